Background: an optimization exercise with open tools, aiming at small area. Do not read the settings as production practice.
RTL that was checked went through simulation tests only; none was proved equivalent to the original.
Order is by start time. A run may have started before the one above it ended, and the first run may already hold edits.
Not every run is shown, and edits may drop behaviour that the tests do not exercise.
No functional check of the RTL was part of runs 3, 4, 7 and 20.
No activity file was given, so power comes from the tool's default toggle rates.

**run.sh**
```bash
#!/bin/bash
# synth_recipe.tcl (not shown) runs the flow's synth.tcl, then flattens the netlist and writes it again
# the make line also repeats each setting of config.mk as NAME=value (left out here)
make -C /OpenROAD-flow-scripts/flow DESIGN_CONFIG=/design/flow/config.mk WORK_HOME=/design/flow/orfs CLKGATE_MAP_FILE= SYNTH_SCRIPT=/design/flow/synth_recipe.tcl finish
```
**constraint.sdc**
```tcl
create_clock -name core_clock -period 5.0 [get_ports {clkWizard}]
set_input_delay 1.0000 -clock core_clock [delete_from_list [all_inputs] [get_ports {clkWizard}]]
set_output_delay 1.0000 -clock core_clock [all_outputs]
set_load 0.01 [all_outputs]
```
**config.mk**
```make
export PLATFORM = sky130hd
export DESIGN_NAME = tdc_readout_top
export DESIGN_NICKNAME = tdc_readout_top
export VERILOG_FILES = /design/flow/design.v
export SDC_FILE = /design/flow/constraint.sdc
export NUM_CORES = 4
export LEC_CHECK = 0
export CAP_MARGIN = 20
export CORE_MARGIN = 2
export CORE_UTILIZATION = 40
export SLEW_MARGIN = 20
```
**design.v**
```verilog
`timescale 1ns/100ps
`default_nettype none
package tdc_readout_pkg;
    localparam int NB_BYTE        = 8;
    localparam int BYTES_PER_WORD = 4;
    localparam int NB_WORD        = NB_BYTE * BYTES_PER_WORD;
    localparam int NB_FINE   = 12;
    localparam int NB_COARSE = NB_WORD - NB_FINE;
    localparam int UART_DATA_BITS  = 8;
    localparam int UART_FRAME_BITS = UART_DATA_BITS + 2;
    typedef struct packed {
        logic [NB_COARSE-1:0] coarse_count;
        logic [NB_FINE-1:0]   fine_code;
    } tdc_meas_t;
    typedef union packed {
        tdc_meas_t                              meas;
        logic [BYTES_PER_WORD-1:0][NB_BYTE-1:0] bytes;
    } tdc_word_u;
endpackage
`default_nettype wire
`timescale 1ns/100ps
`default_nettype none
import tdc_readout_pkg::*;
module acq_control
(
    input  wire            clkWizard,
    input  wire            finish_mem_reset,
    input  wire            measure_done,
    input  tdc_readout_pkg::tdc_word_u measure_word,
    input  wire            start_writing,
    input  wire            start_reading,
    input  wire            stage_full,
    output logic           push,
    output tdc_readout_pkg::tdc_word_u      push_word,
    output logic           read_enable,
    output logic           led_write_err,
    output logic           led_write_stage,
    output logic           led_read_stage
);
    localparam logic [1:0] ST_WAITING = 2'd0;
    localparam logic [1:0] ST_WRITING = 2'd1;
    localparam logic [1:0] ST_READING = 2'd2;
    logic [1:0] state;
    logic       writing;
    assign writing = (state == ST_WRITING);
    always_ff @(posedge clkWizard) begin
        if (finish_mem_reset) begin
            state <= ST_WAITING;
        end else begin
            case (state)
                ST_WAITING: begin
                    if (start_writing) begin
                        state <= ST_WRITING;
                    end else if (start_reading) begin
                        state <= ST_READING;
                    end
                end
                ST_WRITING: begin
                    if (start_reading) begin
                        state <= ST_READING;
                    end
                end
                ST_READING: state <= ST_READING;
                default:    state <= ST_WAITING;
            endcase
        end
    end
    assign push = measure_done && writing && !stage_full;
    always_comb begin
        push_word.meas.coarse_count = measure_word.meas.coarse_count;
        push_word.meas.fine_code    = measure_word.meas.fine_code;
    end
    assign read_enable = (state == ST_READING);
    always_ff @(posedge clkWizard) begin
        if (finish_mem_reset) begin
            led_write_err   <= 1'b0;
            led_write_stage <= 1'b0;
            led_read_stage  <= 1'b0;
        end else begin
            led_write_err   <= measure_done && writing && stage_full;
            led_write_stage <= writing;
            led_read_stage  <= (state == ST_READING);
        end
    end
endmodule
`default_nettype wire
`timescale 1ns/100ps
`default_nettype none
import tdc_readout_pkg::*;
module fifo_stage
#(
    parameter int STAGE_DEPTH = 8
) (
    input  wire            clkWizard,
    input  wire            finish_mem_reset,
    input  wire            up_valid,
    input  tdc_readout_pkg::tdc_word_u up_word,
    output logic           up_take,
    output logic           head_valid,
    output tdc_readout_pkg::tdc_word_u      head_word,
    input  wire            take,
    output logic           full
);
    localparam int         AW        = $clog2(STAGE_DEPTH);
    localparam logic [AW:0] DEPTH_CNT = (AW + 1)'(STAGE_DEPTH);
    logic [NB_WORD-1:0] mem [0:STAGE_DEPTH-1];
    logic [AW-1:0] wr_ptr;
    logic [AW-1:0] rd_ptr;
    logic [AW:0]   count;
    assign full       = (count == DEPTH_CNT);
    assign head_valid = (count != '0);
    assign head_word  = mem[rd_ptr];
    assign up_take = up_valid && !full;
    always_ff @(posedge clkWizard) begin
        if (up_take) begin
            mem[wr_ptr] <= up_word;
        end
    end
    always_ff @(posedge clkWizard) begin
        if (finish_mem_reset) begin
            wr_ptr <= '0;
            rd_ptr <= '0;
            count  <= '0;
        end else begin
            if (up_take) begin
                wr_ptr <= wr_ptr + 1'b1;
            end
            if (take) begin
                rd_ptr <= rd_ptr + 1'b1;
            end
            case ({up_take, take})
                2'b10:   count <= count + 1'b1;
                2'b01:   count <= count - 1'b1;
                default: count <= count;
            endcase
        end
    end
endmodule
`default_nettype wire
`timescale 1ns/100ps
`default_nettype none
import tdc_readout_pkg::*;
module uart_tx
#(
    parameter int CLKS_PER_BIT = 64
) (
    input  wire     clkWizard,
    input  wire     finish_mem_reset,
    input  wire     send,
    input  byte     tx_byte,
    output logic    busy,
    output logic    tx
);
    localparam int TICK_W = $clog2(CLKS_PER_BIT);
    localparam int BIT_W  = $clog2(UART_FRAME_BITS);
    localparam logic [TICK_W-1:0] TICK_LAST = TICK_W'(CLKS_PER_BIT - 1);
    localparam logic [BIT_W-1:0]  BIT_LAST  = BIT_W'(UART_FRAME_BITS - 1);
    logic [TICK_W-1:0] tick_cnt;
    logic [BIT_W-1:0]  bit_idx;
    logic              bit_end;
    logic [UART_DATA_BITS:0] shreg;
    assign bit_end = (tick_cnt == TICK_LAST);
    always_ff @(posedge clkWizard) begin
        if (send && !busy) begin
            shreg <= {1'b1, tx_byte};
        end else if (busy && bit_end) begin
            shreg <= {1'b1, shreg[UART_DATA_BITS:1]};
        end
    end
    always_ff @(posedge clkWizard) begin
        if (finish_mem_reset) begin
            busy     <= 1'b0;
            tx       <= 1'b1;
            tick_cnt <= '0;
            bit_idx  <= '0;
        end else if (!busy) begin
            tick_cnt <= '0;
            bit_idx  <= '0;
            if (send) begin
                busy <= 1'b1;
                tx   <= 1'b0;
            end
        end else if (bit_end) begin
            tick_cnt <= '0;
            if (bit_idx == BIT_LAST) begin
                busy <= 1'b0;
                tx   <= 1'b1;
            end else begin
                bit_idx <= bit_idx + 1'b1;
                tx      <= shreg[0];
            end
        end else begin
            tick_cnt <= tick_cnt + 1'b1;
        end
    end
endmodule
`default_nettype wire
`timescale 1ns/100ps
`default_nettype none
import tdc_readout_pkg::*;
module uart_readout
#(
    parameter int CLKS_PER_BIT = 64,
    parameter int READ_LIMIT   = 1024
) (
    input  wire            clkWizard,
    input  wire            finish_mem_reset,
    input  wire            read_enable,
    input  wire            head_valid,
    input  tdc_readout_pkg::tdc_word_u head_word,
    output logic           take,
    output logic           tx
);
    localparam int CNT_W = $clog2(READ_LIMIT + 1);
    localparam int IDX_W = $clog2(BYTES_PER_WORD);
    localparam logic [CNT_W-1:0] LIMIT_CNT = CNT_W'(READ_LIMIT);
    localparam logic [IDX_W-1:0] IDX_LAST  = IDX_W'(BYTES_PER_WORD - 1);
    tdc_readout_pkg::tdc_word_u word_reg;
    logic              holding;
    logic [IDX_W-1:0]  byte_idx;
    logic [CNT_W-1:0]  words_sent;
    logic send;
    logic busy;
    byte  tx_byte;
    assign take = read_enable && head_valid && !holding && (words_sent < LIMIT_CNT);
    always_ff @(posedge clkWizard) begin
        if (take) begin
            word_reg <= head_word;
        end
    end
    assign tx_byte = word_reg.bytes[byte_idx];
    always_ff @(posedge clkWizard) begin
        if (finish_mem_reset) begin
            holding    <= 1'b0;
            byte_idx   <= '0;
            words_sent <= '0;
            send       <= 1'b0;
        end else begin
            send <= holding && !busy && !send;
            if (take) begin
                holding    <= 1'b1;
                byte_idx   <= '0;
                words_sent <= words_sent + 1'b1;
            end else if (send) begin
                if (byte_idx == IDX_LAST) begin
                    holding  <= 1'b0;
                    byte_idx <= '0;
                end else begin
                    byte_idx <= byte_idx + 1'b1;
                end
            end
        end
    end
    uart_tx #(
        .CLKS_PER_BIT (CLKS_PER_BIT)
    ) u_uart_tx (
        .clkWizard        (clkWizard),
        .finish_mem_reset (finish_mem_reset),
        .send             (send),
        .tx_byte          (tx_byte),
        .busy             (busy),
        .tx               (tx)
    );
endmodule
`default_nettype wire
`timescale 1ns/100ps
`default_nettype none
import tdc_readout_pkg::*;
module tdc_readout_top
#(
    parameter int FIFO_STAGES  = 4,
    parameter int STAGE_DEPTH  = 8,
    parameter int CLKS_PER_BIT = 64,
    parameter int READ_LIMIT   = 1024
) (
    input  wire            clkWizard,
    input  wire            finish_mem_reset,
    input  wire            measure_done,
    input  wire [31:0]     measure_word,
    input  wire            start_writing,
    input  wire            start_reading,
    output logic           led_write_err,
    output logic           led_write_stage,
    output logic           led_read_stage,
    output logic           tx
);
    wire            chain_valid [0:FIFO_STAGES];
    logic [FIFO_STAGES:0][NB_WORD-1:0] chain_word;
    wire            chain_take  [0:FIFO_STAGES];
    wire            full        [0:FIFO_STAGES-1];
    wire            read_enable;
    acq_control u_acq_control (
        .clkWizard        (clkWizard),
        .finish_mem_reset (finish_mem_reset),
        .measure_done     (measure_done),
        .measure_word     (measure_word),
        .start_writing    (start_writing),
        .start_reading    (start_reading),
        .stage_full       (full[0]),
        .push             (chain_valid[0]),
        .push_word        (chain_word[0]),
        .read_enable      (read_enable),
        .led_write_err    (led_write_err),
        .led_write_stage  (led_write_stage),
        .led_read_stage   (led_read_stage)
    );
    for (genvar k = 0; k < FIFO_STAGES; k++) begin : g_stage
        fifo_stage #(
            .STAGE_DEPTH (STAGE_DEPTH)
        ) u_fifo_stage (
            .clkWizard        (clkWizard),
            .finish_mem_reset (finish_mem_reset),
            .up_valid         (chain_valid[k]),
            .up_word          (chain_word[k]),
            .up_take          (chain_take[k]),
            .head_valid       (chain_valid[k+1]),
            .head_word        (chain_word[k+1]),
            .take             (chain_take[k+1]),
            .full             (full[k])
        );
    end
    uart_readout #(
        .CLKS_PER_BIT (CLKS_PER_BIT),
        .READ_LIMIT   (READ_LIMIT)
    ) u_uart_readout (
        .clkWizard        (clkWizard),
        .finish_mem_reset (finish_mem_reset),
        .read_enable      (read_enable),
        .head_valid       (chain_valid[FIFO_STAGES]),
        .head_word        (chain_word[FIFO_STAGES]),
        .take             (chain_take[FIFO_STAGES]),
        .tx               (tx)
    );
endmodule
`default_nettype wire
```
==> impl_metrics.ini, run 1 <==
[route]
wl_per_cell_um = 22.5
ant_nets = 0
drtPass1Iterations = 5
wirelength_mm = 81.1
drc_errors = 0
vias_per_cell = 5.26
vias = 19000
drtIter0Drc = 1109

[power_and_ir_drop]
irDropWorstVdd_uv = 331
power_mw = 28.2
power_density_nw_per_um2 = 569
leakagePower_nw = 15.3

[clock_network]
cts-htree-levels = 3
cts_tree = done
cts_setup_buffers = 0
cts_hold_buf = 0
insertion_delay_ps = 680
post_cts_resized = 0
max-clock-path-buffers = 3
cts_buffers = 111
path_clk_slew_ps = 60
clock-sinks = 1145
cts_root_buffer = clkbuf_16

[setup_path]
cp_common_cell = a21oi_1
path_max_fanout = 8
max_stage_delay_ps = 980
slowest_stage = nor4b_1
path_class = reg2reg
timing.rr.start = g_stage[0].u_fifo_stage.count[0]
crit_start = g_stage[0].u_fifo_stage.count[0]
start_kind = flop
worstPathCellList = nor4b_1 > and4bb_2 > inv_2 > ha_1 > ha_1 > a21oi_1 > a21oi_1 > or4_1 > a21oi_1
crit_arrival_ps = 4110
worstPathRequired_ps = 5610
cp-end-kind = flop

[synthesis]
syn-num-nets = 2052
synth.top_cell.area_share = 0.732
syn-cell-area_sq_um = 43600
async_flop_share = 0
synthFlopType = edfxtp_1
synth_edf_count = 1064
ys_types = 54
synth-seq-cells = 1145
syn_avg_cell_area_sq_um = 22.0
synth_top_cell_by_area = edfxtp_1
yosysWarnings = 5
ys_seq_area_frac = 0.770
ys_top_cells_by_area = edfxtp_1, mux4_2, dfxtp_1
netlist_instances = 1987

[timing]
slew_headroom = 0.239
slew_violations = 0
tightest_slew_ps = 1120
skew_ps = 27.7
setup_viol = 0
finalCritPeriodShare = 0.701
fmax_ghz = 0.285
post-route-min-period_ps = 3500
fin_setup_tns_ps = 0
finalHoldViolations = 0
rsz0062_at_grt = false

[cells_and_area]
nFillCells = 8878
multiInputGateArea_sq_um = 9780
register_area_sq_um = 33600
syn_to_final_growth_pct = 13.8
largest_reg_flops = 1024
nets = 2163
drive_gt1_frac = 0.306
final_util = 0.457

[global_route]
grt_usage = 0.147
antenna_found_initial = 2
grt_start_max_net_pins = 52
grt_pass1_vias = 20400
grt_pass1_wl_mm = 124
grt_overflow_total = 0

[floorplanning]
ios = 41
die_area_sq_um = 112000
rows = 121
core_sq_um = 109000
start_util = 0.402
die_x_um = 334
die_y_um = 334

[outcome]
status = timing/DRC/antenna clean

[placed_design]
io_buffers = 40
dp_hpwl_mm = 45.0
place_congestion = 0.687

[min_path]
min_from = u_uart_readout.u_uart_tx.tick_cnt[0]
min_path_type = reg2reg

[job]
maxCapViolCount = 0
## placed cells by master, fill, tap and decap left out, types with 8 or more instances in the layout
master	Yosys	final
clkinv_1	0	19
ha_1	25	25
nand3_1	16	16
xnor2_1	19	19
a21oi_1	30	30
inv_1	13	13
xor2_1	19	19
clkbuf_16	0	114
nor3_2	1	12
nand2b_1	9	9
clkbuf_1	51	25
bufinv_16	0	10
clkdlybuf4s50_1	0	39
buf_4	2	49
nand2_1	51	51
dfxtp_1	81	72
edfxtp_1	1064	1064
nor2_1	71	65
nor3b_2	2	8
mux2_2	130	130
clkinv_2	0	23
mux4_2	264	264
## worst paths after layout
path / to / slack (ps) / cells past startpoint
hold / removal: u_uart_readout.u_uart_tx.tick_cnt[0] / 450 / 1
hold reg to reg: u_uart_readout.u_uart_tx.tick_cnt[0] / 450 / 1
setup reg to reg: g_stage[0].u_fifo_stage.count[3] / 1500 / 9
setup / recovery: g_stage[0].u_fifo_stage.count[3] / 1500 / 9
## critical path, delay by kind of cell, from the launching register on
| kind | cells | cell delay [ps] |
|---|---|---|
| adders and majority gates | 2 | 510 |
| and+or+nand+nor | 3 | 1870 |
| AOI/OAI and AO/OA | 3 | 490 |
| DFF | 1 | 360 |
| buffers and inverters | 1 | 180 |
## final cells by class
cell class                      instances  share of cell area
Clock inverter                         62              0.0115
Antenna cell                            1           0.0000504
Timing Repair Buffer                   90              0.0159
Clock buffer                          146              0.0613
Multi-Input combinational cell        733               0.197
Inverter                               17             0.00129
Tap cell                             1414              0.0357
Sequential cell                      1145               0.677
## logic make-up after synthesis
logic type / share of synthesized area
compound gates: 0.00585
xor+xnor: 0.00763
fa+ha+maj: 0.00855
buf+inv: 0.0106
flops: 0.770
mux: 0.171
simple gates: 0.0270
## synth_stat cells (3+ instances only)
master,instances
or4_1,6
o21ai_0,5
xnor2_1,19
nand3_1,16
dfxtp_1,81
nand2b_1,9
nand2_2,3
and3_1,7
inv_1,13
clkbuf_1,51
mux2i_1,4
mux4_2,264
a21oi_1,30
nor3_1,15
nor4_1,6
mux2_2,130
o31ai_1,3
buf_2,29
xor2_1,19
nor2_1,71
nor3b_1,8
inv_2,4
edfxtp_1,1064
nor4b_1,8
nand2_1,51
ha_1,25
buf_1,9
fa_1,3
## power breakdown
| part | total [mW] | leakage [nW] | internal [mW] | switching (mW) |
|---|---|---|---|---|
| logic | 6.08 | 3.19 | 2.59 | 3.48 |
| registers | 13.9 | 10.3 | 13.2 | 0.694 |
| clock network | 8.21 | 1.77 | 4.79 | 3.42 |
## per-layer routing
| metal | vias to the layer above | routed length (um) | share of wire | GRT usage |
|---|---|---|---|---|
| met3 | 128 | 2860 | 0.035 | 0.0267 |
| met2 | 282 | 41700 | 0.51 | 0.257 |
| met1 | 10100 | 34800 | 0.43 | 0.190 |
| met5 | - | 13 | 0.00016 | 0 |
| li1 | 8441 | - | - | - |
| met4 | 2 | 1660 | 0.020 | 0.0373 |
## through the flow
stage	std cells	hold WS, ps	instance area (sq um)	setup slack (ps)
after global placement	3398	429	46000	1370
final	3608	450	49600	1500
after floorplan	1987	418	43600	81.6
after detailed placement	3398	441	46000	1360
after CTS	3606	449	49600	1740
after global routing	3607	470	49600	1480
==> run 2: changes to the inputs <==
==> design.v (replaced) <==
`timescale 1ns/100ps
`default_nettype none
package tdc_readout_pkg;
    localparam int NB_BYTE        = 8;
    localparam int BYTES_PER_WORD = 4;
    localparam int NB_WORD        = NB_BYTE * BYTES_PER_WORD;
    localparam int NB_FINE   = 12;
    localparam int NB_COARSE = NB_WORD - NB_FINE;
    localparam int UART_DATA_BITS  = 8;
    localparam int UART_FRAME_BITS = UART_DATA_BITS + 2;
    typedef struct packed {
        logic [NB_COARSE-1:0] coarse_count;
        logic [NB_FINE-1:0]   fine_code;
    } tdc_meas_t;
    typedef union packed {
        tdc_meas_t                              meas;
        logic [BYTES_PER_WORD-1:0][NB_BYTE-1:0] bytes;
    } tdc_word_u;
endpackage
`default_nettype wire
`timescale 1ns/100ps
`default_nettype none
module tdc_readout_top
#(
    parameter int FIFO_STAGES  = 4,
    parameter int STAGE_DEPTH  = 8,
    parameter int CLKS_PER_BIT = 64,
    parameter int READ_LIMIT   = 1024
) (
    input  wire            clkWizard,
    input  wire            finish_mem_reset,
    input  wire            measure_done,
    input  wire [31:0]     measure_word,
    input  wire            start_writing,
    input  wire            start_reading,
    output logic           led_write_err,
    output logic           led_write_stage,
    output logic           led_read_stage,
    output logic           tx
);
    localparam int DEPTH = FIFO_STAGES * STAGE_DEPTH;    
    localparam int CW    = $clog2(DEPTH + 1);            
    localparam int SW    = $clog2(DEPTH);                
    wire rst = finish_mem_reset;
    logic writing, reading;
    always_ff @(posedge clkWizard) begin
        if (rst) begin
            writing <= 1'b0;
            reading <= 1'b0;
        end else if (!writing && !reading) begin
            writing <= start_writing;
            reading <= !start_writing && start_reading;
        end else if (writing && start_reading) begin
            writing <= 1'b0;
            reading <= 1'b1;
        end
    end
    logic [CW-1:0] cnt;
    wire           full = cnt[CW-1];
    wire           push = measure_done && writing && !full;
    always_ff @(posedge clkWizard) begin
        if (rst) begin
            led_write_err   <= 1'b0;
            led_write_stage <= 1'b0;
            led_read_stage  <= 1'b0;
        end else begin
            led_write_err   <= measure_done && writing && full;
            led_write_stage <= writing;
            led_read_stage  <= reading;
        end
    end
    logic [2:0] arrived;
    wire        head_valid = arrived[2] && (cnt != '0);
    logic       holding;
    wire        take = reading && head_valid && !holding;
    always_ff @(posedge clkWizard) begin
        if (rst) begin
            cnt     <= '0;
            arrived <= '0;
        end else begin
            arrived <= {arrived[1:0], cnt != '0};
            if (push)
                cnt <= cnt + 1'b1;
            else if (take)
                cnt <= cnt - 1'b1;
        end
    end
    logic [SW-1:0] shifts;       
    logic          consume;      
    wire           align = reading && (shifts != '0);
    wire           shift = push || align || consume;
    logic [31:0] mem [0:DEPTH-1];
    always_ff @(posedge clkWizard) begin
        if (shift) begin
            mem[0] <= measure_word;
            for (int i = 1; i < DEPTH; i++)
                mem[i] <= mem[i-1];
        end
    end
    always_ff @(posedge clkWizard) begin
        if (rst)
            shifts <= '0;
        else if (push || align)
            shifts <= shifts + 1'b1;
    end
    logic [1:0] byte_idx;        
    logic       send;
    logic       busy;
    always_ff @(posedge clkWizard) begin
        if (rst) begin
            holding  <= 1'b0;
            byte_idx <= '0;
            send     <= 1'b0;
        end else begin
            send <= holding && !busy && !send;
            if (take)
                holding <= 1'b1;
            else if (send && byte_idx == 2'd3)
                holding <= 1'b0;
            if (send)
                byte_idx <= byte_idx + 1'b1;
        end
    end
    logic [5:0] tick;
    logic [3:0] bit_idx;
    wire        bit_end = (tick == 6'd63);
    wire [1:0] cur_byte = byte_idx - 1'b1;
    wire       data_bit = mem[DEPTH-1][{cur_byte, bit_idx[2:0]}];
    assign consume = busy && bit_end && (bit_idx == 4'd8) && (cur_byte == 2'd3);
    always_ff @(posedge clkWizard) begin
        if (rst) begin
            busy    <= 1'b0;
            tx      <= 1'b1;
            tick    <= '0;
            bit_idx <= '0;
        end else if (!busy) begin
            if (send) begin
                busy <= 1'b1;
                tx   <= 1'b0;
            end
        end else begin
            tick <= tick + 1'b1;
            if (bit_end) begin
                if (bit_idx == 4'd9) begin
                    busy    <= 1'b0;
                    tx      <= 1'b1;
                    bit_idx <= '0;
                end else begin
                    bit_idx <= bit_idx + 1'b1;
                    tx      <= bit_idx[3] ? 1'b1 : data_bit;
                end
            end
        end
    end
endmodule
`default_nettype wire
==> impl_metrics.ini, run 2 <==
[global_route]
antenna_found_initial = 0
grt_pass1_wl_mm = 53.1
grt_usage = 0.0780
grt_overflow_total = 0
grt_start_max_net_pins = 138
grt_pass1_vias = 10800

[synthesis]
ys_top_cells_by_area = edfxtp_1, dfxtp_1, mux2i_1
ys_seq_area_frac = 0.964
syn_avg_cell_area_sq_um = 26.7
syn-cell-area_sq_um = 32600
synth_edf_count = 1024
synth.top_cell.area_share = 0.942
synth_most_common_cell = edfxtp_1
ys_types = 46
synth-seq-cells = 1059
netlist_instances = 1221
yosysWarnings = 2
synth_commonest_cells = edfxtp_1, dfxtp_1, nor2_1, mux2i_1, nor2b_1
synth_top_cell_by_area = edfxtp_1
async_flop_share = 0
syn-num-nets = 1268
synthFlopType = edfxtp_1

[route]
ant_nets = 0
vias = 11000
wl_per_cell_um = 13.0
vias_per_cell = 4.36
drtIter0Drc = 866
drtPass1Iterations = 4
drc_errors = 0
wirelength_mm = 32.7

[floorplanning]
start_util = 0.405
core_sq_um = 80700
ios = 41
die_y_um = 290
die_x_um = 290
die_area_sq_um = 83900
rows = 104

[timing]
post-route-min-period_ps = 3110
tightest_slew_ps = 776
rsz0062_at_grt = false
slew_violations = 0
finalHoldViolations = 0
slew_headroom = 0.482
skew_ps = 19.9
fmax_ghz = 0.321
finalCritPeriodShare = 0.623
setup_viol = 0

[min_path]
min_path_type = reg2reg
min_from = mem[6][19]
min_path_cells = 0

[placed_design]
io_buffers = 40
dp_hpwl_mm = 15.9
place_congestion = 0.658

[cells_and_area]
register_area_sq_um = 31500
largest_reg_flops = 1024
nets = 1428
mostFrequentLayoutCell = edfxtp_1
final_util = 0.468
multiInputGateArea_sq_um = 1110
num_antenna_cells = 0
nFillCells = 6530
mostFrequentLayoutCells = edfxtp_1, clkbuf_16, clkdlybuf4s50_1
drive_gt1_frac = 0.123
regMostFlops = mem
syn_to_final_growth_pct = 15.6

[clock_network]
cts_root_buffer = clkbuf_16
cts_setup_buffers = 0
insertion_delay_ps = 630
cts_buffers = 96
cts-htree-levels = 3
clock-sinks = 1059
cts_hold_buf = 0
post_cts_resized = 0
max-clock-path-buffers = 3
path_clk_slew_ps = 60
cts_tree = done

[outcome]
status = timing/DRC/antenna clean

[setup_path]
path_class = in2reg
worstPathRequired_ps = 5510
ff2ff_path_depth = 6
crit_start = measure_done
path_max_fanout = 6
start_kind = input port
cp-end-kind = flop
timing.rr.start = tick[0]
crit_arrival_ps = 3620

[job]
maxCapViolCount = 0

[power_and_ir_drop]
leakagePower_nw = 11.9
power_density_nw_per_um2 = 468
irDropWorstVdd_uv = 367
power_mw = 17.7
==> run 2: changes by cell type after synthesis, sizes merged, moves of 13 or more <==
cell    before   now
nor2        72    32
dfxtp       81    35
ha          25     9
buf         41     4
edfxtp    1064  1024
nor3        16     3
mux4       264     6
a21oi       30    10
clkbuf      51     8
nand2       54     9
mux2       130     1
==> run 2: metrics by stage <==
| stage | area, sq um | hold WS [ps] | setup slack, ps | TNS [ps] | std cells |
|---|---|---|---|---|---|
| 2_1_floorplan | 32700 | 400 | -963 | -986130 | 1221 |
| 5_1_grt | 37700 | 413 | 1860 | 0 | 2519 |
| 4_1_cts | 37700 | 411 | 2010 | 0 | 2519 |
| 6_report | 37700 | 406 | 1890 | 0 | 2519 |
| 3_5_place_dp | 34700 | 405 | 1340 | 0 | 2343 |
| 3_3_place_gp | 34700 | 400 | 1390 | 0 | 2343 |
==> run 2: cells by family (layout without fill, tap and decap cells) <==
group | after synthesis | count (layout) | synth area share
flops | 1059 | 1059 | 0.964
simple gates | 71 | 71 | 0.0108
compound gates | 28 | 28 | 0.00587
mux | 19 | 19 | 0.00863
buf+inv | 19 | 257 | 0.00299
xor+xnor | 15 | 15 | 0.00403
fa+ha+maj | 10 | 10 | 0.00406
==> run 2: critical path, stage by stage <==
cell and delay [ps]:
clkdlybuf4s50_1 510, and3b_1 400, inv_1 210, ha_1 330, a21o_1 190, a21oi_1 260
o21bai_1 100, a211oi_1 280, mux2_2 360
==> run 2: power breakdown <==
group,switching (mW),internal (mW)
Combinational,0.293,0.104
Sequential,0.105,10.3
Clock,2.95,3.92
Total,3.35,14.3
==> run 2: metal layers <==
layer	GRT usage	share of wire	up-vias
met4	0.0378	0.031	0
met5	0	0	-
met2	0.121	0.47	180
li1	-	-	5236
met1	0.101	0.45	5482
met3	0.0245	0.046	90
==> run 2: final timing paths <==
check	endpoint	slack, ps
max	cnt[5]	1890
min	mem[7][19]	410
min reg2reg	mem[7][19]	410
max reg2reg	mem[20][3]	2040
==> run 2: area by class of cell <==
class	instances	area share
repair buffers	74	0.0210
clock buffers	121	0.0684
well taps	1060	0.0352
inverters	7	0.000697
flip-flops and latches	1059	0.834
multi-input cells	143	0.0295
clock inverters	55	0.0115
==> run 3: changes to the inputs <==
--- a/design.v
+++ b/design.v
@@ -45,13 +45,9 @@
     logic writing, reading;
+    wire  idle = !writing && !reading;
+    wire  writing_nx = !rst && (idle ? start_writing : (writing && !start_reading));
+    wire  reading_nx = !rst && (reading || (idle ? !start_writing && start_reading
+                                                 : (writing && start_reading)));
     always_ff @(posedge clkWizard) begin
-        if (rst) begin
-            writing <= 1'b0;
-            reading <= 1'b0;
-        end else if (!writing && !reading) begin
-            writing <= start_writing;
-            reading <= !start_writing && start_reading;
-        end else if (writing && start_reading) begin
-            writing <= 1'b0;
-            reading <= 1'b1;
-        end
+        writing <= writing_nx;
+        reading <= reading_nx;
     end
@@ -59,3 +55,4 @@
     wire           full = cnt[CW-1];
-    wire           push = measure_done && writing && !full;
+    logic          can_push, cant_push;
+    wire           push = measure_done && can_push;
     always_ff @(posedge clkWizard) begin
@@ -75,13 +72,13 @@
     wire        take = reading && head_valid && !holding;
+    wire [CW-1:0] cnt_nx = rst  ? '0 :
+                           push ? cnt + 1'b1 :
+                           take ? cnt - 1'b1 : cnt;
     always_ff @(posedge clkWizard) begin
-        if (rst) begin
-            cnt     <= '0;
+        cnt       <= cnt_nx;
+        can_push  <= writing_nx && !cnt_nx[CW-1];
+        cant_push <= !(writing_nx && !cnt_nx[CW-1]);
+        if (rst)
             arrived <= '0;
-        end else begin
+        else
             arrived <= {arrived[1:0], cnt != '0};
-            if (push)
-                cnt <= cnt + 1'b1;
-            else if (take)
-                cnt <= cnt - 1'b1;
-        end
     end
@@ -90,10 +87,26 @@
     wire           align = reading && (shifts != '0);
-    wire           shift = push || align || consume;
+    logic          rd_shift, rd_hold;
+    always_ff @(posedge clkWizard) begin
+        if (rst) begin
+            rd_shift <= 1'b0;
+            rd_hold  <= 1'b1;
+        end else begin
+            rd_shift <= align || consume;
+            rd_hold  <= !(align || consume);
+        end
+    end
+    wire shift = (measure_done && can_push) || rd_shift;
+    wire hold  = (!measure_done || cant_push) && rd_hold;
+    logic        phase;
     logic [31:0] mem [0:DEPTH-1];
     always_ff @(posedge clkWizard) begin
-        if (shift) begin
-            mem[0] <= measure_word;
-            for (int i = 1; i < DEPTH; i++)
-                mem[i] <= mem[i-1];
-        end
+        if (rst)
+            phase <= 1'b0;
+        else
+            phase <= !phase;
+    end
+    always_ff @(posedge clkWizard) begin
+        mem[0] <= ~(((measure_word ^ {32{phase}}) & {32{shift}}) | (mem[0] & {32{hold}}));
+        for (int i = 1; i < DEPTH; i++)
+            mem[i] <= ~((mem[i-1] & {32{shift}}) | (mem[i] & {32{hold}}));
     end
@@ -127,3 +140,3 @@
     wire [1:0] cur_byte = byte_idx - 1'b1;
-    wire       data_bit = mem[DEPTH-1][{cur_byte, bit_idx[2:0]}];
+    wire       data_bit = mem[DEPTH-1][{cur_byte, bit_idx[2:0]}] ^ phase;
     assign consume = busy && bit_end && (bit_idx == 4'd8) && (cur_byte == 2'd3);
==> impl_metrics.ini, run 3 <==
[route]
vias = 19800
wirelength_mm = 52.0
drtIter0Drc = 1696
ant_nets = 0
vias_per_cell = 5.51
drtPass1Iterations = 8
drc_errors = 0
wl_per_cell_um = 14.5

[job]
maxCapViolCount = 0

[timing]
finalHoldViolations = 0
fin_setup_tns_ps = 0
slew_headroom = 0.300
tightest_slew_ps = 1050
rsz0062_at_grt = false
skew_ps = 48.0
setup_viol = 0
fmax_ghz = 0.364
finalCritPeriodShare = 0.550
post-route-min-period_ps = 2750
slew_violations = 0

[synthesis]
ys_top_cells_by_area = dfxtp_1, a22oi_1, clkbuf_1
async_flop_share = 0
synth_most_common_cell = dfxtp_1
syn-cell-area_sq_um = 31400
ys_types = 40
syn_avg_cell_area_sq_um = 12.4
ys_seq_area_frac = 0.679
synth_edf_count = 0
syn-num-nets = 2584
synth_top_cell_by_area = dfxtp_1
yosysWarnings = 2
synth.top_cell.area_share = 0.679
synth-seq-cells = 1064
synth_commonest_cells = dfxtp_1, a22oi_1, clkbuf_1, buf_2, xor2_1
synthFlopType = dfxtp_1
netlist_instances = 2539

[power_and_ir_drop]
irDropWorstVdd_uv = 339
power_density_nw_per_um2 = 720
leakagePower_nw = 15.4
power_mw = 25.9

[cells_and_area]
register_area_sq_um = 21300
drive_gt1_frac = 0.0784
largest_reg_flops = 1024
postLayoutCellArea_sq_um = 35900
nFillCells = 7063
multiInputGateArea_sq_um = 9080
mostFrequentLayoutCell = dfxtp_1
final_util = 0.463
mostFrequentLayoutCells = dfxtp_1, a22oi_1, clkbuf_16
num_antenna_cells = 0
nets = 2513
regMostFlops = mem
syn_to_final_growth_pct = 14.5

[floorplanning]
start_util = 0.404
ios = 41
die_area_sq_um = 80700
core_sq_um = 77600
die_y_um = 284
rows = 102
die_x_um = 284

[placed_design]
place_congestion = 0.726
placed_cell_area_sq_um = 32600
io_buffers = 40
dp_hpwl_mm = 28.3

[clock_network]
path_clk_slew_ps = 60
cts_buffers = 98
cts-htree-levels = 3
max-clock-path-buffers = 3
cts_hold_buf = 0
cts_setup_buffers = 0
post_cts_resized = 0
insertion_delay_ps = 650
clock-sinks = 1064
cts_root_buffer = clkbuf_16
cts_tree = done

[setup_path]
path_class = in2reg
worstPathRequired_ps = 5460
worstPathCellList = clkdlybuf4s50_1 > nand2_1 > nand2b_4 > buf_12 > a22oi_1
crit_family = buffers and inverters
max_stage_delay_ps = 640
start_kind = input port
cp_num_buf_inv = 2
slowest_stage = nand2b_4
cp-end-kind = flop
crit_arrival_ps = 3210
path_max_fanout = 129

[global_route]
grt_pass1_vias = 19200
grt_usage = 0.127
grt_overflow_total = 0
grt_pass1_wl_mm = 90.8
grt_start_max_net_pins = 149
antenna_found_initial = 0

[min_path]
min_path_type = reg2reg

[outcome]
status = timing/DRC/antenna clean
[run 3: cell count changes in the layout (fill, tap and decap cells not counted), moves of 8 or more]
cell,change
clkinv_1,-19
clkbuf_8,+27
clkinv_2,-8
edfxtp_1,-1024
xor2_1,+33
dfxtp_1,+1028
buf_4,-10
nand2_1,+12
a22oi_1,+1028
[run 3: final timing paths]
| check | endpoint | depth (start not counted) | start | slack [ps] |
|---|---|---|---|---|
| worst min register to register | mem[23][20] | 1 | mem[22][20] | 420 |
| worst min-delay path | mem[23][20] | 1 | mem[22][20] | 420 |
| worst max register to register | mem[12][15] | 4 | cant_push | 2880 |
| worst max-delay path | mem[22][16] | 5 | measure_done | 2250 |
[run 3: layout make-up]
class / count / share of cell area
multi-input cells: 1224 / 0.253
repair buffers: 70 / 0.0232
well taps: 1040 / 0.0362
flip-flops and latches: 1064 / 0.593
clock inverters: 31 / 0.0109
inverters: 10 / 0.00104
clock buffers: 153 / 0.0832
[run 3: where the power goes]
| group | total, mW | leakage [nW] | switching [mW] | internal (mW) |
|---|---|---|---|---|
| sequential | 15.2 | 8.97 | 2.39 | 12.9 |
| clock | 7.50 | 1.66 | 3.06 | 4.44 |
| combinational | 3.12 | 4.75 | 1.19 | 1.93 |
[run 3: logic make-up (layout without fill, tap and decap cells)]
group / count (synthesis) / in the layout / synth area share
compound gates: 1055 / 1055 / 0.252
xor+xnor: 48 / 48 / 0.0134
fa+ha+maj: 8 / 8 / 0.00319
buf+inv: 251 / 264 / 0.0324
flops: 1064 / 1064 / 0.679
mux: 18 / 18 / 0.00574
simple gates: 95 / 95 / 0.0149
[run 3: through the flow]
stage / std cells / hold slack, ps / worst slack, ps
2_1_floorplan: 2539 / 414 / 2780
3_3_place_gp: 3408 / 418 / 1680
3_5_place_dp: 3408 / 430 / 1610
4_1_cts: 3592 / 416 / 2270
5_1_grt: 3592 / 446 / 2090
6_report: 3592 / 416 / 2250
[run 3: metal layers]
layer | track usage | routed length (um) | vias up | part of all wire
met5 | 0 | 0 | - | 0
met4 | 0.0437 | 1200 | 0 | 0.023
met3 | 0.0258 | 1620 | 92 | 0.031
met2 | 0.210 | 24500 | 256 | 0.47
met1 | 0.166 | 24700 | 9750 | 0.47
li1 | - | - | 9677 | -
==> run 4: changes to the inputs <==
--- a/config.mk
+++ b/config.mk
@@ -10,2 +10,3 @@
 export CORE_UTILIZATION = 40
+export CTS_BUF_LIST = sky130_fd_sc_hd__clkbuf_4
 export SLEW_MARGIN = 20
==> impl_metrics.ini, run 4 <==
[outcome]
status = timing/DRC/antenna clean

[cells_and_area]
mostFrequentLayoutCells = dfxtp_1, a22oi_1, clkbuf_4
regMostFlops = mem
final_util = 0.458
mostFrequentLayoutCell = dfxtp_1
postLayoutCellArea_sq_um = 35500
nets = 2689
largest_reg_flops = 1024
drive_gt1_frac = 0.149
syn_to_final_growth_pct = 13.3

[floorplanning]
rows = 102
core_sq_um = 77600
die_x_um = 284
ios = 41
die_y_um = 284
die_area_sq_um = 80700
start_util = 0.404

[clock_network]
cts-htree-levels = 5
cts_setup_buffers = 0
clock-sinks = 1064
cts_buffers = 274
post_cts_resized = 0
max-clock-path-buffers = 4
path_clk_slew_ps = 60
insertion_delay_ps = 1080
cts_hold_buf = 0
cts_tree = done
cts_root_buffer = clkbuf_4

[global_route]
grt_pass1_wl_mm = 93.9
antenna_found_initial = 1
grt_usage = 0.133
grt_pass1_vias = 20400
grt_overflow_total = 0
grt_start_max_net_pins = 149

[synthesis]
ys_types = 40
ys_seq_area_frac = 0.679
synth_edf_count = 0
synthFlopType = dfxtp_1
async_flop_share = 0
yosysWarnings = 2
synth_most_common_cell = dfxtp_1
syn_avg_cell_area_sq_um = 12.4
syn-cell-area_sq_um = 31400
syn-num-nets = 2584
ys_top_cells_by_area = dfxtp_1, a22oi_1, clkbuf_1
synth_commonest_cells = dfxtp_1, a22oi_1, clkbuf_1, buf_2, xor2_1
netlist_instances = 2539
synth_top_cell_by_area = dfxtp_1
synth.top_cell.area_share = 0.679
synth-seq-cells = 1064

[setup_path]
worstPathCellList = clkdlybuf4s50_1
endpoint = tx
cp_num_buf_inv = 1
crit_arrival_ps = 1950
crit_start = tx
reg2reg_slack_ps = 2820
ff2ff_path_depth = 5
worstPathRequired_ps = 4000
slowest_stage = clkdlybuf4s50_1
start_kind = flop
path_max_fanout = 2
path_class = reg2out
worstReg2RegEnd = mem[22][14]
cp-end-kind = output port
timing.rr.start = cant_push
crit_family = buffers and inverters
cp.depth = 1
max_stage_delay_ps = 620

[timing]
rsz0062_at_grt = false
post-route-min-period_ps = 2950
tightest_slew_ps = 1070
skew_ps = 98.8
setup_viol = 0
fin_hold_ws_ps = 394
finalCritPeriodShare = 0.589
slew_headroom = 0.284
fmax_ghz = 0.339
slew_violations = 0
fin_setup_tns_ps = 0
finalHoldViolations = 0

[power_and_ir_drop]
power_mw = 24.9
leakagePower_nw = 15.5
power_density_nw_per_um2 = 701
irDropWorstVdd_uv = 334

[route]
drc_errors = 0
wirelength_mm = 53.8
ant_nets = 0
vias = 20600
drtIter0Drc = 1527
wl_per_cell_um = 14.1
vias_per_cell = 5.40
drtPass1Iterations = 6

[placed_design]
io_buffers = 40
place_congestion = 0.726
dp_hpwl_mm = 28.3
placed_cell_area_sq_um = 32600

[min_path]
min_path_type = reg2reg

[job]
maxCapViolCount = 0
run 4: changes by cell type in the layout (fill, tap and decap cells not counted), sizes merged:
cell	previous run	this run
bufinv	6	3
clkbuf	153	360
clkinv	17	41
clkinvlp	4	0
diode	0	1
inv	14	17
run 4: layout make-up:
class                      instances  area (sq um)
antenna                            1          2.50
clock buffer                     360          2700
clock inverter                    51           284
fill                            7264         42100
inverter                          10          37.5
multi-input combinational       1224          9080
sequential                      1064         21300
tap                             1040          1300
timing repair buffer              70           833
run 4: logic make-up (layout without fill, tap and decap cells):
kind of cell | count (synthesis) | in the layout | share of synthesized area
simple gates | 95 | 95 | 0.0149
mux | 18 | 18 | 0.00574
buf+inv | 251 | 491 | 0.0324
flops | 1064 | 1064 | 0.679
fa+ha+maj | 8 | 8 | 0.00319
compound gates | 1055 | 1055 | 0.252
other cells | 0 | 1 | 0
xor+xnor | 48 | 48 | 0.0134
run 4: worst min path at each step:
| stage | from | to | slack (ps) | cells after the start |
|---|---|---|---|---|
| after global routing | finish_mem_reset | shifts[1] | 390 | 2 |
| after CTS | mem[14][27] | mem[15][27] | 380 | 1 |
| after global placement | arrived[0] | arrived[1] | 420 | 1 |
| final | mem[30][23] | mem[31][23] | 390 | 1 |
| after detailed placement | arrived[0] | arrived[1] | 430 | 1 |
| after floorplan | arrived[0] | arrived[1] | 410 | 1 |
run 4: layer usage:
| layer | wire [um] | vias to the layer above | track usage | part of all wire |
|---|---|---|---|---|
| met4 | 1520 | 0 | 0.0820 | 0.028 |
| met1 | 25400 | 10000 | 0.173 | 0.47 |
| met3 | 1850 | 115 | 0.0322 | 0.034 |
| li1 | - | 10100 | - | - |
| met5 | 0 | - | 0 | 0 |
| met2 | 25000 | 341 | 0.200 | 0.46 |
run 4: report_power, final:
part           internal, mW  total, mW  switching (mW)
sequential             12.8       15.2            2.39
clock                  3.46       6.54            3.08
combinational          1.93       3.12            1.19
run 4: per-stage QoR:
stage | instances | setup slack, ps
after floorplan | 2539 | 2780
after global placement | 3408 | 1680
after detailed placement | 3408 | 1610
after CTS | 3819 | 1900
after global routing | 3820 | 1930
final | 3820 | 2050
==> run 5: changes to the inputs <==
--- a/design.v
+++ b/design.v
@@ -41,2 +41,3 @@
     localparam int DEPTH = FIFO_STAGES * STAGE_DEPTH;    
+    localparam int PAIRS = DEPTH / 2;
     localparam int CW    = $clog2(DEPTH + 1);            
@@ -55,3 +56,3 @@
     wire           full = cnt[CW-1];
-    logic          can_push, cant_push;
+    logic          can_push;     
     wire           push = measure_done && can_push;
@@ -75,6 +76,6 @@
                            take ? cnt - 1'b1 : cnt;
+    wire          can_push_nx = writing_nx && !cnt_nx[CW-1];
     always_ff @(posedge clkWizard) begin
-        cnt       <= cnt_nx;
-        can_push  <= writing_nx && !cnt_nx[CW-1];
-        cant_push <= !(writing_nx && !cnt_nx[CW-1]);
+        cnt      <= cnt_nx;
+        can_push <= can_push_nx;
         if (rst)
@@ -84,35 +85,55 @@
     end
+    logic          odd;          
+    logic          pending;      
+    logic          direct;       
+    logic          pending_n;    
+    logic          direct_n;     
     logic [SW-1:0] shifts;       
+    logic          cons_pend;    
     logic          consume;      
-    wire           align = reading && (shifts != '0);
-    logic          rd_shift, rd_hold;
+    wire align  = reading && (shifts != '0);
+    wire rd_go  = (align || cons_pend) && !odd;
+    wire shift  = pending || (measure_done && direct) || rd_go;
+    wire hold   = pending_n && (!measure_done || direct_n) && !rd_go;
+    wire odd_nx     = !rst && !shift && !odd;
+    wire pending_nx = !rst && push && (pending || odd);
+    wire direct_nx  = can_push_nx && !odd_nx && !pending_nx;
+    always_ff @(posedge clkWizard) begin
+        odd       <= odd_nx;
+        pending   <= pending_nx;
+        pending_n <= !pending_nx;
+        direct    <= direct_nx;
+        direct_n  <= !direct_nx;
+        if (rst) begin
+            shifts    <= '0;
+            cons_pend <= 1'b0;
+        end else begin
+            if (shift && !cons_pend)
+                shifts <= shifts + 1'b1;
+            cons_pend <= consume || (cons_pend && odd);
+        end
+    end
+    logic        ph_a, ph_b;
+    logic [31:0] dly;
+    logic [31:0] pos_e [0:PAIRS-1];
+    logic [31:0] pos_o [0:PAIRS-1];
     always_ff @(posedge clkWizard) begin
         if (rst) begin
-            rd_shift <= 1'b0;
-            rd_hold  <= 1'b1;
+            ph_a <= 1'b0;
+            ph_b <= 1'b0;
         end else begin
-            rd_shift <= align || consume;
-            rd_hold  <= !(align || consume);
+            ph_a <= !ph_b;
+            ph_b <= ph_a;
         end
     end
-    wire shift = (measure_done && can_push) || rd_shift;
-    wire hold  = (!measure_done || cant_push) && rd_hold;
-    logic        phase;
-    logic [31:0] mem [0:DEPTH-1];
     always_ff @(posedge clkWizard) begin
-        if (rst)
-            phase <= 1'b0;
-        else
-            phase <= !phase;
+        dly <= measure_word;
     end
+    wire [31:0] src = (pending ? dly : measure_word) ^ {32{ph_b}};
     always_ff @(posedge clkWizard) begin
-        mem[0] <= ~(((measure_word ^ {32{phase}}) & {32{shift}}) | (mem[0] & {32{hold}}));
-        for (int i = 1; i < DEPTH; i++)
-            mem[i] <= ~((mem[i-1] & {32{shift}}) | (mem[i] & {32{hold}}));
-    end
-    always_ff @(posedge clkWizard) begin
-        if (rst)
-            shifts <= '0;
-        else if (push || align)
-            shifts <= shifts + 1'b1;
+        pos_e[0] <= ~((src & {32{shift}}) | (pos_o[0] & {32{hold}}));
+        for (int i = 1; i < PAIRS; i++)
+            pos_e[i] <= ~((pos_o[i-1] & {32{shift}}) | (pos_o[i] & {32{hold}}));
+        for (int i = 0; i < PAIRS; i++)
+            pos_o[i] <= pos_e[i];
     end
@@ -140,3 +161,9 @@
     wire [1:0] cur_byte = byte_idx - 1'b1;
-    wire       data_bit = mem[DEPTH-1][{cur_byte, bit_idx[2:0]}] ^ phase;
+    wire       head_bit = pos_o[PAIRS-1][{cur_byte, bit_idx[2:0]}] ^ ph_b;
+    logic      pre;
+    wire       data_bit = odd ? pre : head_bit;
+    always_ff @(posedge clkWizard) begin
+        if (!odd)
+            pre <= head_bit;
+    end
     assign consume = busy && bit_end && (bit_idx == 4'd8) && (cur_byte == 2'd3);
--- a/config.mk
+++ b/config.mk
@@ -9,4 +9,6 @@
 export CORE_MARGIN = 2
-export CORE_UTILIZATION = 40
-export CTS_BUF_LIST = sky130_fd_sc_hd__clkbuf_4
+export CORE_UTILIZATION = 60
+export CTS_BUF_LIST = sky130_fd_sc_hd__clkbuf_8
+export CTS_CLUSTER_DIAMETER = 60
+export CTS_CLUSTER_SIZE = 20
 export SLEW_MARGIN = 20
==> impl_metrics.ini, run 5 <==
[outcome]
status = timing/DRC/antenna clean

[cells_and_area]
syn_to_final_growth_pct = 5.72
mostFrequentLayoutCell = dfxtp_1
register_area_sq_um = 22000
mostFrequentLayoutCells = dfxtp_1, a22oi_1, clkbuf_8
nets = 2033
drive_gt1_frac = 0.0481
nFillCells = 3493
multiInputGateArea_sq_um = 5640
num_antenna_cells = 0
final_cell_count_no_fill = 2602

[route]
drtPass1Iterations = 5
drc_errors = 0
wirelength_mm = 42.8
drtIter0Drc = 1109
vias_per_cell = 5.55
wl_per_cell_um = 16.5
ant_nets = 0
vias = 14400

[timing]
rsz0062_at_grt = false
fmax_ghz = 0.323
slew_headroom = 0.387
post-route-min-period_ps = 3100
slew_violations = 0
fin_setup_tns_ps = 0
finalHoldViolations = 0
finalCritPeriodShare = 0.620
setup_viol = 0
skew_ps = 16.8
tightest_slew_ps = 916

[synthesis]
synth-compound-area-share = 0.143
ys_top_cells_by_area = dfxtp_1, a22oi_1, mux2i_1
syn_avg_cell_area_sq_um = 14.2
synth_xor_area_frac = 0.0151
synth_edf_count = 0
synth_commonest_cells = dfxtp_1, a22oi_1, buf_2, mux2i_1, xnor2_1
synth.top_cell.area_share = 0.776
synth_fa_ha_area_frac = 0.00352
synthMuxAreaShare = 0.0176
syn-cell-area_sq_um = 28400
netlist_instances = 2000
synth-seq-cells = 1101
ys_seq_area_frac = 0.776
synth_most_common_cell = dfxtp_1
ys_types = 44
synth_comb_area_leader = compound AO/OA/AOI/OAI gates
synthFlopType = dfxtp_1
async_flop_share = 0
synth_top_cell_by_area = dfxtp_1
syn-num-nets = 2045
synthSimpleGateAreaFrac = 0.0190
yosysWarnings = 3

[clock_network]
cts_tree = done
insertion_delay_ps = 700
cts_hold_buf = 0
cts-htree-levels = 2
path_clk_slew_ps = 120
max-clock-path-buffers = 3
cts_root_buffer = clkbuf_8
cts_setup_buffers = 0
post_cts_resized = 0
cts_buffers = 61
clock-sinks = 1101

[setup_path]
crit_arrival_ps = 3640
max_stage_delay_ps = 690
path_class = reg2reg
path_max_fanout = 55
worstPathRequired_ps = 5540
timing.rr.start = shifts[0]
crit_start = shifts[0]
start_kind = flop
slowest_stage = o221a_4
worstPathCellList = inv_1 > ha_1 > or4b_1 > a21oi_1 > o221a_4 > buf_4 > a22oi_1
cp-end-kind = flop

[floorplanning]
start_util = 0.609
die_area_sq_um = 49100
die_y_um = 222
core_sq_um = 46700
ios = 41
die_x_um = 222
rows = 79

[global_route]
antenna_found_initial = 0
grt_pass1_vias = 14400
grt_usage = 0.176
grt_pass1_wl_mm = 72.4
grt_overflow_total = 0
grt_start_max_net_pins = 197

[min_path]
min_path_type = reg2reg
min_from = pos_e[4][5]

[placed_design]
place_congestion = 0.772
dp_hpwl_mm = 24.1
io_buffers = 40
dpl.cell_count = 2532

[power_and_ir_drop]
leakagePower_nw = 12.6
irDropWorstVdd_uv = 391
power_density_nw_per_um2 = 678

[job]
maxCapViolCount = 0
==> run 5: logic make-up (layout without fill, tap and decap cells) <==
logic type / after synthesis / in the layout
fa+ha+maj: 8 / 8
xor+xnor: 49 / 49
simple gates: 105 / 105
mux: 50 / 50
buf+inv: 142 / 137
flops: 1101 / 1101
compound gates: 545 / 545
==> run 5: worst paths after layout <==
check	end	slack [ps]	cells past startpoint
hold / removal	pos_o[4][5]	330	0
setup / recovery	pos_e[9][19]	1900	7
setup reg to reg	pos_e[9][19]	1900	7
hold reg to reg	pos_o[4][5]	330	0
==> run 5: routing by layer <==
layer / routed length (um) / up-vias / track usage / part of all wire
met5: 0 / - / 0 / 0
met1: 20400 / 7165 / 0.242 / 0.48
met3: 1180 / 60 / 0.0282 / 0.027
met4: 1030 / 0 / 0.0615 / 0.024
met2: 20200 / 130 / 0.283 / 0.47
li1: - / 7092 / - / -
==> run 5: layout make-up <==
cell class / instances / area share
tap: 607 / 0.0253
clock buffer: 65 / 0.0298
multi-input combinational: 757 / 0.188
timing repair buffer: 57 / 0.0197
clock inverter: 5 / 0.00183
sequential: 1101 / 0.734
inverter: 10 / 0.00125
==> run 5: critical path, delay by kind of cell, from the launching register on <==
family | cells | cell delay (ps)
compound gates | 3 | 1270
fa+ha+maj | 1 | 130
buf+inv | 2 | 670
flops | 1 | 370
simple gates | 1 | 450
==> run 5: metrics by stage <==
stage	total power, mW	setup slack (ps)	cell area (sq um)	util	hold slack [ps]
finish	20.4	1900	30000	0.644	325
detailed placement	17.0	1520	29100	0.623	312
global placement	16.8	1530	29100	0.623	310
CTS	20.6	1890	30000	0.644	321
global route	21.6	1710	30000	0.644	336
floorplan	16.0	2140	28400	-	310
==> run 5: where the power goes <==
group / switching (mW) / total, mW / internal (mW)
registers: 1.80 / 15.0 / 13.2
clock network: 2.37 / 3.60 / 1.22
logic: 0.754 / 1.82 / 1.07
total: 4.92 / 20.4 / 15.4
==> run 6: changes to the inputs <==
--- a/config.mk
+++ b/config.mk
@@ -9,6 +9,6 @@
 export CORE_MARGIN = 2
-export CORE_UTILIZATION = 60
-export CTS_BUF_LIST = sky130_fd_sc_hd__clkbuf_8
+export CORE_UTILIZATION = 70
+export CTS_BUF_LIST = sky130_fd_sc_hd__clkbuf_16
 export CTS_CLUSTER_DIAMETER = 60
-export CTS_CLUSTER_SIZE = 20
+export CTS_CLUSTER_SIZE = 30
 export SLEW_MARGIN = 20
==> impl_metrics.ini, run 6 <==
[timing]
tightest_slew_ps = 1080
finalHoldViolations = 0
setup_viol = 0
slew_violations = 0
rsz0062_at_grt = false
fmax_ghz = 0.341
post-route-min-period_ps = 2930
skew_ps = 20.9
fin_ws_ps = 2070
slew_headroom = 0.280
finalCritPeriodShare = 0.586
fin_setup_tns_ps = 0
fin_hold_ws_ps = 326

[floorplanning]
die_area_sq_um = 42200
core_sq_um = 39900
die_y_um = 205
die_x_um = 205
start_util = 0.712
ios = 41
rows = 73

[power_and_ir_drop]
power_frac_seq = 0.702
power_frac_comb = 0.085
leakagePower_nw = 12.8
sw_frac_of_total = 0.241
p_switching_mw = 5.16
irDropWorstVdd_uv = 619
power_density_nw_per_um2 = 702
p_clk_frac = 0.213
internal_power_mw = 16.2

[synthesis]
synth.top_cell.area_share = 0.776
synth_most_common_cell = dfxtp_1
synth_commonest_cells = dfxtp_1, a22oi_1, buf_2, mux2i_1, xnor2_1
synthFlopType = dfxtp_1
ys_types = 44
async_flop_share = 0
synth-seq-cells = 1101
synth_top_cell_by_area = dfxtp_1
syn-num-nets = 2045
synth_edf_count = 0
ys_top_cells_by_area = dfxtp_1, a22oi_1, mux2i_1
syn-cell-area_sq_um = 28400
yosysWarnings = 3
netlist_instances = 2000
syn_avg_cell_area_sq_um = 14.2
ys_seq_area_frac = 0.776

[clock_network]
cts_setup_buffers = 0
cts_tree = done
max-clock-path-buffers = 3
clock-sinks = 1101
cts_root_buffer = clkbuf_16
insertion_delay_ps = 610
path_clk_slew_ps = 100
post_cts_resized = 0
cts_buffers = 46
cts_hold_buf = 0
cts-htree-levels = 2

[setup_path]
cp-end-kind = flop
start_kind = flop
worstPathRequired_ps = 5460
crit_start = shifts[0]
timing.rr.start = shifts[0]
path_max_fanout = 61
crit_arrival_ps = 3390
path_class = reg2reg

[route]
drtPass1Iterations = 5
drtIter0Drc = 1183
wl_per_cell_um = 16.6
vias = 14300
ant_nets = 0
vias_per_cell = 5.70
wirelength_mm = 41.9
drc_errors = 0

[global_route]
grt_overflow_total = 0
grt_start_max_net_pins = 172
antenna_found_initial = 0
grt_pass1_vias = 14000
grt_pass1_wl_mm = 70.0
grt_usage = 0.201

[cells_and_area]
mostFrequentLayoutCell = dfxtp_1
mostFrequentLayoutCells = dfxtp_1, a22oi_1, mux2i_1
syn_to_final_growth_pct = 7.29
nets = 2015
drive_gt1_frac = 0.0447
num_antenna_cells = 0

[min_path]
min_path_type = reg2reg
min_from = pos_e[9][11]

[placed_design]
dp_hpwl_mm = 23.6
place_ws_ps = 1510
io_buffers = 40
place_congestion = 0.756

[outcome]
status = timing/DRC/antenna clean

[job]
maxCapViolCount = 0
run 6: changes by cell type in the layout (fill, tap and decap cells not counted), sizes merged:
cell      before  now
buf           17   14
bufinv         1    3
clkbuf        65   49
clkinv         1    4
clkinvlp       1    2
inv           12   21
run 6: cell families after synthesis:
| kind of cell | Yosys count | synth area share |
|---|---|---|
| XOR/XNOR | 49 | 0.0151 |
| adder cells (fa/ha/maj) | 8 | 0.00352 |
| AO/OA/AOI/OAI | 545 | 0.143 |
| flip-flops | 1101 | 0.776 |
| multiplexers | 50 | 0.0176 |
| AND/OR/NAND/NOR | 105 | 0.0190 |
| buffers and inverters | 142 | 0.0259 |
run 6: path summary, 6_finish.rpt:
kind / end / slack [ps] / cells past startpoint
worst min register to register: pos_o[9][11] / 330 / 0
worst max register to register: pos_e[10][21] / 2070 / 8
worst max-delay path: pos_e[10][21] / 2070 / 8
worst min-delay path: pos_o[9][11] / 330 / 0
run 6: power groups by stage:
stage	sequential, mW	clock, mW	combinational [mW]
global route	15.5	4.98	2.11
floorplan	14.4	0	1.56
detailed placement	15.1	0	1.86
finish	15.0	4.55	1.83
CTS	15.0	4.67	1.88
global placement	15.0	0	1.74
run 6: stage by stage:
stage	utilization	cells	instance area, sq um	power (mW)
6_report	0.763	2516	30500	21.4
5_1_grt	0.763	2516	30500	22.5
4_1_cts	0.763	2516	30500	21.6
3_5_place_dp	0.727	2447	29000	17.0
3_3_place_gp	0.727	2447	29000	16.8
2_1_floorplan	-	2000	28400	16.0
run 6: area by class of cell:
| cell class | count | area [sq um] |
|---|---|---|
| Tap cell | 525 | 657 |
| Clock inverter | 20 | 246 |
| Multi-Input combinational cell | 757 | 5640 |
| Inverter | 10 | 37.5 |
| Clock buffer | 49 | 1230 |
| Fill cell | 2553 | 9440 |
| Sequential cell | 1101 | 22000 |
| Timing Repair Buffer | 54 | 618 |
run 6: metal layers:
| layer | routed length, um | part of all wire | vias up | track usage |
|---|---|---|---|---|
| met4 | 939 | 0.022 | 0 | 0.0614 |
| met5 | 0 | 0 | - | 0 |
| li1 | - | - | 7078 | - |
| met2 | 20000 | 0.48 | 127 | 0.329 |
| met3 | 972 | 0.023 | 56 | 0.0280 |
| met1 | 19900 | 0.48 | 7083 | 0.282 |
run 6: critical path, cell delays in order (launching register included):
cell     delay, ps
dfxtp_1        360
inv_1           70
ha_1           130
or4b_1         460
a21oi_1        370
o221a_4        570
buf_12         320
buf_12         300
a22oi_1        130
==> run 7: changes to the inputs <==
--- a/design.v
+++ b/design.v
@@ -41,5 +41,6 @@
     localparam int DEPTH = FIFO_STAGES * STAGE_DEPTH;    
-    localparam int PAIRS = DEPTH / 2;
     localparam int CW    = $clog2(DEPTH + 1);            
     localparam int SW    = $clog2(DEPTH);                
+    localparam int RING  = 4;                            
+    localparam int RW    = $clog2(RING);
     wire rst = finish_mem_reset;
@@ -85,55 +86,72 @@
     end
-    logic          odd;          
-    logic          pending;      
-    logic          direct;       
-    logic          pending_n;    
-    logic          direct_n;     
-    logic [SW-1:0] shifts;       
-    logic          cons_pend;    
-    logic          consume;      
-    wire align  = reading && (shifts != '0);
-    wire rd_go  = (align || cons_pend) && !odd;
-    wire shift  = pending || (measure_done && direct) || rd_go;
-    wire hold   = pending_n && (!measure_done || direct_n) && !rd_go;
-    wire odd_nx     = !rst && !shift && !odd;
-    wire pending_nx = !rst && push && (pending || odd);
-    wire direct_nx  = can_push_nx && !odd_nx && !pending_nx;
-    always_ff @(posedge clkWizard) begin
-        odd       <= odd_nx;
-        pending   <= pending_nx;
-        pending_n <= !pending_nx;
+    logic [RW-1:0]  rot;         
+    logic [RING-1:1] waiting;    
+    logic           direct;      
+    logic           direct_n;    
+    logic           go;          
+    logic           go_n;        
+    logic [SW-1:0]  shifts;      
+    logic           cons_pend;   
+    logic           consume;     
+    wire shift = (measure_done && direct) || go;
+    wire hold  = (!measure_done || direct_n) && go_n;
+    logic [RW-1:0] oldest;
+    always_comb begin
+        oldest = '0;
+        for (int k = 1; k < RING; k++)
+            if (waiting[k])
+                oldest = RW'(k);
+    end
+    wire [RING-1:1] waiting_sh = waiting & ~((RING-1)'(1) << (oldest - 1'b1)) ;
+    logic [RING-1:1] waiting_nx;
+    always_comb begin
+        if (rst)
+            waiting_nx = '0;
+        else begin
+            waiting_nx = (shift && oldest != '0) ? waiting_sh : waiting;
+            waiting_nx = {waiting_nx[RING-2:1], push && !(shift && oldest == '0 && direct)};
+        end
+    end
+    wire [RW-1:0] rot_nx   = (rst || shift) ? '0 : rot + 1'b1;
+    wire          align_nx = reading_nx && ((shift && !cons_pend) ? shifts + 1'b1 : shifts) != '0;
+    wire          cons_nx  = !rst && (consume || (cons_pend && !(go && waiting == '0)));
+    wire          go_nx    = !rst && (rot_nx == '0) && (waiting_nx != '0 || align_nx || cons_nx);
+    wire          direct_nx = can_push_nx && (rot_nx == '0) && (waiting_nx == '0);
+    always_ff @(posedge clkWizard) begin
+        rot       <= rot_nx;
+        waiting   <= waiting_nx;
         direct    <= direct_nx;
         direct_n  <= !direct_nx;
-        if (rst) begin
-            shifts    <= '0;
-            cons_pend <= 1'b0;
-        end else begin
-            if (shift && !cons_pend)
-                shifts <= shifts + 1'b1;
-            cons_pend <= consume || (cons_pend && odd);
-        end
-    end
-    logic        ph_a, ph_b;
-    logic [31:0] dly;
-    logic [31:0] pos_e [0:PAIRS-1];
-    logic [31:0] pos_o [0:PAIRS-1];
-    always_ff @(posedge clkWizard) begin
-        if (rst) begin
-            ph_a <= 1'b0;
-            ph_b <= 1'b0;
-        end else begin
-            ph_a <= !ph_b;
-            ph_b <= ph_a;
-        end
-    end
-    always_ff @(posedge clkWizard) begin
-        dly <= measure_word;
-    end
-    wire [31:0] src = (pending ? dly : measure_word) ^ {32{ph_b}};
-    always_ff @(posedge clkWizard) begin
-        pos_e[0] <= ~((src & {32{shift}}) | (pos_o[0] & {32{hold}}));
-        for (int i = 1; i < PAIRS; i++)
-            pos_e[i] <= ~((pos_o[i-1] & {32{shift}}) | (pos_o[i] & {32{hold}}));
-        for (int i = 0; i < PAIRS; i++)
-            pos_o[i] <= pos_e[i];
+        go        <= go_nx;
+        go_n      <= !go_nx;
+        cons_pend <= cons_nx;
+        if (rst)
+            shifts <= '0;
+        else if (shift && !cons_pend)
+            shifts <= shifts + 1'b1;
+    end
+    logic [RING-1:0] ph;
+    logic [31:0]     tap [0:RING-1];     
+    logic [31:0]     pos [0:DEPTH-1];
+    always_ff @(posedge clkWizard) begin
+        if (rst)
+            ph <= '0;
+        else
+            ph <= {ph[RING-2:0], !ph[RING-1]};
+    end
+    assign tap[0] = measure_word;
+    always_ff @(posedge clkWizard) begin
+        for (int k = 1; k < RING; k++)
+            tap[k] <= tap[k-1];
+    end
+    wire [31:0] src = tap[oldest] ^ {32{ph[RING-1]}};
+    always_ff @(posedge clkWizard) begin
+        for (int i = 0; i < DEPTH; i++) begin
+            if (i % RING != 0)
+                pos[i] <= pos[i-1];
+            else if (i == 0)
+                pos[i] <= ~((src & {32{shift}}) | (pos[i+RING-1] & {32{hold}}));
+            else
+                pos[i] <= ~((pos[i-1] & {32{shift}}) | (pos[i+RING-1] & {32{hold}}));
+        end
     end
@@ -161,7 +179,8 @@
     wire [1:0] cur_byte = byte_idx - 1'b1;
-    wire       head_bit = pos_o[PAIRS-1][{cur_byte, bit_idx[2:0]}] ^ ph_b;
+    wire       head_bit = pos[DEPTH-1][{cur_byte, bit_idx[2:0]}] ^ ph[RING-1];
     logic      pre;
-    wire       data_bit = odd ? pre : head_bit;
-    always_ff @(posedge clkWizard) begin
-        if (!odd)
+    wire       in_order = (rot == '0);
+    wire       data_bit = in_order ? head_bit : pre;
+    always_ff @(posedge clkWizard) begin
+        if (in_order)
             pre <= head_bit;
--- a/config.mk
+++ b/config.mk
@@ -9,6 +9,6 @@
 export CORE_MARGIN = 2
-export CORE_UTILIZATION = 70
-export CTS_BUF_LIST = sky130_fd_sc_hd__clkbuf_16
+export CORE_UTILIZATION = 60
+export CTS_BUF_LIST = sky130_fd_sc_hd__clkbuf_8
 export CTS_CLUSTER_DIAMETER = 60
-export CTS_CLUSTER_SIZE = 30
+export CTS_CLUSTER_SIZE = 20
 export SLEW_MARGIN = 20
==> impl_metrics.ini, run 7 <==
[route]
drc_errors = 0
vias_per_cell = 5.11
vias = 13000
drtPass1Iterations = 5
wirelength_mm = 39.4
ant_nets = 0
wl_per_cell_um = 15.5
drtIter0Drc = 818

[min_path]
hold_end = pos[29][6]
min_from = pos[28][6]
min_path_type = reg2reg
min_path_cells = 0

[timing]
fin_hold_ws_ps = 319
post-route-min-period_ps = 2910
finalHoldViolations = 0
rsz0062_at_grt = false
skew_ps = 26.0
tightest_slew_ps = 1070
slew_violations = 0
fmax_ghz = 0.344
fin_setup_tns_ps = 0
setup_viol = 0
finalCritPeriodShare = 0.581
slew_headroom = 0.283

[outcome]
status = timing/DRC/antenna clean

[floorplanning]
rows = 79
start_util = 0.606
die_y_um = 220
die_x_um = 220
core_sq_um = 46400
ios = 41
die_area_sq_um = 48600

[cells_and_area]
mostFrequentLayoutCells = dfxtp_1, a22oi_1, clkbuf_8
regMostFlops = pos
syn_to_final_growth_pct = 7.15
final_util = 0.650
postLayoutCellArea_sq_um = 30100
nets = 1975
drive_gt1_frac = 0.0541
mostFrequentLayoutCell = dfxtp_1
num_antenna_cells = 0
largest_reg_flops = 1024

[setup_path]
worstPathRequired_ps = 5590
cp.depth = 7
start_kind = flop
crit_start = bit_idx[1]
crit_family = flip-flops
timing.rr.start = bit_idx[1]
reg2reg_slack_ps = 2090
cp_num_buf_inv = 0
worstPathCellList = mux2i_1 > a22oi_1 > nand4_1 > a21oi_1 > nor3_1 > mux2_4 > a41oi_2
crit_arrival_ps = 3490
cp-end-kind = flop
ff2ff_path_depth = 7
worstReg2RegEnd = tx
slowest_stage = dfxtp_1
path_class = reg2reg
max_stage_delay_ps = 1040
path_max_fanout = 19

[global_route]
antenna_found_initial = 0
grt_start_max_net_pins = 122
grt_usage = 0.165
grt_pass1_vias = 12200
grt_overflow_total = 0
grt_pass1_wl_mm = 63.4

[clock_network]
cts_setup_buffers = 0
post_cts_resized = 0
cts_root_buffer = clkbuf_8
insertion_delay_ps = 670
cts_hold_buf = 0
clock-sinks = 1171
path_clk_slew_ps = 110
cts-htree-levels = 3
max-clock-path-buffers = 3
cts_buffers = 69
cts_tree = done

[synthesis]
syn_avg_cell_area_sq_um = 14.8
ys_seq_area_frac = 0.834
synth_most_common_cell = dfxtp_1
syn-num-nets = 1943
synth_commonest_cells = dfxtp_1, a22oi_1, clkbuf_1, nand2_1, o21ai_0
synth_top_cell_by_area = dfxtp_1
synth.top_cell.area_share = 0.834
synth-seq-cells = 1171
syn-cell-area_sq_um = 28100
async_flop_share = 0
netlist_instances = 1898
ys_types = 50
synthFlopType = dfxtp_1
synth_edf_count = 0
yosysWarnings = 3
ys_top_cells_by_area = dfxtp_1, a22oi_1, mux2i_1

[placed_design]
dp_hpwl_mm = 23.1
place_congestion = 0.713
placed_cell_area_sq_um = 29100
io_buffers = 40

[power_and_ir_drop]
irDropWorstVdd_uv = 378
leakagePower_nw = 12.0
power_density_nw_per_um2 = 659

[job]
maxCapViolCount = 0
[run 7: cell count changes after synthesis, sizes merged, moves of 4 or more]
cell / delta
o21ai: +55
nor3b: +4
dfxtp: +70
nand3: +4
clkbuf: +39
nor2: +9
a22oi: -256
xnor2: -10
xor2: +10
a21oi: +15
buf: -81
nand2: +31
mux2i: -22
o22ai: +22
[run 7: logic make-up (layout without fill, tap and decap cells)]
group                      count (synthesis)  count (layout)  share of synthesized area
AOI/OAI and AO/OA                        389             389                     0.0959
buffers and inverters                    100             142                     0.0146
muxes                                     29              29                     0.0105
DFF                                     1171            1171                      0.834
xor gates and xnor gates                  49              49                     0.0153
and+or+nand+nor                          152             152                     0.0263
adders and majority gates                  8               8                    0.00356
[run 7: per-stage QoR]
| stage | std cells | power [mW] | setup slack, ps |
|---|---|---|---|
| floorplan | 1898 | 15.4 | 2810 |
| global placement | 2466 | 16.0 | 1770 |
| detailed placement | 2466 | 16.2 | 1730 |
| CTS | 2547 | 20.1 | 2030 |
| global route | 2547 | 20.9 | 1950 |
| finish | 2547 | 19.8 | 2090 |
[run 7: how the worst max path moves through the flow]
stage             end  slack [ps]
6_report           tx        2090
5_1_grt            tx        1950
4_1_cts            tx        2030
3_5_place_dp     go_n        1730
3_3_place_gp     go_n        1770
2_1_floorplan  direct        2810
[run 7: layout make-up]
type,instances,area [sq um]
clock inverters,10,77.6
inverters,10,37.5
clock buffers,71,977
flip-flops and latches,1171,23400
multi-input cells,627,4280
well taps,607,759
fillers,3500,16200
repair buffers,51,541
[run 7: power by group]
group          leakage [nW]  total [mW]  switching [mW]  internal (mW)
logic                  1.61        1.05           0.454          0.595
registers              9.88        14.9            1.38           13.5
clock network         0.545        3.88            2.56           1.32
[run 7: per-layer routing]
metal | global-route usage | vias up | wire (um)
met2 | 0.235 | 177 | 16000
met4 | 0.0593 | 0 | 1140
met3 | 0.0344 | 91 | 1320
li1 | - | 6520 | -
met1 | 0.250 | 6236 | 20900
met5 | 0 | - | 0
==> run 8: changes to the inputs <==
==> design.v: back to that of run 5 <==
==> flow/run.sh (new file) <==
#!/bin/bash
set -euo pipefail
export BUFFER_PORTS_ARGS="-buffer_cell sky130_fd_sc_hd__buf_1"
bash standard.sh > make.log 2>&1
==> standard.sh (new file) <==
#!/bin/bash
# synth_recipe.tcl (not shown) runs the flow's synth.tcl, then flattens the netlist and writes it again
# the make line also repeats each setting of config.mk as NAME=value (left out here)
make -C /OpenROAD-flow-scripts/flow DESIGN_CONFIG=/design/flow/config.mk WORK_HOME=/design/flow/orfs CLKGATE_MAP_FILE= SYNTH_SCRIPT=/design/flow/synth_recipe.tcl "${@:-finish}"
removed: run.sh
==> impl_metrics.ini, run 8 <==
[power_and_ir_drop]
power_density_nw_per_um2 = 686
p_switching_mw = 4.97
p_clk_frac = 0.184
internal_power_mw = 15.5
irDropWorstVdd_uv = 462
sw_frac_of_total = 0.242
power_frac_seq = 0.729
leakagePower_nw = 12.6
power_frac_comb = 0.087

[route]
wl_per_cell_um = 16.2
wirelength_mm = 42.4
vias_per_cell = 5.54
drtPass1Iterations = 7
drtIter0Drc = 1030
vias = 14500
ant_nets = 0
drc_errors = 0

[timing]
post-route-min-period_ps = 2990
fmax_ghz = 0.335
setup_viol = 0
tightest_slew_ps = 1040
fin_setup_tns_ps = 0
slew_headroom = 0.305
slew_violations = 0
fin_ws_ps = 2010
finalHoldViolations = 0
finalCritPeriodShare = 0.597
rsz0062_at_grt = false
skew_ps = 27.6

[synthesis]
ys_seq_area_frac = 0.776
synth_edf_count = 0
async_flop_share = 0
synth_commonest_cells = dfxtp_1, a22oi_1, buf_2, mux2i_1, xnor2_1
netlist_instances = 2000
synth-seq-cells = 1101
synth_top_cell_by_area = dfxtp_1
synth_most_common_cell = dfxtp_1
ys_types = 44
yosysWarnings = 3
synthFlopType = dfxtp_1
syn_avg_cell_area_sq_um = 14.2
synth.top_cell.area_share = 0.776
syn-num-nets = 2045
syn-cell-area_sq_um = 28400
ys_top_cells_by_area = dfxtp_1, a22oi_1, mux2i_1

[clock_network]
max-clock-path-buffers = 3
cts_tree = done
post_cts_resized = 0
cts_hold_buf = 0
insertion_delay_ps = 670
cts_buffers = 66
cts-htree-levels = 3
cts_setup_buffers = 0
clock-sinks = 1101
cts_root_buffer = clkbuf_8
path_clk_slew_ps = 110

[floorplanning]
ios = 41
die_area_sq_um = 49100
rows = 79
die_y_um = 222
die_x_um = 222
core_sq_um = 46700
start_util = 0.609

[setup_path]
worstPathRequired_ps = 5500
path_max_fanout = 166
start_kind = flop
cp-end-kind = flop
path_class = reg2reg
crit_arrival_ps = 3490

[cells_and_area]
postLayoutCellArea_sq_um = 29900
final_cell_count_no_fill = 2610
drive_gt1_frac = 0.0514
syn_to_final_growth_pct = 5.26
mostFrequentLayoutCell = dfxtp_1
nets = 2037
nFillCells = 3589
mostFrequentLayoutCells = dfxtp_1, a22oi_1, clkbuf_8

[global_route]
grt_pass1_wl_mm = 71.3
grt_usage = 0.175
grt_overflow_total = 0
grt_pass1_vias = 14100
grt_start_max_net_pins = 167
antenna_found_initial = 0

[job]
maxCapViolCount = 0

[placed_design]
io_buffers = 40
dp_hpwl_mm = 23.4
place_congestion = 0.754
placed_cell_area_sq_um = 28800
place_ws_ps = 1890
dpl.cell_count = 2531

[outcome]
status = timing/DRC/antenna clean

[min_path]
min_path_type = reg2reg
==> run 8: changes by cell type after synthesis, moves of 31 or more <==
cell / delta
a22oi_1: +256
dfxtp_1: -70
buf_2: +63
clkbuf_1: -41
o21ai_0: -39
nand2_1: -31
==> run 8: final timing paths <==
check	depth (start not counted)	slack [ps]	from	end
setup / recovery	7	2010	shifts[0]	pos_e[11][21]
hold / removal	0	320	pos_e[0][16]	pos_o[0][16]
setup reg to reg	7	2010	shifts[0]	pos_e[11][21]
hold reg to reg	0	320	pos_e[0][16]	pos_o[0][16]
==> run 8: kinds of logic (layout without fill, tap and decap cells) <==
family	Yosys count	count (layout)	synth area share
AO/OA/AOI/OAI	545	545	0.143
adder cells (fa/ha/maj)	8	8	0.00352
multiplexers	50	50	0.0176
other	0	1	0
buffers and inverters	142	144	0.0259
flip-flops	1101	1101	0.776
AND/OR/NAND/NOR	105	105	0.0190
XOR/XNOR	49	49	0.0151
==> run 8: stage by stage <==
stage                     hold slack, ps  power (mW)   util
after floorplan                      310        16.0      -
after global placement               310        16.8  0.618
after detailed placement             312        17.0  0.618
after CTS                            320        20.8  0.641
after global routing                 321        21.7  0.641
final                                317        20.5  0.641
==> run 8: power groups by stage <==
stage | Combinational, mW | Clock (mW) | Sequential [mW]
after global placement | 1.73 | 0 | 15.0
after detailed placement | 1.83 | 0 | 15.1
after CTS | 1.85 | 3.94 | 15.0
after global routing | 2.08 | 4.24 | 15.4
after floorplan | 1.56 | 0 | 14.4
final | 1.79 | 3.76 | 14.9
==> run 8: critical path, stage by stage, from the launching register on <==
cell and delay, ps:
dfxtp_1 360, inv_1 70, ha_1 130, or4b_1 460, a21oi_1 330, o221a_4 580, buf_12 550, a22oi_1 160
==> run 8: layout make-up <==
type	instances	area (sq um)	share of cell area
Antenna cell	1	2.50	0.0000837
Timing Repair Buffer	56	358	0.0120
Multi-Input combinational cell	757	5640	0.189
Inverter	10	37.5	0.00126
Sequential cell	1101	22000	0.737
Tap cell	607	759	0.0254
Clock buffer	72	991	0.0331
Clock inverter	6	60.1	0.00201
==> run 8: layer usage <==
metal | share of wire | GRT usage | vias up | wire length, um
met1 | 0.48 | 0.243 | 7125 | 20400
li1 | - | - | 7114 | -
met2 | 0.46 | 0.271 | 156 | 19500
met4 | 0.026 | 0.0615 | 0 | 1120
met5 | 0 | 0 | - | 0
met3 | 0.032 | 0.0396 | 77 | 1380
==> run 9: changes to the inputs <==
--- a/config.mk
+++ b/config.mk
@@ -9,6 +9,6 @@
 export CORE_MARGIN = 2
-export CORE_UTILIZATION = 60
+export CORE_UTILIZATION = 65
 export CTS_BUF_LIST = sky130_fd_sc_hd__clkbuf_8
-export CTS_CLUSTER_DIAMETER = 60
-export CTS_CLUSTER_SIZE = 20
+export CTS_CLUSTER_DIAMETER = 45
+export CTS_CLUSTER_SIZE = 22
 export SLEW_MARGIN = 20
==> impl_metrics.ini, run 9 <==
[clock_network]
max-clock-path-buffers = 3
cts_tree = done
cts-htree-levels = 3
cts_hold_buf = 0
post_cts_resized = 0
cts_buffers = 73
insertion_delay_ps = 680
path_clk_slew_ps = 120
cts_root_buffer = clkbuf_8
cts_setup_buffers = 0
clock-sinks = 1101

[cells_and_area]
nFillCells = 3098
mostFrequentLayoutCells = dfxtp_1, a22oi_1, clkbuf_8
final_cell_count_no_fill = 2638
mostFrequentLayoutCell = dfxtp_1
num_antenna_cells = 0
drive_gt1_frac = 0.0745
nets = 2044
syn_to_final_growth_pct = 7.60

[timing]
fmax_ghz = 0.326
skew_ps = 39.5
post-route-min-period_ps = 3070
rsz0062_at_grt = false
setup_viol = 0
fin_hold_ws_ps = 316
slew_headroom = 0.343
finalHoldViolations = 0
finalCritPeriodShare = 0.613
fin_ws_ps = 1930
slew_violations = 0
tightest_slew_ps = 986
fin_setup_tns_ps = 0

[placed_design]
place_ws_ps = 1810
dp_hpwl_mm = 23.6
io_buffers = 40
place_congestion = 0.779
dpl.cell_count = 2509

[global_route]
grt_pass1_wl_mm = 70.8
grt_use_met2 = 0.314
grt_util_met1 = 0.253
grt_overflow_total = 0
busiest_layer = met2
grt_usage = 0.191
grt_pass1_vias = 14500
use_met3 = 0.0388
antenna_found_initial = 0
grt_start_max_net_pins = 152

[floorplanning]
die_area_sq_um = 45400
die_x_um = 213
core_sq_um = 43100
ios = 41
rows = 76
start_util = 0.659
die_y_um = 213

[route]
ant_nets = 0
drtPass1Iterations = 5
wl_per_cell_um = 16.0
wirelength_mm = 42.2
vias = 14600
vias_per_cell = 5.52
drtIter0Drc = 1146
drc_errors = 0

[synthesis]
synthFlopType = dfxtp_1
ys_types = 44
syn-num-nets = 2045
synth.top_cell.area_share = 0.776
synth_edf_count = 0
synth_top_cell_by_area = dfxtp_1
synth_xor_area_frac = 0.0151
synth_comb_area_leader = compound AO/OA/AOI/OAI gates
synth-compound-area-share = 0.143
synth_most_common_cell = dfxtp_1
synth-seq-cells = 1101
yosysWarnings = 3
synth_commonest_cells = dfxtp_1, a22oi_1, buf_2, mux2i_1, xnor2_1
synthSimpleGateAreaFrac = 0.0190
ys_top_cells_by_area = dfxtp_1, a22oi_1, mux2i_1
syn_avg_cell_area_sq_um = 14.2
synth_fa_ha_area_frac = 0.00352
synthMuxAreaShare = 0.0176
async_flop_share = 0
ys_seq_area_frac = 0.776
syn-cell-area_sq_um = 28400
netlist_instances = 2000

[setup_path]
worstPathRequired_ps = 5540
crit_arrival_ps = 3600
start_kind = flop
path_class = reg2reg
cp-end-kind = flop
path_max_fanout = 70

[power_and_ir_drop]
power_density_nw_per_um2 = 706
power_mw = 21.6
irDropWorstVdd_uv = 428
leakagePower_nw = 12.9

[min_path]
min_path_type = reg2reg

[job]
maxCapViolCount = 0

[outcome]
status = timing/DRC/antenna clean
run 9: report_power, final:
part | switching, mW | total (mW) | internal (mW)
Clock | 2.74 | 4.83 | 2.09
Sequential | 1.80 | 15.0 | 13.2
Combinational | 0.744 | 1.79 | 1.05
run 9: cell families after synthesis:
logic type / Yosys count
XOR/XNOR: 49
adder cells (fa/ha/maj): 8
flip-flops: 1101
buffers and inverters: 142
AND/OR/NAND/NOR: 105
AO/OA/AOI/OAI: 545
multiplexers: 50
run 9: final timing paths:
path	start	to	slack [ps]	cells after the start
max	shifts[0]	pos_e[12][11]	1930	7
min	pos_e[1][27]	pos_o[1][27]	320	0
max reg2reg	shifts[0]	pos_e[12][11]	1930	7
min reg2reg	pos_e[1][27]	pos_o[1][27]	320	0
run 9: area by class of cell:
cell class,instances,area (sq um),area share
inverter,10,37.5,0.00123
timing repair buffer,56,370,0.0121
sequential,1101,22000,0.721
clock inverter,43,548,0.0179
multi-input combinational,757,5640,0.185
tap,585,732,0.0240
clock buffer,86,1180,0.0387
run 9: worst max-delay path, stage by stage, from the launching register on:
cell	delay, ps
dfxtp_1	360
inv_1	70
ha_1	120
or4b_1	440
a21oi_1	360
o221a_4	900
buf_4	490
a22oi_1	130
run 9: layer usage:
layer / share of wire / wire [um] / vias up
met1: 0.47 / 19800 / 7140
met4: 0.027 / 1130 / 0
met3: 0.028 / 1190 / 78
li1: - / - / 7189
met5: 0 / 0 / -
met2: 0.48 / 20100 / 150
run 9: stage by stage:
stage                     instance area (sq um)  utilization
after global routing                      30600        0.709
after CTS                                 30600        0.709
final                                     30600        0.709
after floorplan                           28400            -
after detailed placement                  28800        0.669
after global placement                    28800        0.669
==> run 10: changes to the inputs <==
--- a/config.mk
+++ b/config.mk
@@ -11,4 +11,4 @@
 export CTS_BUF_LIST = sky130_fd_sc_hd__clkbuf_8
-export CTS_CLUSTER_DIAMETER = 45
-export CTS_CLUSTER_SIZE = 22
+export CTS_CLUSTER_DIAMETER = 35
+export CTS_CLUSTER_SIZE = 24
 export SLEW_MARGIN = 20
==> impl_metrics.ini, run 10 <==
[cells_and_area]
mostFrequentLayoutCells = dfxtp_1, a22oi_1, clkbuf_8
syn_to_final_growth_pct = 12.0
nFillCells = 2965
mostFrequentLayoutCell = dfxtp_1
num_antenna_cells = 0
drive_gt1_frac = 0.114
final_util = 0.738
nets = 2105

[setup_path]
crit_arrival_ps = 3640
ff2ff_path_depth = 7
path_max_fanout = 89
timing.rr.start = shifts[0]
reg2reg_slack_ps = 1930
worstReg2RegEnd = pos_e[9][12]
worstPathRequired_ps = 5580
crit_start = shifts[0]
cp-end-kind = flop
start_kind = flop
path_class = reg2reg

[clock_network]
cts_tree = done
cts_buffers = 134
cts_root_buffer = clkbuf_8
max-clock-path-buffers = 3
insertion_delay_ps = 760
cts_hold_buf = 0
cts_setup_buffers = 0
cts-htree-levels = 4
clock-sinks = 1101
post_cts_resized = 0
path_clk_slew_ps = 70

[timing]
rsz0062_at_grt = false
fin_setup_tns_ps = 0
setup_viol = 0
finalHoldViolations = 0
fmax_ghz = 0.326
skew_ps = 33.3
slew_violations = 0
post-route-min-period_ps = 3070
tightest_slew_ps = 988
finalCritPeriodShare = 0.613
slew_headroom = 0.342

[route]
ant_nets = 0
drtPass1Iterations = 5
wirelength_mm = 43.6
wl_per_cell_um = 15.9
drc_errors = 0
vias = 15000
vias_per_cell = 5.45
drtIter0Drc = 1235

[power_and_ir_drop]
internal_power_mw = 17.8
irDropWorstVdd_uv = 471
power_density_nw_per_um2 = 739
power_frac_seq = 0.637
leakagePower_nw = 13.6
sw_frac_of_total = 0.245
p_clk_frac = 0.286
power_frac_comb = 0.077
p_switching_mw = 5.75

[placed_design]
io_buffers = 40
place_congestion = 0.779
dp_hpwl_mm = 23.6

[global_route]
busiest_layer = met2
antenna_found_initial = 0
grt_use_met2 = 0.325
use_met3 = 0.0474
grt_start_max_net_pins = 152
grt_pass1_vias = 15300
grt_util_met1 = 0.255
grt_overflow_total = 0
grt_pass1_wl_mm = 73.5
grt_usage = 0.201

[floorplanning]
start_util = 0.659
die_y_um = 213
core_sq_um = 43100
die_area_sq_um = 45400
ios = 41
rows = 76
die_x_um = 213

[min_path]
min_path_cells = 0
hold_end = pos_o[15][17]
min_path_type = reg2reg
min_from = pos_e[15][17]

[synthesis]
synth_edf_count = 0
synth-seq-cells = 1101
synth.top_cell.area_share = 0.776
syn-cell-area_sq_um = 28400
synth_most_common_cell = dfxtp_1
syn_avg_cell_area_sq_um = 14.2
ys_seq_area_frac = 0.776
async_flop_share = 0
synth_commonest_cells = dfxtp_1, a22oi_1, buf_2, mux2i_1, xnor2_1
synthFlopType = dfxtp_1
ys_top_cells_by_area = dfxtp_1, a22oi_1, mux2i_1
synth_top_cell_by_area = dfxtp_1
syn-num-nets = 2045
netlist_instances = 2000
yosysWarnings = 3
ys_types = 44

[outcome]
status = timing/DRC/antenna clean

[job]
maxCapViolCount = 0
[run 10: kinds of logic (layout without fill, tap and decap cells)]
kind of cell | Yosys count | after routing | share of synthesized area
adders and majority gates | 8 | 8 | 0.00352
AOI/OAI and AO/OA | 545 | 545 | 0.143
and+or+nand+nor | 105 | 105 | 0.0190
xor gates and xnor gates | 49 | 49 | 0.0151
muxes | 50 | 50 | 0.0176
buffers and inverters | 142 | 306 | 0.0259
DFF | 1101 | 1101 | 0.776
[run 10: power by group through the flow]
stage | registers [mW] | clock network (mW) | logic [mW]
finish | 15.0 | 6.73 | 1.80
global route | 15.4 | 7.30 | 2.09
CTS | 15.0 | 6.92 | 1.86
detailed placement | 15.1 | 0 | 1.83
global placement | 15.0 | 0 | 1.72
floorplan | 14.4 | 0 | 1.56
[run 10: worst max-delay path, stage by stage (launching register included)]
cell and delay, ps:
dfxtp_1 350, inv_1 70, ha_1 120, or4b_1 440, a21oi_1 360, o221a_4 910, buf_12 400, a22oi_1 130
[run 10: how the worst max path moves through the flow]
stage                     slack (ps)      endpoint
final                           1930  pos_e[9][12]
after global routing            1690  pos_e[4][25]
after CTS                       1920  pos_e[2][25]
after detailed placement        1810      direct_n
after global placement          1900      direct_n
after floorplan                 2140      direct_n
[run 10: final cells by class]
type,instances,area [sq um],area share
Sequential cell,1101,22000,0.693
Timing Repair Buffer,56,370,0.0116
Clock buffer,155,2130,0.0671
Tap cell,585,732,0.0230
Inverter,10,37.5,0.00118
Multi-Input combinational cell,757,5640,0.177
Clock inverter,85,847,0.0266
[run 10: through the flow]
step                      setup slack [ps]  instance area [sq um]  power (mW)  instances  hold slack [ps]
after global routing                  1690                  31800        24.8       2749              307
after detailed placement              1810                  28800        17.0       2509              312
final                                 1930                  31800        23.5       2749              308
after global placement                1900                  28800        16.7       2509              310
after floorplan                       2140                  28400        16.0       2000              310
after CTS                             1920                  31800        23.8       2749              286
[run 10: routing by layer]
layer	vias to the layer above	wire length [um]
li1	7359	-
met1	7337	20100
met2	212	20900
met3	76	1540
met4	0	1080
met5	-	0
==> run 11: changes to the inputs <==
--- a/design.v
+++ b/design.v
@@ -131,7 +131,8 @@
     end
-    wire [31:0] src = (pending ? dly : measure_word) ^ {32{ph_b}};
+    wire [31:0] src_n = ~((dly | {32{pending_n}}) & (measure_word | {32{pending}}));
+    wire [31:0] src   = src_n ^ {32{!ph_b}};
     always_ff @(posedge clkWizard) begin
-        pos_e[0] <= ~((src & {32{shift}}) | (pos_o[0] & {32{hold}}));
+        pos_e[0] <= ~((src | {32{hold}}) & (pos_o[0] | {32{shift}}));
         for (int i = 1; i < PAIRS; i++)
-            pos_e[i] <= ~((pos_o[i-1] & {32{shift}}) | (pos_o[i] & {32{hold}}));
+            pos_e[i] <= ~((pos_o[i-1] | {32{hold}}) & (pos_o[i] | {32{shift}}));
         for (int i = 0; i < PAIRS; i++)
--- a/config.mk
+++ b/config.mk
@@ -9,6 +9,6 @@
 export CORE_MARGIN = 2
-export CORE_UTILIZATION = 65
+export CORE_UTILIZATION = 60
 export CTS_BUF_LIST = sky130_fd_sc_hd__clkbuf_8
-export CTS_CLUSTER_DIAMETER = 35
-export CTS_CLUSTER_SIZE = 24
+export CTS_CLUSTER_DIAMETER = 60
+export CTS_CLUSTER_SIZE = 20
 export SLEW_MARGIN = 20
==> impl_metrics.ini, run 11 <==
[floorplanning]
rows = 78
die_y_um = 219
ios = 41
die_area_sq_um = 47900
start_util = 0.609
die_x_um = 219
core_sq_um = 45500

[cells_and_area]
nFillCells = 3532
mostFrequentLayoutCells = dfxtp_1, o22ai_1, clkbuf_8
nets = 2041
syn_to_final_growth_pct = 5.21
mostFrequentLayoutCell = dfxtp_1
drive_gt1_frac = 0.0538
postLayoutCellArea_sq_um = 29200
num_antenna_cells = 0
final_cell_count_no_fill = 2608

[timing]
finalCritPeriodShare = 0.608
slew_headroom = 0.358
fmax_ghz = 0.329
tightest_slew_ps = 963
finalHoldViolations = 0
fin_setup_tns_ps = 0
fin_hold_ws_ps = 326
slew_violations = 0
post-route-min-period_ps = 3040
setup_viol = 0
skew_ps = 19.3
rsz0062_at_grt = false

[placed_design]
dpl.cell_count = 2528
dp_hpwl_mm = 21.6
place_congestion = 0.687
io_buffers = 40
placed_cell_area_sq_um = 28100

[setup_path]
crit_family = compound AO/OA/AOI/OAI gates
worstPathRequired_ps = 5500
cp_num_buf_inv = 2
start_kind = flop
cp-end-kind = flop
worstPathCellList = inv_1 > ha_1 > or4b_1 > a21oi_1 > o221a_4 > buf_12 > o22ai_1
path_max_fanout = 92
path_class = reg2reg
slowest_stage = o221a_4
crit_arrival_ps = 3540
max_stage_delay_ps = 870

[global_route]
grt_usage = 0.162
grt_start_max_net_pins = 197
grt_pass1_vias = 13600
grt_pass1_wl_mm = 64.8
antenna_found_initial = 0
grt_overflow_total = 0

[synthesis]
synth.top_cell.area_share = 0.795
synth_edf_count = 0
ys_types = 45
syn-cell-area_sq_um = 27700
synth_top_cell_by_area = dfxtp_1
ys_seq_area_frac = 0.795
netlist_instances = 2004
synth_most_common_cell = dfxtp_1
syn-num-nets = 2049
ys_top_cells_by_area = dfxtp_1, o22ai_1, xnor2_1
yosysWarnings = 3
synth-seq-cells = 1101
synthFlopType = dfxtp_1
synth_commonest_cells = dfxtp_1, o22ai_1, clkbuf_1, buf_4, xnor2_1
syn_avg_cell_area_sq_um = 13.8
async_flop_share = 0

[clock_network]
cts_buffers = 66
clock-sinks = 1101
cts_tree = done
insertion_delay_ps = 650
max-clock-path-buffers = 3
cts-htree-levels = 3
cts_root_buffer = clkbuf_8
post_cts_resized = 0
cts_setup_buffers = 0
cts_hold_buf = 0
path_clk_slew_ps = 110

[power_and_ir_drop]
irDropWorstVdd_uv = 330
leakagePower_nw = 11.3
power_density_nw_per_um2 = 706

[route]
ant_nets = 0
wl_per_cell_um = 14.8
drtPass1Iterations = 6
vias = 14100
wirelength_mm = 38.7
drtIter0Drc = 924
vias_per_cell = 5.39
drc_errors = 0

[job]
maxCapViolCount = 0

[min_path]
min_path_type = reg2reg

[outcome]
status = timing/DRC/antenna clean
==> run 11: per-stage QoR <==
stage / setup slack, ps / utilization / power, mW
after floorplan: 2140 / - / 16.3
after global placement: 1880 / 0.618 / 16.8
after detailed placement: 1870 / 0.618 / 17.1
after CTS: 1940 / 0.641 / 20.8
after global routing: 1680 / 0.641 / 21.8
final: 1960 / 0.641 / 20.6
==> run 11: kinds of logic (layout without fill, tap and decap cells) <==
family          Yosys count  in the layout  share of synthesized area
buf+inv                 146            150                     0.0291
compound gates          577            577                      0.131
simple gates            105            105                     0.0195
mux                      18             18                    0.00650
fa+ha+maj                 8              8                    0.00361
flops                  1101           1101                      0.795
xor+xnor                 49             49                     0.0155
==> run 11: final timing paths <==
| check | start | to | slack, ps | depth (start not counted) |
|---|---|---|---|---|
| hold / removal | pos_e[13][16] | pos_o[13][16] | 330 | 0 |
| setup reg to reg | shifts[0] | pos_e[15][18] | 1960 | 7 |
| setup / recovery | shifts[0] | pos_e[15][18] | 1960 | 7 |
| hold reg to reg | pos_e[13][16] | pos_o[13][16] | 330 | 0 |
==> run 11: area by class of cell <==
class | instances | area (sq um) | area share
sequential | 1101 | 22000 | 0.756
multi-input combinational | 757 | 4880 | 0.167
clock buffer | 72 | 991 | 0.0340
tap | 600 | 751 | 0.0257
timing repair buffer | 60 | 389 | 0.0133
clock inverter | 8 | 62.6 | 0.00215
inverter | 10 | 37.5 | 0.00129
==> run 11: report_power, final <==
group          total, mW  internal (mW)  switching, mW
Sequential          14.8           13.2           1.64
Clock               3.74           1.32           2.42
Combinational       2.01           1.29          0.721
Total               20.6           15.8           4.78
==> run 11: metal layers <==
metal  vias to the layer above  GRT usage  part of all wire
li1                       7228          -                 -
met2                       113      0.254              0.43
met4                         0     0.0507             0.018
met5                         -          0                 0
met1                      6669      0.226              0.52
met3                        54     0.0363             0.029
==> run 12: changes to the inputs <==
==> run.sh (new file) <==
#!/bin/bash
# synth_recipe.tcl (not shown) runs the flow's synth.tcl, then flattens the netlist and writes it again
# the make line also repeats each setting of config.mk as NAME=value (left out here)
make -C /OpenROAD-flow-scripts/flow DESIGN_CONFIG=/design/flow/config.mk WORK_HOME=/design/flow/orfs CLKGATE_MAP_FILE= SYNTH_SCRIPT=/design/flow/synth_recipe.tcl finish
removed: flow/run.sh
removed: standard.sh
==> impl_metrics.ini, run 12 <==
[outcome]
status = timing/DRC/antenna clean

[setup_path]
cp-end-kind = flop
worstPathRequired_ps = 5580
crit_arrival_ps = 3420
start_kind = input port
path_class = in2reg
crit_start = measure_done
path_max_fanout = 6
timing.rr.start = shifts[0]

[synthesis]
ys_seq_area_frac = 0.795
async_flop_share = 0
synthFlopType = dfxtp_1
ys_top_cells_by_area = dfxtp_1, o22ai_1, xnor2_1
synth.top_cell.area_share = 0.795
synth_top_cell_by_area = dfxtp_1
syn_avg_cell_area_sq_um = 13.8
syn-cell-area_sq_um = 27700
synth_most_common_cell = dfxtp_1
synth_commonest_cells = dfxtp_1, o22ai_1, clkbuf_1, buf_4, xnor2_1
ys_types = 45
netlist_instances = 2004
syn-num-nets = 2049
synth-seq-cells = 1101
yosysWarnings = 3
synth_edf_count = 0

[timing]
finalCritPeriodShare = 0.570
tightest_slew_ps = 916
fin_ws_ps = 2150
skew_ps = 20.0
fmax_ghz = 0.351
slew_violations = 0
finalHoldViolations = 0
fin_hold_ws_ps = 329
fin_setup_tns_ps = 0
setup_viol = 0
post-route-min-period_ps = 2850
rsz0062_at_grt = false
slew_headroom = 0.389

[cells_and_area]
mostFrequentLayoutCells = dfxtp_1, o22ai_1, clkbuf_8
nFillCells = 3535
postLayoutCellArea_sq_um = 29200
mostFrequentLayoutCell = dfxtp_1
register_area_sq_um = 22000
multiInputGateArea_sq_um = 4880
final_cell_count_no_fill = 2592
drive_gt1_frac = 0.0462
nets = 2032
num_antenna_cells = 0
syn_to_final_growth_pct = 5.37
final_util = 0.642

[route]
wl_met1_mm = 20.1
wirelength_mm = 38.8
vias = 14200
wl_met3_mm = 1.04
top_layer_used = met4
drtIter0Drc = 1029
wl_per_cell_um = 15.0
vias_per_cell = 5.48
drc_errors = 0
wl_met2_mm = 16.6
drtPass1Iterations = 4
ant_nets = 0

[global_route]
grt_start_max_net_pins = 186
grt_pass1_wl_mm = 65.4
antenna_found_initial = 0
grt_pass1_vias = 13800
grt_usage = 0.162
grt_overflow_total = 0

[placed_design]
place_ws_ps = 1440
dpl.cell_count = 2524
place_congestion = 0.708
dp_hpwl_mm = 21.6
io_buffers = 40
placed_cell_area_sq_um = 28300

[power_and_ir_drop]
leakagePower_nw = 11.3
power_density_nw_per_um2 = 699
irDropWorstVdd_uv = 318
power_mw = 20.4

[floorplanning]
ios = 41
core_sq_um = 45500
rows = 78
die_area_sq_um = 47900
die_x_um = 219
die_y_um = 219
start_util = 0.609

[clock_network]
cts_buffers = 61
clock-sinks = 1101
cts_setup_buffers = 0
max-clock-path-buffers = 3
insertion_delay_ps = 690
cts_hold_buf = 0
cts_tree = done
post_cts_resized = 0
cts_root_buffer = clkbuf_8
path_clk_slew_ps = 120
cts-htree-levels = 2

[min_path]
min_path_type = reg2reg
min_from = pos_e[15][8]

[job]
maxCapViolCount = 0
[run 12: cell counts after synthesis]
No cell type changed its count.
[run 12: cell type report]
type,count,area share
clock buffers,63,0.0297
clock inverters,5,0.00214
inverters,10,0.00129
multi-input cells,757,0.167
flip-flops and latches,1101,0.755
well taps,600,0.0257
repair buffers,56,0.0191
[run 12: path summary, 6_finish.rpt]
kind / to / slack, ps / depth (start not counted)
max: direct_n / 2150 / 8
min: pos_o[15][8] / 330 / 0
max reg2reg: pos_e[3][7] / 2160 / 7
min reg2reg: pos_o[15][8] / 330 / 0
[run 12: worst max-delay path: stages]
cell and delay, ps:
clkdlybuf4s50_1 480, and2_1 230, or4_2 590, nor3_1 190, a21o_1 160, xor2_1 70, or3_4 340, or3_1 370
[run 12: power by group]
| part | internal [mW] | switching (mW) | total (mW) |
|---|---|---|---|
| clock | 1.19 | 2.37 | 3.56 |
| combinational | 1.30 | 0.722 | 2.02 |
| sequential | 13.2 | 1.64 | 14.8 |
| total | 15.7 | 4.74 | 20.4 |
[run 12: cell families after synthesis]
logic type      Yosys count  synth area share
mux                      18           0.00650
compound gates          577             0.131
simple gates            105            0.0195
fa+ha+maj                 8           0.00361
buf+inv                 146            0.0291
xor+xnor                 49            0.0155
flops                  1101             0.795
[run 12: metal layers]
layer	GRT usage	vias up
met1	0.229	6798
met4	0.0574	0
li1	-	7191
met3	0.0274	73
met5	0	-
met2	0.252	132
==> run 13: changes to the inputs <==
--- a/config.mk
+++ b/config.mk
@@ -9,6 +9,7 @@
 export CORE_MARGIN = 2
-export CORE_UTILIZATION = 60
-export CTS_BUF_LIST = sky130_fd_sc_hd__clkbuf_8
-export CTS_CLUSTER_DIAMETER = 60
-export CTS_CLUSTER_SIZE = 20
+export CORE_UTILIZATION = 70
+export CTS_BUF_LIST = sky130_fd_sc_hd__clkbuf_16
+export CTS_CLUSTER_DIAMETER = 70
+export CTS_CLUSTER_SIZE = 36
+export PLACE_DENSITY = 0.85
 export SLEW_MARGIN = 20
==> impl_metrics.ini, run 13 <==
[route]
wirelength_mm = 42.8
ant_nets = 0
drtPass1Iterations = 5
vias = 14400
drc_errors = 0
vias_per_cell = 5.80
drtIter0Drc = 884
wl_per_cell_um = 17.2

[placed_design]
dp_hpwl_mm = 24.4
io_buffers = 40
place_congestion = 0.754
placed_cell_area_sq_um = 28200

[setup_path]
worstPathCellList = inv_1 > ha_1 > or4b_1 > a21oi_1 > o221a_4 > buf_12 > o22ai_1
path_class = reg2reg
max_stage_delay_ps = 610
reg2reg_slack_ps = 1640
cp_num_buf_inv = 2
timing.rr.start = shifts[1]
start_kind = flop
path_max_fanout = 177
crit_family = compound AO/OA/AOI/OAI gates
slowest_stage = o221a_4
crit_arrival_ps = 3790
worstReg2RegEnd = pos_e[2][23]
cp-end-kind = flop
worstPathRequired_ps = 5430
ff2ff_path_depth = 7

[cells_and_area]
postLayoutCellArea_sq_um = 29300
syn_to_final_growth_pct = 5.58
mostFrequentLayoutCells = dfxtp_1, o22ai_1, xnor2_1, clkdlybuf4s50_1, clkbuf_16
nets = 2006
nFillCells = 2168
drive_gt1_frac = 0.0351
num_antenna_cells = 0
mostFrequentLayoutCell = dfxtp_1

[timing]
tightest_slew_ps = 889
finalCritPeriodShare = 0.672
fmax_ghz = 0.297
rsz0062_at_grt = false
fin_hold_ws_ps = 328
slew_headroom = 0.407
slew_violations = 0
setup_viol = 0
fin_setup_tns_ps = 0
skew_ps = 27.0
post-route-min-period_ps = 3360
finalHoldViolations = 0

[synthesis]
ys_types = 45
syn_avg_cell_area_sq_um = 13.8
synthFlopType = dfxtp_1
ys_top_cells_by_area = dfxtp_1, o22ai_1, xnor2_1
syn-cell-area_sq_um = 27700
yosysWarnings = 3
ys_seq_area_frac = 0.795
synth_top_cell_by_area = dfxtp_1
netlist_instances = 2004
synth.top_cell.area_share = 0.795
async_flop_share = 0
synth_edf_count = 0
synth_most_common_cell = dfxtp_1
syn-num-nets = 2049
synth_commonest_cells = dfxtp_1, o22ai_1, clkbuf_1, buf_4, xnor2_1
synth-seq-cells = 1101

[global_route]
grt_overflow_total = 0
grt_start_max_net_pins = 178
grt_pass1_wl_mm = 70.5
grt_pass1_vias = 14300
grt_usage = 0.206
antenna_found_initial = 0

[clock_network]
insertion_delay_ps = 600
clock-sinks = 1101
cts_tree = done
cts-htree-levels = 2
cts_hold_buf = 0
path_clk_slew_ps = 120
cts_setup_buffers = 0
post_cts_resized = 0
max-clock-path-buffers = 3
cts_root_buffer = clkbuf_16
cts_buffers = 37

[job]
maxCapViolCount = 0

[min_path]
min_path_cells = 0
hold_end = pos_o[10][26]
min_path_type = reg2reg
min_from = pos_e[10][26]

[power_and_ir_drop]
leakagePower_nw = 11.3
power_density_nw_per_um2 = 719
irDropWorstVdd_uv = 491

[floorplanning]
die_x_um = 203
die_area_sq_um = 41200
start_util = 0.714
core_sq_um = 38800
ios = 41
die_y_um = 203
rows = 72

[outcome]
status = timing/DRC/antenna clean
run 13: metrics by stage:
| step | setup WS (ps) | std cells | power, mW | util |
|---|---|---|---|---|
| 2_1_floorplan | 2140 | 2004 | 16.3 | - |
| 3_3_place_gp | 1510 | 2439 | 16.7 | 0.726 |
| 3_5_place_dp | 1410 | 2439 | 17.3 | 0.726 |
| 4_1_cts | 1780 | 2485 | 21.1 | 0.753 |
| 5_1_grt | 1620 | 2486 | 22.1 | 0.754 |
| 6_report | 1640 | 2486 | 21.0 | 0.754 |
run 13: where the power goes:
part	internal, mW	total [mW]	switching [mW]
combinational	1.31	2.15	0.848
clock	1.45	3.86	2.41
sequential	13.2	15.0	1.83
total	16.0	21.0	5.09
run 13: worst reg2reg max path, cell delays in order, from the launching register on:
cell,delay (ps)
dfxtp_1,360
inv_1,100
ha_1,180
or4b_1,470
a21oi_1,430
o221a_4,620
buf_12,490
o22ai_1,550
run 13: layout make-up:
class	count	area (sq um)	share of cell area
flip-flops and latches	1101	22000	0.753
multi-input cells	757	4880	0.167
clock buffers	39	976	0.0334
well taps	518	648	0.0222
repair buffers	54	601	0.0205
clock inverters	7	72.6	0.00248
inverters	10	37.5	0.00128
run 13: worst max path at each step:
stage	from	endpoint	slack (ps)	depth (start not counted)
finish	shifts[1]	pos_e[2][23]	1640	7
global route	shifts[0]	pos_e[2][23]	1620	7
CTS	shifts[1]	pos_e[1][18]	1780	7
detailed placement	measure_done	direct_n	1410	8
global placement	measure_done	direct_n	1510	8
floorplan	measure_done	direct_n	2140	7
run 13: layer usage:
metal / vias to the layer above / wire, um / GRT usage
met5: - / 0 / 0
met4: 0 / 1050 / 0.0673
met3: 79 / 1140 / 0.0278
met2: 202 / 21100 / 0.356
met1: 7005 / 19600 / 0.270
li1: 7137 / - / -
run 13: kinds of logic (layout without fill, tap and decap cells):
group / after synthesis / count (layout) / synth area share
flops: 1101 / 1101 / 0.795
compound gates: 577 / 577 / 0.131
buf+inv: 146 / 110 / 0.0291
simple gates: 105 / 105 / 0.0195
xor+xnor: 49 / 49 / 0.0155
mux: 18 / 18 / 0.00650
fa+ha+maj: 8 / 8 / 0.00361
==> run 14: changes to the inputs <==
--- a/config.mk
+++ b/config.mk
@@ -9,7 +9,6 @@
 export CORE_MARGIN = 2
-export CORE_UTILIZATION = 70
-export CTS_BUF_LIST = sky130_fd_sc_hd__clkbuf_16
-export CTS_CLUSTER_DIAMETER = 70
-export CTS_CLUSTER_SIZE = 36
-export PLACE_DENSITY = 0.85
+export CORE_UTILIZATION = 60
+export CTS_BUF_LIST = sky130_fd_sc_hd__clkbuf_8
+export CTS_CLUSTER_DIAMETER = 60
+export CTS_CLUSTER_SIZE = 22
 export SLEW_MARGIN = 20
==> impl_metrics.ini, run 14 <==
[outcome]
status = timing/DRC/antenna clean

[route]
wirelength_mm = 38.9
drtIter0Drc = 997
wl_per_cell_um = 15.0
wl_met1_mm = 20.1
drc_errors = 0
wl_met3_mm = 1.25
vias = 14200
drtPass1Iterations = 4
top_layer_used = met4
ant_nets = 0
vias_per_cell = 5.47
wl_met2_mm = 16.7

[synthesis]
synth_xor_area_frac = 0.0155
ys_seq_area_frac = 0.795
synth-compound-area-share = 0.131
ys_types = 45
synthMuxAreaShare = 0.00650
synth_fa_ha_area_frac = 0.00361
netlist_instances = 2004
synth_edf_count = 0
synth_comb_area_leader = compound AO/OA/AOI/OAI gates
syn_avg_cell_area_sq_um = 13.8
synth-seq-cells = 1101
synth_most_common_cell = dfxtp_1
async_flop_share = 0
synth_top_cell_by_area = dfxtp_1
synth.top_cell.area_share = 0.795
syn-num-nets = 2049
ys_top_cells_by_area = dfxtp_1, o22ai_1, xnor2_1
synthFlopType = dfxtp_1
synth_commonest_cells = dfxtp_1, o22ai_1, clkbuf_1, buf_4, xnor2_1
yosysWarnings = 3
syn-cell-area_sq_um = 27700
synthSimpleGateAreaFrac = 0.0195

[setup_path]
start_kind = flop
cp_num_buf_inv = 2
slowest_stage = buf_4
path_class = reg2reg
worstPathCellList = inv_1 > ha_1 > or4b_1 > a21oi_1 > o221a_4 > buf_4 > o22ai_1
cp-end-kind = flop
worstPathRequired_ps = 5520
crit_family = compound AO/OA/AOI/OAI gates
crit_arrival_ps = 3400
path_max_fanout = 84
max_stage_delay_ps = 660

[floorplanning]
ios = 41
rows = 78
die_area_sq_um = 47900
die_y_um = 219
die_x_um = 219
core_sq_um = 45500
start_util = 0.609

[clock_network]
path_clk_slew_ps = 120
post_cts_resized = 0
cts_hold_buf = 0
insertion_delay_ps = 700
clock-sinks = 1101
max-clock-path-buffers = 3
cts_tree = done
cts_root_buffer = clkbuf_8
cts-htree-levels = 2
cts_setup_buffers = 0
cts_buffers = 57

[cells_and_area]
nets = 2028
final_cell_count_no_fill = 2593
syn_to_final_growth_pct = 5.25
drive_gt1_frac = 0.0467
mostFrequentLayoutCells = dfxtp_1, o22ai_1, clkbuf_8
mostFrequentLayoutCell = dfxtp_1
num_antenna_cells = 0
final_util = 0.641

[job]
maxCapViolCount = 0

[timing]
post-route-min-period_ps = 2880
tightest_slew_ps = 925
finalCritPeriodShare = 0.575
finalHoldViolations = 0
fin_ws_ps = 2120
fin_setup_tns_ps = 0
skew_ps = 28.4
fmax_ghz = 0.348
slew_headroom = 0.383
slew_violations = 0
rsz0062_at_grt = false
setup_viol = 0

[global_route]
grt_pass1_vias = 13700
antenna_found_initial = 0
grt_pass1_wl_mm = 65.4
grt_usage = 0.162
grt_overflow_total = 0
grt_start_max_net_pins = 186

[power_and_ir_drop]
power_density_nw_per_um2 = 698
irDropWorstVdd_uv = 395
leakagePower_nw = 11.3

[placed_design]
dp_hpwl_mm = 21.6
dpl.cell_count = 2524
place_congestion = 0.708
place_ws_ps = 1440
io_buffers = 40

[min_path]
min_path_type = reg2reg
[run 14: changes by cell type in the layout (fill, tap and decap cells not counted), sizes merged]
cell and delta:
clkinvlp +3, buf +2, clkbuf +21, clkinv +1, inv -2
[run 14: logic make-up after synthesis]
| kind of cell | after synthesis |
|---|---|
| flops | 1101 |
| compound gates | 577 |
| buf+inv | 146 |
| simple gates | 105 |
| xor+xnor | 49 |
| mux | 18 |
| fa+ha+maj | 8 |
[run 14: per-layer routing]
layer,up-vias,global-route usage
met1,6768,0.230
met5,-,0
li1,7202,-
met2,142,0.252
met4,0,0.0552
met3,70,0.0292
[run 14: stage by stage]
stage,power (mW),cell area [sq um],hold WS [ps]
after floorplan,16.3,27700,310
after global placement,16.8,28300,310
after detailed placement,17.1,28300,312
after CTS,20.6,29200,314
after global routing,21.6,29200,325
final,20.3,29200,317
[run 14: report_power, final]
| part | switching, mW | total (mW) | leakage [nW] | internal, mW |
|---|---|---|---|---|
| clock network | 2.39 | 3.50 | 0.460 | 1.10 |
| registers | 1.65 | 14.8 | 9.26 | 13.2 |
| logic | 0.721 | 2.02 | 1.54 | 1.30 |
| total | 4.76 | 20.3 | 11.3 | 15.6 |
[run 14: path summary, 6_finish.rpt]
path | end | start | slack (ps) | cells past startpoint
worst min-delay path | pos_o[11][1] | pos_e[11][1] | 320 | 0
worst max register to register | pos_e[0][6] | shifts[0] | 2120 | 7
worst max-delay path | pos_e[0][6] | shifts[0] | 2120 | 7
worst min register to register | pos_o[11][1] | pos_e[11][1] | 320 | 0
[run 14: layout make-up]
cell class                 count  area [sq um]
tap                          600           751
clock inverter                 9          70.1
inverter                      10          37.5
multi-input combinational    757          4880
timing repair buffer          56           558
clock buffer                  60           826
sequential                  1101         22000
fill                        3544         16300
==> run 15: changes to the inputs <==
==> flow/run.sh (new file) <==
#!/bin/bash
set -euo pipefail
export BUFFER_PORTS_ARGS="-buffer_cell sky130_fd_sc_hd__buf_1"
export CTS_ARGS="-sink_clustering_enable -repair_clock_nets -sink_clustering_size 20 -sink_clustering_max_diameter 60 -buf_list sky130_fd_sc_hd__clkbuf_8 -dont_use_dummy_load"
bash standard.sh > make.log 2>&1
==> standard.sh (new file) <==
#!/bin/bash
# synth_recipe.tcl (not shown) runs the flow's synth.tcl, then flattens the netlist and writes it again
# the make line also repeats each setting of config.mk as NAME=value (left out here)
make -C /OpenROAD-flow-scripts/flow DESIGN_CONFIG=/design/flow/config.mk WORK_HOME=/design/flow/orfs CLKGATE_MAP_FILE= SYNTH_SCRIPT=/design/flow/synth_recipe.tcl "${@:-finish}"
--- a/config.mk
+++ b/config.mk
@@ -12,3 +12,3 @@
 export CTS_CLUSTER_DIAMETER = 60
-export CTS_CLUSTER_SIZE = 22
+export CTS_CLUSTER_SIZE = 20
 export SLEW_MARGIN = 20
removed: run.sh
==> impl_metrics.ini, run 15 <==
[outcome]
status = timing/DRC/antenna clean

[synthesis]
synth-seq-cells = 1101
ys_types = 45
syn_avg_cell_area_sq_um = 13.8
yosysWarnings = 3
synth.top_cell.area_share = 0.795
synthFlopType = dfxtp_1
synth_commonest_cells = dfxtp_1, o22ai_1, clkbuf_1, buf_4, xnor2_1
async_flop_share = 0
syn-cell-area_sq_um = 27700
synth_most_common_cell = dfxtp_1
ys_seq_area_frac = 0.795
ys_top_cells_by_area = dfxtp_1, o22ai_1, xnor2_1
synth_edf_count = 0
netlist_instances = 2004
synth_top_cell_by_area = dfxtp_1
syn-num-nets = 2049

[placed_design]
place_ws_ps = 1870
dpl.cell_count = 2528
place_congestion = 0.687
dp_hpwl_mm = 21.6
placed_cell_area_sq_um = 28100
io_buffers = 40

[floorplanning]
ios = 41
die_area_sq_um = 47900
core_sq_um = 45500
start_util = 0.609
rows = 78
die_x_um = 219
die_y_um = 219

[route]
ant_nets = 0
drc_errors = 0
drtIter0Drc = 932
vias_per_cell = 5.42
wl_per_cell_um = 15.0
drtPass1Iterations = 6
wirelength_mm = 38.8
vias = 14100

[setup_path]
slowest_stage = o221a_4
max_stage_delay_ps = 870
worstPathRequired_ps = 5490
worstPathCellList = inv_1 > ha_1 > or4b_1 > a21oi_1 > o221a_4 > buf_12 > o22ai_1
crit_arrival_ps = 3520
cp_num_buf_inv = 2
path_class = reg2reg
path_max_fanout = 92
crit_family = compound AO/OA/AOI/OAI gates
start_kind = flop
cp-end-kind = flop

[global_route]
grt_pass1_vias = 13600
grt_usage = 0.162
grt_start_max_net_pins = 197
antenna_found_initial = 0
grt_pass1_wl_mm = 64.7
grt_overflow_total = 0

[timing]
rsz0062_at_grt = false
setup_viol = 0
tightest_slew_ps = 966
skew_ps = 59.7
post-route-min-period_ps = 3040
slew_headroom = 0.356
slew_violations = 0
fin_ws_ps = 1960
fmax_ghz = 0.329
fin_hold_ws_ps = 316
finalCritPeriodShare = 0.607
finalHoldViolations = 0
fin_setup_tns_ps = 0

[clock_network]
cts-htree-levels = 3
cts_root_buffer = clkbuf_8
cts_hold_buf = 0
cts_tree = done
clock-sinks = 1101
max-clock-path-buffers = 3
cts_buffers = 66
path_clk_slew_ps = 110
post_cts_resized = 0
insertion_delay_ps = 660
cts_setup_buffers = 0

[job]
maxCapViolCount = 0

[cells_and_area]
drive_gt1_frac = 0.0481
nFillCells = 3542
final_util = 0.638
num_antenna_cells = 0
syn_to_final_growth_pct = 4.68
nets = 2041
final_cell_count_no_fill = 2594
mostFrequentLayoutCell = dfxtp_1
postLayoutCellArea_sq_um = 29000
mostFrequentLayoutCells = dfxtp_1, o22ai_1, clkbuf_8

[power_and_ir_drop]
irDropWorstVdd_uv = 331
leakagePower_nw = 11.2
power_mw = 20.4
power_density_nw_per_um2 = 703

[min_path]
min_path_type = reg2reg
-- run 15: changes by cell type in the layout (fill, tap and decap cells not counted) --
| cell | change |
|---|---|
| buf_12 | +4 |
| clkdlybuf4s50_1 | -40 |
| buf_1 | +39 |
| clkinv_8 | -1 |
| clkinv_4 | -2 |
| clkbuf_2 | +1 |
| clkinv_2 | -2 |
| clkinvlp_4 | -3 |
| clkbuf_8 | +6 |
| inv_1 | -1 |
-- run 15: kinds of logic after synthesis --
kind of cell               share of synthesized area
AOI/OAI and AO/OA                              0.131
xor gates and xnor gates                      0.0155
adders and majority gates                    0.00361
buffers and inverters                         0.0291
DFF                                            0.795
muxes                                        0.00650
and+or+nand+nor                               0.0195
-- run 15: worst paths after layout --
check	end	slack, ps	from	cells after the start
min reg2reg	pos_o[13][16]	320	pos_e[13][16]	0
min	pos_o[13][16]	320	pos_e[13][16]	0
max reg2reg	pos_e[14][19]	1960	shifts[0]	7
max	pos_e[14][19]	1960	shifts[0]	7
-- run 15: area by class of cell --
type | instances | area [sq um] | share of cell area
sequential | 1101 | 22000 | 0.760
timing repair buffer | 60 | 389 | 0.0134
inverter | 10 | 37.5 | 0.00129
clock buffer | 66 | 908 | 0.0313
tap | 600 | 751 | 0.0259
multi-input combinational | 757 | 4880 | 0.168
-- run 15: report_power, final --
group	switching, mW	leakage, nW	internal (mW)	total (mW)
Sequential	1.64	9.26	13.2	14.8
Combinational	0.721	1.47	1.29	2.01
Clock	2.36	0.475	1.20	3.56
-- run 15: routing by layer --
layer,vias up,GRT usage,part of all wire
li1,7216,-,-
met1,6669,0.225,0.52
met2,124,0.254,0.43
met3,62,0.0360,0.029
met4,0,0.0520,0.020
met5,-,0,0
==> run 16: changes to the inputs <==
==> flow/run.sh (replaced) <==
#!/bin/bash
set -euo pipefail
export BUFFER_PORTS_ARGS="-buffer_cell sky130_fd_sc_hd__buf_1"
export CTS_ARGS="-sink_clustering_enable -repair_clock_nets -sink_clustering_size 22 -sink_clustering_max_diameter 60 -buf_list sky130_fd_sc_hd__clkbuf_8 -dont_use_dummy_load"
bash standard.sh > make.log 2>&1
--- a/config.mk
+++ b/config.mk
@@ -12,3 +12,3 @@
 export CTS_CLUSTER_DIAMETER = 60
-export CTS_CLUSTER_SIZE = 20
+export CTS_CLUSTER_SIZE = 22
 export SLEW_MARGIN = 20
==> impl_metrics.ini, run 16 <==
[route]
wl_per_cell_um = 14.9
wirelength_mm = 38.5
drc_errors = 0
vias = 14000
ant_nets = 0
drtPass1Iterations = 4
vias_per_cell = 5.40
drtIter0Drc = 939

[synthesis]
synth_xor_area_frac = 0.0155
yosysWarnings = 3
synthMuxAreaShare = 0.00650
synth_most_common_cell = dfxtp_1
syn_avg_cell_area_sq_um = 13.8
ys_seq_area_frac = 0.795
synth_commonest_cells = dfxtp_1, o22ai_1, clkbuf_1, buf_4, xnor2_1
async_flop_share = 0
synth_edf_count = 0
ys_types = 45
netlist_instances = 2004
synth_top_cell_by_area = dfxtp_1
synth_comb_area_leader = compound AO/OA/AOI/OAI gates
ys_top_cells_by_area = dfxtp_1, o22ai_1, xnor2_1
syn-num-nets = 2049
synth-seq-cells = 1101
synth-compound-area-share = 0.131
synth_fa_ha_area_frac = 0.00361
synthSimpleGateAreaFrac = 0.0195
synthFlopType = dfxtp_1
syn-cell-area_sq_um = 27700
synth.top_cell.area_share = 0.795

[job]
maxCapViolCount = 0

[timing]
slew_headroom = 0.307
skew_ps = 53.9
fin_setup_tns_ps = 0
fmax_ghz = 0.335
fin_hold_ws_ps = 318
rsz0062_at_grt = false
post-route-min-period_ps = 2990
finalHoldViolations = 0
setup_viol = 0
finalCritPeriodShare = 0.598
tightest_slew_ps = 1040
slew_violations = 0

[outcome]
status = timing/DRC/antenna clean

[cells_and_area]
nFillCells = 3552
mostFrequentLayoutCells = dfxtp_1, o22ai_1, clkbuf_8
mostFrequentLayoutCell = dfxtp_1
multiInputGateArea_sq_um = 4880
syn_to_final_growth_pct = 4.24
drive_gt1_frac = 0.0438
register_area_sq_um = 22000
nets = 2032
final_util = 0.635
num_antenna_cells = 0

[setup_path]
worstReg2RegEnd = pos_e[10][18]
worstPathRequired_ps = 5540
path_max_fanout = 92
cp-end-kind = flop
start_kind = flop
crit_arrival_ps = 3520
slowest_stage = o221a_4
path_class = reg2reg
worstPathCellList = inv_1 > ha_1 > or4b_1 > a21oi_1 > o221a_4 > buf_12 > o22ai_1
timing.rr.start = shifts[0]
crit_start = shifts[0]
ff2ff_path_depth = 7
max_stage_delay_ps = 870
reg2reg_slack_ps = 2010

[clock_network]
cts_hold_buf = 0
max-clock-path-buffers = 3
path_clk_slew_ps = 120
cts_buffers = 57
cts_root_buffer = clkbuf_8
cts_tree = done
post_cts_resized = 0
cts-htree-levels = 2
insertion_delay_ps = 680
clock-sinks = 1101
cts_setup_buffers = 0

[power_and_ir_drop]
irDropWorstVdd_uv = 307
leakagePower_nw = 11.1
power_density_nw_per_um2 = 698
power_mw = 20.2

[placed_design]
dp_hpwl_mm = 21.6
place_congestion = 0.687
io_buffers = 40

[global_route]
grt_start_max_net_pins = 197
grt_overflow_total = 0
grt_usage = 0.160
antenna_found_initial = 0
grt_pass1_vias = 13600
grt_pass1_wl_mm = 64.5

[min_path]
min_path_cells = 0
min_from = pos_e[15][9]
min_path_type = reg2reg
hold_end = pos_o[15][9]

[floorplanning]
die_area_sq_um = 47900
rows = 78
start_util = 0.609
ios = 41
core_sq_um = 45500
die_y_um = 219
die_x_um = 219
run 16: cells by family (layout without fill, tap and decap cells):
logic type / Yosys count / in the layout
mux: 18 / 18
fa+ha+maj: 8 / 8
simple gates: 105 / 105
compound gates: 577 / 577
buf+inv: 146 / 127
flops: 1101 / 1101
xor+xnor: 49 / 49
run 16: layout make-up:
class                           count  share of cell area
Sequential cell                  1101               0.763
Clock buffer                       57              0.0272
Tap cell                          600              0.0260
Timing Repair Buffer               60              0.0135
Multi-Input combinational cell    757               0.169
Inverter                           10             0.00130
run 16: metal layers:
metal | wire [um] | share of wire | track usage | vias up
li1 | - | - | - | 7197
met1 | 20000 | 0.52 | 0.225 | 6617
met2 | 16700 | 0.43 | 0.254 | 103
met3 | 1070 | 0.028 | 0.0283 | 48
met4 | 715 | 0.019 | 0.0518 | 0
met5 | 0 | 0 | 0 | -
run 16: worst max-delay path: cells and delay by family, from the launching register on:
| kind | cells | cell delay, ps |
|---|---|---|
| AOI/OAI and AO/OA | 3 | 1370 |
| buffers and inverters | 2 | 510 |
| and+or+nand+nor | 1 | 430 |
| DFF | 1 | 360 |
| adders and majority gates | 1 | 140 |
run 16: metrics by stage:
step	std cells	setup slack (ps)	instance area, sq um
after detailed placement	2528	1870	28100
after floorplan	2004	2140	27700
after global routing	2585	1690	28900
final	2585	2010	28900
after CTS	2585	1960	28900
after global placement	2528	1880	28100
run 16: worst max-delay path by stage:
stage	end	slack (ps)	cells after the start
2_1_floorplan	direct_n	2140	7
3_3_place_gp	direct_n	1880	8
3_5_place_dp	direct_n	1870	8
4_1_cts	pos_e[15][9]	1960	7
5_1_grt	pos_e[15][21]	1690	7
6_report	pos_e[10][18]	2010	7
run 16: report_power, final:
part           internal [mW]  leakage (nW)  switching, mW
sequential              13.2          9.26           1.64
combinational           1.29          1.47          0.720
clock                   1.03         0.410           2.31
==> run 17: changes to the inputs <==
--- a/config.mk
+++ b/config.mk
@@ -9,3 +9,3 @@
 export CORE_MARGIN = 2
-export CORE_UTILIZATION = 60
+export CORE_UTILIZATION = 66
 export CTS_BUF_LIST = sky130_fd_sc_hd__clkbuf_8
==> impl_metrics.ini, run 17 <==
[setup_path]
ff2ff_path_depth = 7
worstPathCellList = inv_1 > ha_1 > or4b_1 > a21oi_1 > o221a_4 > buf_12 > o22ai_1
slowest_stage = buf_12
worstPathRequired_ps = 5540
path_max_fanout = 177
cp_num_buf_inv = 2
crit_start = shifts[1]
path_class = reg2reg
cp-end-kind = flop
cp.depth = 7
crit_family = compound AO/OA/AOI/OAI gates
crit_arrival_ps = 3460
start_kind = flop
max_stage_delay_ps = 600
timing.rr.start = shifts[1]

[synthesis]
synth_most_common_cell = dfxtp_1
synthFlopType = dfxtp_1
synth_top_cell_by_area = dfxtp_1
synth_edf_count = 0
yosysWarnings = 3
ys_types = 45
netlist_instances = 2004
async_flop_share = 0
synth_fa_ha_area_frac = 0.00361
syn_avg_cell_area_sq_um = 13.8
syn-num-nets = 2049
ys_top_cells_by_area = dfxtp_1, o22ai_1, xnor2_1
synthMuxAreaShare = 0.00650
synth_commonest_cells = dfxtp_1, o22ai_1, clkbuf_1, buf_4, xnor2_1
synthSimpleGateAreaFrac = 0.0195
synth_comb_area_leader = compound AO/OA/AOI/OAI gates
ys_seq_area_frac = 0.795
synth-seq-cells = 1101
synth-compound-area-share = 0.131
synth_xor_area_frac = 0.0155
syn-cell-area_sq_um = 27700
synth.top_cell.area_share = 0.795

[timing]
fin_ws_ps = 2080
post-route-min-period_ps = 2920
slew_violations = 0
finalHoldViolations = 0
setup_viol = 0
fin_hold_ws_ps = 312
skew_ps = 66.3
finalCritPeriodShare = 0.584
rsz0062_at_grt = false
fmax_ghz = 0.342
fin_setup_tns_ps = 0
tightest_slew_ps = 1070
slew_headroom = 0.287

[min_path]
min_path_cells = 0
min_from = pos_e[14][31]
min_path_type = reg2reg

[route]
ant_nets = 0
vias_per_cell = 5.52
wirelength_mm = 38.7
drtPass1Iterations = 6
drc_errors = 0
vias = 13900
drtIter0Drc = 951
wl_per_cell_um = 15.4

[job]
maxCapViolCount = 0

[global_route]
antenna_found_initial = 0
grt_pass1_vias = 13600
grt_pass1_wl_mm = 64.8
grt_util_met1 = 0.251
use_met3 = 0.0304
grt_start_max_net_pins = 230
grt_use_met2 = 0.273
busiest_layer = met2
grt_overflow_total = 0
grt_usage = 0.175

[power_and_ir_drop]
power_mw = 20.2
irDropWorstVdd_uv = 420
power_density_nw_per_um2 = 703
leakagePower_nw = 11.1

[clock_network]
cts-htree-levels = 2
insertion_delay_ps = 690
cts_root_buffer = clkbuf_8
path_clk_slew_ps = 120
post_cts_resized = 0
clock-sinks = 1101
cts_tree = done
max-clock-path-buffers = 3
cts_buffers = 57
cts_hold_buf = 0
cts_setup_buffers = 0

[cells_and_area]
num_antenna_cells = 0
nFillCells = 3027
drive_gt1_frac = 0.0404
mostFrequentLayoutCell = dfxtp_1
mostFrequentLayoutCells = dfxtp_1, o22ai_1, clkbuf_8
syn_to_final_growth_pct = 3.68
postLayoutCellArea_sq_um = 28700
nets = 2025

[placed_design]
io_buffers = 40
placed_cell_area_sq_um = 27900
dp_hpwl_mm = 21.4
place_congestion = 0.698
place_ws_ps = 1840

[floorplanning]
die_area_sq_um = 43600
die_y_um = 209
die_x_um = 209
rows = 75
start_util = 0.665
core_sq_um = 41700
ios = 41

[outcome]
status = timing/DRC/antenna clean
run 17: cell counts after synthesis:
No cell type changed its count.
run 17: final cells by class:
type / instances / area (sq um) / area share
sequential: 1101 / 22000 / 0.767
multi-input combinational: 757 / 4880 / 0.170
clock buffer: 57 / 785 / 0.0273
tap: 539 / 674 / 0.0235
timing repair buffer: 53 / 312 / 0.0108
inverter: 10 / 37.5 / 0.00131
run 17: final timing paths:
path	slack [ps]	to
worst max-delay path	2080	pos_e[0][16]
worst min-delay path	310	pos_o[14][31]
worst max register to register	2080	pos_e[0][16]
worst min register to register	310	pos_o[14][31]
run 17: kinds of logic (layout without fill, tap and decap cells):
kind of cell               Yosys count  in the layout
AOI/OAI and AO/OA                  577            577
xor gates and xnor gates            49             49
adders and majority gates            8              8
buffers and inverters              146            120
DFF                               1101           1101
muxes                               18             18
and+or+nand+nor                    105            105
run 17: power by group:
part	switching (mW)	total (mW)	internal [mW]
Clock	2.33	3.36	1.03
Combinational	0.723	2.00	1.28
Sequential	1.65	14.8	13.2
run 17: metal layers:
layer,vias to the layer above,part of all wire
li1,7162,-
met1,6580,0.52
met2,107,0.43
met3,56,0.028
met4,0,0.022
met5,-,0
run 17: per-stage QoR:
| stage | util | instances |
|---|---|---|
| after global placement | 0.671 | 2460 |
| final | 0.690 | 2517 |
| after global routing | 0.690 | 2517 |
| after detailed placement | 0.671 | 2460 |
| after floorplan | - | 2004 |
| after CTS | 0.690 | 2517 |
==> run 18: changes to the inputs <==
--- a/config.mk
+++ b/config.mk
@@ -9,3 +9,3 @@
 export CORE_MARGIN = 2
-export CORE_UTILIZATION = 66
+export CORE_UTILIZATION = 60
 export CTS_BUF_LIST = sky130_fd_sc_hd__clkbuf_8
@@ -13,2 +13,4 @@
 export CTS_CLUSTER_SIZE = 22
+export GPL_ROUTABILITY_DRIVEN = 0
+export GPL_TIMING_DRIVEN = 0
 export SLEW_MARGIN = 20
==> impl_metrics.ini, run 18 <==
[outcome]
status = timing/DRC/antenna clean

[synthesis]
synth.top_cell.area_share = 0.795
synthMuxAreaShare = 0.00650
synth_edf_count = 0
synth_most_common_cell = dfxtp_1
synth_top_cell_by_area = dfxtp_1
synthSimpleGateAreaFrac = 0.0195
synth_commonest_cells = dfxtp_1, o22ai_1, clkbuf_1, buf_4, xnor2_1
synth_comb_area_leader = compound AO/OA/AOI/OAI gates
async_flop_share = 0
syn_avg_cell_area_sq_um = 13.8
netlist_instances = 2004
syn-cell-area_sq_um = 27700
synth_fa_ha_area_frac = 0.00361
synth-seq-cells = 1101
synth-compound-area-share = 0.131
synth_xor_area_frac = 0.0155
synthFlopType = dfxtp_1
ys_seq_area_frac = 0.795
syn-num-nets = 2049
yosysWarnings = 3
ys_top_cells_by_area = dfxtp_1, o22ai_1, xnor2_1
ys_types = 45

[global_route]
grt_pass1_vias = 14100
grt_pass1_wl_mm = 69.4
antenna_found_initial = 0
grt_usage = 0.179
grt_start_max_net_pins = 23
grt_overflow_total = 0

[clock_network]
clock-sinks = 1101
post_cts_resized = 0
cts_root_buffer = clkbuf_8
cts_hold_buf = 0
cts_tree = done
cts_setup_buffers = 0
cts_buffers = 58
cts-htree-levels = 2
path_clk_slew_ps = 120
insertion_delay_ps = 700
max-clock-path-buffers = 3

[floorplanning]
start_util = 0.609
core_sq_um = 45500
die_y_um = 219
ios = 41
die_x_um = 219
die_area_sq_um = 47900
rows = 78

[cells_and_area]
mostFrequentLayoutCells = dfxtp_1, o22ai_1, clkbuf_1
num_antenna_cells = 0
final_cell_count_no_fill = 2702
nets = 2149
mostFrequentLayoutCell = dfxtp_1
drive_gt1_frac = 0.0604
syn_to_final_growth_pct = 6.13

[timing]
slew_violations = 0
slew_headroom = 0.342
post-route-min-period_ps = 2860
fin_ws_ps = 2140
rsz0062_at_grt = false
tightest_slew_ps = 986
skew_ps = 66.7
finalCritPeriodShare = 0.572
finalHoldViolations = 0
fin_setup_tns_ps = 0
fin_hold_ws_ps = 313
fmax_ghz = 0.350
setup_viol = 0

[power_and_ir_drop]
power_frac_comb = 0.102
p_switching_mw = 4.85
power_frac_seq = 0.731
irDropWorstVdd_uv = 343
sw_frac_of_total = 0.238
leakagePower_nw = 11.4
power_mw = 20.4
p_clk_frac = 0.167
power_density_nw_per_um2 = 694
internal_power_mw = 15.6

[setup_path]
start_kind = flop
worstPathCellList = inv_1 > ha_1 > or4b_1 > a21oi_1 > o21ai_2 > clkbuf_1 > clkbuf_1 > o22ai_1
max_stage_delay_ps = 730
path_class = reg2reg
slowest_stage = o21ai_2
cp-end-kind = flop
cp_common_cell = clkbuf_1
path_max_fanout = 10
crit_arrival_ps = 3380
worstPathRequired_ps = 5520

[placed_design]
io_buffers = 40
dpl.cell_count = 2644
place_ws_ps = 1840
dp_hpwl_mm = 30.1

[route]
ant_nets = 0
vias_per_cell = 5.26
wl_per_cell_um = 15.7
drc_errors = 0
wirelength_mm = 42.5
drtIter0Drc = 573
drtPass1Iterations = 4
vias = 14200

[job]
maxCapViolCount = 0

[min_path]
min_path_type = reg2reg
run 18: final timing paths:
check                                   from            to  slack (ps)  depth (start not counted)
worst min-delay path            pos_e[3][29]  pos_o[3][29]         310                          0
worst max-delay path               shifts[0]  pos_e[15][2]        2140                          8
worst max register to register     shifts[0]  pos_e[15][2]        2140                          8
worst min register to register  pos_e[3][29]  pos_o[3][29]         310                          0
run 18: per-layer routing:
layer,share of wire,global-route usage
met1,0.45,0.214
met2,0.50,0.329
met3,0.026,0.0281
met4,0.022,0.0574
met5,0,0
run 18: stage by stage:
step	instance area, sq um	util
2_1_floorplan	27700	-
6_report	29400	0.647
5_1_grt	29400	0.647
3_3_place_gp	28600	0.629
3_5_place_dp	28600	0.629
4_1_cts	29400	0.647
run 18: cells by family after synthesis:
| group | Yosys count |
|---|---|
| AO/OA/AOI/OAI | 577 |
| multiplexers | 18 |
| buffers and inverters | 146 |
| adder cells (fa/ha/maj) | 8 |
| XOR/XNOR | 49 |
| AND/OR/NAND/NOR | 105 |
| flip-flops | 1101 |
run 18: area by class of cell:
cell class,count,area (sq um)
inverters,10,37.5
well taps,600,751
multi-input cells,757,4870
fillers,3589,16100
repair buffers,40,150
clock buffers,58,798
plain buffers,136,768
flip-flops and latches,1101,22000
run 18: critical path: cells and delay by family, from the launching register on:
family,cells,cell delay (ps)
AO/OA/AOI/OAI,3,950
adder cells (fa/ha/maj),1,190
buffers and inverters,3,970
flip-flops,1,420
AND/OR/NAND/NOR,1,170
run 18: power groups by stage:
| stage | Combinational (mW) | Sequential [mW] | Clock [mW] |
|---|---|---|---|
| floorplan | 1.80 | 14.5 | 0 |
| global placement | 1.98 | 15.0 | 0 |
| detailed placement | 2.10 | 15.2 | 0 |
| CTS | 2.10 | 15.0 | 3.54 |
| global route | 2.30 | 15.4 | 3.83 |
| finish | 2.07 | 14.9 | 3.41 |
==> run 19: changes to the inputs <==
--- a/config.mk
+++ b/config.mk
@@ -7,3 +7,3 @@
 export LEC_CHECK = 0
-export CAP_MARGIN = 20
+export CAP_MARGIN = 5
 export CORE_MARGIN = 2
@@ -13,4 +13,2 @@
 export CTS_CLUSTER_SIZE = 22
-export GPL_ROUTABILITY_DRIVEN = 0
-export GPL_TIMING_DRIVEN = 0
-export SLEW_MARGIN = 20
+export SLEW_MARGIN = 5
==> impl_metrics.ini, run 19 <==
[synthesis]
yosysWarnings = 3
synth_most_common_cell = dfxtp_1
syn-num-nets = 2049
async_flop_share = 0
synth-seq-cells = 1101
synthFlopType = dfxtp_1
ys_top_cells_by_area = dfxtp_1, o22ai_1, xnor2_1
synth.top_cell.area_share = 0.795
netlist_instances = 2004
ys_seq_area_frac = 0.795
synth_commonest_cells = dfxtp_1, o22ai_1, clkbuf_1, buf_4, xnor2_1
synth_edf_count = 0
syn-cell-area_sq_um = 27700
synth_top_cell_by_area = dfxtp_1
ys_types = 45
syn_avg_cell_area_sq_um = 13.8

[floorplanning]
rows = 78
die_y_um = 219
start_util = 0.609
die_x_um = 219
ios = 41
die_area_sq_um = 47900
core_sq_um = 45500

[global_route]
grt_overflow_total = 0
grt_usage = 0.160
grt_pass1_vias = 13600
grt_start_max_net_pins = 197
grt_pass1_wl_mm = 64.5
antenna_found_initial = 0

[setup_path]
crit_start = shifts[0]
start_kind = flop
path_max_fanout = 92
timing.rr.start = shifts[0]
crit_arrival_ps = 3520
ff2ff_path_depth = 7
worstPathCellList = inv_1 > ha_1 > or4b_1 > a21oi_1 > o221a_4 > buf_12 > o22ai_1
worstPathRequired_ps = 5540
path_class = reg2reg
max_stage_delay_ps = 870
cp-end-kind = flop
slowest_stage = o221a_4

[route]
drtPass1Iterations = 4
wirelength_mm = 38.5
wl_per_cell_um = 14.9
drtIter0Drc = 939
vias_per_cell = 5.40
ant_nets = 0
drc_errors = 0
vias = 14000

[power_and_ir_drop]
p_switching_mw = 4.67
leakagePower_nw = 11.1
power_frac_seq = 0.735
internal_power_mw = 15.5
power_density_nw_per_um2 = 698
power_mw = 20.2
p_clk_frac = 0.166
sw_frac_of_total = 0.232
irDropWorstVdd_uv = 307
power_frac_comb = 0.100

[clock_network]
max-clock-path-buffers = 3
cts-htree-levels = 2
cts_tree = done
clock-sinks = 1101
insertion_delay_ps = 680
post_cts_resized = 0
cts_hold_buf = 0
cts_buffers = 57
cts_setup_buffers = 0
cts_root_buffer = clkbuf_8
path_clk_slew_ps = 120

[placed_design]
place_ws_ps = 1870
io_buffers = 40
dp_hpwl_mm = 21.6
place_congestion = 0.687

[timing]
slew_headroom = 0.307
fin_ws_ps = 2010
finalHoldViolations = 0
setup_viol = 0
skew_ps = 53.9
post-route-min-period_ps = 2990
fmax_ghz = 0.335
fin_setup_tns_ps = 0
finalCritPeriodShare = 0.598
tightest_slew_ps = 1040
rsz0062_at_grt = false
slew_violations = 0

[cells_and_area]
drive_gt1_frac = 0.0438
mostFrequentLayoutCells = dfxtp_1, o22ai_1, clkbuf_8
num_antenna_cells = 0
syn_to_final_growth_pct = 4.24
mostFrequentLayoutCell = dfxtp_1
nets = 2032

[min_path]
min_path_cells = 0
min_from = pos_e[15][9]
min_path_type = reg2reg

[job]
maxCapViolCount = 0

[outcome]
status = timing/DRC/antenna clean
[run 19: final timing paths]
path                         to  slack [ps]
setup / recovery  pos_e[10][18]        2010
hold reg to reg    pos_o[15][9]         320
hold / removal     pos_o[15][9]         320
setup reg to reg  pos_e[10][18]        2010
[run 19: power groups by stage]
stage | Combinational, mW | Sequential [mW] | Clock, mW
after global routing | 2.23 | 15.3 | 3.81
final | 2.01 | 14.8 | 3.34
after floorplan | 1.80 | 14.5 | 0
after CTS | 2.04 | 14.9 | 3.51
after global placement | 1.92 | 14.9 | 0
after detailed placement | 2.04 | 15.1 | 0
[run 19: kinds of logic (layout without fill, tap and decap cells)]
kind of cell / count (synthesis) / count (layout) / share of synthesized area
xor gates and xnor gates: 49 / 49 / 0.0155
DFF: 1101 / 1101 / 0.795
muxes: 18 / 18 / 0.00650
and+or+nand+nor: 105 / 105 / 0.0195
AOI/OAI and AO/OA: 577 / 577 / 0.131
adders and majority gates: 8 / 8 / 0.00361
buffers and inverters: 146 / 127 / 0.0291
[run 19: per-stage QoR]
stage / std cells / instance area (sq um) / utilization / hold WS [ps]
2_1_floorplan: 2004 / 27700 / - / 310
3_3_place_gp: 2528 / 28100 / 0.618 / 309
3_5_place_dp: 2528 / 28100 / 0.618 / 312
4_1_cts: 2585 / 28900 / 0.635 / 315
5_1_grt: 2585 / 28900 / 0.635 / 318
6_report: 2585 / 28900 / 0.635 / 318
[run 19: layer usage]
| metal | vias to the layer above | wire, um | track usage | share of wire |
|---|---|---|---|---|
| met5 | - | 0 | 0 | 0 |
| met4 | 0 | 715 | 0.0518 | 0.019 |
| met3 | 48 | 1070 | 0.0283 | 0.028 |
| met2 | 103 | 16700 | 0.254 | 0.43 |
| met1 | 6617 | 20000 | 0.225 | 0.52 |
| li1 | 7197 | - | - | - |
[run 19: area by class of cell]
type                            count  area, sq um
Fill cell                        3552        16600
Timing Repair Buffer               60          389
Inverter                           10         37.5
Tap cell                          600          751
Clock buffer                       57          785
Sequential cell                  1101        22000
Multi-Input combinational cell    757         4880
[run 19: worst max-delay path, delay by kind of cell, from the launching register on]
family | cells | cell delay (ps)
buffers and inverters | 2 | 510
adders and majority gates | 1 | 140
DFF | 1 | 360
AOI/OAI and AO/OA | 3 | 1370
and+or+nand+nor | 1 | 430
==> run 20: changes to the inputs <==
--- a/design.v
+++ b/design.v
@@ -90,3 +90,3 @@
     logic          direct_n;     
-    logic [SW-1:0] shifts;       
+    logic [4:0]    shifts;       
     logic          cons_pend;    
@@ -111,3 +111,3 @@
             if (shift && !cons_pend)
-                shifts <= shifts + 1'b1;
+                shifts <= {shifts[3:0], shifts[4] ^ shifts[2] ^ (shifts[3:0] == 4'd0)};
             cons_pend <= consume || (cons_pend && odd);
@@ -160,3 +160,3 @@
     logic [3:0] bit_idx;
-    wire        bit_end = (tick == 6'd63);
+    wire        bit_end = (tick == 6'b100000);
     wire [1:0] cur_byte = byte_idx - 1'b1;
@@ -182,3 +182,3 @@
         end else begin
-            tick <= tick + 1'b1;
+            tick <= {tick[4:0], tick[5] ^ tick[4] ^ (tick[4:0] == 5'd0)};
             if (bit_end) begin
--- a/config.mk
+++ b/config.mk
@@ -7,3 +7,3 @@
 export LEC_CHECK = 0
-export CAP_MARGIN = 5
+export CAP_MARGIN = 20
 export CORE_MARGIN = 2
@@ -13,2 +13,2 @@
 export CTS_CLUSTER_SIZE = 22
-export SLEW_MARGIN = 5
+export SLEW_MARGIN = 20
==> impl_metrics.ini, run 20 <==
[clock_network]
cts_setup_buffers = 0
max-clock-path-buffers = 3
cts_buffers = 57
cts_root_buffer = clkbuf_8
cts-htree-levels = 2
path_clk_slew_ps = 120
insertion_delay_ps = 690
cts_tree = done
cts_hold_buf = 0
clock-sinks = 1101
post_cts_resized = 0

[floorplanning]
core_sq_um = 45600
ios = 41
die_area_sq_um = 48100
die_y_um = 219
rows = 78
die_x_um = 219
start_util = 0.610

[timing]
fin_hold_ws_ps = 302
rsz0062_at_grt = false
finalHoldViolations = 0
fin_setup_tns_ps = 0
fmax_ghz = 0.346
setup_viol = 0
finalCritPeriodShare = 0.577
skew_ps = 41.4
post-route-min-period_ps = 2890
tightest_slew_ps = 1030
slew_headroom = 0.311
fin_ws_ps = 2110
slew_violations = 0

[cells_and_area]
nets = 2014
mostFrequentLayoutCells = dfxtp_1, o22ai_1, clkbuf_8
num_antenna_cells = 0
register_area_sq_um = 22000
nFillCells = 3528
mostFrequentLayoutCell = dfxtp_1
syn_to_final_growth_pct = 4.02
multiInputGateArea_sq_um = 4850
drive_gt1_frac = 0.0472

[power_and_ir_drop]
power_frac_comb = 0.099
p_switching_mw = 4.66
power_mw = 20.2
power_density_nw_per_um2 = 698
sw_frac_of_total = 0.231
p_clk_frac = 0.166
leakagePower_nw = 11.1
internal_power_mw = 15.5
irDropWorstVdd_uv = 384
power_frac_seq = 0.735

[synthesis]
synth-seq-cells = 1101
synth_top_cell_by_area = dfxtp_1
syn-num-nets = 2030
async_flop_share = 0
syn-cell-area_sq_um = 27800
ys_seq_area_frac = 0.793
synth_edf_count = 0
syn_avg_cell_area_sq_um = 14.0
synth_most_common_cell = dfxtp_1
ys_types = 43
synth.top_cell.area_share = 0.793
yosysWarnings = 3
ys_top_cells_by_area = dfxtp_1, o22ai_1, xnor2_1
synthFlopType = dfxtp_1
netlist_instances = 1987
synth_commonest_cells = dfxtp_1, o22ai_1, buf_2, xnor2_1, buf_4

[route]
wirelength_mm = 38.5
vias_per_cell = 5.45
drtPass1Iterations = 4
wl_per_cell_um = 15.0
vias = 14000
drtIter0Drc = 684
drc_errors = 0
ant_nets = 0

[setup_path]
path_max_fanout = 85
cp-end-kind = flop
worstPathRequired_ps = 5520
crit_arrival_ps = 3410
path_class = reg2reg
start_kind = flop

[global_route]
grt_start_max_net_pins = 121
antenna_found_initial = 0
grt_overflow_total = 0
grt_pass1_vias = 13400
grt_pass1_wl_mm = 64.7
grt_usage = 0.160

[placed_design]
place_congestion = 0.723
io_buffers = 40
place_ws_ps = 1890
dp_hpwl_mm = 21.8

[outcome]
status = timing/DRC/antenna clean

[min_path]
min_path_type = reg2reg

[job]
maxCapViolCount = 0
run 20: cell type report:
cell class,instances,area share
clock buffer,57,0.0271
inverter,9,0.00117
multi-input combinational,740,0.168
sequential,1101,0.763
tap,600,0.0260
timing repair buffer,62,0.0152
run 20: logic make-up after synthesis:
logic type | Yosys count | synth area share
flip-flops | 1101 | 0.793
AO/OA/AOI/OAI | 575 | 0.130
buffers and inverters | 146 | 0.0326
AND/OR/NAND/NOR | 90 | 0.0163
XOR/XNOR | 42 | 0.0132
multiplexers | 27 | 0.0117
adder cells (fa/ha/maj) | 6 | 0.00270
run 20: worst paths after layout:
path              endpoint  slack (ps)           from  cells past startpoint
min          pos_o[15][23]         300  pos_e[15][23]                      0
min reg2reg  pos_o[15][23]         300  pos_e[15][23]                      0
max reg2reg   pos_e[0][17]        2110      shifts[3]                      7
max           pos_e[0][17]        2110      shifts[3]                      7
run 20: worst max-delay path, stage by stage, from the launching register on:
cell	delay (ps)
dfxtp_1	340
or3_1	420
o31a_1	270
o21bai_2	200
and3_4	630
buf_12	300
buf_12	360
o22ai_1	140
run 20: per-layer routing:
layer	up-vias	GRT usage	routed length, um
li1	7178	-	-
met1	6646	0.228	20300
met2	112	0.250	16200
met3	67	0.0279	1080
met4	0	0.0541	861
met5	-	0	0
run 20: stage by stage:
stage	instances	util	cell area (sq um)
after floorplan	1987	-	27800
after detailed placement	2511	0.617	28100
after CTS	2568	0.634	28900
final	2569	0.634	28900
after global routing	2569	0.634	28900
after global placement	2511	0.617	28100
run 20: power by group through the flow:
stage	registers, mW	clock network (mW)	logic (mW)
finish	14.8	3.35	2.00
global placement	14.9	0	1.91
CTS	14.9	3.52	2.03
detailed placement	15.1	0	2.02
floorplan	14.5	0	1.80
global route	15.3	3.82	2.21
==> run 21: changes to the inputs <==
--- a/design.v
+++ b/design.v
@@ -90,3 +90,3 @@
     logic          direct_n;     
-    logic [4:0]    shifts;       
+    logic [SW-1:0] shifts;       
     logic          cons_pend;    
@@ -111,3 +111,3 @@
             if (shift && !cons_pend)
-                shifts <= {shifts[3:0], shifts[4] ^ shifts[2] ^ (shifts[3:0] == 4'd0)};
+                shifts <= shifts + 1'b1;
             cons_pend <= consume || (cons_pend && odd);
@@ -160,3 +160,3 @@
     logic [3:0] bit_idx;
-    wire        bit_end = (tick == 6'b100000);
+    wire        bit_end = (tick == 6'd63);
     wire [1:0] cur_byte = byte_idx - 1'b1;
@@ -182,3 +182,3 @@
         end else begin
-            tick <= {tick[4:0], tick[5] ^ tick[4] ^ (tick[4:0] == 5'd0)};
+            tick <= tick + 1'b1;
             if (bit_end) begin
==> flow/run.sh (replaced) <==
#!/bin/bash
set -euo pipefail
export BUFFER_PORTS_ARGS="-buffer_cell sky130_fd_sc_hd__buf_1"
export CTS_ARGS="-sink_clustering_enable -repair_clock_nets -sink_clustering_size 22 -sink_clustering_max_diameter 60 -buf_list {sky130_fd_sc_hd__clkbuf_4 sky130_fd_sc_hd__clkbuf_8} -dont_use_dummy_load"
bash standard.sh > make.log 2>&1
==> impl_metrics.ini, run 21 <==
[outcome]
status = timing/DRC/antenna clean

[global_route]
grt_start_max_net_pins = 197
antenna_found_initial = 0
grt_pass1_wl_mm = 64.5
grt_usage = 0.160
grt_pass1_vias = 13600
grt_overflow_total = 0

[clock_network]
path_clk_slew_ps = 120
clock-sinks = 1101
max-clock-path-buffers = 3
post_cts_resized = 0
insertion_delay_ps = 680
cts_tree = done
cts_hold_buf = 0
cts-htree-levels = 2
cts_buffers = 57
cts_root_buffer = clkbuf_8
cts_setup_buffers = 0

[route]
drtPass1Iterations = 4
wl_per_cell_um = 14.9
drc_errors = 0
ant_nets = 0
vias = 14000
drtIter0Drc = 939
wirelength_mm = 38.5
vias_per_cell = 5.40

[synthesis]
async_flop_share = 0
synth_most_common_cell = dfxtp_1
ys_seq_area_frac = 0.795
syn-num-nets = 2049
synth_edf_count = 0
netlist_instances = 2004
synth_top_cell_by_area = dfxtp_1
synth.top_cell.area_share = 0.795
ys_top_cells_by_area = dfxtp_1, o22ai_1, xnor2_1
ys_types = 45
yosysWarnings = 3
syn-cell-area_sq_um = 27700
synth_commonest_cells = dfxtp_1, o22ai_1, clkbuf_1, buf_4, xnor2_1
synthFlopType = dfxtp_1
synth-seq-cells = 1101
syn_avg_cell_area_sq_um = 13.8

[timing]
finalCritPeriodShare = 0.598
finalHoldViolations = 0
slew_headroom = 0.307
skew_ps = 53.9
tightest_slew_ps = 1040
fin_hold_ws_ps = 318
post-route-min-period_ps = 2990
rsz0062_at_grt = false
fin_setup_tns_ps = 0
slew_violations = 0
fmax_ghz = 0.335
setup_viol = 0

[power_and_ir_drop]
irDropWorstVdd_uv = 307
power_mw = 20.2
leakagePower_nw = 11.1
power_density_nw_per_um2 = 698

[setup_path]
crit_arrival_ps = 3520
worstPathRequired_ps = 5540
path_max_fanout = 92
path_class = reg2reg
cp-end-kind = flop
start_kind = flop

[cells_and_area]
nFillCells = 3552
register_area_sq_um = 22000
num_antenna_cells = 0
mostFrequentLayoutCells = dfxtp_1, o22ai_1, clkbuf_8
nets = 2032
drive_gt1_frac = 0.0438
mostFrequentLayoutCell = dfxtp_1
multiInputGateArea_sq_um = 4880
syn_to_final_growth_pct = 4.24
final_util = 0.635

[floorplanning]
ios = 41
die_x_um = 219
die_y_um = 219
rows = 78
start_util = 0.609
core_sq_um = 45500
die_area_sq_um = 47900

[min_path]
min_path_type = reg2reg

[job]
maxCapViolCount = 0

[placed_design]
place_congestion = 0.687
io_buffers = 40
dp_hpwl_mm = 21.6
## run 21: cell types whose count changed after synthesis, sizes merged, moves of 3 or more
cell / previous run / this run
nor2: 29 / 34
buf: 108 / 61
xor2: 3 / 9
mux4: 4 / 0
nand2: 17 / 20
mux2: 3 / 0
clkbuf: 29 / 75
a21oi: 11 / 14
nand4: 3 / 7
and3: 5 / 2
## run 21: cell families (layout without fill, tap and decap cells)
group	count (synthesis)	after routing	share of synthesized area
buffers and inverters	146	127	0.0291
XOR/XNOR	49	49	0.0155
flip-flops	1101	1101	0.795
multiplexers	18	18	0.00650
adder cells (fa/ha/maj)	8	8	0.00361
AO/OA/AOI/OAI	577	577	0.131
AND/OR/NAND/NOR	105	105	0.0195
## run 21: cell type report
class                      count  share of cell area
sequential                  1101               0.763
multi-input combinational    757               0.169
clock buffer                  57              0.0272
tap                          600              0.0260
timing repair buffer          60              0.0135
inverter                      10             0.00130
## run 21: where the power goes
part           leakage (nW)  switching (mW)  internal [mW]  total (mW)
clock network         0.410            2.31           1.03        3.34
logic                  1.47           0.720           1.29        2.01
registers              9.26            1.64           13.2        14.8
## run 21: routing by layer
layer	vias to the layer above	part of all wire	GRT usage
met3	48	0.028	0.0283
met1	6617	0.52	0.225
li1	7197	-	-
met2	103	0.43	0.254
met5	-	0	0
met4	0	0.019	0.0518
## run 21: per-stage QoR
step	instance area (sq um)	std cells	setup WS, ps
detailed placement	28100	2528	1870
global placement	28100	2528	1880
CTS	28900	2585	1960
floorplan	27700	2004	2140
global route	28900	2585	1690
finish	28900	2585	2010
## run 21: final timing paths
check          startpoint       endpoint  slack [ps]  cells after the start
max             shifts[0]  pos_e[10][18]        2010                      7
min          pos_e[15][9]   pos_o[15][9]         320                      0
max reg2reg     shifts[0]  pos_e[10][18]        2010                      7
min reg2reg  pos_e[15][9]   pos_o[15][9]         320                      0
## run 21: worst max-delay path: stages, from the launching register on
cell and delay, ps:
dfxtp_1 360, inv_1 80, ha_1 140, or4b_1 430
a21oi_1 340, o221a_4 870, buf_12 430, o22ai_1 160
==> run 22: changes to the inputs <==
==> flow/run.sh (replaced) <==
#!/bin/bash
set -euo pipefail
export BUFFER_PORTS_ARGS="-buffer_cell sky130_fd_sc_hd__buf_1"
export CTS_ARGS="-sink_clustering_enable -repair_clock_nets -sink_clustering_size 20 -sink_clustering_max_diameter 60 -buf_list sky130_fd_sc_hd__clkbuf_8 -dont_use_dummy_load"
bash standard.sh > make.log 2>&1
--- a/config.mk
+++ b/config.mk
@@ -9,3 +9,3 @@
 export CORE_MARGIN = 2
-export CORE_UTILIZATION = 60
+export CORE_UTILIZATION = 70
 export CTS_BUF_LIST = sky130_fd_sc_hd__clkbuf_8
==> impl_metrics.ini, run 22 <==
[outcome]
status = timing/DRC/antenna clean

[floorplanning]
ios = 41
start_util = 0.714
die_area_sq_um = 41200
die_y_um = 203
core_sq_um = 38800
rows = 72
die_x_um = 203

[setup_path]
worstPathCellList = inv_1 > ha_1 > or4b_1 > a21oi_1 > o221a_4 > buf_4 > o22ai_1
slowest_stage = o221a_4
crit_arrival_ps = 3450
cp-end-kind = flop
worstPathRequired_ps = 5520
path_max_fanout = 57
path_class = reg2reg
max_stage_delay_ps = 840
crit_family = compound AO/OA/AOI/OAI gates
cp_num_buf_inv = 2
reg2reg_slack_ps = 2070
start_kind = flop

[cells_and_area]
mostFrequentLayoutCells = dfxtp_1, o22ai_1, clkbuf_8
num_antenna_cells = 0
nets = 2034
postLayoutCellArea_sq_um = 28800
final_cell_count_no_fill = 2505
mostFrequentLayoutCell = dfxtp_1
syn_to_final_growth_pct = 4.01
drive_gt1_frac = 0.0448
final_util = 0.742

[clock_network]
cts_hold_buf = 0
path_clk_slew_ps = 110
clock-sinks = 1101
insertion_delay_ps = 690
cts_root_buffer = clkbuf_8
cts-htree-levels = 2
cts_setup_buffers = 0
post_cts_resized = 0
cts_buffers = 61
cts_tree = done
max-clock-path-buffers = 3

[global_route]
grt_usage = 0.188
antenna_found_initial = 0
grt_start_max_net_pins = 260
grt_pass1_vias = 13800
grt_pass1_wl_mm = 65.4
grt_overflow_total = 0

[route]
drc_errors = 0
drtIter0Drc = 761
drtPass1Iterations = 6
vias_per_cell = 5.63
wirelength_mm = 38.5
ant_nets = 0
wl_met2_mm = 16.7
vias = 14100
wl_met3_mm = 1.21
top_layer_used = met4
wl_met1_mm = 19.7
wl_per_cell_um = 15.4

[synthesis]
synth_fa_ha_area_frac = 0.00361
synth-compound-area-share = 0.131
synth_commonest_cells = dfxtp_1, o22ai_1, clkbuf_1, buf_4, xnor2_1
syn-num-nets = 2049
synth_edf_count = 0
synth-seq-cells = 1101
synth_top_cell_by_area = dfxtp_1
synth_comb_area_leader = compound AO/OA/AOI/OAI gates
synth.top_cell.area_share = 0.795
ys_top_cells_by_area = dfxtp_1, o22ai_1, xnor2_1
syn_avg_cell_area_sq_um = 13.8
synth_most_common_cell = dfxtp_1
yosysWarnings = 3
ys_seq_area_frac = 0.795
netlist_instances = 2004
synthSimpleGateAreaFrac = 0.0195
syn-cell-area_sq_um = 27700
async_flop_share = 0
synth_xor_area_frac = 0.0155
synthMuxAreaShare = 0.00650
ys_types = 45
synthFlopType = dfxtp_1

[placed_design]
place_congestion = 0.710
dp_hpwl_mm = 22.0
placed_cell_area_sq_um = 28000
dpl.cell_count = 2444
io_buffers = 40
place_ws_ps = 1850

[power_and_ir_drop]
power_mw = 20.3
irDropWorstVdd_uv = 398
power_density_nw_per_um2 = 705
leakagePower_nw = 11.2

[job]
maxCapViolCount = 0

[timing]
slew_violations = 0
fin_ws_ps = 2070
finalCritPeriodShare = 0.586
tightest_slew_ps = 1330
finalHoldViolations = 0
rsz0062_at_grt = false
post-route-min-period_ps = 2930
skew_ps = 43.7
fin_hold_ws_ps = 306
setup_viol = 0
fmax_ghz = 0.341
slew_headroom = 0.110
fin_setup_tns_ps = 0

[min_path]
min_path_type = reg2reg
-- run 22: cell counts after synthesis --
Identical to the previous run, type by type.
-- run 22: cell type report --
class,count,area (sq um)
Inverter,10,37.5
Fill cell,2558,10000
Tap cell,518,648
Clock buffer,61,840
Timing Repair Buffer,58,374
Multi-Input combinational cell,757,4880
Sequential cell,1101,22000
-- run 22: cells by family (layout without fill, tap and decap cells) --
kind of cell / count (synthesis) / count (layout)
AOI/OAI and AO/OA: 577 / 577
DFF: 1101 / 1101
and+or+nand+nor: 105 / 105
xor gates and xnor gates: 49 / 49
muxes: 18 / 18
buffers and inverters: 146 / 129
adders and majority gates: 8 / 8
-- run 22: layer usage --
| layer | up-vias | track usage |
|---|---|---|
| met2 | 149 | 0.301 |
| met3 | 65 | 0.0380 |
| met5 | - | 0 |
| met1 | 6679 | 0.261 |
| met4 | 0 | 0.0607 |
| li1 | 7211 | - |
-- run 22: report_power, final --
group,total [mW],internal (mW),switching [mW],leakage (nW)
logic,2.03,1.29,0.742,1.47
clock network,3.42,1.10,2.32,0.439
registers,14.9,13.2,1.68,9.26
-- run 22: worst paths after layout --
check	startpoint	to	cells past startpoint
setup / recovery	shifts[1]	pos_e[9][26]	7
hold / removal	pos_e[0][1]	pos_o[0][1]	0
setup reg to reg	shifts[1]	pos_e[9][26]	7
hold reg to reg	pos_e[0][1]	pos_o[0][1]	0
==> run 23: changes to the inputs <==
==> flow/run.sh (replaced) <==
#!/bin/bash
set -euo pipefail
export BUFFER_PORTS_ARGS="-buffer_cell sky130_fd_sc_hd__buf_1"
export CTS_ARGS="-sink_clustering_enable -repair_clock_nets -sink_clustering_size 22 -sink_clustering_max_diameter 60 -buf_list sky130_fd_sc_hd__clkbuf_8 -dont_use_dummy_load"
bash standard.sh > make.log 2>&1
--- a/config.mk
+++ b/config.mk
@@ -9,3 +9,3 @@
 export CORE_MARGIN = 2
-export CORE_UTILIZATION = 70
+export CORE_UTILIZATION = 74
 export CTS_BUF_LIST = sky130_fd_sc_hd__clkbuf_8
==> impl_metrics.ini, run 23 <==
[outcome]
status = timing/DRC/antenna clean

[floorplanning]
core_sq_um = 36800
start_util = 0.753
rows = 70
die_area_sq_um = 39000
die_y_um = 198
die_x_um = 198
ios = 41

[timing]
skew_ps = 41.1
post-route-min-period_ps = 3040
finalCritPeriodShare = 0.608
slew_headroom = 0.373
fin_ws_ps = 1960
finalHoldViolations = 0
rsz0062_at_grt = false
slew_violations = 0
setup_viol = 0
tightest_slew_ps = 941
fin_setup_tns_ps = 0
fmax_ghz = 0.329

[synthesis]
async_flop_share = 0
synth-seq-cells = 1101
synth_edf_count = 0
synth_commonest_cells = dfxtp_1, o22ai_1, clkbuf_1, buf_4, xnor2_1
netlist_instances = 2004
synth_top_cell_by_area = dfxtp_1
ys_seq_area_frac = 0.795
synthFlopType = dfxtp_1
yosysWarnings = 3
ys_top_cells_by_area = dfxtp_1, o22ai_1, xnor2_1
syn-num-nets = 2049
synth_most_common_cell = dfxtp_1
syn-cell-area_sq_um = 27700
synth.top_cell.area_share = 0.795
ys_types = 45
syn_avg_cell_area_sq_um = 13.8

[global_route]
use_met3 = 0.0345
grt_use_met2 = 0.308
grt_util_met1 = 0.271
grt_overflow_total = 0
grt_pass1_vias = 13500
grt_start_max_net_pins = 182
grt_usage = 0.193
grt_pass1_wl_mm = 63.1
antenna_found_initial = 0
busiest_layer = met2

[placed_design]
place_congestion = 0.761
placed_cell_area_sq_um = 27900
dp_hpwl_mm = 21.6
io_buffers = 40
place_ws_ps = 1850

[cells_and_area]
mostFrequentLayoutCell = dfxtp_1
syn_to_final_growth_pct = 3.51
nFillCells = 2240
mostFrequentLayoutCells = dfxtp_1, o22ai_1, clkbuf_8
nets = 2026
postLayoutCellArea_sq_um = 28700
register_area_sq_um = 22000
drive_gt1_frac = 0.0409
multiInputGateArea_sq_um = 4880

[route]
wl_per_cell_um = 15.3
drc_errors = 0
wirelength_mm = 37.6
ant_nets = 0
drtPass1Iterations = 4
vias_per_cell = 5.72
vias = 14000
drtIter0Drc = 667

[clock_network]
cts_buffers = 56
cts_tree = done
post_cts_resized = 0
cts_setup_buffers = 0
path_clk_slew_ps = 120
max-clock-path-buffers = 3
clock-sinks = 1101
cts-htree-levels = 2
insertion_delay_ps = 690
cts_hold_buf = 0
cts_root_buffer = clkbuf_8

[power_and_ir_drop]
power_frac_comb = 0.101
leakagePower_nw = 11.1
power_density_nw_per_um2 = 704
sw_frac_of_total = 0.233
p_switching_mw = 4.71
power_mw = 20.2
power_frac_seq = 0.736
irDropWorstVdd_uv = 368
internal_power_mw = 15.5
p_clk_frac = 0.163

[setup_path]
start_kind = flop
path_max_fanout = 69
cp-end-kind = flop
crit_arrival_ps = 3560
worstPathRequired_ps = 5520
crit_start = shifts[0]
timing.rr.start = shifts[0]
path_class = reg2reg

[min_path]
min_path_type = reg2reg
min_from = pos_e[9][29]

[job]
maxCapViolCount = 0
-- run 23: worst max-delay path: stages, from the launching register on --
cell     delay, ps
dfxtp_1        370
inv_1           70
ha_1           130
or4b_1         420
a21oi_1        360
o221a_4        860
buf_4          470
o22ai_1        150
-- run 23: path summary, 6_finish.rpt --
path | end | slack [ps] | cells past startpoint
max | pos_e[12][24] | 1960 | 7
min | pos_o[9][29] | 320 | 0
max reg2reg | pos_e[12][24] | 1960 | 7
min reg2reg | pos_o[9][29] | 320 | 0
-- run 23: cell type report --
class	count	area share
tap	468	0.0204
multi-input combinational	757	0.170
sequential	1101	0.768
antenna	1	0.0000872
timing repair buffer	55	0.0127
inverter	10	0.00131
clock buffer	56	0.0269
-- run 23: metrics by stage --
step | hold WS [ps] | instances | util
3_5_place_dp | 312 | 2391 | 0.759
5_1_grt | 334 | 2447 | 0.780
3_3_place_gp | 310 | 2391 | 0.759
2_1_floorplan | 310 | 2004 | -
6_report | 319 | 2448 | 0.780
4_1_cts | 322 | 2447 | 0.780
-- run 23: logic make-up after synthesis --
kind of cell             count (synthesis)  share of synthesized area
AO/OA/AOI/OAI                          577                      0.131
XOR/XNOR                                49                     0.0155
adder cells (fa/ha/maj)                  8                    0.00361
buffers and inverters                  146                     0.0291
flip-flops                            1101                      0.795
multiplexers                            18                    0.00650
AND/OR/NAND/NOR                        105                     0.0195
-- run 23: per-layer routing --
layer | vias to the layer above | share of wire
met5 | - | 0
met4 | 0 | 0.027
met3 | 71 | 0.026
met2 | 124 | 0.44
met1 | 6619 | 0.51
li1 | 7180 | -
-- run 23: power groups by stage --
stage | logic [mW] | clock network, mW | registers, mW
5_1_grt | 2.26 | 3.70 | 15.3
3_3_place_gp | 1.91 | 0 | 14.9
4_1_cts | 2.06 | 3.42 | 14.9
2_1_floorplan | 1.80 | 0 | 14.5
6_report | 2.03 | 3.30 | 14.9
3_5_place_dp | 2.05 | 0 | 15.1
==> run 24: changes to the inputs <==
--- a/config.mk
+++ b/config.mk
@@ -9,3 +9,3 @@
 export CORE_MARGIN = 2
-export CORE_UTILIZATION = 74
+export CORE_UTILIZATION = 63
 export CTS_BUF_LIST = sky130_fd_sc_hd__clkbuf_8
==> impl_metrics.ini, run 24 <==
[global_route]
grt_usage = 0.166
antenna_found_initial = 0
grt_pass1_vias = 13300
grt_start_max_net_pins = 165
grt_overflow_total = 0
grt_pass1_wl_mm = 63.1

[clock_network]
clock-sinks = 1101
cts_hold_buf = 0
cts_root_buffer = clkbuf_8
cts_tree = done
cts-htree-levels = 2
cts_buffers = 57
max-clock-path-buffers = 3
cts_setup_buffers = 0
insertion_delay_ps = 690
path_clk_slew_ps = 120
post_cts_resized = 0

[outcome]
status = timing/DRC/antenna clean

[setup_path]
crit_arrival_ps = 3570
path_max_fanout = 58
worstPathCellList = inv_1 > ha_1 > or4b_1 > a21oi_1 > o221a_4 > buf_4 > o22ai_1
path_class = reg2reg
reg2reg_slack_ps = 1950
start_kind = flop
max_stage_delay_ps = 750
worstPathRequired_ps = 5530
cp-end-kind = flop
slowest_stage = o221a_4

[floorplanning]
die_x_um = 214
rows = 76
core_sq_um = 43300
die_area_sq_um = 45700
die_y_um = 214
start_util = 0.641
ios = 41

[synthesis]
syn_avg_cell_area_sq_um = 13.8
async_flop_share = 0
synth.top_cell.area_share = 0.795
synthFlopType = dfxtp_1
yosysWarnings = 3
syn-cell-area_sq_um = 27700
ys_seq_area_frac = 0.795
netlist_instances = 2004
synth_top_cell_by_area = dfxtp_1
ys_top_cells_by_area = dfxtp_1, o22ai_1, xnor2_1
synth-seq-cells = 1101
synth_most_common_cell = dfxtp_1
synth_commonest_cells = dfxtp_1, o22ai_1, clkbuf_1, buf_4, xnor2_1
syn-num-nets = 2049
synth_edf_count = 0
ys_types = 45

[cells_and_area]
final_util = 0.666
mostFrequentLayoutCells = dfxtp_1, o22ai_1, clkbuf_8
drive_gt1_frac = 0.0419
syn_to_final_growth_pct = 4.01
mostFrequentLayoutCell = dfxtp_1
num_antenna_cells = 0
nets = 2028

[route]
drc_errors = 0
wirelength_mm = 37.8
drtPass1Iterations = 4
drtIter0Drc = 690
ant_nets = 0
vias_per_cell = 5.42
wl_per_cell_um = 14.7
vias = 13900

[placed_design]
io_buffers = 40
place_congestion = 0.713
dp_hpwl_mm = 21.3

[timing]
slew_violations = 0
skew_ps = 49.4
slew_headroom = 0.332
fin_setup_tns_ps = 0
post-route-min-period_ps = 3050
setup_viol = 0
tightest_slew_ps = 1000
finalCritPeriodShare = 0.609
finalHoldViolations = 0
fmax_ghz = 0.328
rsz0062_at_grt = false

[power_and_ir_drop]
irDropWorstVdd_uv = 363
power_density_nw_per_um2 = 700
leakagePower_nw = 11.1

[job]
maxCapViolCount = 0

[min_path]
min_path_type = reg2reg
## run 24: power by group
group          total (mW)  switching [mW]  internal (mW)  leakage, nW
logic                2.00           0.719           1.28         1.45
clock network        3.33            2.30           1.03        0.410
registers            14.8            1.65           13.2         9.26
total                20.2            4.66           15.5         11.1
## run 24: cells by family (layout without fill, tap and decap cells)
| kind of cell | count (synthesis) | in the layout | synth area share |
|---|---|---|---|
| AOI/OAI and AO/OA | 577 | 577 | 0.131 |
| and+or+nand+nor | 105 | 105 | 0.0195 |
| xor gates and xnor gates | 49 | 49 | 0.0155 |
| muxes | 18 | 18 | 0.00650 |
| adders and majority gates | 8 | 8 | 0.00361 |
| DFF | 1101 | 1101 | 0.795 |
| buffers and inverters | 146 | 123 | 0.0291 |
## run 24: final timing paths
kind,end,depth (start not counted),from
min,pos_o[0][5],0,pos_e[0][5]
min reg2reg,pos_o[0][5],0,pos_e[0][5]
max,pos_e[8][23],7,shifts[0]
max reg2reg,pos_e[8][23],7,shifts[0]
## run 24: per-layer routing
| layer | track usage | up-vias | routed length (um) |
|---|---|---|---|
| met1 | 0.231 | 6513 | 19400 |
| met5 | 0 | - | 0 |
| met2 | 0.261 | 124 | 16100 |
| met3 | 0.0347 | 71 | 1240 |
| li1 | - | 7203 | - |
| met4 | 0.0548 | 0 | 995 |
## run 24: cell type report
type	count	area [sq um]
sequential	1101	22000
fill	3237	14400
clock buffer	57	785
timing repair buffer	56	347
multi-input combinational	757	4880
inverter	10	37.5
tap	585	732
## run 24: stage by stage
step | total power, mW | area (sq um) | hold slack (ps) | setup WS (ps) | std cells
floorplan | 16.3 | 27700 | 310 | 2140 | 2004
global placement | 16.8 | 28000 | 310 | 1910 | 2509
detailed placement | 17.1 | 28000 | 312 | 1870 | 2509
CTS | 20.4 | 28800 | 317 | 1930 | 2566
global route | 21.3 | 28800 | 321 | 1740 | 2566
finish | 20.2 | 28800 | 313 | 1950 | 2566
## run 24: worst max-delay path: cells and delay by family, from the launching register on
family / cells / cell delay (ps)
flip-flops: 1 / 370
AO/OA/AOI/OAI: 3 / 1280
buffers and inverters: 2 / 620
AND/OR/NAND/NOR: 1 / 430
adder cells (fa/ha/maj): 1 / 130

-- what the ideal ports hide --
In the flow no input, the clock included, has a driving cell. The finished layouts below were timed again as built, in two steps. Step 1: set_driving_cell puts a clkbuf_16 on clkWizard and a buf_2 on each other input, an assumption about the parent block. Step 2 moves the port delays by t, midway between the first and last clock arrival at a register: inputs arrive t later, outputs are due t later. That takes back most of the time a late clock gives input paths. a / b / c = ideal / step 1 / step 2; a / b = the first two.
run | shift t [ns] | setup WS [ns] | worst setup path after step 2 | latest minus earliest clock arrival (ns) | worst slew at a driven data input, ns
run 1 | 0.730 | 1.497 / 1.497 / 1.332 | input to register | 0.029 / 0.029 | 0.07
run 2 | 0.681 | 1.886 / 1.915 / 1.234 | input to register | 0.024 / 0.024 | 0.03
run 3 | 0.686 | 2.249 / 2.284 / 1.598 | input to register | 0.051 / 0.050 | 0.04
run 4 | 1.075 | 2.053 / 1.996 / 1.561 | input to register | 0.129 / 0.128 | 0.04
run 5 | 0.743 | 1.902 / 1.902 / 1.506 | input to register | 0.019 / 0.018 | 0.04
run 6 | 0.658 | 2.070 / 2.070 / 1.489 | input to register | 0.024 / 0.024 | 0.04
run 7 | 0.705 | 2.094 / 2.094 / 1.681 | input to register | 0.026 / 0.026 | 0.06
run 8 | 0.711 | 2.015 / 2.015 / 1.914 | input to register | 0.036 / 0.036 | 0.03
run 9 | 0.712 | 1.935 / 1.935 / 1.771 | input to register | 0.049 / 0.049 | 0.04
run 10 | 0.794 | 1.935 / 1.935 / 1.744 | input to register | 0.033 / 0.033 | 0.03
run 11 | 0.692 | 1.961 / 1.961 / 1.872 | input to register | 0.025 / 0.025 | 0.04
run 12 | 0.731 | 2.150 / 2.162 / 1.450 | input to register | 0.020 / 0.020 | 0.05
run 13 | 0.641 | 1.638 / 1.638 / 1.361 | input to register | 0.027 / 0.027 | 0.04
run 14 | 0.738 | 2.124 / 2.124 / 1.466 | input to register | 0.030 / 0.030 | 0.05
run 15 | 0.680 | 1.963 / 1.963 / 1.880 | input to register | 0.060 / 0.060 | 0.04
run 16 | 0.709 | 2.012 / 2.012 / 1.890 | input to register | 0.055 / 0.055 | 0.04
run 17 | 0.709 | 2.079 / 2.079 / 1.851 | input to register | 0.067 / 0.067 | 0.04
run 18 | 0.717 | 2.139 / 2.139 / 1.844 | input to register | 0.071 / 0.071 | 0.03
run 19 | 0.709 | 2.012 / 2.012 / 1.890 | input to register | 0.055 / 0.055 | 0.04
run 20 | 0.717 | 2.113 / 2.113 / 1.859 | input to register | 0.060 / 0.061 | 0.04
run 21 | 0.709 | 2.012 / 2.012 / 1.890 | input to register | 0.055 / 0.055 | 0.04
run 22 | 0.723 | 2.068 / 2.068 / 1.855 | input to register | 0.044 / 0.044 | 0.05
run 23 | 0.716 | 1.960 / 1.960 / 1.854 | input to register | 0.041 / 0.041 | 0.04
run 24 | 0.711 | 1.953 / 1.953 / 1.852 | input to register | 0.064 / 0.064 | 0.04
After both steps every run listed still meets setup and hold. The setup slack of run 12, which loses most, moves by +0.012 ns with the drivers and by -0.700 ns with both steps.
